This is an optimization exercise on Yosys and OpenROAD, whose aim is small area, a short achievable clock period and few clock cycles per item, not a production implementation.
Where RTL was checked, it was by simulation tests only, not by an equivalence proof against the original.
The runs stand in the order in which they began. Some may have run side by side, so a run need not build on the results above it, and the first need not be the original design.
Some runs may be left out. An edit can pass the tests and still lose a function that they never use.
The RTL of runs 3, 4, 6 to 11, 15 and 20 was laid out without a check of its function.

File: flow/config.mk
export PLATFORM = sky130hd
export DESIGN_NAME = trilinear_interp_axis
export DESIGN_NICKNAME = trilinear_interp_axis
export VERILOG_FILES = /design/flow/design.v
export SDC_FILE = /design/flow/constraint.sdc
export NUM_CORES = 4
export LEC_CHECK = 0
export CAP_MARGIN = 20
export CORE_MARGIN = 2
export CORE_UTILIZATION = 40
export SLEW_MARGIN = 20
File: flow/constraint.sdc
create_clock -name core_clock -period 6.0 [get_ports {clk}]
set_input_delay 1.2000 -clock core_clock [delete_from_list [all_inputs] [get_ports {clk}]]
set_output_delay 1.2000 -clock core_clock [all_outputs]
set_load 0.01 [all_outputs]
File: flow/design.v
module trilinear_interp_axis #(
    parameter int FW     = 8,
    parameter int IN_CD  = 8,
    parameter int OUT_CD = IN_CD,
    parameter int NCH    = 3,
    parameter int GUARD  = 2,
    parameter int ROUND  = 1,
    parameter int USER_W = 8
) (
    input  logic                    clk,
    input  logic                    rstn,
    input  logic                    in_valid,
    output logic                    in_ready,
    input  logic [FW-1:0]           frac_r,
    input  logic [FW-1:0]           frac_g,
    input  logic [FW-1:0]           frac_b,
    input  logic                    mode,
    input  logic [USER_W-1:0]       in_user,
    input  logic [8*NCH*IN_CD-1:0]  pt_nbr,    
    output logic                    out_valid,
    input  logic                    out_ready,
    output logic [NCH*OUT_CD-1:0]   out_pt,
    output logic [USER_W-1:0]       out_user
);
    localparam int I_CD = IN_CD + GUARD;
    localparam int PW   = I_CD + FW + 1;
    localparam int WW   = FW + 1;
    localparam int D    = I_CD - OUT_CD;
    localparam int DS   = (D > 0) ? D - 1 : 0;
    localparam logic [FW:0]   W_ONE = {1'b1, {FW{1'b0}}};
    localparam logic [PW-1:0] HALF  = PW'(1) << (FW - 1);
    localparam logic [I_CD:0] RND   = (D > 0) ? ((I_CD + 1)'(1) << DS) : '0;
    localparam logic [I_CD:0] OMAX  = {{(I_CD + 1 - OUT_CD){1'b0}}, {OUT_CD{1'b1}}};
    function automatic logic [FW:0] w1_of(input logic [FW-1:0] f, input logic m);
        if (m) w1_of = f[FW-1] ? W_ONE : '0;
        else   w1_of = {1'b0, f};
    endfunction
    function automatic logic [PW-1:0] mul(input logic [I_CD-1:0] a, input logic [FW:0] w);
        mul = PW'(a) * PW'(w);
    endfunction
    function automatic logic [I_CD-1:0] lerp_sum(input logic [PW-1:0] pa, input logic [PW-1:0] pb);
        logic [PW-1:0] s;
        s = pa + pb + HALF;
        lerp_sum = s[FW +: I_CD];
    endfunction
    function automatic logic [OUT_CD-1:0] narrow(input logic [I_CD-1:0] v);
        logic [I_CD:0] t;
        t = {1'b0, v};
        if (ROUND != 0) t = t + RND;
        t = t >> D;
        if (t > OMAX) t = OMAX;
        narrow = t[OUT_CD-1:0];
    endfunction
    logic                    ce;
    logic [FW:0]             w1_r, w1_g, w1_b;
    logic [5:0]              v_q;
    logic [6*USER_W-1:0]     user_q;
    logic [8*NCH*I_CD-1:0]   s0_pt_q, s0_pt_d;
    logic [6*WW-1:0]         s0_w_q;
    logic [4*NCH*PW-1:0]     s1_pa_q, s1_pa_d, s1_pb_q, s1_pb_d;
    logic [4*WW-1:0]         s1_w_q;
    logic [4*NCH*I_CD-1:0]   s2_pt_q, s2_pt_d;
    logic [4*WW-1:0]         s2_w_q;
    logic [2*NCH*PW-1:0]     s3_pa_q, s3_pa_d, s3_pb_q, s3_pb_d;
    logic [2*WW-1:0]         s3_w_q;
    logic [2*NCH*I_CD-1:0]   s4_pt_q, s4_pt_d;
    logic [2*WW-1:0]         s4_w_q;
    logic [NCH*PW-1:0]       s5_pa_q, s5_pa_d, s5_pb_q, s5_pb_d;
    logic                    out_valid_q;
    logic [NCH*OUT_CD-1:0]   out_pt_q, out_pt_d;
    logic [USER_W-1:0]       out_user_q;
    assign ce        = !out_valid_q || out_ready;
    assign in_ready  = ce;
    assign out_valid = out_valid_q;
    assign out_pt    = out_pt_q;
    assign out_user  = out_user_q;
    assign w1_r = w1_of(frac_r, mode);
    assign w1_g = w1_of(frac_g, mode);
    assign w1_b = w1_of(frac_b, mode);
    always_comb begin
        for (int c = 0; c < NCH; c++) begin
            for (int k = 0; k < 8; k++)
                s0_pt_d[(k*NCH+c)*I_CD +: I_CD] = I_CD'(pt_nbr[k*NCH*IN_CD + c*IN_CD +: IN_CD]) << GUARD;
            for (int j = 0; j < 4; j++) begin
                s1_pa_d[(j*NCH+c)*PW +: PW] = mul(s0_pt_q[((2*j)*NCH+c)*I_CD +: I_CD], s0_w_q[0*WW +: WW]);
                s1_pb_d[(j*NCH+c)*PW +: PW] = mul(s0_pt_q[((2*j+1)*NCH+c)*I_CD +: I_CD], s0_w_q[1*WW +: WW]);
                s2_pt_d[(j*NCH+c)*I_CD +: I_CD] = lerp_sum(s1_pa_q[(j*NCH+c)*PW +: PW], s1_pb_q[(j*NCH+c)*PW +: PW]);
            end
            for (int m = 0; m < 2; m++) begin
                s3_pa_d[(m*NCH+c)*PW +: PW] = mul(s2_pt_q[((2*m)*NCH+c)*I_CD +: I_CD], s2_w_q[0*WW +: WW]);
                s3_pb_d[(m*NCH+c)*PW +: PW] = mul(s2_pt_q[((2*m+1)*NCH+c)*I_CD +: I_CD], s2_w_q[1*WW +: WW]);
                s4_pt_d[(m*NCH+c)*I_CD +: I_CD] = lerp_sum(s3_pa_q[(m*NCH+c)*PW +: PW], s3_pb_q[(m*NCH+c)*PW +: PW]);
            end
            s5_pa_d[c*PW +: PW] = mul(s4_pt_q[(0*NCH+c)*I_CD +: I_CD], s4_w_q[0*WW +: WW]);
            s5_pb_d[c*PW +: PW] = mul(s4_pt_q[(1*NCH+c)*I_CD +: I_CD], s4_w_q[1*WW +: WW]);
            out_pt_d[c*OUT_CD +: OUT_CD] = narrow(lerp_sum(s5_pa_q[c*PW +: PW], s5_pb_q[c*PW +: PW]));
        end
    end
    always_ff @(posedge clk or negedge rstn) begin
        if (!rstn) begin
            v_q         <= '0;
            user_q      <= '0;
            s0_pt_q     <= '0;
            s0_w_q      <= '0;
            s1_pa_q     <= '0;
            s1_pb_q     <= '0;
            s1_w_q      <= '0;
            s2_pt_q     <= '0;
            s2_w_q      <= '0;
            s3_pa_q     <= '0;
            s3_pb_q     <= '0;
            s3_w_q      <= '0;
            s4_pt_q     <= '0;
            s4_w_q      <= '0;
            s5_pa_q     <= '0;
            s5_pb_q     <= '0;
            out_valid_q <= 1'b0;
            out_pt_q    <= '0;
            out_user_q  <= '0;
        end else if (ce) begin
            v_q         <= {v_q[4:0], in_valid};
            user_q      <= {user_q[0 +: 5*USER_W], in_user};
            s0_pt_q     <= s0_pt_d;
            s0_w_q      <= {w1_b, W_ONE - w1_b, w1_g, W_ONE - w1_g, w1_r, W_ONE - w1_r};
            s1_pa_q     <= s1_pa_d;
            s1_pb_q     <= s1_pb_d;
            s1_w_q      <= s0_w_q[2*WW +: 4*WW];
            s2_pt_q     <= s2_pt_d;
            s2_w_q      <= s1_w_q;
            s3_pa_q     <= s3_pa_d;
            s3_pb_q     <= s3_pb_d;
            s3_w_q      <= s2_w_q[2*WW +: 2*WW];
            s4_pt_q     <= s4_pt_d;
            s4_w_q      <= s3_w_q;
            s5_pa_q     <= s5_pa_d;
            s5_pb_q     <= s5_pb_d;
            out_valid_q <= v_q[5];
            out_pt_q    <= out_pt_d;
            out_user_q  <= user_q[5*USER_W +: USER_W];
        end
    end
endmodule
File: flow/run.sh
#!/bin/bash
# synth_recipe.tcl (not shown) runs the flow's synth.tcl, then flattens the netlist and writes it again
# the make line also repeats each setting of config.mk as NAME=value (left out here)
make -C /OpenROAD-flow-scripts/flow DESIGN_CONFIG=/design/flow/config.mk WORK_HOME=/design/flow/orfs CLKGATE_MAP_FILE= SYNTH_SCRIPT=/design/flow/synth_recipe.tcl finish
==> results by group, run 1 <==
Logic synthesis
  – Largest cells by area after synthesis: fa_1 24%, dfrtp_1 20%, ha_1 16%
  – Post-synth top area share: 24.1%
  – Post-synth EDFFs: 0
  – YS warnings: 1
  – Top cell type by total area after synthesis: fa_1
  – Ys async rst share: 100%
  – Seq/Total Area, Yosys: 20.0%
  – Mapped Nets: 23300
  – Ys flop type: dfrtp_1
  – Cell Area, Synth: 165000 um2
  – Post-synthesis sequential element count: 1320
  – Library cells used by synthesis: 80
  – Syn avg cell area: 8.73 um2
  – Syn Inst Count: 18900

Routing
  – Initial DRC count: 6508
  – Routed WL per cell: 18.1 um
  – Detailed-route via count: 122000
  – DRT Wirelength: 440000 um
  – DRT antenna net count: 0
  – DRC Markers: 0
  – Via/cell ratio: 5.00
  – 1st-pass router iterations: 6

Global routing
  – Global-route track usage on met1: 28.2%
  – Met3 Use GR: 2.27%
  – All-layer global routing usage: 21.3%
  – Largest net degree at the start of global routing: 190
  – Antenna violations before repair: 19
  – GRT Residual Overflow: 0
  – Global routing usage on met2: 36.5%
  – First-pass GRT wire length: 706000 um
  – Number of global-route vias before repair: 125000
  – Most crowded layer after global routing: met2

Hold path
  – Min-Delay Path Class: in2async

Cells and area
  – Layout Area Growth over Synthesis: 9.17%
  – Most frequent cells in the layout: 3342 x nand2_1, 2858 x inv_1, 2115 x ha_1
  – Share of cells above drive strength 1: 3.73%
  – Commonest non-fill, non-tap cell in the layout: nand2_1
  – Layout fillers: 40800
  – Final core utilization: 43.8%
  – Fin nets: 23000

Clock network
  – TritonCTS clock tree: done
  – Hold-fix buffers, CTS: 0
  – Max clock buf depth: 4
  – Sink Count: 1320
  – TritonCTS Buffers: 177
  – Worst-Skew Late Latency: 920 ps
  – Post-CTS Setup Inserts: 0
  – Clock Tree Root: clkbuf_16
  – Worst-path clk slew: 60 ps
  – Post_cts resized: 0
  – H-tree levels: 4

Timing
  – Hold_ws: 158 ps
  – Post-route minimum period: 5430 ps
  – Endpoints failing setup: 0
  – Hold Fails Final Rpt: 0
  – Clk_skew: 63.2 ps
  – Worst-Margin Slew: 1080 ps
  – Final period utilization: 90.5%
  – Final setup TNS: 0 ps
  – RSZ-0062 raised after global routing: false
  – Slew Viols, Final: 0
  – Fmax: 0.184 GHz
  – Rel. slew slack: 28.0%

Die
  – Row cnt: 236
  – # IOs: 263
  – Initial Utilization: 40.1%
  – Core area: 412000 um2
  – Die Y-Extent: 647 um
  – Die area: 418000 um2
  – Die W: 647 um

Critical path
  – WP buf/inv: 3
  – Slowest CP cell: dfrtp_4
  – Setup CP Type: reg2reg
  – CP max stage delay: 830 ps
  – CP Capture Type: register
  – Startpoint types: register
  – Critical path required time: 6810 ps
  – CP delay by family, top: adder cells
  – Worst Path Arrival: 6240 ps
  – Crit-path max FO: 36
  – Worst path cell trace: nand2_1 -> fa_1 -> inv_1 -> fa_1 -> ha_1 -> inv_1 -> fa_1 -> inv_1 -> ha_1 -> a21o_1 -> a21oi_1 -> nand2b_1 -> a21oi_1 -> o41ai_1 -> o21bai_1 -> o211a_1 -> o21a_1 -> o31ai_1

Place
  – Detail Placement HPWL: 349000 um
  – Global placement routability congestion: 0.882
  – PortBufs: 262

Flow run
  – Max-capacitance violation count: 0

Outcome
  – Status: finished clean
## synthesized netlist by cell type, types with 10 or more instances
master,number
o211a_1,15
o311a_1,13
o31a_1,10
o41a_1,24
a41oi_1,22
dfrtp_1,1320
o41ai_1,20
o31ai_1,116
or3_1,89
nor4_1,17
a21oi_1,789
a21o_1,82
nand3_1,172
inv_1,2858
fa_1,1992
xnor2_1,468
nor3_1,189
and2_1,2076
clkbuf_1,846
o21ai_1,13
and3_1,62
a22o_1,11
nor2_1,870
a21boi_0,58
xor2_1,330
or2_2,34
a31oi_1,39
o211ai_1,15
nand2b_1,117
buf_1,107
a41o_1,39
nor2b_1,68
o21bai_1,39
a211oi_1,27
o2111ai_1,13
nand3b_1,10
a211o_1,30
o21a_1,69
clkbuf_2,13
ha_1,2115
o21ai_0,301
nand2_1,3342
## through the flow
stage,std cells,cell area (um2),worst slack [ps]
after floorplan,18900,165000,976
after global placement,24000,174000,545
after detailed placement,24000,174000,582
after CTS,24300,180000,542
after global routing,24300,180000,277
final,24300,180000,569
## final cells by class
type | instances | area (um2) | area share, %
Clock buffer | 226 | 4900 | 2.72
Sequential cell | 1320 | 33100 | 18.3
Tap cell | 5474 | 6850 | 3.80
Clock inverter | 96 | 1490 | 0.827
Timing Repair Buffer | 567 | 5500 | 3.05
Inverter | 2859 | 10700 | 5.95
Antenna cell | 7 | 17.5 | 0.00971
Multi-Input combinational cell | 13800 | 118000 | 65.3
## worst paths after layout
kind                                 start  cells past startpoint  slack, ps     endpoint
worst min register to register  user_q[24]                      2        420   user_q[32]
worst max register to register   s2_w_q[9]                     18        570  s3_pb_q[36]
worst min-delay path                  rstn                      1        160   s5_pb_q[3]
worst max-delay path             s2_w_q[9]                     18        570  s3_pb_q[36]
min in group core_clock         user_q[24]                      2        420   user_q[32]
max in group asynchronous             rstn                      2       4150    s0_w_q[8]
## layer usage
| layer | wire length [um] | vias up |
|---|---|---|
| li1 | - | 58200 |
| met1 | 196000 | 60800 |
| met2 | 210000 | 2152 |
| met3 | 17900 | 554 |
| met4 | 16200 | 6 |
| met5 | 34 | - |
## kinds of logic after synthesis
group                      count (synthesis)  synth area share, %
and+or+nand+nor                         7067                 20.1
AOI/OAI and AO/OA                       1789                 6.72
buffers and inverters                   3831                 8.72
muxes                                     12               0.0795
xor gates and xnor gates                 799                 4.24
adders and majority gates               4107                 40.1
DFF                                     1320                 20.0
## sequential cells by signal, indices dropped and copies added (netlist names), 24 cells and up
| register | count |
|---|---|
| s4_pt_q | 60 |
| s1_pb_q | 192 |
| s5_pa_q | 54 |
| s3_pb_q | 108 |
| s1_pa_q | 192 |
| s2_pt_q | 120 |
| s0_w_q | 51 |
| out_pt_q | 24 |
| s0_pt_q | 192 |
| s2_w_q | 34 |
| s5_pb_q | 54 |
| s3_pa_q | 108 |
| user_q | 48 |
| s1_w_q | 34 |
Testbench counts, summed over its fixed seeds: cycles 16,056, items 16,000.
Power of run 1 is left out: the tool's default activity adds up to more than one toggle a clock period on the data nets, which glitch-free logic cannot reach.
==> run 2: too many edits to list; what changed since run 1 <==
flow/design.v: 142 -> 4239 lines; modules unchanged: 0
  trilinear_interp_axis: edited, 142 -> 4239 lines, shown in part
==> module trilinear_interp_axis, changes in run 2, first 47 of 4377 lines <==
@@ -1,142 +1,4239 @@
-module trilinear_interp_axis #(
-    parameter int FW     = 8,
-    parameter int IN_CD  = 8,
-    parameter int OUT_CD = IN_CD,
-    parameter int NCH    = 3,
-    parameter int GUARD  = 2,
-    parameter int ROUND  = 1,
-    parameter int USER_W = 8
-) (
-    input  logic                    clk,
-    input  logic                    rstn,
-    input  logic                    in_valid,
-    output logic                    in_ready,
-    input  logic [FW-1:0]           frac_r,
-    input  logic [FW-1:0]           frac_g,
-    input  logic [FW-1:0]           frac_b,
-    input  logic                    mode,
-    input  logic [USER_W-1:0]       in_user,
-    input  logic [8*NCH*IN_CD-1:0]  pt_nbr,    
-    output logic                    out_valid,
-    input  logic                    out_ready,
-    output logic [NCH*OUT_CD-1:0]   out_pt,
-    output logic [USER_W-1:0]       out_user
+module trilinear_interp_axis (
+    input  logic         clk,
+    input  logic         rstn,
+    input  logic         in_valid,
+    output logic         in_ready,
+    input  logic [7:0]   frac_r,
+    input  logic [7:0]   frac_g,
+    input  logic [7:0]   frac_b,
+    input  logic         mode,
+    input  logic [7:0]   in_user,
+    input  logic [191:0] pt_nbr,
+    output logic         out_valid,
+    input  logic         out_ready,
+    output logic [23:0]  out_pt,
+    output logic [7:0]   out_user
 );
-    localparam int I_CD = IN_CD + GUARD;
-    localparam int PW   = I_CD + FW + 1;
-    localparam int WW   = FW + 1;
-    localparam int D    = I_CD - OUT_CD;
-    localparam int DS   = (D > 0) ? D - 1 : 0;
-    localparam logic [FW:0]   W_ONE = {1'b1, {FW{1'b0}}};
-    localparam logic [PW-1:0] HALF  = PW'(1) << (FW - 1);
--- a/flow/config.mk
+++ b/flow/config.mk
@@ -5,7 +5,9 @@
 export SDC_FILE = /design/flow/constraint.sdc
 export NUM_CORES = 4
 export LEC_CHECK = 0
+export ABC_CLOCK_PERIOD_IN_PS = 3700
 export CAP_MARGIN = 20
 export CORE_MARGIN = 2
 export CORE_UTILIZATION = 40
+export SETUP_SLACK_MARGIN = 2.3
 export SLEW_MARGIN = 20
==> results by group, run 2 <==
Outcome
  – Status: finished clean (unchanged)

Critical path
  – Worst Path Arrival: 2450 ps (was 6240 ps)
  – Worst R2R Path Depth: 7 (was 18)
  – Crit-path max FO: 3 (was 36)
  – CP Capture Type: output port (was register)
  – Critical path required time: 4800 ps (was 6810 ps)
  – Setup CP Type: in2out (was reg2reg)
  – RR Endpoint: st5_q[144] (was s3_pb_q[36])
  – Reg-to-reg startpoint: st4_q[14] (was s2_w_q[9])
  – Setup slack, reg-to-reg: 2440 ps (was 570 ps)
  – Startpoint types: input port (was register)

Logic synthesis
  – Mapped Nets: 8648 (was 23300)
  – Top cell type by total area after synthesis: edfxtp_1 (was fa_1)
  – Cell Area, Synth: 94200 um2 (was 165000 um2)
  – Ys flop type: edfxtp_1 (was dfrtp_1)
  – Syn Inst Count: 6871 (was 18900)
  – Top-count cell post-synth: edfxtp_1 (was nand2_1)
  – Post-synth top area share: 39.9% (was 24.1%)
  – Syn avg cell area: 13.7 um2 (was 8.73 um2)
  – Post-synth EDFFs: 1251 (was 0)
  – Post-synthesis sequential element count: 1257 (was 1320)
  – Largest cells by area after synthesis: edfxtp_1 40%, fa_1 21%, mux2_2 14% (was fa_1 24%, dfrtp_1 20%, ha_1 16%)
  – Ys async rst share: 0.477% (was 100%)
  – YS warnings: 1 (unchanged)
  – Library cells used by synthesis: 65 (was 80)
  – Post-synth top cells: 1251 x edfxtp_1, 1154 x mux2_2, 1008 x fa_1 (was 3342 x nand2_1, 2858 x inv_1, 2115 x ha_1)
  – Seq/Total Area, Yosys: 40.1% (was 20.0%)

Routing
  – Initial DRC count: 4012 (was 6508)
  – DRT antenna net count: 0 (unchanged)
  – DRC Markers: 0 (unchanged)
  – Detailed-route via count: 54100 (was 122000)
  – 1st-pass router iterations: 7 (was 6)
  – Routed WL per cell: 22.9 um (was 18.1 um)
  – DRT Wirelength: 235000 um (was 440000 um)
  – Via/cell ratio: 5.27 (was 5.00)

Cells and area
  – Layout Area Growth over Synthesis: 12.2% (was 9.17%)
  – Layout fillers: 21000 (was 40800)
  – Max reg flops: 530
  – Reg area: 37700 um2 (was 33100 um2)
  – Most frequent cells in the layout: 1251 x edfxtp_1, 1154 x mux2_2, 1008 x fa_1 (was 3342 x nand2_1, 2858 x inv_1, 2115 x ha_1)
  – Commonest non-fill, non-tap cell in the layout: edfxtp_1 (was nand2_1)
  – Biggest register: st1_q
  – Share of cells above drive strength 1: 21.4% (was 3.73%)
  – Final core utilization: 45.0% (was 43.8%)
  – Multi-input logic area: 51400 um2 (was 118000 um2)
  – Fin nets: 8763 (was 23000)

Die
  – Row cnt: 178 (was 236)
  – Die Y-Extent: 489 um (was 647 um)
  – Die W: 489 um (was 647 um)
  – Core area: 235000 um2 (was 412000 um2)
  – Die area: 239000 um2 (was 418000 um2)
  – Initial Utilization: 40.1% (about the same)
  – # IOs: 263 (unchanged)

Timing
  – Hold Fails Final Rpt: 0 (unchanged)
  – Final setup margin: 2350 ps (was 569 ps)
  – Post-route minimum period: 3650 ps (was 5430 ps)
  – Final period utilization: 60.8% (was 90.5%)
  – RSZ-0062 raised after global routing: false (unchanged)
  – Slew Viols, Final: 0 (unchanged)
  – Clk_skew: 52.3 ps (was 63.2 ps)
  – Endpoints failing setup: 0 (unchanged)
  – Final setup TNS: 0 ps (unchanged)
  – Rel. slew slack: 16.7% (was 28.0%)
  – Fmax: 0.274 GHz (was 0.184 GHz)
  – Worst-Margin Slew: 1250 ps (was 1080 ps)

Clock network
  – Sink Count: 1257 (was 1320)
  – TritonCTS Buffers: 155 (was 177)
  – Worst-Skew Late Latency: 820 ps (was 920 ps)
  – Max clock buf depth: 3 (was 4)
  – Clock Tree Root: clkbuf_16 (unchanged)
  – Hold-fix buffers, CTS: 0 (unchanged)
  – TritonCTS clock tree: done (unchanged)
  – H-tree levels: 4 (unchanged)
  – Worst-path clk slew: 60 ps (about the same)

Hold path
  – Min-Delay Path Class: reg2reg (was in2async)
  – Hold Path Cell Cnt: 0
  – Hold Path End: st4_q[10]
  – HP Start: st3_q[19]

Place
  – Setup WS pre-CTS: 850 ps (was 582 ps)
  – PortBufs: 262 (unchanged)
  – Detail Placement HPWL: 160000 um (was 349000 um)
  – Global placement routability congestion: 0.838 (was 0.882)

Global routing
  – GRT Residual Overflow: 0 (unchanged)
  – First-pass GRT wire length: 360000 um (was 706000 um)
  – Antenna violations before repair: 35 (was 19)
  – All-layer global routing usage: 19.7% (was 21.3%)
  – Number of global-route vias before repair: 58300 (was 125000)
  – Largest net degree at the start of global routing: 177 (was 190)

Flow run
  – Max-capacitance violation count: 0 (unchanged)
==> run 2: layout make-up <==
cell class	count	share of cell area [%]
Antenna cell	6	0.0142
Tap cell	3150	3.73
Clock inverter	99	0.907
Timing Repair Buffer	366	3.98
Multi-Input combinational cell	4304	48.6
Sequential cell	1257	35.7
Inverter	902	3.21
Clock buffer	179	3.80
==> run 2: routing by layer <==
metal	GRT usage, %	vias up	part of all wire [%]
met2	31.1	1508	45
met1	27.7	28000	46
met4	5.43	52	2.5
met5	0	-	0.13
met3	3.88	419	6.0
li1	-	24100	-
==> run 2: worst max-delay path by stage <==
stage / cells past startpoint / endpoint / slack [ps] / from
finish: 3 / in_ready / 2350 / out_ready
global route: 3 / in_ready / 2310 / out_ready
CTS: 3 / in_ready / 2300 / out_ready
detailed placement: 10 / st1_q[220] / 850 / mode
global placement: 10 / st1_q[214] / 920 / mode
floorplan: 2 / in_ready / 480 / out_ready
==> run 2: kinds of logic (layout without fill, tap and decap cells) <==
family                     Yosys count  count (layout)  synth area share, %
DFF                               1257            1257                 40.1
muxes                             1606            1606                 18.6
other                                0               6                    0
AOI/OAI and AO/OA                  467             467                 3.31
xor gates and xnor gates           147             147                 1.37
buffers and inverters             1310            1546                 5.46
adders and majority gates         1548            1548                 28.6
and+or+nand+nor                    536             536                 2.58
==> run 2: per-stage QoR <==
stage / instances / area [um2] / hold WS, ps
final: 10300 / 106000 / 400
after global placement: 9942 / 100000 / 402
after global routing: 10300 / 106000 / 400
after floorplan: 6871 / 94200 / 400
after detailed placement: 9942 / 100000 / 405
after CTS: 10300 / 106000 / 386
==> run 2: worst max-delay path, cell delays in order <==
cell and delay (ps):
clkdlybuf4s50_1 450, nand2b_4 260, clkdlybuf4s15_2 500
==> run 2: what timing repair did <==
item	4_1_cts	5_1_grt
resized for setup	11	6
gates cloned	13	1
pin swaps	7	1
setup buffers	19	4
endpoints found under the setup margin	151	61
Testbench counts for the RTL of run 2, summed over its fixed seeds: cycles 16,048, items 16,000.
Power of run 2 is left out for the same reason.
==> run 3, diff against run 2 <==
--- a/flow/design.v
+++ b/flow/design.v
@@ -19,8 +19,9 @@
     logic [319:0] st3_d, st3_q;
     logic [76:0] st4_d, st4_q;
     logic [163:0] st5_d, st5_q;
-    logic [31:0] st6_d, st6_q;
-    logic [5:0] v_q;
+    logic [4:0] v_q;
+    logic [3:0] cnt, wp, rp;
+    logic [31:0] mem [8];
     wire [8:0] sel_r = {mode & frac_r[7], mode ? {8{frac_r[7]}} : frac_r};
     wire [8:0] sel_g0 = {mode & frac_g[7], mode ? {8{frac_g[7]}} : frac_g};
     wire [8:0] sel_b0 = {mode & frac_b[7], mode ? {8{frac_b[7]}} : frac_b};
@@ -4216,24 +4217,31 @@
     wire [17:0] b0_sum4183 = {b0_c4118, b0_s4117, b0_s4115, b0_s4113, b0_s4111, b0_s4109, b0_s4107, b0_s4105, b0_s4103, b0_s4101, b0_s4099, b0_s4097, b0_s4095, b0_s4093, b0_s4091, b0_s4089, b0_s4087, st5_q[17]} + {1'b0, b0_c4116, b0_c4114, b0_c4112, b0_c4110, b0_c4108, b0_c4106, b0_c4104, b0_c4102, b0_c4100, b0_c4098, b0_c4096, b0_c4094, b0_c4092, b0_c4090, b0_c4088, st5_q[21], st5_q[18]};
     wire [17:0] b1_sum4184 = {b1_c4150, b1_s4149, b1_s4147, b1_s4145, b1_s4143, b1_s4141, b1_s4139, b1_s4137, b1_s4135, b1_s4133, b1_s4131, b1_s4129, b1_s4127, b1_s4125, b1_s4123, b1_s4121, b1_s4119, st5_q[66]} + {1'b0, b1_c4148, b1_c4146, b1_c4144, b1_c4142, b1_c4140, b1_c4138, b1_c4136, b1_c4134, b1_c4132, b1_c4130, b1_c4128, b1_c4126, b1_c4124, b1_c4122, b1_c4120, st5_q[70], st5_q[67]};
     wire [17:0] b2_sum4185 = {b2_c4182, b2_s4181, b2_s4179, b2_s4177, b2_s4175, b2_s4173, b2_s4171, b2_s4169, b2_s4167, b2_s4165, b2_s4163, b2_s4161, b2_s4159, b2_s4157, b2_s4155, b2_s4153, b2_s4151, st5_q[115]} + {1'b0, b2_c4180, b2_c4178, b2_c4176, b2_c4174, b2_c4172, b2_c4170, b2_c4168, b2_c4166, b2_c4164, b2_c4162, b2_c4160, b2_c4158, b2_c4156, b2_c4154, b2_c4152, st5_q[119], st5_q[116]};
-    assign st6_d = {b2_sum4185[17], b2_sum4185[16], b2_sum4185[15], b2_sum4185[14], b2_sum4185[13], b2_sum4185[12], b2_sum4185[11], b2_sum4185[10], b1_sum4184[17], b1_sum4184[16], b1_sum4184[15], b1_sum4184[14], b1_sum4184[13], b1_sum4184[12], b1_sum4184[11], b1_sum4184[10], b0_sum4183[17], b0_sum4183[16], b0_sum4183[15], b0_sum4183[14], b0_sum4183[13], b0_sum4183[12], b0_sum4183[11], b0_sum4183[10], st5_q[7], st5_q[6], st5_q[5], st5_q[4], st5_q[3], st5_q[2], st5_q[1], st5_q[0]};
-    assign out_pt = {st6_q[31], st6_q[30], st6_q[29], st6_q[28], st6_q[27], st6_q[26], st6_q[25], st6_q[24], st6_q[23], st6_q[22], st6_q[21], st6_q[20], st6_q[19], st6_q[18], st6_q[17], st6_q[16], st6_q[15], st6_q[14], st6_q[13], st6_q[12], st6_q[11], st6_q[10], st6_q[9], st6_q[8]};
-    assign out_user = {st6_q[7], st6_q[6], st6_q[5], st6_q[4], st6_q[3], st6_q[2], st6_q[1], st6_q[0]};
-    wire ce = !v_q[5] || out_ready;
-    assign in_ready = ce;
-    assign out_valid = v_q[5];
+    wire [31:0] res = {st5_q[7], st5_q[6], st5_q[5], st5_q[4], st5_q[3], st5_q[2], st5_q[1], st5_q[0], b2_sum4185[17], b2_sum4185[16], b2_sum4185[15], b2_sum4185[14], b2_sum4185[13], b2_sum4185[12], b2_sum4185[11], b2_sum4185[10], b1_sum4184[17], b1_sum4184[16], b1_sum4184[15], b1_sum4184[14], b1_sum4184[13], b1_sum4184[12], b1_sum4184[11], b1_sum4184[10], b0_sum4183[17], b0_sum4183[16], b0_sum4183[15], b0_sum4183[14], b0_sum4183[13], b0_sum4183[12], b0_sum4183[11], b0_sum4183[10]};
+    wire acc = in_valid && in_ready;
+    wire del = out_valid && out_ready;
+    assign in_ready = !cnt[3];
+    assign out_valid = wp != rp;
+    assign {out_user, out_pt} = mem[rp[2:0]];
     always_ff @(posedge clk or negedge rstn) begin
-        if (!rstn) v_q <= '0;
-        else if (ce) v_q <= {v_q[4:0], in_valid};
+        if (!rstn) begin
+            v_q <= '0;
+            cnt <= '0;
+            wp  <= '0;
+            rp  <= '0;
+        end else begin
+            v_q <= {v_q[3:0], acc};
+            cnt <= cnt + 4'(acc) - 4'(del);
+            if (v_q[4]) wp <= wp + 1'b1;
+            if (del) rp <= rp + 1'b1;
+        end
     end
     always_ff @(posedge clk) begin
-        if (ce) begin
-            st1_q <= st1_d;
-            st2_q <= st2_d;
-            st3_q <= st3_d;
-            st4_q <= st4_d;
-            st5_q <= st5_d;
-            st6_q <= st6_d;
-        end
+        st1_q <= st1_d;
+        st2_q <= st2_d;
+        st3_q <= st3_d;
+        st4_q <= st4_d;
+        st5_q <= st5_d;
+        if (v_q[4]) mem[wp[2:0]] <= res;
     end
 endmodule
--- a/flow/config.mk
+++ b/flow/config.mk
@@ -5,9 +5,9 @@
 export SDC_FILE = /design/flow/constraint.sdc
 export NUM_CORES = 4
 export LEC_CHECK = 0
-export ABC_CLOCK_PERIOD_IN_PS = 3700
+export ABC_CLOCK_PERIOD_IN_PS = 3400
 export CAP_MARGIN = 20
 export CORE_MARGIN = 2
 export CORE_UTILIZATION = 40
-export SETUP_SLACK_MARGIN = 2.3
+export SETUP_SLACK_MARGIN = 2.6
 export SLEW_MARGIN = 20
==> results by group, run 3 <==
Timing
  – Hold Fails Final Rpt: 0 (unchanged)
  – Slew Viols, Final: 0 (unchanged)
  – Clk_skew: 78.0 ps (was 52.3 ps)
  – Worst-Margin Slew: 1090 ps (was 1250 ps)
  – Post-route minimum period: 3860 ps (was 3650 ps)
  – Final setup TNS: 0 ps (unchanged)
  – Endpoints failing setup: 0 (unchanged)
  – Rel. slew slack: 27.0% (was 16.7%)
  – Final period utilization: 64.3% (was 60.8%)
  – Hold_ws: 319 ps (was 400 ps)
  – RSZ-0062 raised after global routing: true (was false)
  – Fmax: 0.259 GHz (was 0.274 GHz)

Critical path
  – Worst R2R Path Depth: 8 (was 7)
  – Worst Path Arrival: 2660 ps (was 2450 ps)
  – Setup slack, reg-to-reg: 2690 ps (was 2440 ps)
  – Critical path required time: 4800 ps (about the same)
  – Reg-to-reg startpoint: st2_q[8] (was st4_q[14])
  – Startpoint types: register (was input port)
  – RR Endpoint: st3_q[248] (was st5_q[144])
  – CP startpoint: rp[0] (was out_ready)
  – CP Capture Type: output port (unchanged)
  – Setup CP Type: reg2out (was in2out)
  – Crit-path max FO: 3 (unchanged)

Logic synthesis
  – Top cell type by total area after synthesis: dfxtp_1 (was edfxtp_1)
  – Post-synth EDFFs: 256 (was 1251)
  – Seq/Total Area, Yosys: 35.6% (was 40.1%)
  – Library cells used by synthesis: 73 (was 65)
  – Ys async rst share: 1.14% (was 0.477%)
  – Largest cells by area after synthesis: dfxtp_1 27%, fa_1 22%, mux2_2 15% (was edfxtp_1 40%, fa_1 21%, mux2_2 14%)
  – YS warnings: 1 (unchanged)
  – Top-count cell post-synth: dfxtp_1 (was edfxtp_1)
  – Compound-Gate Fraction of Synth Area: 3.32% (was 3.31%)
  – Largest family of logic cells by synthesized area: adder cells (unchanged)
  – Simple logic cell fraction of the synthesized area: 3.03% (was 2.58%)
  – Post-synth top cells: 1219 x dfxtp_1, 1183 x mux2_2, 1009 x fa_1 (was 1251 x edfxtp_1, 1154 x mux2_2, 1008 x fa_1)
  – Syn avg cell area: 12.4 um2 (was 13.7 um2)
  – Mapped Nets: 9122 (was 8648)
  – Post-synthesis xor/xnor area fraction: 1.47% (was 1.37%)
  – Syn Inst Count: 7338 (was 6871)
  – Post-synthesis adder-cell area fraction: 29.6% (was 28.6%)
  – Cell Area, Synth: 91300 um2 (was 94200 um2)
  – Post-synthesis sequential element count: 1492 (was 1257)
  – Ys flop type: dfxtp_1 (was edfxtp_1)
  – Post-synth top area share: 26.7% (was 39.9%)
  – Mux cell area share after synthesis: 21.1% (was 18.6%)

Global routing
  – Antenna violations before repair: 37 (was 35)
  – Largest net degree at the start of global routing: 61 (was 177)
  – First-pass GRT wire length: 365000 um (was 360000 um)
  – All-layer global routing usage: 20.5% (was 19.7%)
  – GRT Residual Overflow: 0 (unchanged)
  – Number of global-route vias before repair: 59600 (was 58300)

Clock network
  – Sink Count: 1492 (was 1257)
  – Worst-path clk slew: 60 ps (about the same)
  – Clock Tree Root: clkbuf_16 (unchanged)
  – Worst-Skew Late Latency: 870 ps (was 820 ps)
  – Max clock buf depth: 3 (unchanged)
  – H-tree levels: 4 (unchanged)
  – TritonCTS clock tree: done (unchanged)
  – TritonCTS Buffers: 170 (was 155)

Routing
  – Routed WL per cell: 22.4 um (was 22.9 um)
  – Initial DRC count: 3313 (was 4012)
  – Via/cell ratio: 5.13 (was 5.27)
  – Detailed-route via count: 55000 (was 54100)
  – DRT antenna net count: 0 (unchanged)
  – DRC Markers: 0 (unchanged)
  – DRT Wirelength: 240000 um (was 235000 um)
  – 1st-pass router iterations: 5 (was 7)

Cells and area
  – Layout Area Growth over Synthesis: 15.8% (was 12.2%)
  – Layout fillers: 20400 (was 21000)
  – Commonest non-fill, non-tap cell in the layout: dfxtp_1 (was edfxtp_1)
  – Reg area: 32600 um2 (was 37700 um2)
  – Max reg flops: 530 (unchanged)
  – Most frequent cells in the layout: 1206 x dfxtp_1, 1103 x mux2_2, 1009 x fa_1 (was 1251 x edfxtp_1, 1154 x mux2_2, 1008 x fa_1)
  – Multi-input logic area: 54200 um2 (was 51400 um2)
  – Fin nets: 9335 (was 8763)
  – Share of cells above drive strength 1: 24.3% (was 21.4%)
  – Biggest register: st1_q (unchanged)

Hold path
  – Min-Delay Path Class: reg2reg (unchanged)
  – Hold Path End: st2_q[1] (was st4_q[10])
  – Hold Path Cell Cnt: 0 (unchanged)
  – HP Start: st1_q[1] (was st3_q[19])

Place
  – Global placement routability congestion: 0.822 (was 0.838)
  – PortBufs: 262 (unchanged)
  – Detail Placement HPWL: 157000 um (was 160000 um)

Die
  – Die Y-Extent: 482 um (was 489 um)
  – Row cnt: 175 (was 178)
  – Initial Utilization: 40.2% (was 40.1%)
  – Core area: 227000 um2 (was 235000 um2)
  – Die area: 232000 um2 (was 239000 um2)
  – Die W: 482 um (was 489 um)
  – # IOs: 263 (unchanged)

Flow run
  – Max-capacitance violation count: 0 (unchanged)

Outcome
  – Status: finished clean (unchanged)
## run 3: cell type report
class	instances	share of cell area [%]
sequential	1492	30.8
inverter	925	3.29
antenna	11	0.0260
timing repair buffer	467	5.31
tap	3009	3.56
clock buffer	221	4.41
multi-input combinational	4495	51.2
clock inverter	98	1.40
## run 3: per-stage QoR
stage,utilization (%),worst slack (ps),instances,area (um2)
detailed placement,42.7,980,10200,97000
CTS,46.2,2050,10700,105000
floorplan,-,1970,7338,92000
finish,46.5,2140,10700,106000
global route,46.5,2060,10700,106000
global placement,42.7,1010,10200,97000
## run 3: what timing repair did
action	4_1_cts	5_1_grt
hold buffers	0	0
pin swaps	8	14
resized for setup	227	75
cloned	31	9
setup buffers	75	27
endpoints found under the setup margin	262	208
## run 3: routing by layer
metal	vias to the layer above	track usage, %	share of wire, %
li1	24900	-	-
met3	404	3.48	5.5
met5	-	0	0.099
met2	1471	32.6	46
met4	36	6.59	2.9
met1	28200	28.5	46
## run 3: how the worst max path moves through the flow
stage	endpoint	slack, ps
2_1_floorplan	st1_q[301]	1970
3_3_place_gp	st1_q[343]	1010
3_5_place_dp	st1_q[343]	980
4_1_cts	out_pt[18]	2050
5_1_grt	out_user[3]	2060
6_report	out_user[3]	2140
## run 3: critical path: stages, from the launching register on
cell     delay, ps
dfrtp_4        520
buf_8          160
buf_12         120
buf_4          140
mux4_2         440
mux2_4         290
buf_6          120
## run 3: cell families (layout without fill, tap and decap cells)
family	after synthesis	in the layout
buffers and inverters	1353	1711
and+or+nand+nor	617	619
DFF	1492	1492
muxes	1702	1702
AOI/OAI and AO/OA	466	466
other	0	11
xor gates and xnor gates	153	153
adders and majority gates	1555	1555
Power of run 3 is not shown: the default activity estimate is doubtful for this run.
==> run 4, diff against run 3 <==
--- a/flow/design.v
+++ b/flow/design.v
@@ -20,8 +20,11 @@
     logic [76:0] st4_d, st4_q;
     logic [163:0] st5_d, st5_q;
     logic [4:0] v_q;
-    logic [3:0] cnt, wp, rp;
-    logic [31:0] mem [8];
+    logic [2:0] cnt;
+    logic [2:0] wp, rp;
+    logic [3:0] mcnt;
+    logic [31:0] mem [6];
+    logic [31:0] hd_q;
     wire [8:0] sel_r = {mode & frac_r[7], mode ? {8{frac_r[7]}} : frac_r};
     wire [8:0] sel_g0 = {mode & frac_g[7], mode ? {8{frac_g[7]}} : frac_g};
     wire [8:0] sel_b0 = {mode & frac_b[7], mode ? {8{frac_b[7]}} : frac_b};
@@ -4218,22 +4221,33 @@
     wire [17:0] b1_sum4184 = {b1_c4150, b1_s4149, b1_s4147, b1_s4145, b1_s4143, b1_s4141, b1_s4139, b1_s4137, b1_s4135, b1_s4133, b1_s4131, b1_s4129, b1_s4127, b1_s4125, b1_s4123, b1_s4121, b1_s4119, st5_q[66]} + {1'b0, b1_c4148, b1_c4146, b1_c4144, b1_c4142, b1_c4140, b1_c4138, b1_c4136, b1_c4134, b1_c4132, b1_c4130, b1_c4128, b1_c4126, b1_c4124, b1_c4122, b1_c4120, st5_q[70], st5_q[67]};
     wire [17:0] b2_sum4185 = {b2_c4182, b2_s4181, b2_s4179, b2_s4177, b2_s4175, b2_s4173, b2_s4171, b2_s4169, b2_s4167, b2_s4165, b2_s4163, b2_s4161, b2_s4159, b2_s4157, b2_s4155, b2_s4153, b2_s4151, st5_q[115]} + {1'b0, b2_c4180, b2_c4178, b2_c4176, b2_c4174, b2_c4172, b2_c4170, b2_c4168, b2_c4166, b2_c4164, b2_c4162, b2_c4160, b2_c4158, b2_c4156, b2_c4154, b2_c4152, st5_q[119], st5_q[116]};
     wire [31:0] res = {st5_q[7], st5_q[6], st5_q[5], st5_q[4], st5_q[3], st5_q[2], st5_q[1], st5_q[0], b2_sum4185[17], b2_sum4185[16], b2_sum4185[15], b2_sum4185[14], b2_sum4185[13], b2_sum4185[12], b2_sum4185[11], b2_sum4185[10], b1_sum4184[17], b1_sum4184[16], b1_sum4184[15], b1_sum4184[14], b1_sum4184[13], b1_sum4184[12], b1_sum4184[11], b1_sum4184[10], b0_sum4183[17], b0_sum4183[16], b0_sum4183[15], b0_sum4183[14], b0_sum4183[13], b0_sum4183[12], b0_sum4183[11], b0_sum4183[10]};
-    wire acc = in_valid && in_ready;
-    wire del = out_valid && out_ready;
-    assign in_ready = !cnt[3];
-    assign out_valid = wp != rp;
-    assign {out_user, out_pt} = mem[rp[2:0]];
+    logic        hv_q;
+    wire arr  = v_q[4];
+    wire acc  = in_valid && in_ready;
+    wire del  = hv_q && out_ready;
+    wire pop  = !hv_q || out_ready;           
+    wire memne = mcnt != '0;
+    wire hld  = pop && (memne || arr);        
+    wire mrd  = pop && memne;                 
+    wire mwr  = arr && !(pop && !memne);      
+    assign in_ready  = cnt < 3'd7;
+    assign out_valid = hv_q;
+    assign {out_user, out_pt} = hd_q;
     always_ff @(posedge clk or negedge rstn) begin
         if (!rstn) begin
-            v_q <= '0;
-            cnt <= '0;
-            wp  <= '0;
-            rp  <= '0;
+            v_q  <= '0;
+            cnt  <= '0;
+            wp   <= '0;
+            rp   <= '0;
+            mcnt <= '0;
+            hv_q <= 1'b0;
         end else begin
             v_q <= {v_q[3:0], acc};
-            cnt <= cnt + 4'(acc) - 4'(del);
-            if (v_q[4]) wp <= wp + 1'b1;
-            if (del) rp <= rp + 1'b1;
+            cnt  <= cnt + 3'(acc) - 3'(del);
+            mcnt <= mcnt + 4'(mwr) - 4'(mrd);
+            if (mwr) wp <= ((wp == 3'd5) ? 3'd0 : wp + 3'd1);
+            if (mrd) rp <= ((rp == 3'd5) ? 3'd0 : rp + 3'd1);
+            if (pop) hv_q <= memne || arr;
         end
     end
     always_ff @(posedge clk) begin
@@ -4242,6 +4256,7 @@
         st3_q <= st3_d;
         st4_q <= st4_d;
         st5_q <= st5_d;
-        if (v_q[4]) mem[wp[2:0]] <= res;
+        if (mwr) mem[wp] <= res;
+        if (hld) hd_q <= memne ? mem[rp] : res;
     end
 endmodule
==> results by group, run 4 <==
Outcome
  – Status: finished clean (unchanged)

Global routing
  – Global-route track usage on met1: 28.4% (was 28.5%)
  – Met3 Use GR: 3.25% (was 3.48%)
  – Number of global-route vias before repair: 57700 (was 59600)
  – All-layer global routing usage: 20.2% (was 20.5%)
  – First-pass GRT wire length: 352000 um (was 365000 um)
  – Antenna violations before repair: 8 (was 37)
  – Largest net degree at the start of global routing: 68 (was 61)
  – Global routing usage on met2: 32.0% (was 32.6%)
  – GRT Residual Overflow: 0 (unchanged)
  – Most crowded layer after global routing: met2 (unchanged)

Cells and area
  – Share of cells above drive strength 1: 24.1% (was 24.3%)
  – Layout Area Growth over Synthesis: 15.1% (was 15.8%)
  – Max reg flops: 530 (unchanged)
  – Layout fillers: 19900 (was 20400)
  – Most frequent cells in the layout: 1207 x dfxtp_1, 1203 x mux2_2, 1008 x fa_1 (was 1206 x dfxtp_1, 1103 x mux2_2, 1009 x fa_1)
  – Final non-filler cell total: 10400 (was 10700)
  – Biggest register: st1_q (unchanged)
  – Commonest non-fill, non-tap cell in the layout: dfxtp_1 (unchanged)
  – Fin nets: 9084 (was 9335)

Logic synthesis
  – Top-count cell post-synth: dfxtp_1 (unchanged)
  – Ys async rst share: 1.30% (was 1.14%)
  – Largest cells by area after synthesis: dfxtp_1 27%, fa_1 23%, mux2_2 15% (was dfxtp_1 27%, fa_1 22%, mux2_2 15%)
  – Library cells used by synthesis: 77 (was 73)
  – Post-synth top area share: 27.4% (was 26.7%)
  – Post-synth top cells: 1219 x dfxtp_1, 1215 x mux2_2, 1010 x fa_1 (was 1219 x dfxtp_1, 1183 x mux2_2, 1009 x fa_1)
  – Seq/Total Area, Yosys: 35.5% (was 35.6%)
  – Post-synthesis sequential element count: 1462 (was 1492)
  – Post-synth EDFFs: 224 (was 256)
  – Top cell type by total area after synthesis: dfxtp_1 (unchanged)
  – Mapped Nets: 8867 (was 9122)
  – Syn avg cell area: 12.6 um2 (was 12.4 um2)
  – Ys flop type: dfxtp_1 (unchanged)
  – Syn Inst Count: 7080 (was 7338)
  – YS warnings: 1 (unchanged)
  – Cell Area, Synth: 89000 um2 (was 91300 um2)

Timing
  – Post-route minimum period: 3450 ps (was 3860 ps)
  – Endpoints failing setup: 0 (unchanged)
  – Hold Fails Final Rpt: 0 (unchanged)
  – Final period utilization: 57.5% (was 64.3%)
  – Hold_ws: 308 ps (was 319 ps)
  – Worst-Margin Slew: 1050 ps (was 1090 ps)
  – RSZ-0062 raised after global routing: true (unchanged)
  – Rel. slew slack: 29.8% (was 27.0%)
  – Final setup margin: 2550 ps (was 2140 ps)
  – Final setup TNS: 0 ps (unchanged)
  – Slew Viols, Final: 0 (unchanged)
  – Clk_skew: 52.8 ps (was 78.0 ps)
  – Fmax: 0.290 GHz (was 0.259 GHz)

Routing
  – Initial DRC count: 3067 (was 3313)
  – DRT antenna net count: 0 (unchanged)
  – Routed WL per cell: 22.5 um (was 22.4 um)
  – DRT Wirelength: 234000 um (was 240000 um)
  – 1st-pass router iterations: 6 (was 5)
  – DRC Markers: 0 (unchanged)
  – Via/cell ratio: 5.14 (was 5.13)
  – Detailed-route via count: 53500 (was 55000)

Clock network
  – Hold-fix buffers, CTS: 0 (unchanged)
  – H-tree levels: 4 (unchanged)
  – Sink Count: 1462 (was 1492)
  – TritonCTS clock tree: done (unchanged)
  – Worst-path clk slew: 60 ps (about the same)
  – TritonCTS Buffers: 165 (was 170)
  – Worst-Skew Late Latency: 850 ps (was 870 ps)
  – Max clock buf depth: 3 (unchanged)
  – Clock Tree Root: clkbuf_16 (unchanged)

Flow run
  – Max-capacitance violation count: 0 (unchanged)

Place
  – Detail Placement HPWL: 153000 um (was 157000 um)
  – Setup WS pre-CTS: 688 ps (was 980 ps)
  – Global placement routability congestion: 0.814 (was 0.822)
  – PortBufs: 262 (unchanged)
  – Dpl cells: 9987 (was 10200)

Hold path
  – Min-Delay Path Class: reg2reg (unchanged)

Die
  – Die area: 226000 um2 (was 232000 um2)
  – Die Y-Extent: 476 um (was 482 um)
  – Die W: 476 um (was 482 um)
  – Row cnt: 173 (was 175)
  – Initial Utilization: 40.1% (was 40.2%)
  – # IOs: 263 (unchanged)
  – Core area: 222000 um2 (was 227000 um2)

Critical path
  – Critical path required time: 6680 ps (was 4800 ps)
  – Startpoint types: input port (was register)
  – Worst Path Arrival: 4140 ps (was 2660 ps)
  – Crit-path max FO: 28 (was 3)
  – Setup slack, reg-to-reg: 2710 ps (was 2690 ps)
  – Setup CP Type: in2reg (was reg2out)
  – CP Capture Type: register (was output port)
## run 4: cell types whose count changed in the layout (fill, tap and decap cells not counted), moves of 20 or more
| cell | delta |
|---|---|
| mux2i_1 | -22 |
| o21ai_0 | +41 |
| clkdlybuf4s50_1 | +34 |
| mux2_2 | +100 |
| nor2_1 | -20 |
| nand2_1 | +43 |
| buf_6 | -34 |
| mux4_2 | -32 |
| mux2_4 | -68 |
| edfxtp_1 | -32 |
| inv_1 | -181 |
## run 4: critical path: stages
cell,delay [ps]
clkdlybuf4s50_1,470
a21oi_4,240
buf_6,160
buf_4,110
buf_4,140
bufbuf_16,410
mux2_2,390
fa_1,580
fa_1,410
## run 4: final cells by class
type                    instances  area [um2]  area share [%]
multi-input cells            4480       53200            52.0
flip-flops and latches       1462       31600            30.9
repair buffers                446        5080            4.96
clock buffers                 217        4540            4.44
well taps                    2975        3720            3.64
inverters                     742        2790            2.72
clock inverters                82        1360            1.33
diodes                          2        5.00         0.00489
## run 4: cells by family after synthesis
group	count (synthesis)	share of synthesized area, %
adder cells (fa/ha/maj)	1558	30.4
buffers and inverters	1139	5.01
AO/OA/AOI/OAI	508	3.74
flip-flops	1462	35.5
AND/OR/NAND/NOR	588	2.84
multiplexers	1665	20.9
XOR/XNOR	160	1.57
## run 4: per-layer routing
metal  routed length, um  up-vias  share of wire, %
li1                    -    24200                 -
met1              108000    27400                46
met2              106000     1482                45
met3               12700      393               5.4
met4                7350        4               3.1
met5                  23        -            0.0098
## run 4: stage by stage
step                      util (%)  cell area (um2)
after detailed placement      42.7            94600
final                         46.2           102000
after CTS                     45.7           101000
after global routing          46.2           102000
after global placement        42.7            94600
after floorplan                  -            89400
## run 4: worst paths after layout
kind,cells after the start,to,startpoint
max,9,st1_q[166],frac_r[3]
min,0,st3_q[2],st2_q[2]
max reg2reg,7,st5_q[141],st4_q[8]
min reg2reg,0,st3_q[2],st2_q[2]
max in group asynchronous,1,rp[0],rstn
min in group asynchronous,1,cnt[0],rstn
## run 4: what timing repair did
item	4_1_cts	5_1_grt
setup endpoints to repair	290	100
cloned	18	15
setup buffers	19	66
gates resized for setup	26	30
pin swaps	8	9
Power of run 4 is not shown: the default activity estimate is doubtful for this run.
==> run 5, diff against run 4 <==
==> flow/design.v: back to that of run 2 <==
==> results by group, run 5 <==
Outcome
  – Status: finished clean (unchanged)

Timing
  – Final setup TNS: 0 ps (unchanged)
  – Endpoints failing setup: 0 (unchanged)
  – Worst-Margin Slew: 1230 ps (was 1050 ps)
  – Post-route minimum period: 3490 ps (was 3450 ps)
  – Clk_skew: 53.2 ps (was 52.8 ps)
  – RSZ-0062 raised after global routing: true (unchanged)
  – Fmax: 0.286 GHz (was 0.290 GHz)
  – Slew Viols, Final: 0 (unchanged)
  – Final period utilization: 58.2% (was 57.5%)
  – Rel. slew slack: 17.9% (was 29.8%)
  – Hold Fails Final Rpt: 0 (unchanged)

Flow run
  – Max-capacitance violation count: 0 (unchanged)

Logic synthesis
  – Seq/Total Area, Yosys: 40.1% (was 35.5%)
  – YS warnings: 1 (unchanged)
  – Syn avg cell area: 13.7 um2 (was 12.6 um2)
  – Ys async rst share: 0.477% (was 1.30%)
  – Post-synthesis sequential element count: 1257 (was 1462)
  – Ys flop type: edfxtp_1 (was dfxtp_1)
  – Library cells used by synthesis: 65 (was 77)
  – Cell Area, Synth: 94200 um2 (was 89000 um2)
  – Post-synth top cells: 1251 x edfxtp_1, 1154 x mux2_2, 1008 x fa_1 (was 1219 x dfxtp_1, 1215 x mux2_2, 1010 x fa_1)
  – Top-count cell post-synth: edfxtp_1 (was dfxtp_1)
  – Largest cells by area after synthesis: edfxtp_1 40%, fa_1 21%, mux2_2 14% (was dfxtp_1 27%, fa_1 23%, mux2_2 15%)
  – Syn Inst Count: 6871 (was 7080)
  – Post-synth top area share: 39.9% (was 27.4%)
  – Mapped Nets: 8648 (was 8867)
  – Post-synth EDFFs: 1251 (was 224)
  – Top cell type by total area after synthesis: edfxtp_1 (was dfxtp_1)

Critical path
  – Setup CP Type: in2reg (unchanged)
  – CP Capture Type: register (unchanged)
  – Worst Path Arrival: 4050 ps (was 4140 ps)
  – Reg-to-reg startpoint: st3_q[276] (was st4_q[8])
  – Startpoint types: input port (unchanged)
  – Crit path capture: st1_q[514] (was st1_q[166])
  – Crit-path max FO: 8 (was 28)
  – Worst R2R Path Depth: 11 (was 7)
  – Critical path required time: 6560 ps (was 6680 ps)
  – CP startpoint: mode (was frac_r[3])
  – RR Endpoint: st4_q[74] (was st5_q[141])
  – Setup slack, reg-to-reg: 2700 ps (was 2710 ps)

Routing
  – Detailed-route via count: 55200 (was 53500)
  – Routed WL per cell: 23.7 um (was 22.5 um)
  – DRT antenna net count: 0 (unchanged)
  – Via/cell ratio: 5.32 (was 5.14)
  – Initial DRC count: 4114 (was 3067)
  – 1st-pass router iterations: 7 (was 6)
  – DRT Wirelength: 246000 um (was 234000 um)
  – DRC Markers: 0 (unchanged)

Die
  – Core area: 235000 um2 (was 222000 um2)
  – # IOs: 263 (unchanged)
  – Initial Utilization: 40.1% (about the same)
  – Die area: 239000 um2 (was 226000 um2)
  – Row cnt: 178 (was 173)
  – Die Y-Extent: 489 um (was 476 um)
  – Die W: 489 um (was 476 um)

Cells and area
  – Most frequent cells in the layout: 1251 x edfxtp_1, 1087 x mux2_2, 995 x fa_1 (was 1207 x dfxtp_1, 1203 x mux2_2, 1008 x fa_1)
  – Share of cells above drive strength 1: 23.4% (was 24.1%)
  – Commonest non-fill, non-tap cell in the layout: edfxtp_1 (was dfxtp_1)
  – Fin nets: 8877 (was 9084)
  – Final core utilization: 46.0% (was 46.2%)
  – Max reg flops: 530 (unchanged)
  – Layout Area Growth over Synthesis: 14.6% (was 15.1%)
  – Biggest register: st1_q (unchanged)
  – Final non-filler cell total: 10400 (about the same)

Place
  – Dpl cells: 9942 (was 9987)
  – Detail Placement HPWL: 160000 um (was 153000 um)
  – PortBufs: 262 (unchanged)
  – Global placement routability congestion: 0.838 (was 0.814)

Global routing
  – Number of global-route vias before repair: 58900 (was 57700)
  – Antenna violations before repair: 39 (was 8)
  – All-layer global routing usage: 20.4% (was 20.2%)
  – First-pass GRT wire length: 371000 um (was 352000 um)
  – Largest net degree at the start of global routing: 177 (was 68)
  – GRT Residual Overflow: 0 (unchanged)

Clock network
  – Worst-Skew Late Latency: 820 ps (was 850 ps)
  – Hold-fix buffers, CTS: 0 (unchanged)
  – Worst-path clk slew: 60 ps (about the same)
  – Max clock buf depth: 3 (unchanged)
  – Clock Tree Root: clkbuf_16 (unchanged)
  – H-tree levels: 4 (unchanged)
  – Sink Count: 1257 (was 1462)
  – TritonCTS clock tree: done (unchanged)
  – TritonCTS Buffers: 155 (was 165)

Hold path
  – Min-Delay Path Class: reg2reg (unchanged)
[run 5: cell types whose count changed after synthesis, sizes merged, moves of 23 or more]
cell / before / now
edfxtp: 224 / 1251
o21ai: 109 / 77
nand2: 329 / 272
xnor2: 106 / 83
buf: 229 / 259
mux2i: 418 / 452
nor2: 106 / 82
mux4: 32 / 0
mux2: 1215 / 1154
inv: 740 / 900
dfxtp: 1219 / 0
[run 5: critical path, cell delays in order]
cell and delay (ps):
buf_12 100, and2_4 290, a21oi_4 60, buf_12 140
buf_12 130, buf_12 130, buf_16 150, buf_4 140
mux2i_4 180, fa_2 600, fa_1 420, inv_2 80
fa_1 410
[run 5: cell families (layout without fill, tap and decap cells)]
logic type / after synthesis / count (layout) / share of synthesized area, %
compound gates: 467 / 467 / 3.31
xor+xnor: 147 / 147 / 1.37
fa+ha+maj: 1548 / 1548 / 28.6
buf+inv: 1310 / 1660 / 5.46
flops: 1257 / 1257 / 40.1
mux: 1606 / 1606 / 18.6
other cells: 0 / 9 / 0
simple gates: 536 / 536 / 2.58
[run 5: final cells by class]
| type | instances | area, um2 |
|---|---|---|
| clock inverters | 99 | 958 |
| diodes | 9 | 22.5 |
| clock buffers | 179 | 4010 |
| multi-input cells | 4304 | 51900 |
| inverters | 902 | 3400 |
| flip-flops and latches | 1257 | 37700 |
| fillers | 20800 | 127000 |
| repair buffers | 480 | 5950 |
| well taps | 3150 | 3940 |
[run 5: how the worst min path moves through the flow]
stage | from | end | slack [ps] | cells after the start
3_3_place_gp | st3_q[0] | st4_q[0] | 400 | 0
4_1_cts | st3_q[19] | st4_q[10] | 390 | 0
6_report | st3_q[19] | st4_q[10] | 400 | 0
2_1_floorplan | st1_q[0] | st2_q[0] | 400 | 0
3_5_place_dp | st1_q[25] | st2_q[25] | 400 | 0
5_1_grt | st3_q[19] | st4_q[10] | 400 | 0
[run 5: what timing repair did]
action                     CTS  global route
pin swaps                   13            43
gates cloned                33             8
setup buffers               78            32
setup endpoints to repair  315           115
resized for setup          108           132
[run 5: metrics by stage]
step	setup slack (ps)	instance area [um2]	hold slack [ps]
final	2510	108000	398
after CTS	2530	107000	386
after global routing	2510	108000	400
after floorplan	481	94200	400
after detailed placement	850	100000	405
after global placement	920	100000	402
[run 5: routing by layer]
metal	global-route usage (%)	vias to the layer above	share of wire, %
met5	0	-	0.12
met4	6.58	48	3.1
met3	4.32	489	6.7
met2	32.0	1720	45
met1	28.3	28600	45
li1	-	24400	-
Testbench counts for the RTL of run 5, summed over its fixed seeds: cycles 16,048, items 16,000.
Power of run 5 is not shown: default switching activity piles up to over one toggle a cycle in this logic, so the estimate is an artifact.
==> run 6, diff against run 5 <==
==> flow/design.v: back to that of run 4 <==
--- a/flow/config.mk
+++ b/flow/config.mk
@@ -5,9 +5,9 @@
 export SDC_FILE = /design/flow/constraint.sdc
 export NUM_CORES = 4
 export LEC_CHECK = 0
-export ABC_CLOCK_PERIOD_IN_PS = 3400
+export ABC_CLOCK_PERIOD_IN_PS = 3200
 export CAP_MARGIN = 20
 export CORE_MARGIN = 2
 export CORE_UTILIZATION = 40
-export SETUP_SLACK_MARGIN = 2.6
+export SETUP_SLACK_MARGIN = 2.8
 export SLEW_MARGIN = 20
==> results by group, run 6 <==
Timing
  – Clk_skew: 62.3 ps (was 53.2 ps)
  – Slew Viols, Final: 0 (unchanged)
  – Final period utilization: 55.6% (was 58.2%)
  – Endpoints failing setup: 0 (unchanged)
  – Worst-Margin Slew: 1080 ps (was 1230 ps)
  – RSZ-0062 raised after global routing: true (unchanged)
  – Fmax: 0.300 GHz (was 0.286 GHz)
  – Hold_ws: 321 ps (was 398 ps)
  – Hold Fails Final Rpt: 0 (unchanged)
  – Post-route minimum period: 3340 ps (was 3490 ps)
  – Final setup TNS: 0 ps (unchanged)
  – Rel. slew slack: 27.6% (was 17.9%)

Clock network
  – Clock Tree Root: clkbuf_16 (unchanged)
  – Max clock buf depth: 3 (unchanged)
  – Sink Count: 1462 (was 1257)
  – TritonCTS Buffers: 165 (was 155)
  – H-tree levels: 4 (unchanged)
  – Hold-fix buffers, CTS: 0 (unchanged)
  – Worst-Skew Late Latency: 810 ps (was 820 ps)
  – TritonCTS clock tree: done (unchanged)
  – Worst-path clk slew: 60 ps (about the same)

Place
  – PortBufs: 262 (unchanged)
  – Global placement routability congestion: 0.825 (was 0.838)
  – Detail Placement HPWL: 150000 um (was 160000 um)

Critical path
  – Worst R2R Path Depth: 12 (was 11)
  – CP max stage delay: 540 ps (was 600 ps)
  – CP Capture Type: register (unchanged)
  – Startpoint types: input port (unchanged)
  – Reg-to-reg startpoint: st1_q[79] (was st3_q[276])
  – Worst path cell trace: buf_12 -> and2_4 -> a21oi_4 -> buf_12 -> buf_16 -> buf_16 -> mux2_4 -> fa_1 -> inv_1 -> fa_1 -> inv_2 -> fa_2 (was buf_12 -> and2_4 -> a21oi_4 -> buf_12 -> buf_12 -> buf_12 -> buf_16 -> buf_4 -> mux2i_4 -> fa_2 -> fa_1 -> inv_2 -> fa_1)
  – Critical path required time: 6740 ps (was 6560 ps)
  – Crit-path max FO: 7 (was 8)
  – WP buf/inv: 6 (was 7)
  – CP delay by family, top: adder cells (unchanged)
  – Slowest CP cell: fa_1 (was fa_2)
  – RR Endpoint: st2_q[45] (was st4_q[74])
  – Worst Path Arrival: 4080 ps (was 4050 ps)
  – Setup CP Type: in2reg (unchanged)
  – Setup slack, reg-to-reg: 2910 ps (was 2700 ps)
  – Crit path capture: st1_q[46] (was st1_q[514])
  – Cell count along the critical path: 12 (was 13)
  – CP startpoint: mode (unchanged)

Die
  – Initial Utilization: 40.1% (about the same)
  – Core area: 222000 um2 (was 235000 um2)
  – Die W: 476 um (was 489 um)
  – Die Y-Extent: 476 um (was 489 um)
  – # IOs: 263 (unchanged)
  – Row cnt: 173 (was 178)
  – Die area: 226000 um2 (was 239000 um2)

Routing
  – DRT antenna net count: 0 (unchanged)
  – Routed WL per cell: 22.1 um (was 23.7 um)
  – Via/cell ratio: 5.11 (was 5.32)
  – DRC Markers: 0 (unchanged)
  – 1st-pass router iterations: 5 (was 7)
  – DRT Wirelength: 232000 um (was 246000 um)
  – Detailed-route via count: 53400 (was 55200)
  – Initial DRC count: 2976 (was 4114)

Logic synthesis
  – Post-synth top area share: 27.4% (was 39.9%)
  – Ys flop type: dfxtp_1 (was edfxtp_1)
  – YS warnings: 1 (unchanged)
  – Post-synthesis sequential element count: 1462 (was 1257)
  – Library cells used by synthesis: 77 (was 65)
  – Ys async rst share: 1.30% (was 0.477%)
  – Syn Inst Count: 7080 (was 6871)
  – Syn avg cell area: 12.6 um2 (was 13.7 um2)
  – Largest cells by area after synthesis: dfxtp_1 27%, fa_1 23%, mux2_2 15% (was edfxtp_1 40%, fa_1 21%, mux2_2 14%)
  – Top-count cell post-synth: dfxtp_1 (was edfxtp_1)
  – Post-synth top cells: 1219 x dfxtp_1, 1215 x mux2_2, 1010 x fa_1 (was 1251 x edfxtp_1, 1154 x mux2_2, 1008 x fa_1)
  – Top cell type by total area after synthesis: dfxtp_1 (was edfxtp_1)
  – Seq/Total Area, Yosys: 35.5% (was 40.1%)
  – Post-synth EDFFs: 224 (was 1251)
  – Mapped Nets: 8867 (was 8648)
  – Cell Area, Synth: 89000 um2 (was 94200 um2)

Outcome
  – Status: finished clean (unchanged)

Cells and area
  – Most frequent cells in the layout: 1209 x dfxtp_1, 1147 x mux2_2, 999 x fa_1 (was 1251 x edfxtp_1, 1087 x mux2_2, 995 x fa_1)
  – Share of cells above drive strength 1: 25.8% (was 23.4%)
  – Commonest non-fill, non-tap cell in the layout: dfxtp_1 (was edfxtp_1)
  – Layout Area Growth over Synthesis: 16.7% (was 14.6%)
  – Reg area: 31600 um2 (was 37700 um2)
  – Multi-input logic area: 53900 um2 (was 51900 um2)
  – Max reg flops: 530 (unchanged)
  – Fin nets: 9135 (was 8877)
  – Layout fillers: 19700 (was 20800)
  – Biggest register: st1_q (unchanged)

Global routing
  – Number of global-route vias before repair: 58000 (was 58900)
  – First-pass GRT wire length: 353000 um (was 371000 um)
  – GRT Residual Overflow: 0 (unchanged)
  – Antenna violations before repair: 10 (was 39)
  – Largest net degree at the start of global routing: 98 (was 177)
  – All-layer global routing usage: 20.3% (was 20.4%)

Flow run
  – Max-capacitance violation count: 0 (unchanged)

Hold path
  – Min-Delay Path Class: reg2reg (unchanged)
==> run 6: cell count changes after synthesis, sizes merged, moves of 34 or more <==
cell    previous run  this run
inv              900       740
nand2            272       329
edfxtp          1251       224
mux2            1154      1215
mux2i            452       418
dfxtp              0      1219
==> run 6: worst reg2reg max path, delay by kind of cell, from the launching register on <==
family / cells / cell delay, ps
flip-flops: 1 / 300
buffers and inverters: 2 / 90
AND/OR/NAND/NOR: 3 / 490
adder cells (fa/ha/maj): 2 / 810
AO/OA/AOI/OAI: 5 / 1200
==> run 6: final cells by class <==
type / instances / area share [%]
Sequential cell: 1462 / 30.5
Clock buffer: 212 / 4.37
Clock inverter: 86 / 1.23
Antenna cell: 7 / 0.0169
Multi-Input combinational cell: 4481 / 51.9
Tap cell: 2975 / 3.58
Timing Repair Buffer: 496 / 5.73
Inverter: 742 / 2.70
==> run 6: metal layers <==
metal	part of all wire, %	vias to the layer above	GRT usage [%]
met5	0.011	-	0.107
met4	3.4	4	6.44
met3	5.6	386	3.62
met2	45	1522	32.1
met1	46	27200	28.3
li1	-	24300	-
==> run 6: how the worst min path moves through the flow <==
stage / startpoint / endpoint / slack, ps / cells past startpoint
after floorplan: st1_q[0] / st2_q[0] / 310 / 0
after detailed placement: st1_q[11] / st2_q[11] / 310 / 0
final: st3_q[1] / st4_q[1] / 320 / 0
after global placement: st2_q[21] / st3_q[21] / 310 / 0
after CTS: st1_q[12] / st2_q[12] / 320 / 0
after global routing: st1_q[8] / st2_q[8] / 330 / 0
==> run 6: cell families (layout without fill, tap and decap cells) <==
kind of cell    count (synthesis)  in the layout  synth area share, %
compound gates                508            508                 3.74
other cells                     0              7                    0
fa+ha+maj                    1558           1558                 30.4
buf+inv                      1139           1536                 5.01
xor+xnor                      160            160                 1.57
simple gates                  588            590                 2.84
flops                        1462           1462                 35.5
mux                          1665           1665                 20.9
==> run 6: per-stage QoR <==
stage,utilization (%),cells,setup slack [ps],area [um2]
5_1_grt,46.9,10500,2680,104000
3_3_place_gp,42.7,9981,732,94600
6_report,46.9,10500,2660,104000
4_1_cts,46.2,10400,2740,102000
2_1_floorplan,-,7080,1930,89400
3_5_place_dp,42.7,9981,709,94600
==> run 6: timing repair <==
action	in CTS	in global routing
endpoints found under the setup margin	401	216
cloned	33	9
pin swaps	17	62
setup buffers	65	68
gates resized for setup	96	181
Power of run 6 is not shown: the default activity estimate is doubtful for this run.
==> run 7, diff against run 6 <==
--- a/flow/config.mk
+++ b/flow/config.mk
@@ -8,6 +8,7 @@
 export ABC_CLOCK_PERIOD_IN_PS = 3200
 export CAP_MARGIN = 20
 export CORE_MARGIN = 2
-export CORE_UTILIZATION = 40
+export CORE_UTILIZATION = 55
+export PLACE_DENSITY = 0.68
 export SETUP_SLACK_MARGIN = 2.8
 export SLEW_MARGIN = 20
==> results by group, run 7 <==
Outcome
  – Status: finished clean (unchanged)

Place
  – Dpl cells: 9195 (was 9981)
  – Global placement routability congestion: 0.834 (was 0.825)
  – Detail Placement HPWL: 146000 um (was 150000 um)
  – PortBufs: 262 (unchanged)

Clock network
  – Hold-fix buffers, CTS: 0 (unchanged)
  – H-tree levels: 4 (unchanged)
  – Max clock buf depth: 3 (unchanged)
  – Sink Count: 1462 (unchanged)
  – Worst-path clk slew: 60 ps (about the same)
  – TritonCTS clock tree: done (unchanged)
  – TritonCTS Buffers: 159 (was 165)
  – Clock Tree Root: clkbuf_16 (unchanged)
  – Worst-Skew Late Latency: 830 ps (was 810 ps)

Cells and area
  – Layout Area Growth over Synthesis: 17.0% (was 16.7%)
  – Fin nets: 9207 (was 9135)
  – Max reg flops: 530 (unchanged)
  – Share of cells above drive strength 1: 28.4% (was 25.8%)
  – Commonest non-fill, non-tap cell in the layout: dfxtp_1 (unchanged)
  – Biggest register: st1_q (unchanged)
  – Most frequent cells in the layout: 1206 x dfxtp_1, 1150 x mux2_2, 928 x fa_1 (was 1209 x dfxtp_1, 1147 x mux2_2, 999 x fa_1)
  – Final non-filler cell total: 9710 (was 10500)

Global routing
  – First-pass GRT wire length: 349000 um (was 353000 um)
  – All-layer global routing usage: 27.5% (was 20.3%)
  – Antenna violations before repair: 4 (was 10)
  – GRT Residual Overflow: 0 (unchanged)
  – Largest net degree at the start of global routing: 63 (was 98)
  – Number of global-route vias before repair: 59100 (was 58000)

Timing
  – Fmax: 0.282 GHz (was 0.300 GHz)
  – Final setup TNS: 0 ps (unchanged)
  – Worst-Margin Slew: 1050 ps (was 1080 ps)
  – Endpoints failing setup: 0 (unchanged)
  – RSZ-0062 raised after global routing: true (unchanged)
  – Hold Fails Final Rpt: 0 (unchanged)
  – Clk_skew: 56.4 ps (was 62.3 ps)
  – Final period utilization: 59.1% (was 55.6%)
  – Slew Viols, Final: 0 (unchanged)
  – Post-route minimum period: 3550 ps (was 3340 ps)
  – Rel. slew slack: 29.3% (was 27.6%)

Critical path
  – WP buf/inv: 7 (was 6)
  – Slowest CP cell: fa_1 (unchanged)
  – CP delay by family, top: adder cells (unchanged)
  – Cell repeated most along the worst path: buf_12
  – Crit path capture: st1_q[382] (was st1_q[46])
  – Worst Path Arrival: 4290 ps (was 4080 ps)
  – RR Endpoint: st3_q[98] (was st2_q[45])
  – Crit-path max FO: 7 (unchanged)
  – CP startpoint: mode (unchanged)
  – Startpoint types: input port (unchanged)
  – Worst path cell trace: buf_12 -> and2_4 -> buf_12 -> a21oi_4 -> buf_6 -> buf_6 -> buf_12 -> mux2_4 -> fa_1 -> inv_1 -> fa_1 -> inv_2 -> fa_2 (was buf_12 -> and2_4 -> a21oi_4 -> buf_12 -> buf_16 -> buf_16 -> mux2_4 -> fa_1 -> inv_1 -> fa_1 -> inv_2 -> fa_2)
  – Setup CP Type: in2reg (unchanged)
  – Cell count along the critical path: 13 (was 12)
  – CP Capture Type: register (unchanged)
  – Worst R2R Path Depth: 7 (was 12)
  – Setup slack, reg-to-reg: 2860 ps (was 2910 ps)
  – CP max stage delay: 560 ps (was 540 ps)
  – Critical path required time: 6750 ps (was 6740 ps)
  – Reg-to-reg startpoint: st2_q[11] (was st1_q[79])

Logic synthesis
  – Syn Inst Count: 7080 (unchanged)
  – Syn avg cell area: 12.6 um2 (unchanged)
  – Seq/Total Area, Yosys: 35.5% (unchanged)
  – Cell Area, Synth: 89000 um2 (unchanged)
  – YS warnings: 1 (unchanged)
  – Post-synthesis sequential element count: 1462 (unchanged)
  – Ys async rst share: 1.30% (unchanged)
  – Ys flop type: dfxtp_1 (unchanged)
  – Post-synth top cells: 1219 x dfxtp_1, 1215 x mux2_2, 1010 x fa_1 (unchanged)
  – Mapped Nets: 8867 (unchanged)
  – Largest cells by area after synthesis: dfxtp_1 27%, fa_1 23%, mux2_2 15% (unchanged)
  – Post-synth top area share: 27.4% (unchanged)
  – Library cells used by synthesis: 77 (unchanged)
  – Top-count cell post-synth: dfxtp_1 (unchanged)
  – Top cell type by total area after synthesis: dfxtp_1 (unchanged)
  – Post-synth EDFFs: 224 (unchanged)

Hold path
  – HP Start: st1_q[14] (was st3_q[1])
  – Min-Delay Path Class: reg2reg (unchanged)

Die
  – Die area: 165000 um2 (was 226000 um2)
  – Core area: 161000 um2 (was 222000 um2)
  – Initial Utilization: 55.4% (was 40.1%)
  – Row cnt: 147 (was 173)
  – Die Y-Extent: 406 um (was 476 um)
  – # IOs: 263 (unchanged)
  – Die W: 406 um (was 476 um)

Routing
  – Routed WL per cell: 23.2 um (was 22.1 um)
  – Initial DRC count: 3159 (was 2976)
  – Detailed-route via count: 54300 (was 53400)
  – DRT Wirelength: 225000 um (was 232000 um)
  – DRC Markers: 0 (unchanged)
  – DRT antenna net count: 0 (unchanged)
  – Via/cell ratio: 5.59 (was 5.11)
  – 1st-pass router iterations: 5 (unchanged)

Flow run
  – Max-capacitance violation count: 0 (unchanged)
run 7: routing by layer:
layer,vias up,routed length (um),global-route usage [%]
met1,27700,100000,38.3
li1,24500,-,-
met2,1682,102000,43.2
met5,-,20,0
met3,432,14100,4.79
met4,4,8410,10.2
run 7: final cells by class:
type / instances / area [um2]
Fill cell: 11900 / 56400
Multi-Input combinational cell: 4480 / 54500
Sequential cell: 1462 / 31600
Timing Repair Buffer: 575 / 6860
Clock buffer: 206 / 4360
Inverter: 742 / 2790
Tap cell: 2160 / 2700
Clock inverter: 83 / 1290
Antenna cell: 2 / 5.00
run 7: what timing repair did:
item / CTS / global route
gates cloned: 31 / 3
setup endpoints to repair: 455 / 231
pin swaps: 59 / 85
setup buffers: 125 / 65
resized for setup: 315 / 238
run 7: worst min-delay path by stage:
stage	to	depth (start not counted)
floorplan	st2_q[0]	0
global placement	st2_q[6]	0
detailed placement	st4_q[0]	0
CTS	st2_q[14]	0
global route	st3_q[19]	0
finish	st2_q[14]	0
run 7: kinds of logic after synthesis:
group,count (synthesis),share of synthesized area [%]
flip-flops,1462,35.5
AO/OA/AOI/OAI,508,3.74
AND/OR/NAND/NOR,588,2.84
adder cells (fa/ha/maj),1558,30.4
multiplexers,1665,20.9
XOR/XNOR,160,1.57
buffers and inverters,1139,5.01
run 7: worst reg2reg max path, cell delays in order, from the launching register on:
cell     delay (ps)
dfxtp_4         610
buf_4           390
mux2_2          400
fa_1            540
inv_1            50
fa_1            500
inv_1            70
fa_1            440
run 7: per-stage QoR:
| step | util (%) | hold WS (ps) | worst slack, ps | cell area [um2] |
|---|---|---|---|---|
| 6_report | 64.9 | 319 | 2450 | 104000 |
| 5_1_grt | 64.8 | 327 | 2470 | 104000 |
| 4_1_cts | 63.9 | 323 | 2620 | 103000 |
| 3_5_place_dp | 58.4 | 312 | 740 | 93800 |
| 3_3_place_gp | 58.4 | 310 | 792 | 93800 |
| 2_1_floorplan | - | 310 | 1930 | 89400 |
Power of run 7 is not shown: the default activity estimate is doubtful for this run.
==> run 8, diff against run 7 <==
--- a/flow/design.v
+++ b/flow/design.v
@@ -23,7 +23,7 @@
     logic [2:0] cnt;
     logic [2:0] wp, rp;
     logic [3:0] mcnt;
-    logic [31:0] mem [6];
+    logic [31:0] mem [5];
     logic [31:0] hd_q;
     wire [8:0] sel_r = {mode & frac_r[7], mode ? {8{frac_r[7]}} : frac_r};
     wire [8:0] sel_g0 = {mode & frac_g[7], mode ? {8{frac_g[7]}} : frac_g};
@@ -4230,7 +4230,7 @@
     wire hld  = pop && (memne || arr);        
     wire mrd  = pop && memne;                 
     wire mwr  = arr && !(pop && !memne);      
-    assign in_ready  = cnt < 3'd7;
+    assign in_ready  = (cnt < 3'd6) || (hv_q && out_ready);
     assign out_valid = hv_q;
     assign {out_user, out_pt} = hd_q;
     always_ff @(posedge clk or negedge rstn) begin
@@ -4245,8 +4245,8 @@
             v_q <= {v_q[3:0], acc};
             cnt  <= cnt + 3'(acc) - 3'(del);
             mcnt <= mcnt + 4'(mwr) - 4'(mrd);
-            if (mwr) wp <= ((wp == 3'd5) ? 3'd0 : wp + 3'd1);
-            if (mrd) rp <= ((rp == 3'd5) ? 3'd0 : rp + 3'd1);
+            if (mwr) wp <= ((wp == 3'd4) ? 3'd0 : wp + 3'd1);
+            if (mrd) rp <= ((rp == 3'd4) ? 3'd0 : rp + 3'd1);
             if (pop) hv_q <= memne || arr;
         end
     end
==> flow/config.mk (replaced) <==
export PLATFORM = sky130hd
export DESIGN_NAME = trilinear_interp_axis
export DESIGN_NICKNAME = trilinear_interp_axis
export VERILOG_FILES = /design/flow/design.v
export SDC_FILE = /design/flow/constraint.sdc
export NUM_CORES = 4
export LEC_CHECK = 0
export ABC_CLOCK_PERIOD_IN_PS = 3000
export CAP_MARGIN = 20
export CORE_MARGIN = 2
export CORE_UTILIZATION = 40
export SETUP_SLACK_MARGIN = 3.0
export SLEW_MARGIN = 20
==> results by group, run 8 <==
Critical path
  – Startpoint types: input port (unchanged)
  – Setup slack, reg-to-reg: 2840 ps (was 2860 ps)
  – CP Capture Type: register (unchanged)
  – Setup CP Type: in2reg (unchanged)
  – Worst Path Arrival: 4240 ps (was 4290 ps)
  – Worst path cell trace: buf_8 -> buf_8 -> and2_4 -> a21oi_4 -> buf_12 -> buf_12 -> buf_16 -> mux2_4 -> fa_1 -> inv_1 -> fa_1 -> inv_1 -> fa_2 (was buf_12 -> and2_4 -> buf_12 -> a21oi_4 -> buf_6 -> buf_6 -> buf_12 -> mux2_4 -> fa_1 -> inv_1 -> fa_1 -> inv_2 -> fa_2)
  – Critical path required time: 6770 ps (was 6750 ps)
  – WP buf/inv: 7 (unchanged)
  – CP delay by family, top: adder cells (unchanged)
  – Slowest CP cell: fa_1 (unchanged)
  – Crit-path max FO: 7 (unchanged)
  – CP max stage delay: 510 ps (was 560 ps)

Timing
  – Final setup TNS: 0 ps (unchanged)
  – Post-route minimum period: 3470 ps (was 3550 ps)
  – Hold Fails Final Rpt: 0 (unchanged)
  – Worst-Margin Slew: 1030 ps (was 1050 ps)
  – Rel. slew slack: 31.3% (was 29.3%)
  – Endpoints failing setup: 0 (unchanged)
  – Final period utilization: 57.8% (was 59.1%)
  – Slew Viols, Final: 0 (unchanged)
  – RSZ-0062 raised after global routing: true (unchanged)
  – Clk_skew: 81.8 ps (was 56.4 ps)
  – Fmax: 0.288 GHz (was 0.282 GHz)

Routing
  – DRT antenna net count: 0 (unchanged)
  – Detailed-route via count: 54900 (was 54300)
  – 1st-pass router iterations: 6 (was 5)
  – DRT Wirelength: 243000 um (was 225000 um)
  – Via/cell ratio: 5.22 (was 5.59)
  – DRC Markers: 0 (unchanged)
  – Routed WL per cell: 23.1 um (was 23.2 um)
  – Initial DRC count: 3149 (was 3159)

Logic synthesis
  – Post-synthesis sequential element count: 1430 (was 1462)
  – Post-synth top cells: 1219 x dfxtp_1, 1216 x mux2_2, 1010 x fa_1 (was 1219 x dfxtp_1, 1215 x mux2_2, 1010 x fa_1)
  – Post-synth EDFFs: 192 (was 224)
  – Top cell type by total area after synthesis: dfxtp_1 (unchanged)
  – Syn Inst Count: 7102 (was 7080)
  – Post-synth top area share: 27.7% (was 27.4%)
  – Ys async rst share: 1.33% (was 1.30%)
  – Largest cells by area after synthesis: dfxtp_1 28%, fa_1 23%, mux2_2 16% (was dfxtp_1 27%, fa_1 23%, mux2_2 15%)
  – Seq/Total Area, Yosys: 34.7% (was 35.5%)
  – Top-count cell post-synth: dfxtp_1 (unchanged)
  – Mapped Nets: 8893 (was 8867)
  – Post-synthesis xor/xnor area fraction: 1.59% (was 1.57%)
  – Simple logic cell fraction of the synthesized area: 2.98% (was 2.84%)
  – Compound-Gate Fraction of Synth Area: 3.77% (was 3.74%)
  – Ys flop type: dfxtp_1 (unchanged)
  – Library cells used by synthesis: 69 (was 77)
  – YS warnings: 1 (unchanged)
  – Cell Area, Synth: 88200 um2 (was 89000 um2)
  – Largest family of logic cells by synthesized area: adder cells (unchanged)
  – Mux cell area share after synthesis: 21.1% (was 20.9%)
  – Post-synthesis adder-cell area fraction: 30.7% (was 30.4%)
  – Syn avg cell area: 12.4 um2 (was 12.6 um2)

Clock network
  – TritonCTS clock tree: done (unchanged)
  – Max clock buf depth: 3 (unchanged)
  – TritonCTS Buffers: 164 (was 159)
  – Worst-path clk slew: 60 ps (about the same)
  – Hold-fix buffers, CTS: 0 (unchanged)
  – Clock Tree Root: clkbuf_16 (unchanged)
  – Worst-Skew Late Latency: 830 ps (about the same)
  – H-tree levels: 4 (unchanged)
  – Sink Count: 1430 (was 1462)

Cells and area
  – Layout Area Growth over Synthesis: 20.8% (was 17.0%)
  – Biggest register: st1_q (unchanged)
  – Fin nets: 9301 (was 9207)
  – Layout fillers: 19000 (was 11900)
  – Commonest non-fill, non-tap cell in the layout: dfxtp_1 (unchanged)
  – Share of cells above drive strength 1: 31.4% (was 28.4%)
  – Max reg flops: 530 (unchanged)
  – Most frequent cells in the layout: 1202 x dfxtp_1, 1079 x mux2_2, 890 x fa_1 (was 1206 x dfxtp_1, 1150 x mux2_2, 928 x fa_1)

Hold path
  – Min-Delay Path Class: reg2reg (unchanged)

Die
  – Die area: 224000 um2 (was 165000 um2)
  – Core area: 220000 um2 (was 161000 um2)
  – Initial Utilization: 40.2% (was 55.4%)
  – Row cnt: 172 (was 147)
  – Die Y-Extent: 474 um (was 406 um)
  – # IOs: 263 (unchanged)
  – Die W: 474 um (was 406 um)

Global routing
  – All-layer global routing usage: 21.5% (was 27.5%)
  – Largest net degree at the start of global routing: 66 (was 63)
  – Antenna violations before repair: 4 (unchanged)
  – First-pass GRT wire length: 371000 um (was 349000 um)
  – Number of global-route vias before repair: 59900 (was 59100)
  – GRT Residual Overflow: 0 (unchanged)

Outcome
  – Status: finished clean (unchanged)

Place
  – PortBufs: 262 (unchanged)
  – Detail Placement HPWL: 154000 um (was 146000 um)
  – Global placement routability congestion: 0.826 (was 0.834)

Flow run
  – Max-capacitance violation count: 0 (unchanged)
==> run 8: through the flow <==
stage | cells | hold slack, ps | instance area (um2) | setup slack [ps] | utilization (%)
6_report | 10500 | 324 | 107000 | 2530 | 48.5
5_1_grt | 10500 | 327 | 107000 | 2560 | 48.5
4_1_cts | 10400 | 324 | 105000 | 2660 | 47.7
3_5_place_dp | 9918 | 312 | 94300 | 900 | 42.9
3_3_place_gp | 9918 | 310 | 94300 | 1010 | 42.9
2_1_floorplan | 7102 | 310 | 89200 | 1880 | -
==> run 8: worst register-to-register path, stage by stage (launching register included) <==
cell and delay (ps):
dfxtp_1 310, inv_1 50, fa_1 540, inv_1 60, ha_2 180, a311o_1 280
a21oi_2 210, nor3_2 80, o21a_1 210, a31o_4 240, o31a_1 320, o41a_1 360
xor2_2 170
==> run 8: kinds of logic after synthesis <==
family / after synthesis
muxes: 1666
adders and majority gates: 1562
DFF: 1430
buffers and inverters: 1168
and+or+nand+nor: 605
AOI/OAI and AO/OA: 511
xor gates and xnor gates: 160
==> run 8: final timing paths <==
kind	to	cells past startpoint	startpoint
worst max-delay path	st1_q[130]	13	mode
worst min-delay path	st2_q[16]	0	st1_q[16]
worst max register to register	st4_q[56]	12	st3_q[178]
worst min register to register	st2_q[16]	0	st1_q[16]
max in group asynchronous	rp[2]	1	rstn
min in group asynchronous	v_q[3]	1	rstn
==> run 8: area by class of cell <==
class | instances | area (um2) | area share, %
Clock inverter | 83 | 1150 | 1.08
Multi-Input combinational cell | 4505 | 55800 | 52.4
Antenna cell | 2 | 5.00 | 0.00470
Inverter | 776 | 2940 | 2.76
Tap cell | 2871 | 3590 | 3.37
Sequential cell | 1430 | 30700 | 28.8
Timing Repair inverter | 1 | 11.3 | 0.0106
Clock buffer | 221 | 4700 | 4.41
Timing Repair Buffer | 632 | 7630 | 7.16
==> run 8: routing by layer <==
layer / up-vias / routed length (um) / track usage (%)
li1: 24600 / - / -
met1: 28100 / 109000 / 29.5
met2: 1671 / 112000 / 34.7
met3: 483 / 14400 / 3.73
met4: 4 / 8090 / 6.51
met5: - / 31 / 0
==> run 8: repair_timing <==
action                                  in CTS  in global routing
hold endpoints to repair                     0                  0
pin swaps                                  138                119
endpoints found under the setup margin     544                325
gates cloned                                44                  9
setup buffers                              176                 68
resized for setup                          481                263
Power of run 8 is not shown: the default activity estimate is doubtful for this run.
--- run 9: outline of the changes from run 8 ---
flow/design.v: 4262 -> 4266 lines; modules unchanged: 0
  trilinear_interp_axis: edited, 4262 -> 4266 lines, shown in part
==> module trilinear_interp_axis, changes in run 9, first 42 of 6278 lines <==
@@ -14,884 +14,887 @@
     output logic [23:0]  out_pt,
     output logic [7:0]   out_user
 );
-    logic [529:0] st1_d, st1_q;
-    logic [145:0] st2_d, st2_q;
-    logic [319:0] st3_d, st3_q;
-    logic [76:0] st4_d, st4_q;
-    logic [163:0] st5_d, st5_q;
-    logic [4:0] v_q;
+    logic [226:0] st1_d, st1_q;
+    logic [385:0] st2_d, st2_q;
+    logic [145:0] st3_d, st3_q;
+    logic [319:0] st4_d, st4_q;
+    logic [76:0] st5_d, st5_q;
+    logic [163:0] st6_d, st6_q;
+    logic [5:0] v_q;
     logic [2:0] cnt;
     logic [2:0] wp, rp;
     logic [3:0] mcnt;
-    logic [31:0] mem [5];
+    logic [31:0] mem [6];
     logic [31:0] hd_q;
-    wire [8:0] sel_r = {mode & frac_r[7], mode ? {8{frac_r[7]}} : frac_r};
+    wire [8:0] sel_r0 = {mode & frac_r[7], mode ? {8{frac_r[7]}} : frac_r};
     wire [8:0] sel_g0 = {mode & frac_g[7], mode ? {8{frac_g[7]}} : frac_g};
     wire [8:0] sel_b0 = {mode & frac_b[7], mode ? {8{frac_b[7]}} : frac_b};
-    wire r0_m1 = sel_r[0] ? pt_nbr[24] : pt_nbr[0];
-    wire r0_m2 = sel_r[0] ? pt_nbr[25] : pt_nbr[1];
-    wire r0_m3 = sel_r[0] ? pt_nbr[26] : pt_nbr[2];
-    wire r0_m4 = sel_r[0] ? pt_nbr[27] : pt_nbr[3];
-    wire r0_m5 = sel_r[0] ? pt_nbr[28] : pt_nbr[4];
-    wire r0_m6 = sel_r[0] ? pt_nbr[29] : pt_nbr[5];
-    wire r0_m7 = sel_r[0] ? pt_nbr[30] : pt_nbr[6];
-    wire r0_m8 = sel_r[0] ? pt_nbr[31] : pt_nbr[7];
-    wire r0_m9 = sel_r[1] ? pt_nbr[24] : pt_nbr[0];
-    wire r0_m10 = sel_r[1] ? pt_nbr[25] : pt_nbr[1];
-    wire r0_m11 = sel_r[1] ? pt_nbr[26] : pt_nbr[2];
-    wire r0_m12 = sel_r[1] ? pt_nbr[27] : pt_nbr[3];
-    wire r0_m13 = sel_r[1] ? pt_nbr[28] : pt_nbr[4];
-    wire r0_m14 = sel_r[1] ? pt_nbr[29] : pt_nbr[5];
-    wire r0_m15 = sel_r[1] ? pt_nbr[30] : pt_nbr[6];
--- a/flow/config.mk
+++ b/flow/config.mk
@@ -5,9 +5,9 @@
 export SDC_FILE = /design/flow/constraint.sdc
 export NUM_CORES = 4
 export LEC_CHECK = 0
-export ABC_CLOCK_PERIOD_IN_PS = 3000
+export ABC_CLOCK_PERIOD_IN_PS = 3200
 export CAP_MARGIN = 20
 export CORE_MARGIN = 2
 export CORE_UTILIZATION = 40
-export SETUP_SLACK_MARGIN = 3.0
+export SETUP_SLACK_MARGIN = 2.8
 export SLEW_MARGIN = 20
==> results by group, run 9 <==
Outcome
  – Status: finished clean (unchanged)

Cells and area
  – Share of cells above drive strength 1: 26.2% (was 31.4%)
  – Most frequent cells in the layout: 1277 x dfxtp_1, 1259 x mux2_2, 982 x fa_1 (was 1202 x dfxtp_1, 1079 x mux2_2, 890 x fa_1)
  – Fin nets: 9324 (was 9301)
  – Biggest register: st2_q (was st1_q)
  – Max reg flops: 386 (was 530)
  – Post-route cell area: 107000 um2 (unchanged)
  – Commonest non-fill, non-tap cell in the layout: dfxtp_1 (unchanged)
  – Layout Area Growth over Synthesis: 16.4% (was 20.8%)

Critical path
  – WP buf/inv: 5 (was 7)
  – RR Endpoint: st2_q[222] (was st4_q[56])
  – Setup CP Type: reg2reg (was in2reg)
  – Crit-path max FO: 5 (was 7)
  – Critical path required time: 6780 ps (was 6770 ps)
  – CP Capture Type: register (unchanged)
  – Startpoint types: register (was input port)
  – CP delay by family, top: adder cells (unchanged)
  – Worst R2R Path Depth: 10 (was 12)
  – Cell count along the critical path: 10 (was 13)
  – Setup slack, reg-to-reg: 2750 ps (was 2840 ps)
  – CP max stage delay: 510 ps (about the same)
  – Reg-to-reg startpoint: st1_q[30] (was st3_q[178])
  – Slowest CP cell: fa_1 (unchanged)
  – Worst Path Arrival: 4030 ps (was 4240 ps)
  – Worst path cell trace: buf_12 -> buf_4 -> clkbuf_16 -> mux2_2 -> fa_2 -> fa_1 -> inv_1 -> fa_1 -> inv_1 -> fa_2 (was buf_8 -> buf_8 -> and2_4 -> a21oi_4 -> buf_12 -> buf_12 -> buf_16 -> mux2_4 -> fa_1 -> inv_1 -> fa_1 -> inv_1 -> fa_2)

Clock network
  – Sink Count: 1546 (was 1430)
  – Worst-Skew Late Latency: 830 ps (about the same)
  – Max clock buf depth: 3 (unchanged)
  – H-tree levels: 4 (unchanged)
  – TritonCTS Buffers: 171 (was 164)
  – TritonCTS clock tree: done (unchanged)
  – Worst-path clk slew: 60 ps (about the same)
  – Clock Tree Root: clkbuf_16 (unchanged)

Hold path
  – Hold Path End: st3_q[19] (was st2_q[16])
  – Hold Path Cell Cnt: 0 (unchanged)
  – HP Start: st2_q[19] (was st1_q[16])
  – Min-Delay Path Class: reg2reg (unchanged)

Logic synthesis
  – Library cells used by synthesis: 71 (was 69)
  – Seq/Total Area, Yosys: 36.3% (was 34.7%)
  – Ys async rst share: 1.29% (was 1.33%)
  – Syn Inst Count: 7246 (was 7102)
  – Ys flop type: dfxtp_1 (unchanged)
  – Post-synth EDFFs: 224 (was 192)
  – Cell Area, Synth: 91600 um2 (was 88200 um2)
  – Syn avg cell area: 12.6 um2 (was 12.4 um2)
  – YS warnings: 1 (unchanged)
  – Top-count cell post-synth: mux2_2 (was dfxtp_1)
  – Post-synthesis sequential element count: 1546 (was 1430)
  – Largest cells by area after synthesis: dfxtp_1 28%, fa_1 22%, mux2_2 16% (was dfxtp_1 28%, fa_1 23%, mux2_2 16%)
  – Post-synth top area share: 28.5% (was 27.7%)
  – Post-synth top cells: 1322 x mux2_2, 1302 x dfxtp_1, 1010 x fa_1 (was 1219 x dfxtp_1, 1216 x mux2_2, 1010 x fa_1)
  – Top cell type by total area after synthesis: dfxtp_1 (unchanged)
  – Mapped Nets: 9033 (was 8893)

Place
  – PortBufs: 262 (unchanged)
  – Placed inst area: 97300 um2 (was 94300 um2)
  – Global placement routability congestion: 0.836 (was 0.826)
  – Detail Placement HPWL: 150000 um (was 154000 um)

Timing
  – Endpoints failing setup: 0 (unchanged)
  – Final setup TNS: 0 ps (unchanged)
  – Hold Fails Final Rpt: 0 (unchanged)
  – RSZ-0062 raised after global routing: true (unchanged)
  – Fmax: 0.307 GHz (was 0.288 GHz)
  – Clk_skew: 68.9 ps (was 81.8 ps)
  – Worst-Margin Slew: 970 ps (was 1030 ps)
  – Final period utilization: 54.2% (was 57.8%)
  – Post-route minimum period: 3250 ps (was 3470 ps)
  – Slew Viols, Final: 0 (unchanged)
  – Rel. slew slack: 35.3% (was 31.3%)

Global routing
  – Largest net degree at the start of global routing: 68 (was 66)
  – Antenna violations before repair: 8 (was 4)
  – GRT Residual Overflow: 0 (unchanged)
  – Number of global-route vias before repair: 59200 (was 59900)
  – First-pass GRT wire length: 347000 um (was 371000 um)
  – All-layer global routing usage: 19.1% (was 21.5%)

Die
  – Row cnt: 175 (was 172)
  – Die W: 483 um (was 474 um)
  – Core area: 227000 um2 (was 220000 um2)
  – Initial Utilization: 40.3% (was 40.2%)
  – # IOs: 263 (unchanged)
  – Die area: 233000 um2 (was 224000 um2)
  – Die Y-Extent: 483 um (was 474 um)

Routing
  – 1st-pass router iterations: 7 (was 6)
  – Max Used Layer: met5 (unchanged)
  – Routed wl met3: 10800 um (was 14400 um)
  – DRT met1 WL: 104000 um (was 109000 um)
  – DRC Markers: 0 (unchanged)
  – Met2 WL: 107000 um (was 112000 um)
  – DRT antenna net count: 0 (unchanged)
  – DRT Wirelength: 227000 um (was 243000 um)
  – Routed WL per cell: 21.3 um (was 23.1 um)
  – Via/cell ratio: 5.10 (was 5.22)
  – Detailed-route via count: 54500 (was 54900)
  – Initial DRC count: 2853 (was 3149)

Flow run
  – Max-capacitance violation count: 0 (unchanged)
-- run 9: changes by cell type in the layout (fill, tap and decap cells not counted), moves of 43 or more --
cell,delta
mux2i_4,-43
buf_4,-61
o21ai_0,+51
fa_1,+92
buf_6,-47
inv_1,+198
fa_2,-92
mux2i_1,+47
mux2_4,-74
inv_2,-67
mux2_2,+180
dfxtp_1,+75
nand2_1,-197
-- run 9: layout make-up --
| cell class | count | area, um2 |
|---|---|---|
| well taps | 3009 | 3760 |
| clock inverters | 104 | 1350 |
| repair buffers | 483 | 5800 |
| multi-input cells | 4431 | 54200 |
| inverters | 904 | 3390 |
| fillers | 20100 | 121000 |
| diodes | 2 | 5.00 |
| clock buffers | 213 | 4700 |
| flip-flops and latches | 1546 | 33400 |
-- run 9: worst max path at each step --
stage	from	slack, ps	end
floorplan	out_ready	2320	mem[2][0]
finish	st1_q[30]	2750	st2_q[222]
global placement	st1_q[31]	2220	st2_q[280]
CTS	st1_q[32]	2710	st2_q[134]
global route	st1_q[32]	2670	st2_q[252]
detailed placement	st1_q[31]	2160	st2_q[374]
-- run 9: per-layer routing --
metal / track usage [%] / up-vias
met2: 31.4 / 1363
met4: 5.45 / 4
met1: 26.1 / 27900
li1: - / 24900
met5: 0 / -
met3: 3.11 / 355
-- run 9: repair_timing --
| action | in CTS | in global routing |
|---|---|---|
| gates cloned | 18 | 12 |
| setup buffers | 62 | 65 |
| pin swaps | 14 | 68 |
| setup endpoints to repair | 312 | 133 |
| resized for setup | 104 | 139 |
| endpoints found under the hold margin | 0 | 0 |
| hold buffers | 0 | 0 |
-- run 9: cell families after synthesis --
group | synth area share [%]
AND/OR/NAND/NOR | 2.32
adder cells (fa/ha/maj) | 29.6
multiplexers | 21.3
XOR/XNOR | 1.40
buffers and inverters | 5.20
flip-flops | 36.3
AO/OA/AOI/OAI | 3.90
-- run 9: per-stage QoR --
| step | std cells | util [%] | hold WS [ps] | worst slack, ps |
|---|---|---|---|---|
| 2_1_floorplan | 7246 | - | 310 | 2320 |
| 3_5_place_dp | 10200 | 42.8 | 312 | 2160 |
| 5_1_grt | 10700 | 46.8 | 329 | 2670 |
| 3_3_place_gp | 10200 | 42.8 | 311 | 2220 |
| 4_1_cts | 10600 | 46.2 | 317 | 2710 |
| 6_report | 10700 | 46.8 | 310 | 2750 |
Power of run 9 is not shown: the default activity estimate is doubtful for this run.
==> run 10, diff against run 9 <==
--- a/flow/config.mk
+++ b/flow/config.mk
@@ -5,9 +5,9 @@
 export SDC_FILE = /design/flow/constraint.sdc
 export NUM_CORES = 4
 export LEC_CHECK = 0
-export ABC_CLOCK_PERIOD_IN_PS = 3200
+export ABC_CLOCK_PERIOD_IN_PS = 2900
 export CAP_MARGIN = 20
 export CORE_MARGIN = 2
 export CORE_UTILIZATION = 40
-export SETUP_SLACK_MARGIN = 2.8
+export SETUP_SLACK_MARGIN = 3.1
 export SLEW_MARGIN = 20
==> results by group, run 10 <==
Outcome
  – Status: finished clean (unchanged)

Routing
  – Initial DRC count: 2978 (was 2853)
  – DRT Wirelength: 241000 um (was 227000 um)
  – 1st-pass router iterations: 7 (unchanged)
  – Via/cell ratio: 5.12 (was 5.10)
  – Routed WL per cell: 22.1 um (was 21.3 um)
  – DRC Markers: 0 (unchanged)
  – DRT antenna net count: 0 (unchanged)
  – Detailed-route via count: 55700 (was 54500)

Logic synthesis
  – Ys flop type: dfxtp_1 (unchanged)
  – Ys async rst share: 1.29% (unchanged)
  – Seq/Total Area, Yosys: 36.3% (unchanged)
  – Largest cells by area after synthesis: dfxtp_1 28%, fa_1 22%, mux2_2 16% (unchanged)
  – Syn Inst Count: 7246 (unchanged)
  – Mux cell area share after synthesis: 21.3% (unchanged)
  – Cell Area, Synth: 91600 um2 (unchanged)
  – Syn avg cell area: 12.6 um2 (unchanged)
  – Post-synthesis xor/xnor area fraction: 1.40% (unchanged)
  – Simple logic cell fraction of the synthesized area: 2.32% (unchanged)
  – Post-synth EDFFs: 224 (unchanged)
  – Top cell type by total area after synthesis: dfxtp_1 (unchanged)
  – Top-count cell post-synth: mux2_2 (unchanged)
  – Largest family of logic cells by synthesized area: adder cells (unchanged)
  – Post-synth top area share: 28.5% (unchanged)
  – Post-synth top cells: 1322 x mux2_2, 1302 x dfxtp_1, 1010 x fa_1 (unchanged)
  – Compound-Gate Fraction of Synth Area: 3.90% (unchanged)
  – Library cells used by synthesis: 71 (unchanged)
  – Post-synthesis sequential element count: 1546 (unchanged)
  – Post-synthesis adder-cell area fraction: 29.6% (unchanged)
  – YS warnings: 1 (unchanged)
  – Mapped Nets: 9033 (unchanged)

Timing
  – Post-route minimum period: 3290 ps (was 3250 ps)
  – Final period utilization: 54.9% (was 54.2%)
  – Hold Fails Final Rpt: 0 (unchanged)
  – Slew Viols, Final: 0 (unchanged)
  – Final setup TNS: 0 ps (unchanged)
  – Endpoints failing setup: 0 (unchanged)
  – Clk_skew: 61.1 ps (was 68.9 ps)
  – Rel. slew slack: 29.6% (was 35.3%)
  – Worst-Margin Slew: 1050 ps (was 970 ps)
  – RSZ-0062 raised after global routing: true (unchanged)
  – Fmax: 0.304 GHz (was 0.307 GHz)

Die
  – # IOs: 263 (unchanged)
  – Die Y-Extent: 483 um (unchanged)
  – Initial Utilization: 40.3% (unchanged)
  – Core area: 227000 um2 (unchanged)
  – Row cnt: 175 (unchanged)
  – Die W: 483 um (unchanged)
  – Die area: 233000 um2 (unchanged)

Critical path
  – Critical path required time: 6760 ps (was 6780 ps)
  – Worst R2R Path Depth: 10 (unchanged)
  – Startpoint types: register (unchanged)
  – Reg-to-reg startpoint: st1_q[29] (was st1_q[30])
  – CP Capture Type: register (unchanged)
  – Crit-path max FO: 5 (unchanged)
  – CP max stage delay: 510 ps (about the same)
  – Setup CP Type: reg2reg (unchanged)
  – Cell count along the critical path: 10 (unchanged)
  – Worst Path Arrival: 4050 ps (was 4030 ps)
  – Slowest CP cell: fa_1 (unchanged)
  – Worst path cell trace: buf_12 -> clkbuf_16 -> buf_6 -> mux2_4 -> fa_2 -> fa_1 -> inv_1 -> fa_1 -> inv_2 -> fa_2 (was buf_12 -> buf_4 -> clkbuf_16 -> mux2_2 -> fa_2 -> fa_1 -> inv_1 -> fa_1 -> inv_1 -> fa_2)
  – CP delay by family, top: adder cells (unchanged)
  – CP startpoint: st1_q[29] (was st1_q[30])
  – WP buf/inv: 5 (unchanged)

Cells and area
  – Layout Area Growth over Synthesis: 21.3% (was 16.4%)
  – Fin nets: 9513 (was 9324)
  – Share of cells above drive strength 1: 32.6% (was 26.2%)
  – Max reg flops: 386 (unchanged)
  – Biggest register: st2_q (unchanged)
  – Commonest non-fill, non-tap cell in the layout: dfxtp_1 (unchanged)
  – Most frequent cells in the layout: 1268 x dfxtp_1, 1151 x mux2_2, 851 x fa_1 (was 1277 x dfxtp_1, 1259 x mux2_2, 982 x fa_1)

Global routing
  – GRT Residual Overflow: 0 (unchanged)
  – Antenna violations before repair: 10 (was 8)
  – Largest net degree at the start of global routing: 65 (was 68)
  – Number of global-route vias before repair: 59700 (was 59200)
  – All-layer global routing usage: 20.0% (was 19.1%)
  – First-pass GRT wire length: 360000 um (was 347000 um)

Clock network
  – Worst-Skew Late Latency: 830 ps (about the same)
  – TritonCTS Buffers: 171 (unchanged)
  – TritonCTS clock tree: done (unchanged)
  – Clock Tree Root: clkbuf_16 (unchanged)
  – H-tree levels: 4 (unchanged)
  – Sink Count: 1546 (unchanged)
  – Worst-path clk slew: 60 ps (about the same)
  – Max clock buf depth: 3 (unchanged)
  – Hold-fix buffers, CTS: 0 (unchanged)

Flow run
  – Max-capacitance violation count: 0 (unchanged)

Place
  – PortBufs: 262 (unchanged)
  – Detail Placement HPWL: 150000 um (about the same)
  – Global placement routability congestion: 0.820 (was 0.836)

Hold path
  – Min-Delay Path Class: reg2reg (unchanged)
  – HP Start: st4_q[24] (was st2_q[19])
  – Hold Path Cell Cnt: 0 (unchanged)
==> run 10: cell counts after synthesis <==
No cell type changed its count.
==> run 10: worst reg2reg max path, delay by kind of cell (launching register included) <==
kind	cells	cell delay [ps]
adder cells (fa/ha/maj)	4	1940
buffers and inverters	5	560
flip-flops	1	440
multiplexers	1	300
==> run 10: timing repair <==
action / in CTS / in global routing
cloned: 43 / 18
hold endpoints to repair: 0 / 0
pin swaps: 78 / 195
gates resized for setup: 416 / 487
setup buffers: 144 / 146
endpoints found under the setup margin: 578 / 326
==> run 10: routing by layer <==
layer,global-route usage (%),up-vias,wire (um)
met5,0,-,13
met4,7.20,2,10300
met3,3.10,454,12100
met2,32.7,1554,111000
met1,26.9,28400,107000
li1,-,25300,-
==> run 10: worst paths after layout <==
path	end	slack, ps
worst max-delay path	st2_q[102]	2710
worst max register to register	st2_q[102]	2710
worst min-delay path	st5_q[15]	320
min in group asynchronous	mcnt[2]	870
max in group asynchronous	rp[0]	4490
worst min register to register	st5_q[15]	320
==> run 10: per-stage QoR <==
step | util [%] | worst slack (ps) | cell area, um2 | hold WS, ps | instances
after global routing | 48.8 | 2660 | 111000 | 324 | 10900
final | 48.9 | 2710 | 111000 | 319 | 10900
after floorplan | - | 2840 | 92600 | 310 | 7246
after detailed placement | 42.9 | 2210 | 97500 | 312 | 10200
after global placement | 42.9 | 2250 | 97500 | 310 | 10200
after CTS | 47.3 | 2740 | 108000 | 319 | 10700
==> run 10: cells by family after synthesis <==
| logic type | after synthesis |
|---|---|
| muxes | 1741 |
| adders and majority gates | 1558 |
| DFF | 1546 |
| buffers and inverters | 1269 |
| AOI/OAI and AO/OA | 537 |
| and+or+nand+nor | 449 |
| xor gates and xnor gates | 146 |
==> run 10: final cells by class <==
class	count	area [um2]
Antenna cell	4	10.0
Clock buffer	233	4930
Tap cell	3009	3760
Fill cell	19400	116000
Timing Repair Buffer	672	8380
Sequential cell	1546	33400
Inverter	904	3390
Clock inverter	84	1100
Multi-Input combinational cell	4431	56200
Power of run 10 is not shown: the default activity estimate is doubtful for this run.
==> run 11, diff against run 10 <==
--- a/flow/config.mk
+++ b/flow/config.mk
@@ -5,9 +5,10 @@
 export SDC_FILE = /design/flow/constraint.sdc
 export NUM_CORES = 4
 export LEC_CHECK = 0
-export ABC_CLOCK_PERIOD_IN_PS = 2900
+export ABC_CLOCK_PERIOD_IN_PS = 3200
 export CAP_MARGIN = 20
 export CORE_MARGIN = 2
 export CORE_UTILIZATION = 40
-export SETUP_SLACK_MARGIN = 3.1
+export SETUP_SLACK_MARGIN = 2.8
 export SLEW_MARGIN = 20
+export TNS_END_PERCENT = 20
==> results by group, run 11 <==
Place
  – Global placement routability congestion: 0.831 (was 0.820)
  – Detail Placement HPWL: 150000 um (about the same)
  – PortBufs: 262 (unchanged)

Timing
  – Hold_ws: 324 ps (was 319 ps)
  – Worst-Margin Slew: 990 ps (was 1050 ps)
  – RSZ-0062 raised after global routing: true (unchanged)
  – Final period utilization: 54.6% (was 54.9%)
  – Post-route minimum period: 3280 ps (was 3290 ps)
  – Endpoints failing setup: 0 (unchanged)
  – Rel. slew slack: 33.4% (was 29.6%)
  – Final setup TNS: 0 ps (unchanged)
  – Fmax: 0.305 GHz (was 0.304 GHz)
  – Slew Viols, Final: 0 (unchanged)
  – Hold Fails Final Rpt: 0 (unchanged)
  – Clk_skew: 41.3 ps (was 61.1 ps)

Cells and area
  – Max reg flops: 386 (unchanged)
  – Share of cells above drive strength 1: 25.2% (was 32.6%)
  – Biggest register: st2_q (unchanged)
  – Final core utilization: 46.4% (was 48.9%)
  – Commonest non-fill, non-tap cell in the layout: mux2_2 (was dfxtp_1)
  – Most frequent cells in the layout: 1317 x mux2_2, 1281 x dfxtp_1, 1002 x fa_1 (was 1268 x dfxtp_1, 1151 x mux2_2, 851 x fa_1)
  – Layout Area Growth over Synthesis: 15.3% (was 21.3%)
  – Fin nets: 9282 (was 9513)

Routing
  – Detailed-route via count: 54200 (was 55700)
  – Max Used Layer: met5 (unchanged)
  – Via/cell ratio: 5.09 (was 5.12)
  – DRT Wirelength: 223000 um (was 241000 um)
  – Met2 WL: 104000 um (was 111000 um)
  – DRT met1 WL: 103000 um (was 107000 um)
  – 1st-pass router iterations: 5 (was 7)
  – Routed WL per cell: 20.9 um (was 22.1 um)
  – Initial DRC count: 2680 (was 2978)
  – Routed wl met3: 9920 um (was 12100 um)
  – DRC Markers: 0 (unchanged)
  – DRT antenna net count: 0 (unchanged)

Global routing
  – Number of global-route vias before repair: 58300 (was 59700)
  – Antenna violations before repair: 12 (was 10)
  – Largest net degree at the start of global routing: 68 (was 65)
  – First-pass GRT wire length: 345000 um (was 360000 um)
  – All-layer global routing usage: 19.0% (was 20.0%)
  – GRT Residual Overflow: 0 (unchanged)

Logic synthesis
  – Post-synth EDFFs: 224 (unchanged)
  – YS warnings: 1 (unchanged)
  – Post-synthesis sequential element count: 1546 (unchanged)
  – Syn Inst Count: 7246 (unchanged)
  – Library cells used by synthesis: 71 (unchanged)
  – Ys async rst share: 1.29% (unchanged)
  – Ys flop type: dfxtp_1 (unchanged)
  – Post-synth top cells: 1322 x mux2_2, 1302 x dfxtp_1, 1010 x fa_1 (unchanged)
  – Largest cells by area after synthesis: dfxtp_1 28%, fa_1 22%, mux2_2 16% (unchanged)
  – Seq/Total Area, Yosys: 36.3% (unchanged)
  – Syn avg cell area: 12.6 um2 (unchanged)
  – Cell Area, Synth: 91600 um2 (unchanged)
  – Top-count cell post-synth: mux2_2 (unchanged)
  – Mapped Nets: 9033 (unchanged)
  – Post-synth top area share: 28.5% (unchanged)
  – Top cell type by total area after synthesis: dfxtp_1 (unchanged)

Clock network
  – TritonCTS clock tree: done (unchanged)
  – Worst-Skew Late Latency: 820 ps (was 830 ps)
  – Max clock buf depth: 3 (unchanged)
  – Hold-fix buffers, CTS: 0 (unchanged)
  – Worst-path clk slew: 60 ps (about the same)
  – H-tree levels: 4 (unchanged)
  – TritonCTS Buffers: 170 (was 171)
  – Sink Count: 1546 (unchanged)
  – Clock Tree Root: clkbuf_16 (unchanged)

Die
  – Die area: 233000 um2 (unchanged)
  – Die Y-Extent: 483 um (unchanged)
  – # IOs: 263 (unchanged)
  – Row cnt: 175 (unchanged)
  – Initial Utilization: 40.3% (unchanged)
  – Die W: 483 um (unchanged)
  – Core area: 227000 um2 (unchanged)

Critical path
  – Setup CP Type: reg2reg (unchanged)
  – Crit-path max FO: 10 (was 5)
  – Critical path required time: 6680 ps (was 6760 ps)
  – CP Capture Type: register (unchanged)
  – Worst R2R Path Depth: 10 (unchanged)
  – Startpoint types: register (unchanged)
  – Worst Path Arrival: 3950 ps (was 4050 ps)

Outcome
  – Status: finished clean (unchanged)

Flow run
  – Max-capacitance violation count: 0 (unchanged)

Hold path
  – Min-Delay Path Class: reg2reg (unchanged)
  – Hold Path Cell Cnt: 0 (unchanged)
==> run 11: changes by cell type in the layout (fill, tap and decap cells not counted), moves of 31 or more <==
cell / previous run / this run
ha_1: 502 / 548
buf_4: 193 / 100
inv_1: 815 / 904
buf_6: 56 / 6
buf_12: 62 / 31
ha_4: 41 / 0
mux2_4: 171 / 5
inv_2: 89 / 0
fa_1: 851 / 1002
fa_2: 159 / 8
mux2_2: 1151 / 1317
clkdlybuf4s50_1: 227 / 259
dlygate4sd2_1: 33 / 1
==> run 11: logic make-up (layout without fill, tap and decap cells) <==
family	count (synthesis)	count (layout)	synth area share, %
multiplexers	1741	1741	21.3
adder cells (fa/ha/maj)	1558	1558	29.6
flip-flops	1546	1546	36.3
buffers and inverters	1269	1660	5.20
AO/OA/AOI/OAI	537	537	3.90
AND/OR/NAND/NOR	449	449	2.32
XOR/XNOR	146	146	1.40
other	0	1	0
==> run 11: layout make-up <==
type                    instances  area (um2)
multi-input cells            4431       53800
well taps                    3009        3760
diodes                          1        2.50
repair buffers                442        5220
flip-flops and latches       1546       33400
clock inverters                91        1290
clock buffers                 223        4770
inverters                     904        3390
fillers                     20300      122000
==> run 11: what timing repair did <==
item | CTS | global route
pin swaps | 10 | 10
gates resized for setup | 76 | 39
setup buffers | 72 | 25
cloned | 21 | 0
setup endpoints to repair | 313 | 250
==> run 11: worst paths after layout <==
check	endpoint	slack, ps	from
max	st2_q[42]	2720	st1_q[28]
min	st3_q[16]	320	st2_q[16]
max reg2reg	st2_q[42]	2720	st1_q[28]
min reg2reg	st3_q[16]	320	st2_q[16]
max in group asynchronous	rp[0]	4440	rstn
min in group asynchronous	cnt[0]	900	rstn
==> run 11: worst max-delay path: stages, from the launching register on <==
cell	delay, ps
dfxtp_4	400
buf_12	140
buf_12	110
buf_12	130
mux2_2	350
fa_1	460
fa_1	510
inv_1	50
fa_1	480
inv_1	50
fa_1	430
==> run 11: metal layers <==
| layer | global-route usage (%) | vias up |
|---|---|---|
| met5 | 0 | - |
| met4 | 5.70 | 2 |
| met3 | 2.70 | 353 |
| met2 | 31.1 | 1316 |
| met1 | 26.2 | 27600 |
| li1 | - | 24800 |
==> run 11: per-stage QoR <==
stage	area, um2	instances	worst slack [ps]
finish	106000	10600	2720
global route	106000	10600	2660
CTS	105000	10600	2660
detailed placement	97400	10200	1950
global placement	97300	10200	1980
floorplan	91600	7246	2320
Power of run 11 is not shown: the default activity estimate is doubtful for this run.
==> run 12: too many edits to list; what changed since run 11 <==
flow/design.v: 4266 -> 4266 lines; modules unchanged: 0
  trilinear_interp_axis: edited, 4266 -> 4266 lines, shown in part
==> module trilinear_interp_axis, changes in run 12, first 33 of 2250 lines <==
@@ -15,7 +15,7 @@
     output logic [7:0]   out_user
 );
     logic [226:0] st1_d, st1_q;
-    logic [385:0] st2_d, st2_q;
+    logic [529:0] st2_d, st2_q;
     logic [145:0] st3_d, st3_q;
     logic [319:0] st4_d, st4_q;
     logic [76:0] st5_d, st5_q;
@@ -967,1123 +967,1123 @@
     wire r0_c934 = (r0_s913 & r0_m61) | (r0_s913 & r0_c910) | (r0_m61 & r0_c910);
     wire r0_s935 = r0_m48 ^ r0_m55 ^ r0_m62;
     wire r0_c936 = (r0_m48 & r0_m55) | (r0_m48 & r0_m62) | (r0_m55 & r0_m62);
-    wire r0_s937 = r0_m2 ^ r0_m9;
-    wire r0_c938 = r0_m2 & r0_m9;
-    wire r0_s939 = r0_s915 ^ r0_m17 ^ r0_m67;
-    wire r0_c940 = (r0_s915 & r0_m17) | (r0_s915 & r0_m67) | (r0_m17 & r0_m67);
-    wire r0_s941 = r0_s917 ^ r0_m68 ^ r0_c916;
-    wire r0_c942 = (r0_s917 & r0_m68) | (r0_s917 & r0_c916) | (r0_m68 & r0_c916);
-    wire r0_s943 = r0_s919 ^ r0_c884 ^ r0_c918;
-    wire r0_c944 = (r0_s919 & r0_c884) | (r0_s919 & r0_c918) | (r0_c884 & r0_c918);
-    wire r0_s945 = r0_s921 ^ r0_c888 ^ r0_c920;
-    wire r0_c946 = (r0_s921 & r0_c888) | (r0_s921 & r0_c920) | (r0_c888 & r0_c920);
-    wire r0_s947 = r0_s923 ^ r0_c892 ^ r0_c922;
-    wire r0_c948 = (r0_s923 & r0_c892) | (r0_s923 & r0_c922) | (r0_c892 & r0_c922);
-    wire r0_s949 = r0_s925 ^ r0_c896 ^ r0_c924;
-    wire r0_c950 = (r0_s925 & r0_c896) | (r0_s925 & r0_c924) | (r0_c896 & r0_c924);
-    wire r0_s951 = r0_s927 ^ r0_c900 ^ r0_c926;
-    wire r0_c952 = (r0_s927 & r0_c900) | (r0_s927 & r0_c926) | (r0_c900 & r0_c926);
-    wire r0_s953 = r0_s929 ^ r0_c904 ^ r0_c928;
-    wire r0_c954 = (r0_s929 & r0_c904) | (r0_s929 & r0_c928) | (r0_c904 & r0_c928);
-    wire r0_s955 = r0_s931 ^ r0_c908 ^ r0_c930;
-    wire r0_c956 = (r0_s931 & r0_c908) | (r0_s931 & r0_c930) | (r0_c908 & r0_c930);
==> flow/config.mk (replaced) <==
export PLATFORM = sky130hd
export DESIGN_NAME = trilinear_interp_axis
export DESIGN_NICKNAME = trilinear_interp_axis
export VERILOG_FILES = /design/flow/design.v
export SDC_FILE = /design/flow/constraint.sdc
export NUM_CORES = 4
export LEC_CHECK = 0
export ABC_CLOCK_PERIOD_IN_PS = 3100
export CAP_MARGIN = 20
export CORE_MARGIN = 2
export CORE_UTILIZATION = 40
export SETUP_SLACK_MARGIN = 2.9
export SLEW_MARGIN = 20
==> results by group, run 12 <==
Outcome
  – Status: finished clean (unchanged)

Logic synthesis
  – Post-synthesis sequential element count: 1690 (was 1546)
  – Post-synth EDFFs: 224 (unchanged)
  – Ys async rst share: 1.18% (was 1.29%)
  – Syn avg cell area: 13.1 um2 (was 12.6 um2)
  – Post-synth top area share: 31.0% (was 28.5%)
  – YS warnings: 1 (unchanged)
  – Largest cells by area after synthesis: dfxtp_1 31%, fa_1 22%, mux2_2 16% (was dfxtp_1 28%, fa_1 22%, mux2_2 16%)
  – Ys flop type: dfxtp_1 (unchanged)
  – Seq/Total Area, Yosys: 38.7% (was 36.3%)
  – Cell Area, Synth: 93500 um2 (was 91600 um2)
  – Syn Inst Count: 7117 (was 7246)
  – Top-count cell post-synth: dfxtp_1 (was mux2_2)
  – Library cells used by synthesis: 70 (was 71)
  – Top cell type by total area after synthesis: dfxtp_1 (unchanged)
  – Post-synth top cells: 1446 x dfxtp_1, 1356 x mux2_2, 1010 x fa_1 (was 1322 x mux2_2, 1302 x dfxtp_1, 1010 x fa_1)
  – Mapped Nets: 8904 (was 9033)

Cells and area
  – Layout Area Growth over Synthesis: 14.6% (was 15.3%)
  – Max reg flops: 530 (was 386)
  – Biggest register: st2_q (unchanged)
  – Share of cells above drive strength 1: 25.7% (was 25.2%)
  – Most frequent cells in the layout: 1425 x dfxtp_1, 1356 x mux2_2, 1010 x fa_1 (was 1317 x mux2_2, 1281 x dfxtp_1, 1002 x fa_1)
  – Layout fillers: 20800 (was 20300)
  – Fin nets: 9126 (was 9282)
  – Commonest non-fill, non-tap cell in the layout: dfxtp_1 (was mux2_2)

Critical path
  – Worst R2R Path Depth: 8 (was 10)
  – Setup CP Type: in2out (was reg2reg)
  – Crit-path max FO: 2 (was 10)
  – CP Capture Type: output port (was register)
  – Critical path required time: 4800 ps (was 6680 ps)
  – Startpoint types: input port (was register)
  – RR Endpoint: st4_q[245] (was st2_q[42])
  – Worst Path Arrival: 1850 ps (was 3950 ps)
  – Reg-to-reg startpoint: st3_q[9] (was st1_q[28])
  – CP startpoint: out_ready (was st1_q[28])
  – Setup slack, reg-to-reg: 2980 ps (was 2720 ps)

Routing
  – 1st-pass router iterations: 5 (unchanged)
  – DRC Markers: 0 (unchanged)
  – DRT antenna net count: 0 (unchanged)
  – Routed WL per cell: 21.3 um (was 20.9 um)
  – Via/cell ratio: 5.09 (about the same)
  – Detailed-route via count: 53600 (was 54200)
  – Initial DRC count: 2588 (was 2680)
  – DRT Wirelength: 224000 um (was 223000 um)

Place
  – Global placement routability congestion: 0.813 (was 0.831)
  – PortBufs: 262 (unchanged)
  – Setup WS pre-CTS: 2120 ps (was 1950 ps)
  – Detail Placement HPWL: 154000 um (was 150000 um)

Timing
  – RSZ-0062 raised after global routing: true (unchanged)
  – Clk_skew: 46.8 ps (was 41.3 ps)
  – Final setup TNS: 0 ps (unchanged)
  – Hold Fails Final Rpt: 0 (unchanged)
  – Worst-Margin Slew: 1060 ps (was 990 ps)
  – Rel. slew slack: 29.1% (was 33.4%)
  – Final setup margin: 2950 ps (was 2720 ps)
  – Final period utilization: 50.8% (was 54.6%)
  – Hold_ws: 309 ps (was 324 ps)
  – Endpoints failing setup: 0 (unchanged)
  – Slew Viols, Final: 0 (unchanged)
  – Post-route minimum period: 3050 ps (was 3280 ps)
  – Fmax: 0.328 GHz (was 0.305 GHz)

Hold path
  – Hold Path End: st3_q[18] (was st3_q[16])
  – HP Start: st2_q[18] (was st2_q[16])
  – Hold Path Cell Cnt: 0 (unchanged)
  – Min-Delay Path Class: reg2reg (unchanged)

Die
  – Die area: 238000 um2 (was 233000 um2)
  – Row cnt: 177 (was 175)
  – Core area: 233000 um2 (was 227000 um2)
  – # IOs: 263 (unchanged)
  – Die W: 487 um (was 483 um)
  – Initial Utilization: 40.2% (was 40.3%)
  – Die Y-Extent: 487 um (was 483 um)

Global routing
  – Largest net degree at the start of global routing: 68 (unchanged)
  – GRT Residual Overflow: 0 (unchanged)
  – First-pass GRT wire length: 351000 um (was 345000 um)
  – Antenna violations before repair: 8 (was 12)
  – Number of global-route vias before repair: 59600 (was 58300)
  – All-layer global routing usage: 18.9% (was 19.0%)

Clock network
  – Max clock buf depth: 3 (unchanged)
  – Worst-path clk slew: 60 ps (about the same)
  – Sink Count: 1690 (was 1546)
  – Hold-fix buffers, CTS: 0 (unchanged)
  – TritonCTS Buffers: 185 (was 170)
  – H-tree levels: 4 (unchanged)
  – Worst-Skew Late Latency: 850 ps (was 820 ps)
  – TritonCTS clock tree: done (unchanged)
  – Clock Tree Root: clkbuf_16 (unchanged)

Flow run
  – Max-capacitance violation count: 0 (unchanged)
-- run 12: routing by layer --
layer / track usage [%] / wire length (um) / vias to the layer above / share of wire, %
li1: - / - / 24700 / -
met1: 26.7 / 108000 / 27500 / 48
met2: 30.3 / 102000 / 1164 / 45
met3: 2.66 / 9440 / 316 / 4.2
met4: 5.21 / 5520 / 0 / 2.5
met5: 0 / 0 / - / 0
-- run 12: how the worst max path moves through the flow --
| stage | cells after the start | slack (ps) | endpoint |
|---|---|---|---|
| 3_5_place_dp | 5 | 2120 | mem[4][5] |
| 2_1_floorplan | 3 | 2700 | mem[1][0] |
| 6_report | 4 | 2950 | in_ready |
| 3_3_place_gp | 5 | 2150 | mem[4][5] |
| 4_1_cts | 11 | 2790 | hd_q[11] |
| 5_1_grt | 11 | 2840 | hd_q[15] |
-- run 12: area by class of cell --
cell class	count	area, um2	share of cell area [%]
diodes	5	12.5	0.0117
well taps	3043	3810	3.55
multi-input cells	4427	54000	50.4
flip-flops and latches	1690	36300	33.8
clock buffers	240	5140	4.80
clock inverters	100	1390	1.29
repair buffers	372	4020	3.75
inverters	663	2490	2.32
-- run 12: per-stage QoR --
step                instances  util [%]  instance area, um2
finish                  10500      46.1              107000
global route            10500      46.1              107000
CTS                     10500      45.8              106000
detailed placement      10100      42.7               99400
global placement        10100      42.7               99400
floorplan                7117         -               93500
-- run 12: cell families after synthesis --
logic type      after synthesis  synth area share [%]
mux                        1742                  20.9
flops                      1690                  38.7
compound gates              550                  3.89
fa+ha+maj                  1558                  29.0
xor+xnor                    144                  1.35
simple gates                431                  2.18
buf+inv                    1002                  4.04
-- run 12: repair_timing --
item	CTS	global route
endpoints found under the setup margin	396	233
gates resized for setup	49	61
gates cloned	2	3
pin swaps	4	17
setup buffers	23	29
-- run 12: worst max-delay path, stage by stage --
cell and delay (ps):
clkdlybuf4s15_1 200, and2_4 150, nand3b_1 160, buf_2 150
Testbench counts for the RTL of run 12, summed over its fixed seeds: cycles 16,056, items 16,000.
Power of run 12 is not shown: default switching activity piles up to over one toggle a cycle in this logic, so the estimate is an artifact.
==> run 13, diff against run 12 <==
--- a/flow/config.mk
+++ b/flow/config.mk
@@ -5,9 +5,10 @@
 export SDC_FILE = /design/flow/constraint.sdc
 export NUM_CORES = 4
 export LEC_CHECK = 0
-export ABC_CLOCK_PERIOD_IN_PS = 3100
+export ABC_CLOCK_PERIOD_IN_PS = 3000
 export CAP_MARGIN = 20
 export CORE_MARGIN = 2
 export CORE_UTILIZATION = 40
-export SETUP_SLACK_MARGIN = 2.9
+export SETUP_SLACK_MARGIN = 3.0
 export SLEW_MARGIN = 20
+export TNS_END_PERCENT = 20
==> results by group, run 13 <==
Outcome
  – Status: finished clean (unchanged)

Clock network
  – H-tree levels: 4 (unchanged)
  – TritonCTS clock tree: done (unchanged)
  – TritonCTS Buffers: 187 (was 185)
  – Max clock buf depth: 3 (unchanged)
  – Clock Tree Root: clkbuf_16 (unchanged)
  – Worst-path clk slew: 60 ps (about the same)
  – Sink Count: 1690 (unchanged)
  – Worst-Skew Late Latency: 840 ps (was 850 ps)

Logic synthesis
  – Post-synthesis sequential element count: 1690 (unchanged)
  – Top-count cell post-synth: dfxtp_1 (unchanged)
  – Cell Area, Synth: 93500 um2 (unchanged)
  – Post-synth top cells: 1446 x dfxtp_1, 1356 x mux2_2, 1010 x fa_1 (unchanged)
  – Mapped Nets: 8904 (unchanged)
  – Seq/Total Area, Yosys: 38.7% (unchanged)
  – Top cell type by total area after synthesis: dfxtp_1 (unchanged)
  – Ys async rst share: 1.18% (unchanged)
  – Ys flop type: dfxtp_1 (unchanged)
  – Library cells used by synthesis: 70 (unchanged)
  – Post-synth top area share: 31.0% (unchanged)
  – Syn avg cell area: 13.1 um2 (unchanged)
  – Largest cells by area after synthesis: dfxtp_1 31%, fa_1 22%, mux2_2 16% (unchanged)
  – Post-synth EDFFs: 224 (unchanged)
  – Syn Inst Count: 7117 (unchanged)
  – YS warnings: 1 (unchanged)

Cells and area
  – Fin nets: 9118 (was 9126)
  – Biggest register: st2_q (unchanged)
  – Reg area: 36200 um2 (was 36300 um2)
  – Layout Area Growth over Synthesis: 14.4% (was 14.6%)
  – Most frequent cells in the layout: 1424 x dfxtp_1, 1356 x mux2_2, 1010 x fa_1 (was 1425 x dfxtp_1, 1356 x mux2_2, 1010 x fa_1)
  – Max reg flops: 530 (unchanged)
  – Multi-input logic area: 53900 um2 (was 54000 um2)
  – Final core utilization: 46.0% (was 46.1%)
  – Layout fillers: 20700 (was 20800)
  – Commonest non-fill, non-tap cell in the layout: dfxtp_1 (unchanged)
  – Share of cells above drive strength 1: 25.5% (was 25.7%)
  – Post-route cell area: 107000 um2 (about the same)

Die
  – Core area: 233000 um2 (unchanged)
  – Die W: 487 um (unchanged)
  – Die area: 238000 um2 (unchanged)
  – # IOs: 263 (unchanged)
  – Die Y-Extent: 487 um (unchanged)
  – Initial Utilization: 40.2% (unchanged)
  – Row cnt: 177 (unchanged)

Routing
  – DRC Markers: 0 (unchanged)
  – 1st-pass router iterations: 6 (was 5)
  – DRT antenna net count: 0 (unchanged)
  – Initial DRC count: 2609 (was 2588)
  – Routed WL per cell: 21.2 um (was 21.3 um)
  – Via/cell ratio: 5.09 (about the same)
  – DRT Wirelength: 224000 um (about the same)
  – Detailed-route via count: 53600 (about the same)

Critical path
  – Crit-path max FO: 2 (unchanged)
  – CP max stage delay: 270 ps (was 200 ps)
  – Worst Path Arrival: 1940 ps (was 1850 ps)
  – Reg-to-reg startpoint: st6_q[120] (was st3_q[9])
  – WP buf/inv: 2 (unchanged)
  – Startpoint types: input port (unchanged)
  – Critical path required time: 4800 ps (about the same)
  – Setup CP Type: in2out (unchanged)
  – Setup slack, reg-to-reg: 2950 ps (was 2980 ps)
  – Slowest CP cell: dlygate4sd2_1 (was clkdlybuf4s15_1)
  – Worst path cell trace: dlygate4sd2_1 -> and2_4 -> nand3b_1 -> buf_2 (was clkdlybuf4s15_1 -> and2_4 -> nand3b_1 -> buf_2)
  – CP startpoint: out_ready (unchanged)
  – CP delay by family, top: buffers and inverters (unchanged)
  – CP Capture Type: output port (unchanged)

Timing
  – Final setup margin: 2860 ps (was 2950 ps)
  – Worst-Margin Slew: 982 ps (was 1060 ps)
  – Hold Fails Final Rpt: 0 (unchanged)
  – Clk_skew: 87.1 ps (was 46.8 ps)
  – Post-route minimum period: 3140 ps (was 3050 ps)
  – Endpoints failing setup: 0 (unchanged)
  – Rel. slew slack: 34.4% (was 29.1%)
  – Fmax: 0.318 GHz (was 0.328 GHz)
  – Slew Viols, Final: 0 (unchanged)
  – Final period utilization: 52.4% (was 50.8%)
  – Final setup TNS: 0 ps (unchanged)
  – RSZ-0062 raised after global routing: true (unchanged)

Place
  – Global placement routability congestion: 0.811 (was 0.813)
  – PortBufs: 262 (unchanged)
  – Detail Placement HPWL: 154000 um (about the same)
  – Setup WS pre-CTS: 2060 ps (was 2120 ps)
  – Placed inst area: 99400 um2 (about the same)

Hold path
  – Min-Delay Path Class: reg2reg (unchanged)
  – HP Start: st2_q[5] (was st2_q[18])

Global routing
  – Antenna violations before repair: 9 (was 8)
  – All-layer global routing usage: 19.0% (was 18.9%)
  – Largest net degree at the start of global routing: 68 (unchanged)
  – Number of global-route vias before repair: 59200 (was 59600)
  – First-pass GRT wire length: 352000 um (was 351000 um)
  – GRT Residual Overflow: 0 (unchanged)

Flow run
  – Max-capacitance violation count: 0 (unchanged)
run 13: cell counts after synthesis:
Identical to the previous run, type by type.
run 13: worst reg2reg max path: cells and delay by family, from the launching register on:
kind                     cells  cell delay, ps
buffers and inverters        2              90
adder cells (fa/ha/maj)      2             820
XOR/XNOR                     1             570
AO/OA/AOI/OAI                4             770
AND/OR/NAND/NOR              2             340
flip-flops                   1             310
run 13: what timing repair did:
action,in CTS,in global routing
hold buffers,0,0
endpoints found under the hold margin,0,0
setup buffers,25,13
endpoints found under the setup margin,425,257
cloned,3,0
pin swaps,2,6
gates resized for setup,42,31
run 13: metrics by stage:
step / hold WS (ps) / instances
floorplan: 310 / 7117
global placement: 311 / 10100
detailed placement: 312 / 10100
CTS: 309 / 10500
global route: 319 / 10500
finish: 304 / 10500
run 13: cells by family after synthesis:
family | share of synthesized area [%]
simple gates | 2.18
mux | 20.9
flops | 38.7
compound gates | 3.89
xor+xnor | 1.35
buf+inv | 4.04
fa+ha+maj | 29.0
run 13: routing by layer:
layer | global-route usage (%) | routed length (um)
met4 | 5.20 | 5680
met5 | 0 | 0
met3 | 2.94 | 9280
met1 | 26.5 | 106000
met2 | 30.5 | 102000
run 13: final cells by class:
cell class / count / share of cell area (%)
diodes: 1 / 0.00234
flip-flops and latches: 1690 / 33.9
clock inverters: 104 / 1.36
inverters: 663 / 2.33
clock buffers: 247 / 4.83
well taps: 3043 / 3.56
repair buffers: 364 / 3.67
multi-input cells: 4425 / 50.4
run 13: path summary, 6_finish.rpt:
check,end,cells after the start
setup / recovery,in_ready,4
hold / removal,st3_q[5],0
setup reg to reg,hd_q[17],11
hold reg to reg,st3_q[5],0
max in group asynchronous,rp[0],1
min in group asynchronous,rp[2],1
Power of run 13 is left out for the same reason.
==> run 14, diff against run 13 <==
--- a/flow/config.mk
+++ b/flow/config.mk
@@ -5,10 +5,11 @@
 export SDC_FILE = /design/flow/constraint.sdc
 export NUM_CORES = 4
 export LEC_CHECK = 0
-export ABC_CLOCK_PERIOD_IN_PS = 3000
+export ABC_CLOCK_PERIOD_IN_PS = 3100
 export CAP_MARGIN = 20
 export CORE_MARGIN = 2
 export CORE_UTILIZATION = 40
-export SETUP_SLACK_MARGIN = 3.0
+export CTS_BUF_LIST = sky130_fd_sc_hd__clkbuf_4 sky130_fd_sc_hd__clkbuf_8
+export SETUP_SLACK_MARGIN = 2.9
 export SLEW_MARGIN = 20
 export TNS_END_PERCENT = 20
==> results by group, run 14 <==
Logic synthesis
  – Post-synth top area share: 31.0% (unchanged)
  – Mapped Nets: 8904 (unchanged)
  – Ys flop type: dfxtp_1 (unchanged)
  – Top cell type by total area after synthesis: dfxtp_1 (unchanged)
  – Seq/Total Area, Yosys: 38.7% (unchanged)
  – Library cells used by synthesis: 70 (unchanged)
  – Top-count cell post-synth: dfxtp_1 (unchanged)
  – YS warnings: 1 (unchanged)
  – Post-synthesis sequential element count: 1690 (unchanged)
  – Syn avg cell area: 13.1 um2 (unchanged)
  – Ys async rst share: 1.18% (unchanged)
  – Cell Area, Synth: 93500 um2 (unchanged)
  – Post-synth EDFFs: 224 (unchanged)
  – Largest cells by area after synthesis: dfxtp_1 31%, fa_1 22%, mux2_2 16% (unchanged)
  – Post-synth top cells: 1446 x dfxtp_1, 1356 x mux2_2, 1010 x fa_1 (unchanged)
  – Syn Inst Count: 7117 (unchanged)

Critical path
  – Setup CP Type: reg2out (was in2out)
  – Reg-to-reg startpoint: st5_q[9] (was st6_q[120])
  – CP Capture Type: output port (unchanged)
  – CP delay by family, top: buffers and inverters (unchanged)
  – Critical path required time: 4800 ps (about the same)
  – CP startpoint: hd_q[6] (was out_ready)
  – Crit-path max FO: 1 (was 2)
  – Worst path cell trace: clkdlybuf4s50_1 (was dlygate4sd2_1 -> and2_4 -> nand3b_1 -> buf_2)
  – Worst Path Arrival: 1970 ps (was 1940 ps)
  – CP max stage delay: 560 ps (was 270 ps)
  – Startpoint types: register (was input port)
  – Slowest CP cell: clkdlybuf4s50_1 (was dlygate4sd2_1)
  – WP buf/inv: 1 (was 2)

Timing
  – Post-route minimum period: 3170 ps (was 3140 ps)
  – Worst-Margin Slew: 1060 ps (was 982 ps)
  – Rel. slew slack: 29.3% (was 34.4%)
  – Hold_ws: 305 ps (was 304 ps)
  – RSZ-0062 raised after global routing: true (unchanged)
  – Fmax: 0.316 GHz (was 0.318 GHz)
  – Final setup TNS: 0 ps (unchanged)
  – Hold Fails Final Rpt: 0 (unchanged)
  – Final period utilization: 52.8% (was 52.4%)
  – Clk_skew: 105 ps (was 87.1 ps)
  – Slew Viols, Final: 0 (unchanged)
  – Endpoints failing setup: 0 (unchanged)

Routing
  – DRT met1 WL: 104000 um (was 106000 um)
  – Routed wl met3: 10900 um (was 9280 um)
  – Detailed-route via count: 54200 (was 53600)
  – Via/cell ratio: 5.07 (was 5.09)
  – DRC Markers: 0 (unchanged)
  – Met2 WL: 101000 um (was 102000 um)
  – Max Used Layer: met4 (unchanged)
  – 1st-pass router iterations: 5 (was 6)
  – Routed WL per cell: 20.9 um (was 21.2 um)
  – Initial DRC count: 2318 (was 2609)
  – DRT antenna net count: 0 (unchanged)
  – DRT Wirelength: 223000 um (was 224000 um)

Die
  – # IOs: 263 (unchanged)
  – Die area: 238000 um2 (unchanged)
  – Die W: 487 um (unchanged)
  – Row cnt: 177 (unchanged)
  – Initial Utilization: 40.2% (unchanged)
  – Core area: 233000 um2 (unchanged)
  – Die Y-Extent: 487 um (unchanged)

Hold path
  – Min-Delay Path Class: reg2reg (unchanged)
  – HP Start: st3_q[4] (was st2_q[5])

Flow run
  – Max-capacitance violation count: 0 (unchanged)

Global routing
  – Number of global-route vias before repair: 59900 (was 59200)
  – GRT Residual Overflow: 0 (unchanged)
  – Largest net degree at the start of global routing: 61 (was 68)
  – All-layer global routing usage: 18.9% (was 19.0%)
  – First-pass GRT wire length: 350000 um (was 352000 um)
  – Antenna violations before repair: 7 (was 9)

Outcome
  – Status: finished clean (unchanged)

Clock network
  – H-tree levels: 5 (was 4)
  – Worst-path clk slew: 60 ps (about the same)
  – Hold-fix buffers, CTS: 0 (unchanged)
  – Worst-Skew Late Latency: 1030 ps (was 840 ps)
  – TritonCTS clock tree: done (unchanged)
  – Sink Count: 1690 (unchanged)
  – Clock Tree Root: clkbuf_8 (was clkbuf_16)
  – TritonCTS Buffers: 311 (was 187)
  – Max clock buf depth: 4 (was 3)

Place
  – Placed inst area: 99400 um2 (about the same)
  – PortBufs: 262 (unchanged)
  – Global placement routability congestion: 0.826 (was 0.811)
  – Detail Placement HPWL: 154000 um (about the same)

Cells and area
  – Layout fillers: 20900 (was 20700)
  – Max reg flops: 530 (unchanged)
  – Most frequent cells in the layout: 1425 x dfxtp_1, 1356 x mux2_2, 1010 x fa_1 (was 1424 x dfxtp_1, 1356 x mux2_2, 1010 x fa_1)
  – Fin nets: 9223 (was 9118)
  – Commonest non-fill, non-tap cell in the layout: dfxtp_1 (unchanged)
  – Biggest register: st2_q (unchanged)
  – Post-route cell area: 106000 um2 (was 107000 um2)
  – Layout Area Growth over Synthesis: 13.8% (was 14.4%)
  – Share of cells above drive strength 1: 27.2% (was 25.5%)
[run 14: area by class of cell]
class | count | area, um2 | area share [%]
well taps | 3043 | 3810 | 3.58
diodes | 4 | 10.0 | 0.00941
inverters | 663 | 2490 | 2.34
flip-flops and latches | 1690 | 36200 | 34.1
clock buffers | 458 | 5860 | 5.51
repair buffers | 344 | 3660 | 3.44
multi-input cells | 4426 | 53800 | 50.6
clock inverters | 65 | 562 | 0.528
[run 14: routing by layer]
metal,GRT usage (%),up-vias
li1,-,24900
met1,25.7,27600
met2,30.0,1289
met3,3.45,428
met4,6.89,0
met5,0,-
[run 14: cell families (layout without fill, tap and decap cells)]
group / after synthesis / in the layout / synth area share, %
mux: 1742 / 1742 / 20.9
flops: 1690 / 1690 / 38.7
fa+ha+maj: 1558 / 1558 / 29.0
buf+inv: 1002 / 1530 / 4.04
compound gates: 550 / 550 / 3.89
simple gates: 431 / 432 / 2.18
xor+xnor: 144 / 144 / 1.35
other cells: 0 / 4 / 0
[run 14: path summary, 6_finish.rpt]
kind	cells after the start	slack [ps]	endpoint
hold reg to reg	0	300	st4_q[4]
setup / recovery	1	2830	out_pt[6]
setup reg to reg	8	2910	st6_q[40]
min in group asynchronous	1	700	rp[1]
max in group asynchronous	1	4630	rp[0]
hold / removal	0	300	st4_q[4]
[run 14: timing repair]
| action | 4_1_cts | 5_1_grt |
|---|---|---|
| resized for setup | 19 | 29 |
| cloned | 0 | 1 |
| setup endpoints to repair | 347 | 278 |
| pin swaps | 0 | 7 |
| setup buffers | 19 | 4 |
[run 14: through the flow]
| step | std cells | setup slack, ps | util [%] |
|---|---|---|---|
| finish | 10700 | 2830 | 45.8 |
| global route | 10700 | 2710 | 45.8 |
| CTS | 10700 | 2720 | 45.7 |
| global placement | 10100 | 2160 | 42.7 |
| floorplan | 7117 | 2630 | - |
| detailed placement | 10100 | 2170 | 42.8 |
Power of run 14 is left out for the same reason.
==> run 15, diff against run 14 <==
--- a/flow/design.v
+++ b/flow/design.v
@@ -21,10 +21,10 @@
     logic [76:0] st5_d, st5_q;
     logic [163:0] st6_d, st6_q;
     logic [5:0] v_q;
-    logic [2:0] cnt;
+    logic [3:0] cnt;
     logic [2:0] wp, rp;
     logic [3:0] mcnt;
-    logic [31:0] mem [6];
+    logic [31:0] mem [7];
     logic [31:0] hd_q;
     wire [8:0] sel_r0 = {mode & frac_r[7], mode ? {8{frac_r[7]}} : frac_r};
     wire [8:0] sel_g0 = {mode & frac_g[7], mode ? {8{frac_g[7]}} : frac_g};
@@ -4233,7 +4233,7 @@
     wire hld  = pop && (memne || arr);        
     wire mrd  = pop && memne;                 
     wire mwr  = arr && !(pop && !memne);      
-    assign in_ready  = (cnt < 3'd7) || (hv_q && out_ready);
+    assign in_ready  = cnt < 4'd8;
     assign out_valid = hv_q;
     assign {out_user, out_pt} = hd_q;
     always_ff @(posedge clk or negedge rstn) begin
@@ -4246,10 +4246,10 @@
             hv_q <= 1'b0;
         end else begin
             v_q <= {v_q[4:0], acc};
-            cnt  <= cnt + 3'(acc) - 3'(del);
+            cnt  <= cnt + 4'(acc) - 4'(del);
             mcnt <= mcnt + 4'(mwr) - 4'(mrd);
-            if (mwr) wp <= ((wp == 3'd5) ? 3'd0 : wp + 3'd1);
-            if (mrd) rp <= ((rp == 3'd5) ? 3'd0 : rp + 3'd1);
+            if (mwr) wp <= ((wp == 3'd6) ? 3'd0 : wp + 3'd1);
+            if (mrd) rp <= ((rp == 3'd6) ? 3'd0 : rp + 3'd1);
             if (pop) hv_q <= memne || arr;
         end
     end
--- a/flow/config.mk
+++ b/flow/config.mk
@@ -9,7 +9,6 @@
 export CAP_MARGIN = 20
 export CORE_MARGIN = 2
 export CORE_UTILIZATION = 40
-export CTS_BUF_LIST = sky130_fd_sc_hd__clkbuf_4 sky130_fd_sc_hd__clkbuf_8
 export SETUP_SLACK_MARGIN = 2.9
 export SLEW_MARGIN = 20
 export TNS_END_PERCENT = 20
==> results by group, run 15 <==
Clock network
  – Hold-fix buffers, CTS: 0 (unchanged)
  – Clock Tree Root: clkbuf_16 (was clkbuf_8)
  – TritonCTS clock tree: done (unchanged)
  – Max clock buf depth: 3 (was 4)
  – Worst-path clk slew: 60 ps (about the same)
  – TritonCTS Buffers: 186 (was 311)
  – Worst-Skew Late Latency: 860 ps (was 1030 ps)
  – H-tree levels: 4 (was 5)
  – Sink Count: 1723 (was 1690)

Logic synthesis
  – Top-count cell post-synth: dfxtp_1 (unchanged)
  – Largest cells by area after synthesis: dfxtp_1 31%, fa_1 21%, mux2_2 16% (was dfxtp_1 31%, fa_1 22%, mux2_2 16%)
  – Post-synthesis sequential element count: 1723 (was 1690)
  – Post-synth top cells: 1446 x dfxtp_1, 1357 x mux2_2, 1010 x fa_1 (was 1446 x dfxtp_1, 1356 x mux2_2, 1010 x fa_1)
  – Post-synth top area share: 30.7% (was 31.0%)
  – Syn Inst Count: 7134 (was 7117)
  – Syn avg cell area: 13.2 um2 (was 13.1 um2)
  – Post-synth EDFFs: 256 (was 224)
  – Ys async rst share: 1.22% (was 1.18%)
  – Mapped Nets: 8922 (was 8904)
  – YS warnings: 1 (unchanged)
  – Ys flop type: dfxtp_1 (unchanged)
  – Top cell type by total area after synthesis: dfxtp_1 (unchanged)
  – Seq/Total Area, Yosys: 39.4% (was 38.7%)
  – Library cells used by synthesis: 73 (was 70)
  – Cell Area, Synth: 94400 um2 (was 93500 um2)

Global routing
  – All-layer global routing usage: 18.6% (was 18.9%)
  – Number of global-route vias before repair: 58900 (was 59900)
  – GRT Residual Overflow: 0 (unchanged)
  – Largest net degree at the start of global routing: 65 (was 61)
  – First-pass GRT wire length: 347000 um (was 350000 um)
  – Antenna violations before repair: 7 (unchanged)

Cells and area
  – Layout Area Growth over Synthesis: 14.5% (was 13.8%)
  – Reg area: 37200 um2 (was 36200 um2)
  – Final non-filler cell total: 10600 (was 10700)
  – Share of cells above drive strength 1: 25.9% (was 27.2%)
  – Most frequent cells in the layout: 1423 x dfxtp_1, 1357 x mux2_2, 1010 x fa_1 (was 1425 x dfxtp_1, 1356 x mux2_2, 1010 x fa_1)
  – Fin nets: 9116 (was 9223)
  – Max reg flops: 530 (unchanged)
  – Multi-input logic area: 54000 um2 (was 53800 um2)
  – Commonest non-fill, non-tap cell in the layout: dfxtp_1 (unchanged)
  – Post-route cell area: 108000 um2 (was 106000 um2)
  – Layout fillers: 20900 (about the same)
  – Biggest register: st2_q (unchanged)

Flow run
  – Max-capacitance violation count: 0 (unchanged)

Die
  – Die Y-Extent: 490 um (was 487 um)
  – Die area: 240000 um2 (was 238000 um2)
  – Initial Utilization: 40.2% (about the same)
  – Core area: 235000 um2 (was 233000 um2)
  – # IOs: 263 (unchanged)
  – Row cnt: 178 (was 177)
  – Die W: 490 um (was 487 um)

Routing
  – DRT antenna net count: 0 (unchanged)
  – Initial DRC count: 2394 (was 2318)
  – Detailed-route via count: 53600 (was 54200)
  – Routed WL per cell: 20.9 um (about the same)
  – DRC Markers: 0 (unchanged)
  – 1st-pass router iterations: 5 (unchanged)
  – DRT Wirelength: 222000 um (was 223000 um)
  – Via/cell ratio: 5.04 (was 5.07)

Critical path
  – Worst R2R Path Depth: 5 (was 8)
  – CP startpoint: st1_q[28] (was hd_q[6])
  – Startpoint types: register (unchanged)
  – Crit-path max FO: 24 (was 1)
  – RR Endpoint: st2_q[85] (was st6_q[40])
  – CP Capture Type: register (was output port)
  – Crit path capture: st2_q[85] (was out_pt[6])
  – Setup slack, reg-to-reg: 2830 ps (was 2910 ps)
  – Critical path required time: 6730 ps (was 4800 ps)
  – Reg-to-reg startpoint: st1_q[28] (was st5_q[9])
  – Worst Path Arrival: 3900 ps (was 1970 ps)
  – Setup CP Type: reg2reg (was reg2out)

Timing
  – Final setup TNS: 0 ps (unchanged)
  – Fmax: 0.316 GHz (about the same)
  – Rel. slew slack: 30.0% (was 29.3%)
  – Hold Fails Final Rpt: 0 (unchanged)
  – Worst-Margin Slew: 1050 ps (was 1060 ps)
  – Clk_skew: 72.3 ps (was 105 ps)
  – Endpoints failing setup: 0 (unchanged)
  – Post-route minimum period: 3170 ps (about the same)
  – Slew Viols, Final: 0 (unchanged)
  – Hold_ws: 296 ps (was 305 ps)
  – Final period utilization: 52.8% (about the same)
  – RSZ-0062 raised after global routing: true (unchanged)

Place
  – Global placement routability congestion: 0.811 (was 0.826)
  – Dpl cells: 10300 (was 10100)
  – Detail Placement HPWL: 153000 um (was 154000 um)
  – PortBufs: 262 (unchanged)
  – Placed inst area: 100000 um2 (was 99400 um2)

Outcome
  – Status: finished clean (unchanged)

Hold path
  – Min-Delay Path Class: in2async (was reg2reg)
## run 15: cell count changes after synthesis, sizes merged, moves of 26 or more
cell | before | now
o21ai | 129 | 155
a211oi | 51 | 20
xor2 | 69 | 43
xnor2 | 75 | 102
a21oi | 137 | 95
edfxtp | 224 | 256
a21o | 73 | 34
mux2i | 354 | 382
## run 15: through the flow
stage | util [%] | setup WS [ps]
after floorplan | - | 2530
after global placement | 42.7 | 2390
after detailed placement | 42.7 | 2290
after CTS | 45.7 | 2730
after global routing | 46.0 | 2730
final | 46.0 | 2830
## run 15: how the worst min path moves through the flow
stage | from | to | slack (ps) | depth (start not counted)
2_1_floorplan | st1_q[0] | st2_q[0] | 310 | 0
3_3_place_gp | st1_q[18] | st2_q[18] | 310 | 0
3_5_place_dp | st4_q[24] | st5_q[15] | 310 | 0
4_1_cts | st1_q[20] | st2_q[20] | 310 | 0
5_1_grt | rstn | wp[0] | 290 | 1
6_report | rstn | wp[0] | 300 | 1
## run 15: layer usage
metal	vias to the layer above	part of all wire, %	wire (um)	track usage [%]
met5	-	0	0	0
met4	0	2.1	4720	4.88
met3	317	3.9	8670	2.58
met2	1105	47	104000	30.5
met1	27600	47	106000	26.0
li1	24600	-	-	-
## run 15: worst max-delay path, stage by stage (launching register included)
cell	delay (ps)
dfxtp_4	740
buf_4	420
mux2_2	400
fa_1	560
fa_1	460
fa_1	450
## run 15: logic make-up after synthesis
| kind of cell | share of synthesized area [%] |
|---|---|
| mux | 21.0 |
| flops | 39.4 |
| fa+ha+maj | 28.7 |
| buf+inv | 4.01 |
| simple gates | 2.45 |
| compound gates | 3.10 |
| xor+xnor | 1.35 |
## run 15: layout make-up
type / instances / share of cell area, %
diodes: 9 / 0.0208
inverters: 662 / 2.30
clock inverters: 96 / 1.28
multi-input cells: 4405 / 50.0
well taps: 3150 / 3.65
flip-flops and latches: 1723 / 34.5
repair buffers: 350 / 3.35
clock buffers: 250 / 4.95
## run 15: repair_timing
item | in CTS | in global routing
pin swaps | 2 | 37
setup buffers | 14 | 19
endpoints found under the hold margin | 0 | 0
gates cloned | 0 | 0
gates resized for setup | 34 | 66
endpoints found under the setup margin | 336 | 252
Power of run 15 is not shown: the default activity estimate is doubtful for this run.
--- run 16: outline of the changes from run 15 ---
flow/design.v: 4266 -> 4274 lines; modules unchanged: 0
  trilinear_interp_axis: edited, 4266 -> 4266 lines, shown in part
  csa_fa: new, 4 lines
  csa_ha: new, 4 lines
==> module trilinear_interp_axis as of run 16, first 31 of 4266 lines <==
module trilinear_interp_axis (
    input  logic         clk,
    input  logic         rstn,
    input  logic         in_valid,
    output logic         in_ready,
    input  logic [7:0]   frac_r,
    input  logic [7:0]   frac_g,
    input  logic [7:0]   frac_b,
    input  logic         mode,
    input  logic [7:0]   in_user,
    input  logic [191:0] pt_nbr,
    output logic         out_valid,
    input  logic         out_ready,
    output logic [23:0]  out_pt,
    output logic [7:0]   out_user
);
    logic [226:0] st1_d, st1_q;
    logic [529:0] st2_d, st2_q;
    logic [145:0] st3_d, st3_q;
    logic [319:0] st4_d, st4_q;
    logic [76:0] st5_d, st5_q;
    logic [163:0] st6_d, st6_q;
    logic [5:0] v_q;
    logic [2:0] cnt;
    logic [2:0] wp, rp;
    logic [3:0] mcnt;
    logic [31:0] mem [6];
    logic [31:0] hd_q;
    wire [8:0] sel_r0 = {mode & frac_r[7], mode ? {8{frac_r[7]}} : frac_r};
    wire [8:0] sel_g0 = {mode & frac_g[7], mode ? {8{frac_g[7]}} : frac_g};
    wire [8:0] sel_b0 = {mode & frac_b[7], mode ? {8{frac_b[7]}} : frac_b};
==> module csa_fa as of run 16 <==
module csa_fa (input logic a, input logic b, input logic c, output logic s, output logic co);
    assign s  = a ^ b ^ c;
    assign co = (a & b) | (a & c) | (b & c);
endmodule
==> module csa_ha as of run 16 <==
module csa_ha (input logic a, input logic b, output logic s, output logic co);
    assign s  = a ^ b;
    assign co = a & b;
endmodule
--- a/flow/config.mk
+++ b/flow/config.mk
@@ -11,4 +11,4 @@
 export CORE_UTILIZATION = 40
 export SETUP_SLACK_MARGIN = 2.9
 export SLEW_MARGIN = 20
-export TNS_END_PERCENT = 20
+export SYNTH_HIERARCHICAL = 1
==> results by group, run 16 <==
Outcome
  – Status: finished clean (unchanged)

Die
  – Die W: 482 um (was 490 um)
  – Core area: 227000 um2 (was 235000 um2)
  – Die area: 233000 um2 (was 240000 um2)
  – Row cnt: 175 (was 178)
  – # IOs: 263 (unchanged)
  – Die Y-Extent: 482 um (was 490 um)
  – Initial Utilization: 40.3% (was 40.2%)

Timing
  – Endpoints failing setup: 0 (unchanged)
  – Hold Fails Final Rpt: 0 (unchanged)
  – Clk_skew: 76.1 ps (was 72.3 ps)
  – Worst-Margin Slew: 1000 ps (was 1050 ps)
  – Final period utilization: 50.9% (was 52.8%)
  – RSZ-0062 raised after global routing: true (unchanged)
  – Slew Viols, Final: 0 (unchanged)
  – Rel. slew slack: 33.0% (was 30.0%)
  – Final setup TNS: 0 ps (unchanged)
  – Fmax: 0.328 GHz (was 0.316 GHz)
  – Post-route minimum period: 3050 ps (was 3170 ps)
  – Hold_ws: 317 ps (was 296 ps)

Logic synthesis
  – Ys flop type: dfxtp_1 (unchanged)
  – Library cells used by synthesis: 69 (was 73)
  – Top-count cell post-synth: mux2_2 (was dfxtp_1)
  – Post-synth top cells: 1635 x mux2_2, 1446 x dfxtp_1, 1010 x fa_1 (was 1446 x dfxtp_1, 1357 x mux2_2, 1010 x fa_1)
  – Post-synth top area share: 31.6% (was 30.7%)
  – Seq/Total Area, Yosys: 39.5% (was 39.4%)
  – Largest cells by area after synthesis: dfxtp_1 32%, fa_1 22%, mux2_2 20% (was dfxtp_1 31%, fa_1 21%, mux2_2 16%)
  – Top cell type by total area after synthesis: dfxtp_1 (unchanged)
  – Syn Inst Count: 6499 (was 7134)
  – Syn avg cell area: 14.1 um2 (was 13.2 um2)
  – Cell Area, Synth: 91500 um2 (was 94400 um2)
  – Mapped Nets: 8286 (was 8922)
  – Ys async rst share: 1.18% (was 1.22%)
  – Post-synthesis sequential element count: 1690 (was 1723)
  – YS warnings: 7 (was 1)
  – Post-synth EDFFs: 224 (was 256)

Hold path
  – HP Start: st2_q[16]
  – Hold Path End: st3_q[16]
  – Hold Path Cell Cnt: 0
  – Min-Delay Path Class: reg2reg (was in2async)

Place
  – Dpl cells: 9605 (was 10300)
  – Detail Placement HPWL: 147000 um (was 153000 um)
  – PortBufs: 262 (unchanged)
  – Global placement routability congestion: 0.816 (was 0.811)

Clock network
  – Worst-path clk slew: 60 ps (about the same)
  – TritonCTS Buffers: 183 (was 186)
  – Hold-fix buffers, CTS: 0 (unchanged)
  – H-tree levels: 4 (unchanged)
  – Sink Count: 1690 (was 1723)
  – TritonCTS clock tree: done (unchanged)
  – Worst-Skew Late Latency: 840 ps (was 860 ps)
  – Clock Tree Root: clkbuf_16 (unchanged)
  – Max clock buf depth: 3 (unchanged)

Critical path
  – Worst path cell trace: fa_1 -> ha_1 -> a21o_1 -> a221oi_1 -> o31a_1 -> o21ai_0 -> a21oi_1 -> xnor2_2 -> a21o_1 (was buf_4 -> mux2_2 -> fa_1 -> fa_1 -> fa_1)
  – Startpoint types: register (unchanged)
  – Setup CP Type: reg2reg (unchanged)
  – Slowest CP cell: fa_1 (was dfxtp_4)
  – Cell repeated most along the worst path: a21o_1 (was fa_1)
  – CP max stage delay: 470 ps (was 740 ps)
  – WP buf/inv: 0 (was 1)
  – RR Endpoint: hd_q[9] (was st2_q[85])
  – Critical path required time: 6570 ps (was 6730 ps)
  – CP Capture Type: register (unchanged)
  – Worst Path Arrival: 3630 ps (was 3900 ps)
  – CP delay by family, top: compound AO/OA/AOI/OAI gates (was adder cells)
  – Worst R2R Path Depth: 9 (was 5)
  – Crit-path max FO: 7 (was 24)
  – Setup slack, reg-to-reg: 2950 ps (was 2830 ps)
  – Reg-to-reg startpoint: st6_q[83] (was st1_q[28])

Cells and area
  – Most frequent cells in the layout: 1635 x mux2_2, 1426 x dfxtp_1, 1010 x fa_1 (was 1423 x dfxtp_1, 1357 x mux2_2, 1010 x fa_1)
  – Commonest non-fill, non-tap cell in the layout: mux2_2 (was dfxtp_1)
  – Fin nets: 8626 (was 9116)
  – Max reg flops: 530 (unchanged)
  – Multi-input logic area: 54400 um2 (was 54000 um2)
  – Biggest register: st2_q (unchanged)
  – Layout Area Growth over Synthesis: 15.2% (was 14.5%)
  – Layout fillers: 20000 (was 20900)
  – Reg area: 36200 um2 (was 37200 um2)
  – Final non-filler cell total: 10000 (was 10600)
  – Share of cells above drive strength 1: 31.4% (was 25.9%)

Global routing
  – All-layer global routing usage: 18.7% (was 18.6%)
  – Number of global-route vias before repair: 57300 (was 58900)
  – Largest net degree at the start of global routing: 68 (was 65)
  – Antenna violations before repair: 4 (was 7)
  – GRT Residual Overflow: 0 (unchanged)
  – First-pass GRT wire length: 340000 um (was 347000 um)

Routing
  – DRC Markers: 0 (unchanged)
  – Via/cell ratio: 5.21 (was 5.04)
  – Initial DRC count: 2694 (was 2394)
  – Routed WL per cell: 21.8 um (was 20.9 um)
  – DRT Wirelength: 218000 um (was 222000 um)
  – Detailed-route via count: 52100 (was 53600)
  – DRT antenna net count: 0 (unchanged)
  – 1st-pass router iterations: 7 (was 5)

Flow run
  – Max-capacitance violation count: 0 (unchanged)
## run 16: kinds of logic after synthesis
logic type | Yosys count | synth area share, %
compound gates | 545 | 3.89
xor+xnor | 146 | 1.40
fa+ha+maj | 1558 | 29.6
buf+inv | 343 | 1.42
flops | 1690 | 39.5
mux | 1740 | 21.7
simple gates | 477 | 2.45
## run 16: per-layer routing
layer	global-route usage, %	wire length, um	vias up
met5	0	32	-
met4	4.62	4660	4
met3	3.05	9530	309
met2	30.4	102000	1070
met1	26.1	102000	27000
li1	-	-	23800
## run 16: worst max-delay path by stage
stage          cells past startpoint  startpoint          to  slack [ps]
2_1_floorplan                      3   out_ready   mem[1][0]        2700
3_3_place_gp                       6   out_ready  mem[0][25]        2070
3_5_place_dp                       6   out_ready  mem[0][27]        2090
4_1_cts                            8   st6_q[37]     hd_q[1]        2860
5_1_grt                            9   st6_q[95]    hd_q[13]        2800
6_report                           9   st6_q[83]     hd_q[9]        2950
## run 16: area by class of cell
type,count,area share (%)
clock inverters,100,1.26
clock buffers,237,4.92
repair buffers,372,3.83
multi-input cells,4467,51.6
flip-flops and latches,1690,34.4
inverters,125,0.445
well taps,3009,3.57
diodes,2,0.00475
## run 16: modules after synthesis, one instance, submodules excluded
module | area, um2 | flops+latches
csa_ha | 12.5 | 0
csa_fa | 20.0 | 0
trilinear_interp_axis | 68600 | 1690
## run 16: through the flow
stage | setup slack, ps | area [um2] | utilization [%]
after detailed placement | 2090 | 97700 | 43.0
after global placement | 2070 | 97700 | 43.0
after global routing | 2800 | 105000 | 46.4
after floorplan | 2700 | 91500 | -
after CTS | 2860 | 105000 | 46.1
final | 2950 | 105000 | 46.4
## run 16: timing repair
action / 4_1_cts / 5_1_grt
pin swaps: 1 / 17
gates resized for setup: 33 / 44
endpoints found under the setup margin: 259 / 170
gates cloned: 2 / 2
setup buffers: 25 / 26
Testbench counts for the RTL of run 16, summed over its fixed seeds: cycles 16,056, items 16,000.
Power of run 16 is not shown: default switching activity piles up to over one toggle a cycle in this logic, so the estimate is an artifact.
==> run 17, diff against run 16 <==
--- a/flow/config.mk
+++ b/flow/config.mk
@@ -5,10 +5,10 @@
 export SDC_FILE = /design/flow/constraint.sdc
 export NUM_CORES = 4
 export LEC_CHECK = 0
-export ABC_CLOCK_PERIOD_IN_PS = 3100
+export ABC_CLOCK_PERIOD_IN_PS = 2900
 export CAP_MARGIN = 20
 export CORE_MARGIN = 2
 export CORE_UTILIZATION = 40
-export SETUP_SLACK_MARGIN = 2.9
+export SETUP_SLACK_MARGIN = 3.1
 export SLEW_MARGIN = 20
 export SYNTH_HIERARCHICAL = 1
==> results by group, run 17 <==
Routing
  – Via/cell ratio: 5.22 (was 5.21)
  – Initial DRC count: 2669 (was 2694)
  – DRC Markers: 0 (unchanged)
  – 1st-pass router iterations: 9 (was 7)
  – DRT antenna net count: 0 (unchanged)
  – DRT Wirelength: 225000 um (was 218000 um)
  – Detailed-route via count: 52700 (was 52100)
  – Routed WL per cell: 22.3 um (was 21.8 um)

Cells and area
  – Reg area: 36300 um2 (was 36200 um2)
  – Biggest register: st2_q (unchanged)
  – Layout Area Growth over Synthesis: 17.1% (was 15.2%)
  – Commonest non-fill, non-tap cell in the layout: mux2_2 (unchanged)
  – Multi-input logic area: 55100 um2 (was 54400 um2)
  – Share of cells above drive strength 1: 33.3% (was 31.4%)
  – Max reg flops: 530 (unchanged)
  – Fin nets: 8701 (was 8626)
  – Final core utilization: 47.1% (was 46.4%)
  – Most frequent cells in the layout: 1628 x mux2_2, 1419 x dfxtp_1, 1004 x fa_1 (was 1635 x mux2_2, 1426 x dfxtp_1, 1010 x fa_1)
  – Layout fillers: 19900 (was 20000)

Clock network
  – Max clock buf depth: 3 (unchanged)
  – H-tree levels: 4 (unchanged)
  – TritonCTS clock tree: done (unchanged)
  – Hold-fix buffers, CTS: 0 (unchanged)
  – Clock Tree Root: clkbuf_16 (unchanged)
  – Sink Count: 1690 (unchanged)
  – Worst-Skew Late Latency: 840 ps (about the same)
  – Worst-path clk slew: 60 ps (about the same)
  – TritonCTS Buffers: 185 (was 183)

Logic synthesis
  – Post-synth EDFFs: 224 (unchanged)
  – Post-synth top cells: 1635 x mux2_2, 1446 x dfxtp_1, 1010 x fa_1 (unchanged)
  – Top cell type by total area after synthesis: dfxtp_1 (unchanged)
  – Seq/Total Area, Yosys: 39.5% (unchanged)
  – Cell Area, Synth: 91500 um2 (unchanged)
  – YS warnings: 7 (unchanged)
  – Mapped Nets: 8286 (unchanged)
  – Ys async rst share: 1.18% (unchanged)
  – Ys flop type: dfxtp_1 (unchanged)
  – Top-count cell post-synth: mux2_2 (unchanged)
  – Syn Inst Count: 6499 (unchanged)
  – Largest cells by area after synthesis: dfxtp_1 32%, fa_1 22%, mux2_2 20% (unchanged)
  – Syn avg cell area: 14.1 um2 (unchanged)
  – Post-synthesis sequential element count: 1690 (unchanged)
  – Library cells used by synthesis: 69 (unchanged)
  – Post-synth top area share: 31.6% (unchanged)

Timing
  – Endpoints failing setup: 0 (unchanged)
  – Fmax: 0.340 GHz (was 0.328 GHz)
  – Hold Fails Final Rpt: 0 (unchanged)
  – RSZ-0062 raised after global routing: true (unchanged)
  – Post-route minimum period: 2940 ps (was 3050 ps)
  – Rel. slew slack: 32.4% (was 33.0%)
  – Slew Viols, Final: 0 (unchanged)
  – Final period utilization: 49.0% (was 50.9%)
  – Clk_skew: 77.6 ps (was 76.1 ps)
  – Worst-Margin Slew: 1010 ps (was 1000 ps)
  – Final setup TNS: 0 ps (unchanged)
  – Hold_ws: 318 ps (was 317 ps)

Critical path
  – Crit-path max FO: 2 (was 7)
  – Worst Path Arrival: 1740 ps (was 3630 ps)
  – Startpoint types: input port (was register)
  – Setup CP Type: in2out (was reg2reg)
  – CP Capture Type: output port (was register)
  – Critical path required time: 4800 ps (was 6570 ps)

Die
  – Initial Utilization: 40.3% (unchanged)
  – Die area: 233000 um2 (unchanged)
  – Row cnt: 175 (unchanged)
  – Core area: 227000 um2 (unchanged)
  – Die W: 482 um (unchanged)
  – Die Y-Extent: 482 um (unchanged)
  – # IOs: 263 (unchanged)

Hold path
  – Min-Delay Path Class: reg2reg (unchanged)

Global routing
  – All-layer global routing usage: 19.3% (was 18.7%)
  – GRT Residual Overflow: 0 (unchanged)
  – First-pass GRT wire length: 348000 um (was 340000 um)
  – Antenna violations before repair: 6 (was 4)
  – Number of global-route vias before repair: 58100 (was 57300)
  – Largest net degree at the start of global routing: 69 (was 68)

Place
  – Global placement routability congestion: 0.817 (was 0.816)
  – PortBufs: 262 (unchanged)
  – Detail Placement HPWL: 148000 um (was 147000 um)

Outcome
  – Status: finished clean (unchanged)

Flow run
  – Max-capacitance violation count: 0 (unchanged)
-- run 17: cell types whose count changed in the layout (fill, tap and decap cells not counted), moves of 12 or more --
cell | previous run | this run
a21oi_1 | 135 | 119
a21oi_2 | 0 | 16
buf_4 | 64 | 105
clkbuf_1 | 22 | 39
clkbuf_8 | 23 | 35
clkdlybuf4s50_1 | 259 | 229
dlygate4sd2_1 | 0 | 30
ha_1 | 548 | 527
ha_4 | 0 | 17
o21ai_0 | 136 | 124
xnor2_1 | 90 | 78
-- run 17: area by class of cell --
cell class	instances	share of cell area [%]
antenna	1	0.00234
clock buffer	262	4.98
inverter	125	0.438
timing repair buffer	445	4.61
clock inverter	83	1.16
multi-input combinational	4467	51.4
sequential	1690	33.9
tap	3009	3.51
-- run 17: repair_timing --
action                     CTS  global route
hold endpoints to repair     0             0
pin swaps                   39            65
resized for setup          163           125
setup buffers               74            40
gates cloned                 7             2
setup endpoints to repair  469           197
-- run 17: routing by layer --
layer,track usage (%),wire [um]
met4,5.65,5810
met3,2.99,9470
met5,0,0
met2,31.1,105000
met1,26.7,105000
-- run 17: worst max-delay path, cell delays in order --
cell and delay, ps:
buf_6 100, and2_4 130, nand3b_1 160, buf_2 150
-- run 17: kinds of logic (layout without fill, tap and decap cells) --
group	count (synthesis)	after routing	share of synthesized area (%)
multiplexers	1740	1740	21.7
XOR/XNOR	146	146	1.40
AND/OR/NAND/NOR	477	478	2.45
adder cells (fa/ha/maj)	1558	1558	29.6
buffers and inverters	343	915	1.42
other	0	1	0
AO/OA/AOI/OAI	545	545	3.89
flip-flops	1690	1690	39.5
-- run 17: metrics by stage --
stage	worst slack, ps	instances	cell area [um2]
floorplan	3040	6499	91600
global placement	2210	9610	97700
detailed placement	2180	9610	97700
CTS	2940	10000	106000
global route	2960	10100	107000
finish	3060	10100	107000
-- run 17: per-module statistics from Yosys (local to each module, per instance) --
module / cell area [um2] / flip-flops and latches
csa_ha: 12.5 / 0
csa_fa: 20.0 / 0
trilinear_interp_axis: 68600 / 1690
-- run 17: final timing paths --
| check | from | end | slack [ps] | depth (start not counted) |
|---|---|---|---|---|
| worst max-delay path | out_ready | in_ready | 3060 | 4 |
| worst min-delay path | st2_q[14] | st3_q[14] | 320 | 0 |
| worst max register to register | st6_q[132] | hd_q[18] | 3070 | 10 |
| worst min register to register | st2_q[14] | st3_q[14] | 320 | 0 |
| max in group asynchronous | rstn | rp[0] | 4420 | 1 |
| min in group asynchronous | rstn | v_q[0] | 900 | 1 |
Power of run 17 is left out for the same reason.
==> run 18, diff against run 17 <==
--- a/flow/config.mk
+++ b/flow/config.mk
@@ -5,10 +5,10 @@
 export SDC_FILE = /design/flow/constraint.sdc
 export NUM_CORES = 4
 export LEC_CHECK = 0
-export ABC_CLOCK_PERIOD_IN_PS = 2900
+export ABC_CLOCK_PERIOD_IN_PS = 2700
 export CAP_MARGIN = 20
 export CORE_MARGIN = 2
 export CORE_UTILIZATION = 40
-export SETUP_SLACK_MARGIN = 3.1
+export SETUP_SLACK_MARGIN = 3.3
 export SLEW_MARGIN = 20
 export SYNTH_HIERARCHICAL = 1
==> results by group, run 18 <==
Clock network
  – TritonCTS Buffers: 186 (was 185)
  – Hold-fix buffers, CTS: 0 (unchanged)
  – Worst-Skew Late Latency: 830 ps (was 840 ps)
  – H-tree levels: 4 (unchanged)
  – Sink Count: 1690 (unchanged)
  – Clock Tree Root: clkbuf_16 (unchanged)
  – Max clock buf depth: 3 (unchanged)
  – Worst-path clk slew: 60 ps (about the same)
  – TritonCTS clock tree: done (unchanged)

Logic synthesis
  – Post-synth EDFFs: 224 (unchanged)
  – Ys flop type: dfxtp_1 (unchanged)
  – Cell Area, Synth: 91500 um2 (unchanged)
  – Top-count cell post-synth: mux2_2 (unchanged)
  – Mapped Nets: 8286 (unchanged)
  – Syn Inst Count: 6499 (unchanged)
  – Post-synth top cells: 1635 x mux2_2, 1446 x dfxtp_1, 1010 x fa_1 (unchanged)
  – YS warnings: 7 (unchanged)
  – Post-synth top area share: 31.6% (unchanged)
  – Largest cells by area after synthesis: dfxtp_1 32%, fa_1 22%, mux2_2 20% (unchanged)
  – Seq/Total Area, Yosys: 39.5% (unchanged)
  – Post-synthesis sequential element count: 1690 (unchanged)
  – Library cells used by synthesis: 69 (unchanged)
  – Top cell type by total area after synthesis: dfxtp_1 (unchanged)
  – Ys async rst share: 1.18% (unchanged)
  – Syn avg cell area: 14.1 um2 (unchanged)

Place
  – PortBufs: 262 (unchanged)
  – Global placement routability congestion: 0.811 (was 0.817)
  – Dpl cells: 9612 (was 9610)
  – Detail Placement HPWL: 147000 um (was 148000 um)
  – Setup WS pre-CTS: 2160 ps (was 2180 ps)

Critical path
  – Setup slack, reg-to-reg: 3020 ps (was 3070 ps)
  – Reg-to-reg startpoint: st6_q[134] (was st6_q[132])
  – Startpoint types: register (was input port)
  – Setup CP Type: reg2reg (was in2out)
  – Crit-path max FO: 3 (was 2)
  – Worst Path Arrival: 3540 ps (was 1740 ps)
  – Worst R2R Path Depth: 10 (unchanged)
  – RR Endpoint: hd_q[22] (was hd_q[18])
  – CP Capture Type: register (was output port)
  – Critical path required time: 6570 ps (was 4800 ps)

Die
  – Die W: 482 um (unchanged)
  – Row cnt: 175 (unchanged)
  – # IOs: 263 (unchanged)
  – Die Y-Extent: 482 um (unchanged)
  – Die area: 233000 um2 (unchanged)
  – Core area: 227000 um2 (unchanged)
  – Initial Utilization: 40.3% (unchanged)

Global routing
  – Antenna violations before repair: 9 (was 6)
  – Number of global-route vias before repair: 59400 (was 58100)
  – First-pass GRT wire length: 374000 um (was 348000 um)
  – GRT Residual Overflow: 0 (unchanged)
  – All-layer global routing usage: 21.2% (was 19.3%)
  – Largest net degree at the start of global routing: 68 (was 69)

Cells and area
  – Final core utilization: 50.0% (was 47.1%)
  – Biggest register: st2_q (unchanged)
  – Fin nets: 8995 (was 8701)
  – Share of cells above drive strength 1: 40.7% (was 33.3%)
  – Max reg flops: 530 (unchanged)
  – Layout Area Growth over Synthesis: 24.2% (was 17.1%)
  – Final non-filler cell total: 10400 (was 10100)
  – Commonest non-fill, non-tap cell in the layout: mux2_2 (unchanged)
  – Layout fillers: 19200 (was 19900)
  – Most frequent cells in the layout: 1493 x mux2_2, 1401 x dfxtp_1, 882 x fa_1 (was 1628 x mux2_2, 1419 x dfxtp_1, 1004 x fa_1)
  – Reg area: 36300 um2 (about the same)
  – Multi-input logic area: 57400 um2 (was 55100 um2)

Timing
  – RSZ-0062 raised after global routing: true (unchanged)
  – Final setup TNS: 0 ps (unchanged)
  – Worst-Margin Slew: 1010 ps (about the same)
  – Rel. slew slack: 32.6% (was 32.4%)
  – Final period utilization: 49.6% (was 49.0%)
  – Clk_skew: 70.9 ps (was 77.6 ps)
  – Fmax: 0.336 GHz (was 0.340 GHz)
  – Endpoints failing setup: 0 (unchanged)
  – Post-route minimum period: 2980 ps (was 2940 ps)
  – Hold Fails Final Rpt: 0 (unchanged)
  – Slew Viols, Final: 0 (unchanged)
  – Final setup margin: 3020 ps (was 3060 ps)

Routing
  – Routed WL per cell: 24.2 um (was 22.3 um)
  – 1st-pass router iterations: 6 (was 9)
  – DRC Markers: 0 (unchanged)
  – DRT Wirelength: 251000 um (was 225000 um)
  – DRT antenna net count: 0 (unchanged)
  – Via/cell ratio: 5.29 (was 5.22)
  – Detailed-route via count: 54900 (was 52700)
  – Initial DRC count: 2937 (was 2669)

Hold path
  – Hold Path Cell Cnt: 0 (unchanged)
  – HP Start: st4_q[21] (was st2_q[14])
  – Hold Path End: st5_q[12] (was st3_q[14])
  – Min-Delay Path Class: reg2reg (unchanged)

Outcome
  – Status: finished clean (unchanged)

Flow run
  – Max-capacitance violation count: 0 (unchanged)
[run 18: cell counts after synthesis]
Identical to the previous run, type by type.
[run 18: area by class of cell]
cell class | count | area share (%)
multi-input cells | 4467 | 50.5
diodes | 3 | 0.00660
flip-flops and latches | 1690 | 31.9
inverters | 125 | 0.413
repair buffers | 738 | 8.15
clock buffers | 256 | 4.69
clock inverters | 90 | 0.999
well taps | 3009 | 3.31
[run 18: kinds of logic after synthesis]
logic type	after synthesis	share of synthesized area (%)
fa+ha+maj	1558	29.6
flops	1690	39.5
buf+inv	343	1.42
xor+xnor	146	1.40
simple gates	477	2.45
compound gates	545	3.89
mux	1740	21.7
[run 18: worst max-delay path by stage]
stage	start	to	slack [ps]	cells after the start
2_1_floorplan	out_ready	mem[0][0]	3020	4
6_report	st6_q[134]	hd_q[22]	3020	10
4_1_cts	out_ready	in_ready	2900	4
3_5_place_dp	out_ready	mem[0][4]	2160	6
5_1_grt	st6_q[134]	hd_q[22]	2960	10
3_3_place_gp	out_ready	in_ready	2200	4
[run 18: through the flow]
step                area (um2)  hold slack [ps]
finish                  114000              323
global route            114000              325
CTS                     111000              323
detailed placement       98100              312
global placement         98000              310
floorplan                92400              310
[run 18: worst max-delay path: stages (launching register included)]
cell	delay [ps]
dfxtp_2	320
fa_1	590
ha_4	220
a21o_1	170
a221oi_2	320
o31a_1	280
buf_4	150
o221ai_4	110
a31oi_4	240
xnor2_2	110
a21o_1	220
[run 18: repair_timing]
action | 4_1_cts | 5_1_grt
setup endpoints to repair | 735 | 477
setup buffers | 236 | 118
cloned | 56 | 7
pin swaps | 337 | 345
resized for setup | 615 | 387
[run 18: layer usage]
layer,share of wire (%),global-route usage [%],vias up
li1,-,-,24600
met1,44,28.4,28500
met2,47,34.8,1370
met3,4.9,3.72,420
met4,3.2,6.62,8
met5,0.018,0,-
[run 18: modules after synthesis, one instance, submodules excluded]
module | copies in the design | flip-flops and latches | cell area [um2] | cells inside
trilinear_interp_axis | 1 | 1690 | 68600 | 5278
csa_fa | 1008 | 0 | 20.0 | 1
csa_ha | 213 | 0 | 12.5 | 1
Power of run 18 is not shown: the default activity estimate is doubtful for this run.
==> run 19, diff against run 18 <==
--- a/flow/config.mk
+++ b/flow/config.mk
@@ -5,10 +5,11 @@
 export SDC_FILE = /design/flow/constraint.sdc
 export NUM_CORES = 4
 export LEC_CHECK = 0
-export ABC_CLOCK_PERIOD_IN_PS = 2700
+export ABC_CLOCK_PERIOD_IN_PS = 2800
 export CAP_MARGIN = 20
 export CORE_MARGIN = 2
 export CORE_UTILIZATION = 40
-export SETUP_SLACK_MARGIN = 3.3
+export SETUP_SLACK_MARGIN = 3.2
 export SLEW_MARGIN = 20
 export SYNTH_HIERARCHICAL = 1
+export TNS_END_PERCENT = 30
==> results by group, run 19 <==
Outcome
  – Status: finished clean (unchanged)

Routing
  – Initial DRC count: 2729 (was 2937)
  – Via/cell ratio: 5.23 (was 5.29)
  – Routed WL per cell: 22.6 um (was 24.2 um)
  – 1st-pass router iterations: 5 (was 6)
  – Detailed-route via count: 52900 (was 54900)
  – DRC Markers: 0 (unchanged)
  – DRT Wirelength: 229000 um (was 251000 um)
  – DRT antenna net count: 0 (unchanged)

Critical path
  – CP Capture Type: register (unchanged)
  – Startpoint types: register (unchanged)
  – Crit-path max FO: 3 (unchanged)
  – Critical path required time: 6590 ps (was 6570 ps)
  – WP buf/inv: 0 (was 1)
  – CP max stage delay: 570 ps (was 590 ps)
  – Slowest CP cell: fa_1 (unchanged)
  – Worst Path Arrival: 3580 ps (was 3540 ps)
  – Setup CP Type: reg2reg (unchanged)
  – Worst path cell trace: fa_1 -> ha_4 -> a21o_1 -> a221oi_2 -> o31a_1 -> o221ai_2 -> a31oi_2 -> xnor2_2 -> a21o_1 (was fa_1 -> ha_4 -> a21o_1 -> a221oi_2 -> o31a_1 -> buf_4 -> o221ai_4 -> a31oi_4 -> xnor2_2 -> a21o_1)
  – CP delay by family, top: compound AO/OA/AOI/OAI gates (unchanged)
  – Cell repeated most along the worst path: a21o_1 (unchanged)

Timing
  – Final setup TNS: 0 ps (unchanged)
  – Final setup margin: 3010 ps (was 3020 ps)
  – Endpoints failing setup: 0 (unchanged)
  – Slew Viols, Final: 0 (unchanged)
  – Fmax: 0.334 GHz (was 0.336 GHz)
  – Post-route minimum period: 2990 ps (was 2980 ps)
  – Clk_skew: 82.6 ps (was 70.9 ps)
  – Final period utilization: 49.9% (was 49.6%)
  – Worst-Margin Slew: 1040 ps (was 1010 ps)
  – Hold Fails Final Rpt: 0 (unchanged)
  – Rel. slew slack: 30.1% (was 32.6%)
  – RSZ-0062 raised after global routing: true (unchanged)

Logic synthesis
  – Post-synth top area share: 31.6% (unchanged)
  – Post-synth top cells: 1635 x mux2_2, 1446 x dfxtp_1, 1010 x fa_1 (unchanged)
  – Library cells used by synthesis: 69 (unchanged)
  – Syn avg cell area: 14.1 um2 (unchanged)
  – Mapped Nets: 8286 (unchanged)
  – Ys flop type: dfxtp_1 (unchanged)
  – Post-synthesis sequential element count: 1690 (unchanged)
  – Cell Area, Synth: 91500 um2 (unchanged)
  – Post-synth EDFFs: 224 (unchanged)
  – YS warnings: 7 (unchanged)
  – Seq/Total Area, Yosys: 39.5% (unchanged)
  – Top cell type by total area after synthesis: dfxtp_1 (unchanged)
  – Ys async rst share: 1.18% (unchanged)
  – Top-count cell post-synth: mux2_2 (unchanged)
  – Syn Inst Count: 6499 (unchanged)
  – Largest cells by area after synthesis: dfxtp_1 32%, fa_1 22%, mux2_2 20% (unchanged)

Clock network
  – Max clock buf depth: 3 (unchanged)
  – TritonCTS clock tree: done (unchanged)
  – H-tree levels: 4 (unchanged)
  – Worst-Skew Late Latency: 850 ps (was 830 ps)
  – Worst-path clk slew: 60 ps (about the same)
  – TritonCTS Buffers: 186 (unchanged)
  – Sink Count: 1690 (unchanged)
  – Hold-fix buffers, CTS: 0 (unchanged)
  – Clock Tree Root: clkbuf_16 (unchanged)

Global routing
  – GRT Residual Overflow: 0 (unchanged)
  – Antenna violations before repair: 6 (was 9)
  – Number of global-route vias before repair: 58500 (was 59400)
  – First-pass GRT wire length: 355000 um (was 374000 um)
  – Largest net degree at the start of global routing: 68 (unchanged)
  – All-layer global routing usage: 19.8% (was 21.2%)

Die
  – Die area: 233000 um2 (unchanged)
  – Row cnt: 175 (unchanged)
  – Initial Utilization: 40.3% (unchanged)
  – # IOs: 263 (unchanged)
  – Core area: 227000 um2 (unchanged)
  – Die Y-Extent: 482 um (unchanged)
  – Die W: 482 um (unchanged)

Cells and area
  – Max reg flops: 530 (unchanged)
  – Share of cells above drive strength 1: 34.3% (was 40.7%)
  – Commonest non-fill, non-tap cell in the layout: mux2_2 (unchanged)
  – Biggest register: st2_q (unchanged)
  – Layout Area Growth over Synthesis: 17.9% (was 24.2%)
  – Fin nets: 8742 (was 8995)
  – Final non-filler cell total: 10100 (was 10400)
  – Layout fillers: 19800 (was 19200)
  – Most frequent cells in the layout: 1629 x mux2_2, 1417 x dfxtp_1, 997 x fa_1 (was 1493 x mux2_2, 1401 x dfxtp_1, 882 x fa_1)

Place
  – Setup WS pre-CTS: 2220 ps (was 2160 ps)
  – PortBufs: 262 (unchanged)
  – Dpl cells: 9609 (was 9612)
  – Global placement routability congestion: 0.819 (was 0.811)
  – Detail Placement HPWL: 149000 um (was 147000 um)

Flow run
  – Max-capacitance violation count: 0 (unchanged)

Hold path
  – Min-Delay Path Class: reg2reg (unchanged)
-- run 19: cell counts after synthesis --
Identical to the previous run, type by type.
-- run 19: kinds of logic (layout without fill, tap and decap cells) --
kind of cell / after synthesis / after routing / share of synthesized area (%)
muxes: 1740 / 1740 / 21.7
DFF: 1690 / 1690 / 39.5
adders and majority gates: 1558 / 1558 / 29.6
AOI/OAI and AO/OA: 545 / 545 / 3.89
and+or+nand+nor: 477 / 478 / 2.45
buffers and inverters: 343 / 955 / 1.42
xor gates and xnor gates: 146 / 146 / 1.40
other: 0 / 3 / 0
-- run 19: repair_timing --
action | in CTS | in global routing
pin swaps | 53 | 72
gates cloned | 12 | 1
endpoints found under the setup margin | 710 | 395
resized for setup | 174 | 164
setup buffers | 105 | 46
-- run 19: per-module statistics from Yosys, one instance, submodules excluded --
module / flip-flops and latches / copies in the design / area, um2 / cells
trilinear_interp_axis: 1690 / 1 / 68600 / 5278
csa_ha: 0 / 213 / 12.5 / 1
csa_fa: 0 / 1008 / 20.0 / 1
-- run 19: area by class of cell --
class / instances / area (um2) / area share, %
sequential: 1690 / 36300 / 33.6
antenna: 3 / 7.51 / 0.00696
tap: 3009 / 3760 / 3.49
clock inverter: 96 / 1240 / 1.15
multi-input combinational: 4467 / 55400 / 51.4
timing repair buffer: 485 / 5450 / 5.06
clock buffer: 249 / 5230 / 4.85
inverter: 125 / 469 / 0.435
-- run 19: final timing paths --
path / startpoint / end / slack, ps / depth (start not counted)
max: st6_q[77] / hd_q[14] / 3010 / 9
min: st2_q[15] / st3_q[15] / 320 / 0
max reg2reg: st6_q[77] / hd_q[14] / 3010 / 9
min reg2reg: st2_q[15] / st3_q[15] / 320 / 0
max in group asynchronous: rstn / rp[0] / 4490 / 1
min in group asynchronous: rstn / cnt[1] / 860 / 1
-- run 19: worst register-to-register path, cell delays in order, from the launching register on --
cell and delay (ps):
dfxtp_1 310, fa_1 570, ha_4 210, a21o_1 210
a221oi_2 280, o31a_1 340, o221ai_2 180, a31oi_2 270
xnor2_2 120, a21o_1 240
-- run 19: metrics by stage --
stage / util [%] / hold WS (ps) / area [um2]
after floorplan: - / 310 / 91600
after detailed placement: 43.0 / 312 / 97700
after CTS: 46.9 / 325 / 106000
final: 47.4 / 321 / 108000
after global placement: 43.0 / 310 / 97700
after global routing: 47.4 / 325 / 108000
-- run 19: layer usage --
layer	global-route usage (%)	vias to the layer above	routed length (um)
li1	-	24000	-
met1	27.3	27400	106000
met2	32.1	1177	107000
met3	2.91	346	9750
met4	5.90	2	5570
met5	0	-	13
Power of run 19 is not shown: default switching activity piles up to over one toggle a cycle in this logic, so the estimate is an artifact.
==> run 20: too many edits to list; what changed since run 19 <==
flow/design.v: 4274 -> 4277 lines; modules unchanged: 2
  trilinear_interp_axis: edited, 4266 -> 4269 lines, shown in part
==> module trilinear_interp_axis, changes in run 20, first 22 of 3860 lines <==
@@ -14,12 +14,12 @@
     output logic [23:0]  out_pt,
     output logic [7:0]   out_user
 );
-    logic [226:0] st1_d, st1_q;
+    logic [235:0] st1_d, st1_q;
     logic [529:0] st2_d, st2_q;
-    logic [145:0] st3_d, st3_q;
-    logic [319:0] st4_d, st4_q;
-    logic [76:0] st5_d, st5_q;
-    logic [163:0] st6_d, st6_q;
+    logic [154:0] st3_d, st3_q;
+    logic [310:0] st4_d, st4_q;
+    logic [85:0] st5_d, st5_q;
+    logic [154:0] st6_d, st6_q;
     logic [5:0] v_q;
     logic [2:0] cnt;
     logic [2:0] wp, rp;
@@ -29,872 +29,873 @@
     wire [8:0] sel_r0 = {mode & frac_r[7], mode ? {8{frac_r[7]}} : frac_r};
     wire [8:0] sel_g0 = {mode & frac_g[7], mode ? {8{frac_g[7]}} : frac_g};
     wire [8:0] sel_b0 = {mode & frac_b[7], mode ? {8{frac_b[7]}} : frac_b};
==> flow/config.mk (replaced) <==
export PLATFORM = sky130hd
export DESIGN_NAME = trilinear_interp_axis
export DESIGN_NICKNAME = trilinear_interp_axis
export VERILOG_FILES = /design/flow/design.v
export SDC_FILE = /design/flow/constraint.sdc
export NUM_CORES = 4
export LEC_CHECK = 0
export ABC_CLOCK_PERIOD_IN_PS = 2900
export CAP_MARGIN = 20
export CORE_MARGIN = 2
export CORE_UTILIZATION = 40
export SETUP_SLACK_MARGIN = 3.1
export SLEW_MARGIN = 20
export SYNTH_HIERARCHICAL = 1
==> results by group, run 20 <==
Cells and area
  – Most frequent cells in the layout: 1635 x mux2_2, 1434 x dfxtp_1, 1007 x fa_1 (was 1629 x mux2_2, 1417 x dfxtp_1, 997 x fa_1)
  – Reg area: 36800 um2 (was 36300 um2)
  – Commonest non-fill, non-tap cell in the layout: mux2_2 (unchanged)
  – Layout fillers: 20200 (was 19800)
  – Multi-input logic area: 55400 um2 (about the same)
  – Fin nets: 8775 (was 8742)
  – Layout Area Growth over Synthesis: 16.8% (was 17.9%)
  – Share of cells above drive strength 1: 33.2% (was 34.3%)
  – Biggest register: st2_q (unchanged)
  – Max reg flops: 530 (unchanged)

Logic synthesis
  – Library cells used by synthesis: 75 (was 69)
  – Syn Inst Count: 6571 (was 6499)
  – YS warnings: 7 (unchanged)
  – Ys async rst share: 1.16% (was 1.18%)
  – Mapped Nets: 8358 (was 8286)
  – Largest cells by area after synthesis: dfxtp_1 32%, fa_1 22%, mux2_2 20% (unchanged)
  – Ys flop type: dfxtp_1 (unchanged)
  – Post-synth top cells: 1635 x mux2_2, 1473 x dfxtp_1, 1010 x fa_1 (was 1635 x mux2_2, 1446 x dfxtp_1, 1010 x fa_1)
  – Post-synthesis sequential element count: 1717 (was 1690)
  – Syn avg cell area: 14.1 um2 (about the same)
  – Post-synth top area share: 31.9% (was 31.6%)
  – Cell Area, Synth: 92400 um2 (was 91500 um2)
  – Seq/Total Area, Yosys: 39.7% (was 39.5%)
  – Top-count cell post-synth: mux2_2 (unchanged)
  – Top cell type by total area after synthesis: dfxtp_1 (unchanged)
  – Post-synth EDFFs: 224 (unchanged)

Routing
  – Detailed-route via count: 53100 (was 52900)
  – Via/cell ratio: 5.21 (was 5.23)
  – 1st-pass router iterations: 5 (unchanged)
  – Initial DRC count: 2534 (was 2729)
  – Routed WL per cell: 22.5 um (was 22.6 um)
  – DRT Wirelength: 230000 um (was 229000 um)
  – DRT antenna net count: 0 (unchanged)
  – DRC Markers: 0 (unchanged)

Timing
  – Post-route minimum period: 2960 ps (was 2990 ps)
  – Slew Viols, Final: 0 (unchanged)
  – Clk_skew: 74.6 ps (was 82.6 ps)
  – Final setup TNS: 0 ps (unchanged)
  – Final period utilization: 49.3% (was 49.9%)
  – Worst-Margin Slew: 1000 ps (was 1040 ps)
  – Fmax: 0.338 GHz (was 0.334 GHz)
  – Hold Fails Final Rpt: 0 (unchanged)
  – Rel. slew slack: 33.2% (was 30.1%)
  – RSZ-0062 raised after global routing: true (unchanged)
  – Endpoints failing setup: 0 (unchanged)

Global routing
  – All-layer global routing usage: 19.5% (was 19.8%)
  – GRT Residual Overflow: 0 (unchanged)
  – Largest net degree at the start of global routing: 68 (unchanged)
  – First-pass GRT wire length: 355000 um (about the same)
  – Antenna violations before repair: 9 (was 6)
  – Number of global-route vias before repair: 58300 (was 58500)

Clock network
  – Worst-path clk slew: 60 ps (about the same)
  – Clock Tree Root: clkbuf_16 (unchanged)
  – Hold-fix buffers, CTS: 0 (unchanged)
  – H-tree levels: 4 (unchanged)
  – Worst-Skew Late Latency: 840 ps (was 850 ps)
  – Max clock buf depth: 3 (unchanged)
  – TritonCTS clock tree: done (unchanged)
  – Sink Count: 1717 (was 1690)
  – TritonCTS Buffers: 189 (was 186)

Outcome
  – Status: finished clean (unchanged)

Place
  – PortBufs: 262 (unchanged)
  – Detail Placement HPWL: 159000 um (was 149000 um)
  – Global placement routability congestion: 0.809 (was 0.819)

Die
  – Die W: 485 um (was 482 um)
  – Die Y-Extent: 485 um (was 482 um)
  – Row cnt: 176 (was 175)
  – Initial Utilization: 40.2% (was 40.3%)
  – # IOs: 263 (unchanged)
  – Core area: 230000 um2 (was 227000 um2)
  – Die area: 235000 um2 (was 233000 um2)

Critical path
  – Critical path required time: 4800 ps (was 6590 ps)
  – Reg-to-reg startpoint: st2_q[508] (was st6_q[77])
  – Setup CP Type: in2out (was reg2reg)
  – Startpoint types: input port (was register)
  – CP max stage delay: 160 ps (was 570 ps)
  – Worst Path Arrival: 1760 ps (was 3580 ps)
  – Crit-path max FO: 2 (was 3)
  – RR Endpoint: st3_q[153] (was hd_q[14])
  – Setup slack, reg-to-reg: 3070 ps (was 3010 ps)
  – CP Capture Type: output port (was register)
  – Cell count along the critical path: 4 (was 9)
  – Slowest CP cell: nand3b_1 (was fa_1)
  – WP buf/inv: 2 (was 0)
  – Worst path cell trace: clkbuf_2 -> and2_4 -> nand3b_1 -> buf_2 (was fa_1 -> ha_4 -> a21o_1 -> a221oi_2 -> o31a_1 -> o221ai_2 -> a31oi_2 -> xnor2_2 -> a21o_1)
  – CP delay by family, top: simple AND/OR/NAND/NOR gates (was compound AO/OA/AOI/OAI gates)
  – Worst R2R Path Depth: 8 (was 9)

Flow run
  – Max-capacitance violation count: 0 (unchanged)

Hold path
  – Hold Path End: st3_q[22] (was st3_q[15])
  – HP Start: st2_q[22] (was st2_q[15])
  – Min-Delay Path Class: reg2reg (unchanged)
  – Hold Path Cell Cnt: 0 (unchanged)
[run 20: modules after synthesis, one instance, submodules excluded]
module,times used,cells,cell area [um2],flops+latches
csa_fa,1008,1,20.0,0
csa_ha,213,1,12.5,0
trilinear_interp_axis,1,5350,69500,1717
[run 20: how the worst max path moves through the flow]
stage,start,to,slack [ps]
final,out_ready,in_ready,3040
after global routing,st2_q[508],st3_q[153],2990
after CTS,out_ready,in_ready,2850
after detailed placement,out_ready,in_ready,2230
after global placement,out_ready,in_ready,2230
after floorplan,st1_q[28],st2_q[136],2990
[run 20: cells by family (layout without fill, tap and decap cells)]
family                     Yosys count  count (layout)  share of synthesized area (%)
muxes                             1742            1742                           21.5
DFF                               1717            1717                           39.7
adders and majority gates         1558            1558                           29.3
AOI/OAI and AO/OA                  592             592                           4.28
and+or+nand+nor                    455             455                           2.28
buffers and inverters              359             939                           1.47
xor gates and xnor gates           148             148                           1.40
other                                0              12                              0
[run 20: through the flow]
| step | setup WS (ps) | util (%) | hold slack (ps) | area, um2 | std cells |
|---|---|---|---|---|---|
| after global placement | 2230 | 42.9 | 310 | 98600 | 9719 |
| final | 3040 | 46.9 | 292 | 108000 | 10200 |
| after CTS | 2850 | 46.4 | 287 | 107000 | 10100 |
| after global routing | 2990 | 46.9 | 305 | 108000 | 10200 |
| after detailed placement | 2230 | 42.9 | 312 | 98600 | 9719 |
| after floorplan | 2990 | - | 310 | 92500 | 6571 |
[run 20: worst register-to-register path, stage by stage (launching register included)]
cell and delay, ps:
dfxtp_1 310, fa_1 600, ha_4 240, a211oi_4 260, o211ai_1 180, a221o_1 390
o31a_1 350, a311oi_2 310, xnor2_1 140
[run 20: what timing repair did]
action,in CTS,in global routing
setup endpoints to repair,407,198
gates cloned,6,0
pin swaps,25,75
resized for setup,194,148
setup buffers,51,46
[run 20: layout make-up]
type                            instances  share of cell area [%]
Multi-Input combinational cell       4495                    51.4
Sequential cell                      1717                    34.1
Clock buffer                          257                    5.06
Timing Repair Buffer                  433                    4.13
Tap cell                             3026                    3.51
Clock inverter                         97                    1.23
Inverter                              152                   0.529
Antenna cell                           12                  0.0278
[run 20: metal layers]
layer	up-vias	track usage, %	share of wire [%]
met3	349	2.78	4.2
li1	24200	-	-
met4	6	6.08	3.1
met1	27400	26.8	46
met5	-	0	0.012
met2	1166	31.8	47
Power of run 20 is left out for the same reason.
## Run 21: large edit since run 20, in outline
flow/design.v: 4277 -> 4274 lines; modules unchanged: 2
  trilinear_interp_axis: edited, 4269 -> 4266 lines, shown in part
==> module trilinear_interp_axis as of run 21, first 31 of 4266 lines <==
module trilinear_interp_axis (
    input  logic         clk,
    input  logic         rstn,
    input  logic         in_valid,
    output logic         in_ready,
    input  logic [7:0]   frac_r,
    input  logic [7:0]   frac_g,
    input  logic [7:0]   frac_b,
    input  logic         mode,
    input  logic [7:0]   in_user,
    input  logic [191:0] pt_nbr,
    output logic         out_valid,
    input  logic         out_ready,
    output logic [23:0]  out_pt,
    output logic [7:0]   out_user
);
    logic [226:0] st1_d, st1_q;
    logic [529:0] st2_d, st2_q;
    logic [145:0] st3_d, st3_q;
    logic [310:0] st4_d, st4_q;
    logic [76:0] st5_d, st5_q;
    logic [154:0] st6_d, st6_q;
    logic [5:0] v_q;
    logic [2:0] cnt;
    logic [2:0] wp, rp;
    logic [3:0] mcnt;
    logic [31:0] mem [6];
    logic [31:0] hd_q;
    wire [8:0] sel_r0 = {mode & frac_r[7], mode ? {8{frac_r[7]}} : frac_r};
    wire [8:0] sel_g0 = {mode & frac_g[7], mode ? {8{frac_g[7]}} : frac_g};
    wire [8:0] sel_b0 = {mode & frac_b[7], mode ? {8{frac_b[7]}} : frac_b};
==> results by group, run 21 <==
Cells and area
  – Max reg flops: 530 (unchanged)
  – Fin nets: 8671 (was 8775)
  – Layout fillers: 19800 (was 20200)
  – Layout Area Growth over Synthesis: 17.4% (was 16.8%)
  – Most frequent cells in the layout: 1627 x mux2_2, 1418 x dfxtp_1, 1004 x fa_1 (was 1635 x mux2_2, 1434 x dfxtp_1, 1007 x fa_1)
  – Commonest non-fill, non-tap cell in the layout: mux2_2 (unchanged)
  – Share of cells above drive strength 1: 34.0% (was 33.2%)
  – Biggest register: st2_q (unchanged)

Timing
  – Clk_skew: 44.9 ps (was 74.6 ps)
  – Rel. slew slack: 32.4% (was 33.2%)
  – RSZ-0062 raised after global routing: true (unchanged)
  – Slew Viols, Final: 0 (unchanged)
  – Hold_ws: 313 ps (was 292 ps)
  – Post-route minimum period: 2940 ps (was 2960 ps)
  – Endpoints failing setup: 0 (unchanged)
  – Hold Fails Final Rpt: 0 (unchanged)
  – Final setup TNS: 0 ps (unchanged)
  – Worst-Margin Slew: 1010 ps (was 1000 ps)
  – Fmax: 0.341 GHz (was 0.338 GHz)
  – Final period utilization: 48.9% (was 49.3%)

Logic synthesis
  – Library cells used by synthesis: 71 (was 75)
  – Post-synth top area share: 31.7% (was 31.9%)
  – Syn Inst Count: 6470 (was 6571)
  – Top-count cell post-synth: mux2_2 (unchanged)
  – Post-synth top cells: 1635 x mux2_2, 1446 x dfxtp_1, 1010 x fa_1 (was 1635 x mux2_2, 1473 x dfxtp_1, 1010 x fa_1)
  – Post-synthesis sequential element count: 1690 (was 1717)
  – Syn avg cell area: 14.1 um2 (about the same)
  – Mapped Nets: 8257 (was 8358)
  – Ys async rst share: 1.18% (was 1.16%)
  – Ys flop type: dfxtp_1 (unchanged)
  – Post-synth EDFFs: 224 (unchanged)
  – Largest cells by area after synthesis: dfxtp_1 32%, fa_1 22%, mux2_2 20% (unchanged)
  – Top cell type by total area after synthesis: dfxtp_1 (unchanged)
  – Cell Area, Synth: 91400 um2 (was 92400 um2)
  – Seq/Total Area, Yosys: 39.6% (was 39.7%)
  – YS warnings: 7 (unchanged)

Global routing
  – GRT Residual Overflow: 0 (unchanged)
  – Largest net degree at the start of global routing: 68 (unchanged)
  – All-layer global routing usage: 19.2% (was 19.5%)
  – Antenna violations before repair: 3 (was 9)
  – Number of global-route vias before repair: 58000 (was 58300)
  – First-pass GRT wire length: 347000 um (was 355000 um)

Clock network
  – Worst-Skew Late Latency: 850 ps (was 840 ps)
  – TritonCTS clock tree: done (unchanged)
  – Sink Count: 1690 (was 1717)
  – Max clock buf depth: 3 (unchanged)
  – TritonCTS Buffers: 188 (was 189)
  – H-tree levels: 4 (unchanged)
  – Clock Tree Root: clkbuf_16 (unchanged)
  – Worst-path clk slew: 60 ps (about the same)

Critical path
  – Startpoint types: input port (unchanged)
  – Worst path cell trace: buf_6 -> and2_4 -> nand3b_1 -> buf_2 (was clkbuf_2 -> and2_4 -> nand3b_1 -> buf_2)
  – CP delay by family, top: simple AND/OR/NAND/NOR gates (unchanged)
  – Slowest CP cell: nand3b_1 (unchanged)
  – Worst Path Arrival: 1740 ps (was 1760 ps)
  – WP buf/inv: 2 (unchanged)
  – CP max stage delay: 160 ps (about the same)
  – Setup CP Type: in2out (unchanged)
  – CP Capture Type: output port (unchanged)
  – Crit-path max FO: 2 (unchanged)
  – Critical path required time: 4800 ps (about the same)

Hold path
  – Min-Delay Path Class: reg2reg (unchanged)

Die
  – Core area: 227000 um2 (was 230000 um2)
  – Die W: 482 um (was 485 um)
  – Row cnt: 175 (was 176)
  – # IOs: 263 (unchanged)
  – Die Y-Extent: 482 um (was 485 um)
  – Die area: 232000 um2 (was 235000 um2)
  – Initial Utilization: 40.2% (about the same)

Routing
  – Via/cell ratio: 5.21 (about the same)
  – DRT antenna net count: 0 (unchanged)
  – DRC Markers: 0 (unchanged)
  – DRT Wirelength: 223000 um (was 230000 um)
  – 1st-pass router iterations: 5 (unchanged)
  – Routed WL per cell: 22.2 um (was 22.5 um)
  – Initial DRC count: 2705 (was 2534)
  – Detailed-route via count: 52300 (was 53100)

Outcome
  – Status: finished clean (unchanged)

Place
  – Detail Placement HPWL: 147000 um (was 159000 um)
  – Global placement routability congestion: 0.810 (was 0.809)
  – PortBufs: 262 (unchanged)

Flow run
  – Max-capacitance violation count: 0 (unchanged)
-- run 21: path summary, 6_finish.rpt --
| check | cells after the start | end | start | slack, ps |
|---|---|---|---|---|
| setup / recovery | 4 | in_ready | out_ready | 3060 |
| hold / removal | 0 | st3_q[6] | st2_q[6] | 310 |
| setup reg to reg | 9 | hd_q[14] | st6_q[77] | 3090 |
| hold reg to reg | 0 | st3_q[6] | st2_q[6] | 310 |
| max in group asynchronous | 1 | rp[0] | rstn | 4460 |
| min in group asynchronous | 1 | cnt[0] | rstn | 910 |
-- run 21: what timing repair did --
item | 4_1_cts | 5_1_grt
hold buffers | 0 | 0
resized for setup | 192 | 141
pin swaps | 42 | 88
hold endpoints to repair | 0 | 0
cloned | 7 | 2
setup endpoints to repair | 483 | 227
setup buffers | 65 | 51
-- run 21: layout make-up --
| class | instances | area [um2] | share of cell area (%) |
|---|---|---|---|
| clock inverters | 89 | 1220 | 1.14 |
| diodes | 1 | 2.50 | 0.00233 |
| multi-input cells | 4435 | 55300 | 51.5 |
| flip-flops and latches | 1690 | 36300 | 33.8 |
| repair buffers | 442 | 4910 | 4.58 |
| inverters | 127 | 477 | 0.444 |
| well taps | 3009 | 3760 | 3.51 |
| clock buffers | 262 | 5410 | 5.04 |
-- run 21: cells by family (layout without fill, tap and decap cells) --
| family | after synthesis | in the layout | synth area share, % |
|---|---|---|---|
| XOR/XNOR | 155 | 155 | 1.48 |
| buffers and inverters | 345 | 920 | 1.44 |
| multiplexers | 1739 | 1739 | 21.7 |
| other | 0 | 1 | 0 |
| adder cells (fa/ha/maj) | 1558 | 1558 | 29.6 |
| flip-flops | 1690 | 1690 | 39.6 |
| AO/OA/AOI/OAI | 548 | 548 | 3.93 |
| AND/OR/NAND/NOR | 435 | 435 | 2.26 |
-- run 21: routing by layer --
metal  track usage (%)  part of all wire [%]  up-vias
met5                 0                     0        -
met4              5.18                   2.3        0
met3              2.54                   3.6      303
met2              31.7                    47     1060
met1              26.4                    47    27100
li1                  -                     -    23900
-- run 21: modules after synthesis, one instance, submodules excluded --
module / cells / flip-flops and latches / copies in the design
csa_ha: 1 / 0 / 213
csa_fa: 1 / 0 / 1008
trilinear_interp_axis: 5249 / 1690 / 1
-- run 21: metrics by stage --
step                      utilization, %  area, um2  setup slack (ps)  cells
after floorplan                        -      91600              2930   6470
after global placement              43.0      97600              2160   9575
after detailed placement            43.0      97600              2100   9575
after CTS                           46.6     106000              3030   9998
after global routing                47.2     107000              2980  10100
final                               47.2     107000              3060  10100
Testbench counts for the RTL of run 21, summed over its fixed seeds: cycles 16,056, items 16,000.
Power of run 21 is left out for the same reason.
==> run 22, diff against run 21 <==
--- a/flow/config.mk
+++ b/flow/config.mk
@@ -5,10 +5,10 @@
 export SDC_FILE = /design/flow/constraint.sdc
 export NUM_CORES = 4
 export LEC_CHECK = 0
-export ABC_CLOCK_PERIOD_IN_PS = 2900
+export ABC_CLOCK_PERIOD_IN_PS = 3000
 export CAP_MARGIN = 20
 export CORE_MARGIN = 2
 export CORE_UTILIZATION = 40
-export SETUP_SLACK_MARGIN = 3.1
+export SETUP_SLACK_MARGIN = 3.0
 export SLEW_MARGIN = 20
 export SYNTH_HIERARCHICAL = 1
==> results by group, run 22 <==
Critical path
  – Crit-path max FO: 3 (was 2)
  – Worst R2R Path Depth: 9 (unchanged)
  – Crit path capture: st3_q[75] (was in_ready)
  – WP buf/inv: 0 (was 2)
  – CP delay by family, top: compound AO/OA/AOI/OAI gates (was simple AND/OR/NAND/NOR gates)
  – Slowest CP cell: fa_1 (was nand3b_1)
  – Cell count along the critical path: 9 (was 4)
  – Worst Path Arrival: 3660 ps (was 1740 ps)
  – Setup CP Type: reg2reg (was in2out)
  – Critical path required time: 6680 ps (was 4800 ps)
  – Startpoint types: register (was input port)
  – CP Capture Type: register (was output port)
  – RR Endpoint: st3_q[75] (was hd_q[14])
  – Cell repeated most along the worst path: a21o_1
  – CP startpoint: st2_q[208] (was out_ready)
  – CP max stage delay: 470 ps (was 160 ps)
  – Reg-to-reg startpoint: st2_q[208] (was st6_q[77])
  – Worst path cell trace: fa_1 -> ha_1 -> a21o_1 -> a221o_1 -> a31o_2 -> a211oi_4 -> o21bai_1 -> a21o_1 -> a21o_4 (was buf_6 -> and2_4 -> nand3b_1 -> buf_2)
  – Setup slack, reg-to-reg: 3010 ps (was 3090 ps)

Die
  – # IOs: 263 (unchanged)
  – Die Y-Extent: 482 um (unchanged)
  – Die area: 232000 um2 (unchanged)
  – Row cnt: 175 (unchanged)
  – Die W: 482 um (unchanged)
  – Initial Utilization: 40.2% (unchanged)
  – Core area: 227000 um2 (unchanged)

Place
  – PortBufs: 262 (unchanged)
  – Global placement routability congestion: 0.814 (was 0.810)
  – Dpl cells: 9576 (was 9575)
  – Detail Placement HPWL: 146000 um (was 147000 um)

Timing
  – Fmax: 0.335 GHz (was 0.341 GHz)
  – Worst-Margin Slew: 901 ps (was 1010 ps)
  – Final setup TNS: 0 ps (unchanged)
  – Post-route minimum period: 2990 ps (was 2940 ps)
  – Hold_ws: 285 ps (was 313 ps)
  – Endpoints failing setup: 0 (unchanged)
  – Final period utilization: 49.8% (was 48.9%)
  – Slew Viols, Final: 0 (unchanged)
  – Hold Fails Final Rpt: 0 (unchanged)
  – Clk_skew: 57.9 ps (was 44.9 ps)
  – RSZ-0062 raised after global routing: true (unchanged)
  – Rel. slew slack: 39.8% (was 32.4%)

Logic synthesis
  – Post-synthesis sequential element count: 1690 (unchanged)
  – Post-synth top cells: 1635 x mux2_2, 1446 x dfxtp_1, 1010 x fa_1 (unchanged)
  – Ys async rst share: 1.18% (unchanged)
  – Ys flop type: dfxtp_1 (unchanged)
  – Top-count cell post-synth: mux2_2 (unchanged)
  – Mapped Nets: 8257 (unchanged)
  – Syn Inst Count: 6470 (unchanged)
  – Syn avg cell area: 14.1 um2 (unchanged)
  – Post-synth top area share: 31.7% (unchanged)
  – Seq/Total Area, Yosys: 39.6% (unchanged)
  – YS warnings: 7 (unchanged)
  – Top cell type by total area after synthesis: dfxtp_1 (unchanged)
  – Library cells used by synthesis: 71 (unchanged)
  – Largest cells by area after synthesis: dfxtp_1 32%, fa_1 22%, mux2_2 20% (unchanged)
  – Cell Area, Synth: 91400 um2 (unchanged)
  – Post-synth EDFFs: 224 (unchanged)

Cells and area
  – Biggest register: st2_q (unchanged)
  – Max reg flops: 530 (unchanged)
  – Reg area: 36300 um2 (about the same)
  – Commonest non-fill, non-tap cell in the layout: mux2_2 (unchanged)
  – Multi-input logic area: 54700 um2 (was 55300 um2)
  – Final non-filler cell total: 9998 (was 10100)
  – Fin nets: 8615 (was 8671)
  – Layout fillers: 19900 (was 19800)
  – Share of cells above drive strength 1: 32.4% (was 34.0%)
  – Most frequent cells in the layout: 1635 x mux2_2, 1425 x dfxtp_1, 1010 x fa_1 (was 1627 x mux2_2, 1418 x dfxtp_1, 1004 x fa_1)
  – Layout Area Growth over Synthesis: 16.1% (was 17.4%)

Clock network
  – Hold-fix buffers, CTS: 0 (unchanged)
  – TritonCTS Buffers: 181 (was 188)
  – Clock Tree Root: clkbuf_16 (unchanged)
  – Worst-Skew Late Latency: 820 ps (was 850 ps)
  – Sink Count: 1690 (unchanged)
  – TritonCTS clock tree: done (unchanged)
  – Max clock buf depth: 3 (unchanged)
  – Worst-path clk slew: 60 ps (about the same)
  – H-tree levels: 4 (unchanged)

Routing
  – DRT Wirelength: 219000 um (was 223000 um)
  – Initial DRC count: 2608 (was 2705)
  – Via/cell ratio: 5.19 (was 5.21)
  – DRC Markers: 0 (unchanged)
  – Routed WL per cell: 21.9 um (was 22.2 um)
  – DRT antenna net count: 0 (unchanged)
  – 1st-pass router iterations: 5 (unchanged)
  – Detailed-route via count: 51900 (was 52300)

Global routing
  – Antenna violations before repair: 6 (was 3)
  – Number of global-route vias before repair: 56700 (was 58000)
  – First-pass GRT wire length: 339000 um (was 347000 um)
  – All-layer global routing usage: 18.8% (was 19.2%)
  – Largest net degree at the start of global routing: 97 (was 68)
  – GRT Residual Overflow: 0 (unchanged)

Flow run
  – Max-capacitance violation count: 0 (unchanged)

Outcome
  – Status: finished clean (unchanged)

Hold path
  – Min-Delay Path Class: reg2reg (unchanged)
## run 22: cell types whose count changed in the layout (fill, tap and decap cells not counted), sizes merged, moves of 2 or more
| cell | previous run | this run |
|---|---|---|
| clkbuf | 264 | 244 |
| diode | 1 | 3 |
| clkinvlp | 15 | 10 |
| bufinv | 20 | 30 |
| dlygate4sd2 | 33 | 2 |
| clkdlybuf4s50 | 226 | 257 |
| clkinv | 42 | 45 |
| buf | 176 | 126 |
## run 22: cells by family (layout without fill, tap and decap cells)
| kind of cell | count (synthesis) | after routing | share of synthesized area [%] |
|---|---|---|---|
| multiplexers | 1739 | 1739 | 21.7 |
| AND/OR/NAND/NOR | 435 | 435 | 2.26 |
| XOR/XNOR | 155 | 155 | 1.48 |
| flip-flops | 1690 | 1690 | 39.6 |
| adder cells (fa/ha/maj) | 1558 | 1558 | 29.6 |
| AO/OA/AOI/OAI | 548 | 548 | 3.93 |
| other | 0 | 3 | 0 |
| buffers and inverters | 345 | 861 | 1.44 |
## run 22: final cells by class
cell class,count,share of cell area (%)
antenna,3,0.00707
clock buffer,243,4.83
clock inverter,98,1.44
inverter,127,0.449
multi-input combinational,4435,51.5
sequential,1690,34.1
tap,3009,3.55
timing repair buffer,393,4.10
## run 22: metal layers
layer	track usage [%]	share of wire [%]	up-vias
met2	30.6	47	1147
met1	26.1	47	26700
met5	0	0	-
met4	4.77	2.3	0
li1	-	-	23700
met3	2.86	4.0	288
## run 22: worst min-delay path by stage
stage | from | end | depth (start not counted)
floorplan | st1_q[0] | st2_q[0] | 0
global placement | st3_q[25] | st4_q[16] | 0
detailed placement | st2_q[8] | st3_q[8] | 0
CTS | st4_q[4] | st5_q[4] | 0
global route | st4_q[4] | st5_q[4] | 0
finish | st4_q[4] | st5_q[4] | 0
## run 22: timing repair
action	in CTS	in global routing
pin swaps	4	18
gates resized for setup	80	86
gates cloned	6	1
endpoints found under the setup margin	290	154
setup buffers	30	37
## run 22: Yosys stat by module, one instance, submodules excluded
| module | cells inside | flip-flops and latches | copies in the design |
|---|---|---|---|
| trilinear_interp_axis | 5249 | 1690 | 1 |
| csa_fa | 1 | 0 | 1008 |
| csa_ha | 1 | 0 | 213 |
## run 22: metrics by stage
stage / instance area (um2) / setup slack, ps / util, %
after floorplan: 91500 / 2700 / -
after global placement: 97600 / 2240 / 43.0
final: 106000 / 3010 / 46.7
after global routing: 106000 / 2910 / 46.7
after detailed placement: 97600 / 2260 / 43.0
after CTS: 105000 / 2860 / 46.3
Power of run 22 is left out for the same reason.
==> run 23, diff against run 22 <==
--- a/flow/config.mk
+++ b/flow/config.mk
@@ -5,10 +5,10 @@
 export SDC_FILE = /design/flow/constraint.sdc
 export NUM_CORES = 4
 export LEC_CHECK = 0
-export ABC_CLOCK_PERIOD_IN_PS = 3000
+export ABC_CLOCK_PERIOD_IN_PS = 2800
 export CAP_MARGIN = 20
 export CORE_MARGIN = 2
 export CORE_UTILIZATION = 40
-export SETUP_SLACK_MARGIN = 3.0
+export SETUP_SLACK_MARGIN = 3.2
 export SLEW_MARGIN = 20
 export SYNTH_HIERARCHICAL = 1
==> results by group, run 23 <==
Critical path
  – CP startpoint: st2_q[208] (unchanged)
  – Setup slack, reg-to-reg: 3040 ps (was 3010 ps)
  – CP max stage delay: 570 ps (was 470 ps)
  – Reg-to-reg startpoint: st2_q[208] (unchanged)
  – Startpoint types: register (unchanged)
  – Setup CP Type: reg2reg (unchanged)
  – Crit-path max FO: 5 (was 3)
  – Slowest CP cell: fa_1 (unchanged)
  – WP buf/inv: 0 (unchanged)
  – Worst R2R Path Depth: 8 (was 9)
  – Crit path capture: st3_q[69] (was st3_q[75])
  – CP Capture Type: register (unchanged)
  – RR Endpoint: st3_q[69] (was st3_q[75])
  – Worst path cell trace: fa_1 -> ha_4 -> a21o_1 -> a221o_1 -> a31o_4 -> and2_4 -> or3_4 -> a22oi_2 (was fa_1 -> ha_1 -> a21o_1 -> a221o_1 -> a31o_2 -> a211oi_4 -> o21bai_1 -> a21o_1 -> a21o_4)
  – CP delay by family, top: compound AO/OA/AOI/OAI gates (unchanged)
  – Worst Path Arrival: 3610 ps (was 3660 ps)
  – Critical path required time: 6650 ps (was 6680 ps)
  – Cell count along the critical path: 8 (was 9)

Logic synthesis
  – Simple logic cell fraction of the synthesized area: 2.26% (unchanged)
  – Post-synth EDFFs: 224 (unchanged)
  – Post-synthesis xor/xnor area fraction: 1.48% (unchanged)
  – Post-synthesis sequential element count: 1690 (unchanged)
  – Ys flop type: dfxtp_1 (unchanged)
  – Largest family of logic cells by synthesized area: adder cells (unchanged)
  – Post-synth top area share: 31.7% (unchanged)
  – Cell Area, Synth: 91400 um2 (unchanged)
  – Ys async rst share: 1.18% (unchanged)
  – Mux cell area share after synthesis: 21.7% (unchanged)
  – Mapped Nets: 8257 (unchanged)
  – YS warnings: 7 (unchanged)
  – Compound-Gate Fraction of Synth Area: 3.93% (unchanged)
  – Largest cells by area after synthesis: dfxtp_1 32%, fa_1 22%, mux2_2 20% (unchanged)
  – Top-count cell post-synth: mux2_2 (unchanged)
  – Post-synthesis adder-cell area fraction: 29.6% (unchanged)
  – Top cell type by total area after synthesis: dfxtp_1 (unchanged)
  – Syn Inst Count: 6470 (unchanged)
  – Syn avg cell area: 14.1 um2 (unchanged)
  – Post-synth top cells: 1635 x mux2_2, 1446 x dfxtp_1, 1010 x fa_1 (unchanged)
  – Seq/Total Area, Yosys: 39.6% (unchanged)
  – Library cells used by synthesis: 71 (unchanged)

Timing
  – Clk_skew: 62.2 ps (was 57.9 ps)
  – Worst-Margin Slew: 1110 ps (was 901 ps)
  – RSZ-0062 raised after global routing: true (unchanged)
  – Rel. slew slack: 25.7% (was 39.8%)
  – Slew Viols, Final: 0 (unchanged)
  – Fmax: 0.338 GHz (was 0.335 GHz)
  – Hold Fails Final Rpt: 0 (unchanged)
  – Endpoints failing setup: 0 (unchanged)
  – Final period utilization: 49.3% (was 49.8%)
  – Post-route minimum period: 2960 ps (was 2990 ps)
  – Final setup TNS: 0 ps (unchanged)
  – Hold_ws: 310 ps (was 285 ps)

Routing
  – DRC Markers: 0 (unchanged)
  – Detailed-route via count: 52900 (was 51900)
  – 1st-pass router iterations: 5 (unchanged)
  – Initial DRC count: 2634 (was 2608)
  – DRT Wirelength: 234000 um (was 219000 um)
  – Routed WL per cell: 23.1 um (was 21.9 um)
  – Via/cell ratio: 5.22 (was 5.19)
  – DRT antenna net count: 0 (unchanged)

Global routing
  – Largest net degree at the start of global routing: 68 (was 97)
  – All-layer global routing usage: 19.4% (was 18.8%)
  – GRT Residual Overflow: 0 (unchanged)
  – First-pass GRT wire length: 348000 um (was 339000 um)
  – Antenna violations before repair: 10 (was 6)
  – Number of global-route vias before repair: 57600 (was 56700)

Cells and area
  – Share of cells above drive strength 1: 35.7% (was 32.4%)
  – Commonest non-fill, non-tap cell in the layout: mux2_2 (unchanged)
  – Biggest register: st2_q (unchanged)
  – Fin nets: 8741 (was 8615)
  – Most frequent cells in the layout: 1621 x mux2_2, 1405 x dfxtp_1, 1000 x fa_1 (was 1635 x mux2_2, 1425 x dfxtp_1, 1010 x fa_1)
  – Layout Area Growth over Synthesis: 19.7% (was 16.1%)
  – Max reg flops: 530 (unchanged)

Clock network
  – Max clock buf depth: 3 (unchanged)
  – Clock Tree Root: clkbuf_16 (unchanged)
  – TritonCTS Buffers: 184 (was 181)
  – Sink Count: 1690 (unchanged)
  – Worst-path clk slew: 60 ps (about the same)
  – TritonCTS clock tree: done (unchanged)
  – H-tree levels: 4 (unchanged)
  – Hold-fix buffers, CTS: 0 (unchanged)
  – Worst-Skew Late Latency: 830 ps (was 820 ps)

Die
  – Initial Utilization: 40.2% (unchanged)
  – Die Y-Extent: 482 um (unchanged)
  – Die W: 482 um (unchanged)
  – Row cnt: 175 (unchanged)
  – # IOs: 263 (unchanged)
  – Core area: 227000 um2 (unchanged)
  – Die area: 232000 um2 (unchanged)

Hold path
  – Min-Delay Path Class: reg2reg (unchanged)

Place
  – PortBufs: 262 (unchanged)
  – Detail Placement HPWL: 146000 um (about the same)
  – Global placement routability congestion: 0.806 (was 0.814)

Flow run
  – Max-capacitance violation count: 0 (unchanged)

Outcome
  – Status: finished clean (unchanged)
-- run 23: cell types whose count changed in the layout (fill, tap and decap cells not counted), sizes merged --
cell,before,now
bufbuf,6,7
dlymetal6s2s,1,0
buf,126,231
nor2,129,130
clkdlybuf4s50,257,226
dlygate4sd2,2,33
bufinv,30,36
clkinvlp,10,17
clkbuf,244,257
diode,3,5
inv,140,139
-- run 23: worst reg2reg max path: stages (launching register included) --
cell	delay, ps
dfxtp_2	320
fa_1	570
ha_4	210
a21o_1	180
a221o_1	320
a31o_4	230
and2_4	150
or3_4	350
a22oi_2	420
-- run 23: through the flow --
stage | instance area (um2) | std cells | worst slack [ps] | utilization, %
after detailed placement | 97700 | 9574 | 2220 | 43.0
after global placement | 97700 | 9574 | 2190 | 43.0
after floorplan | 91800 | 6470 | 3020 | -
after global routing | 109000 | 10100 | 3020 | 48.2
after CTS | 107000 | 10000 | 3020 | 47.2
final | 109000 | 10100 | 3040 | 48.2
-- run 23: layer usage --
metal | vias to the layer above | track usage, % | part of all wire [%] | wire [um]
met1 | 27200 | 26.5 | 46 | 107000
li1 | 24100 | - | - | -
met3 | 342 | 2.94 | 4.3 | 10100
met2 | 1229 | 31.7 | 47 | 110000
met4 | 6 | 5.97 | 2.9 | 6800
met5 | - | 0 | 0.013 | 31
-- run 23: worst min path at each step --
stage              start         to  slack, ps  cells past startpoint
3_5_place_dp    st1_q[4]   st2_q[4]        310                      0
2_1_floorplan   st1_q[0]   st2_q[0]        310                      0
4_1_cts           v_q[2]     v_q[3]        310                      0
3_3_place_gp   st1_q[14]  st2_q[14]        310                      0
5_1_grt           v_q[2]     v_q[3]        320                      0
6_report          v_q[2]     v_q[3]        310                      0
-- run 23: modules after synthesis, one instance, submodules excluded --
module                 cell area (um2)  flops+latches  cells inside  copies in the design
csa_fa                            20.0              0             1                  1008
csa_ha                            12.5              0             1                   213
trilinear_interp_axis            68600           1690          5249                     1
-- run 23: cells by family (layout without fill, tap and decap cells) --
group,after synthesis,after routing
buffers and inverters,345,991
adders and majority gates,1558,1558
xor gates and xnor gates,155,155
DFF,1690,1690
AOI/OAI and AO/OA,548,548
muxes,1739,1739
and+or+nand+nor,435,436
other,0,5
-- run 23: layout make-up --
cell class / instances / area, um2
tap: 3009 / 3760
sequential: 1690 / 36300
antenna: 5 / 12.5
fill: 19700 / 118000
clock inverter: 110 / 1730
timing repair buffer: 515 / 6190
multi-input combinational: 4436 / 55800
clock buffer: 239 / 5150
inverter: 127 / 477
-- run 23: timing repair --
action / in CTS / in global routing
setup buffers: 102 / 67
pin swaps: 93 / 172
gates resized for setup: 273 / 224
cloned: 14 / 19
setup endpoints to repair: 553 / 307
Power of run 23 is left out for the same reason.
==> run 24, diff against run 23 <==
==> flow/flow/run.sh (new file) <==
#!/bin/bash
# The standard layout (standard.sh, unchanged synthesis and steps), with the
# port buffers that global placement inserts made from the smallest buffer cell.
set -o pipefail
export BUFFER_PORTS_ARGS="-buffer_cell sky130_fd_sc_hd__buf_1"
bash standard.sh 2>&1 | tee standard.log
==> flow/standard.sh (new file) <==
#!/bin/bash
# synth_recipe.tcl (not shown) runs the flow's synth.tcl, then flattens the netlist and writes it again
# the make line also repeats each setting of config.mk as NAME=value (left out here)
make -C /OpenROAD-flow-scripts/flow DESIGN_CONFIG=/design/flow/config.mk WORK_HOME=/design/flow/orfs CLKGATE_MAP_FILE= SYNTH_SCRIPT=/design/flow/synth_recipe.tcl "${@:-finish}"
--- a/flow/config.mk
+++ b/flow/config.mk
@@ -5,10 +5,10 @@
 export SDC_FILE = /design/flow/constraint.sdc
 export NUM_CORES = 4
 export LEC_CHECK = 0
-export ABC_CLOCK_PERIOD_IN_PS = 2800
+export ABC_CLOCK_PERIOD_IN_PS = 2900
 export CAP_MARGIN = 20
 export CORE_MARGIN = 2
 export CORE_UTILIZATION = 40
-export SETUP_SLACK_MARGIN = 3.2
+export SETUP_SLACK_MARGIN = 3.1
 export SLEW_MARGIN = 20
 export SYNTH_HIERARCHICAL = 1
removed: flow/run.sh
==> results by group, run 24 <==
Cells and area
  – Biggest register: st2_q (unchanged)
  – Share of cells above drive strength 1: 33.9% (was 35.7%)
  – Layout fillers: 20000 (was 19700)
  – Layout Area Growth over Synthesis: 15.5% (was 19.7%)
  – Final core utilization: 46.5% (was 48.2%)
  – Final non-filler cell total: 10100 (about the same)
  – Max reg flops: 530 (unchanged)
  – Most frequent cells in the layout: 1632 x mux2_2, 1421 x dfxtp_1, 1007 x fa_1 (was 1621 x mux2_2, 1405 x dfxtp_1, 1000 x fa_1)
  – Commonest non-fill, non-tap cell in the layout: mux2_2 (unchanged)
  – Fin nets: 8679 (was 8741)
  – Post-route cell area: 106000 um2 (was 109000 um2)

Global routing
  – First-pass GRT wire length: 347000 um (was 348000 um)
  – Number of global-route vias before repair: 57600 (about the same)
  – Largest net degree at the start of global routing: 69 (was 68)
  – All-layer global routing usage: 19.4% (about the same)
  – Antenna violations before repair: 14 (was 10)
  – GRT Residual Overflow: 0 (unchanged)

Critical path
  – Worst path cell trace: buf_8 -> and2_4 -> nand3b_1 -> buf_2 (was fa_1 -> ha_4 -> a21o_1 -> a221o_1 -> a31o_4 -> and2_4 -> or3_4 -> a22oi_2)
  – Slowest CP cell: nand3b_1 (was fa_1)
  – WP buf/inv: 2 (was 0)
  – RR Endpoint: st3_q[69] (unchanged)
  – Setup CP Type: in2out (was reg2reg)
  – CP Capture Type: output port (was register)
  – CP delay by family, top: simple AND/OR/NAND/NOR gates (was compound AO/OA/AOI/OAI gates)
  – Setup slack, reg-to-reg: 3080 ps (was 3040 ps)
  – Critical path required time: 4800 ps (was 6650 ps)
  – Reg-to-reg startpoint: st2_q[213] (was st2_q[208])
  – Worst R2R Path Depth: 8 (unchanged)
  – Crit-path max FO: 2 (was 5)
  – Worst Path Arrival: 1720 ps (was 3610 ps)
  – Startpoint types: input port (was register)
  – CP max stage delay: 150 ps (was 570 ps)

Clock network
  – TritonCTS clock tree: done (unchanged)
  – Worst-Skew Late Latency: 810 ps (was 830 ps)
  – Sink Count: 1690 (unchanged)
  – TritonCTS Buffers: 185 (was 184)
  – Max clock buf depth: 3 (unchanged)
  – H-tree levels: 4 (unchanged)
  – Worst-path clk slew: 60 ps (about the same)
  – Hold-fix buffers, CTS: 0 (unchanged)
  – Clock Tree Root: clkbuf_16 (unchanged)

Routing
  – Routed WL per cell: 22.4 um (was 23.1 um)
  – 1st-pass router iterations: 5 (unchanged)
  – DRT antenna net count: 0 (unchanged)
  – DRT Wirelength: 225000 um (was 234000 um)
  – Via/cell ratio: 5.22 (about the same)
  – DRC Markers: 0 (unchanged)
  – Initial DRC count: 2450 (was 2634)
  – Detailed-route via count: 52500 (was 52900)

Die
  – Row cnt: 175 (unchanged)
  – Core area: 227000 um2 (unchanged)
  – Die W: 482 um (unchanged)
  – Die Y-Extent: 482 um (unchanged)
  – Initial Utilization: 40.2% (unchanged)
  – # IOs: 263 (unchanged)
  – Die area: 232000 um2 (unchanged)

Logic synthesis
  – Ys async rst share: 1.18% (unchanged)
  – Post-synth EDFFs: 224 (unchanged)
  – Top-count cell post-synth: mux2_2 (unchanged)
  – Cell Area, Synth: 91400 um2 (unchanged)
  – Syn Inst Count: 6470 (unchanged)
  – YS warnings: 7 (unchanged)
  – Library cells used by synthesis: 71 (unchanged)
  – Syn avg cell area: 14.1 um2 (unchanged)
  – Seq/Total Area, Yosys: 39.6% (unchanged)
  – Post-synthesis sequential element count: 1690 (unchanged)
  – Largest cells by area after synthesis: dfxtp_1 32%, fa_1 22%, mux2_2 20% (unchanged)
  – Top cell type by total area after synthesis: dfxtp_1 (unchanged)
  – Post-synth top area share: 31.7% (unchanged)
  – Ys flop type: dfxtp_1 (unchanged)
  – Mapped Nets: 8257 (unchanged)
  – Post-synth top cells: 1635 x mux2_2, 1446 x dfxtp_1, 1010 x fa_1 (unchanged)

Hold path
  – Min-Delay Path Class: reg2reg (unchanged)
  – HP Start: st5_q[4] (was v_q[2])
  – Hold Path End: st6_q[4] (was v_q[3])
  – Hold Path Cell Cnt: 0 (unchanged)

Timing
  – Worst-Margin Slew: 1030 ps (was 1110 ps)
  – Rel. slew slack: 31.4% (was 25.7%)
  – Endpoints failing setup: 0 (unchanged)
  – RSZ-0062 raised after global routing: true (unchanged)
  – Clk_skew: 66.7 ps (was 62.2 ps)
  – Post-route minimum period: 2920 ps (was 2960 ps)
  – Final setup TNS: 0 ps (unchanged)
  – Hold Fails Final Rpt: 0 (unchanged)
  – Slew Viols, Final: 0 (unchanged)
  – Fmax: 0.343 GHz (was 0.338 GHz)
  – Final period utilization: 48.7% (was 49.3%)

Flow run
  – Max-capacitance violation count: 0 (unchanged)

Place
  – Global placement routability congestion: 0.816 (was 0.806)
  – Dpl cells: 9577 (was 9574)
  – Placed inst area: 96000 um2 (was 97700 um2)
  – PortBufs: 262 (unchanged)
  – Detail Placement HPWL: 147000 um (was 146000 um)

Outcome
  – Status: finished clean (unchanged)
-- run 24: cells by family after synthesis --
| logic type | after synthesis | synth area share [%] |
|---|---|---|
| mux | 1739 | 21.7 |
| flops | 1690 | 39.6 |
| fa+ha+maj | 1558 | 29.6 |
| compound gates | 548 | 3.93 |
| simple gates | 435 | 2.26 |
| buf+inv | 345 | 1.44 |
| xor+xnor | 155 | 1.48 |
-- run 24: how the worst max path moves through the flow --
stage | slack, ps | from | cells past startpoint | endpoint
floorplan | 2930 | st3_q[9] | 7 | st4_q[138]
global placement | 2320 | st3_q[8] | 6 | st4_q[187]
detailed placement | 2330 | st3_q[8] | 6 | st4_q[138]
CTS | 3020 | st3_q[9] | 7 | st4_q[288]
global route | 3000 | st6_q[27] | 9 | hd_q[6]
finish | 3080 | out_ready | 4 | in_ready
-- run 24: repair_timing --
| item | 4_1_cts | 5_1_grt |
|---|---|---|
| gates resized for setup | 134 | 121 |
| pin swaps | 37 | 91 |
| setup buffers | 80 | 45 |
| gates cloned | 12 | 0 |
| endpoints found under the setup margin | 393 | 213 |
-- run 24: stage by stage --
stage / worst slack [ps] / hold slack (ps)
finish: 3080 / 288
global route: 3000 / 298
CTS: 3020 / 280
detailed placement: 2330 / 312
global placement: 2320 / 311
floorplan: 2930 / 310
-- run 24: layout make-up --
type / instances / area (um2) / area share [%]
clock buffers: 242 / 5230 / 4.95
repair buffers: 453 / 3470 / 3.29
clock inverters: 103 / 1280 / 1.21
flip-flops and latches: 1690 / 36300 / 34.3
multi-input cells: 4435 / 55200 / 52.2
diodes: 3 / 7.51 / 0.00711
well taps: 3009 / 3760 / 3.56
inverters: 127 / 477 / 0.451
-- run 24: per-module statistics from Yosys, one instance, submodules excluded --
module	cells	area, um2	flip-flops and latches	copies in the design
csa_ha	1	12.5	0	213
csa_fa	1	20.0	0	1008
trilinear_interp_axis	5249	68600	1690	1
-- run 24: metal layers --
layer	global-route usage (%)	share of wire [%]
met5	0	0.042
met4	7.74	4.0
met3	3.96	5.1
met2	31.3	46
met1	25.5	44
Power of run 24 is left out for the same reason.
==> run 25, diff against run 24 <==
--- a/flow/config.mk
+++ b/flow/config.mk
@@ -12,3 +12,4 @@
 export SETUP_SLACK_MARGIN = 3.1
 export SLEW_MARGIN = 20
 export SYNTH_HIERARCHICAL = 1
+export TNS_END_PERCENT = 20
==> results by group, run 25 <==
Cells and area
  – Most frequent cells in the layout: 1631 x mux2_2, 1424 x dfxtp_1, 1006 x fa_1 (was 1632 x mux2_2, 1421 x dfxtp_1, 1007 x fa_1)
  – Fin nets: 8644 (was 8679)
  – Layout Area Growth over Synthesis: 14.9% (was 15.5%)
  – Layout fillers: 20000 (about the same)
  – Final non-filler cell total: 10000 (was 10100)
  – Biggest register: st2_q (unchanged)
  – Max reg flops: 530 (unchanged)
  – Commonest non-fill, non-tap cell in the layout: mux2_2 (unchanged)
  – Share of cells above drive strength 1: 33.0% (was 33.9%)

Global routing
  – All-layer global routing usage: 19.2% (was 19.4%)
  – First-pass GRT wire length: 346000 um (was 347000 um)
  – Largest net degree at the start of global routing: 68 (was 69)
  – Antenna violations before repair: 14 (unchanged)
  – GRT Residual Overflow: 0 (unchanged)
  – Number of global-route vias before repair: 58100 (was 57600)

Die
  – Die Y-Extent: 482 um (unchanged)
  – Die W: 482 um (unchanged)
  – Initial Utilization: 40.2% (unchanged)
  – # IOs: 263 (unchanged)
  – Core area: 227000 um2 (unchanged)
  – Die area: 232000 um2 (unchanged)
  – Row cnt: 175 (unchanged)

Logic synthesis
  – Top cell type by total area after synthesis: dfxtp_1 (unchanged)
  – YS warnings: 7 (unchanged)
  – Largest cells by area after synthesis: dfxtp_1 32%, fa_1 22%, mux2_2 20% (unchanged)
  – Post-synthesis sequential element count: 1690 (unchanged)
  – Ys async rst share: 1.18% (unchanged)
  – Post-synth EDFFs: 224 (unchanged)
  – Seq/Total Area, Yosys: 39.6% (unchanged)
  – Syn avg cell area: 14.1 um2 (unchanged)
  – Syn Inst Count: 6470 (unchanged)
  – Ys flop type: dfxtp_1 (unchanged)
  – Cell Area, Synth: 91400 um2 (unchanged)
  – Mapped Nets: 8257 (unchanged)
  – Top-count cell post-synth: mux2_2 (unchanged)
  – Post-synth top area share: 31.7% (unchanged)
  – Post-synth top cells: 1635 x mux2_2, 1446 x dfxtp_1, 1010 x fa_1 (unchanged)
  – Library cells used by synthesis: 71 (unchanged)

Clock network
  – TritonCTS clock tree: done (unchanged)
  – Worst-path clk slew: 60 ps (about the same)
  – Max clock buf depth: 3 (unchanged)
  – Clock Tree Root: clkbuf_16 (unchanged)
  – Worst-Skew Late Latency: 860 ps (was 810 ps)
  – H-tree levels: 4 (unchanged)
  – Sink Count: 1690 (unchanged)
  – Hold-fix buffers, CTS: 0 (unchanged)
  – TritonCTS Buffers: 184 (was 185)

Flow run
  – Max-capacitance violation count: 0 (unchanged)

Critical path
  – Slowest CP cell: dfxtp_4 (was nand3b_1)
  – Worst Path Arrival: 3740 ps (was 1720 ps)
  – Crit-path max FO: 27 (was 2)
  – CP delay by family, top: adder cells (was simple AND/OR/NAND/NOR gates)
  – Cell repeated most along the worst path: fa_1
  – CP Capture Type: register (was output port)
  – Cell count along the critical path: 5 (was 4)
  – Setup CP Type: reg2reg (was in2out)
  – Worst path cell trace: buf_12 -> mux2_2 -> fa_1 -> fa_1 -> fa_1 (was buf_8 -> and2_4 -> nand3b_1 -> buf_2)
  – Worst R2R Path Depth: 5 (was 8)
  – Critical path required time: 6710 ps (was 4800 ps)
  – CP max stage delay: 720 ps (was 150 ps)
  – WP buf/inv: 1 (was 2)
  – Startpoint types: register (was input port)

Hold path
  – Hold Path Cell Cnt: 0 (unchanged)
  – Min-Delay Path Class: reg2reg (unchanged)

Timing
  – Fmax: 0.331 GHz (was 0.343 GHz)
  – Slew Viols, Final: 0 (unchanged)
  – RSZ-0062 raised after global routing: true (unchanged)
  – Post-route minimum period: 3020 ps (was 2920 ps)
  – Clk_skew: 79.4 ps (was 66.7 ps)
  – Endpoints failing setup: 0 (unchanged)
  – Final period utilization: 50.4% (was 48.7%)
  – Hold Fails Final Rpt: 0 (unchanged)
  – Rel. slew slack: 37.5% (was 31.4%)
  – Worst-Margin Slew: 935 ps (was 1030 ps)
  – Final setup TNS: 0 ps (unchanged)

Routing
  – Met2 WL: 104000 um (about the same)
  – Routed WL per cell: 22.3 um (was 22.4 um)
  – Initial DRC count: 2612 (was 2450)
  – DRT Wirelength: 223000 um (was 225000 um)
  – Detailed-route via count: 52600 (was 52500)
  – DRC Markers: 0 (unchanged)
  – Via/cell ratio: 5.24 (was 5.22)
  – 1st-pass router iterations: 7 (was 5)
  – Routed wl met3: 9300 um (was 11600 um)
  – DRT met1 WL: 103000 um (was 100000 um)
  – Max Used Layer: met5 (unchanged)
  – DRT antenna net count: 0 (unchanged)

Place
  – Global placement routability congestion: 0.818 (was 0.816)
  – PortBufs: 262 (unchanged)
  – Dpl cells: 9584 (was 9577)
  – Detail Placement HPWL: 148000 um (was 147000 um)

Outcome
  – Status: finished clean (unchanged)
==> run 25: cell counts after synthesis <==
Identical to the previous run, type by type.
==> run 25: per-layer routing <==
layer  up-vias  GRT usage, %
met2      1113          31.2
met1     27300          26.2
met5         -             0
met3       362          3.09
li1      23800             -
met4         6          6.07
==> run 25: timing repair <==
| item | 4_1_cts | 5_1_grt |
|---|---|---|
| setup buffers | 66 | 23 |
| endpoints found under the setup margin | 452 | 354 |
| pin swaps | 30 | 36 |
| resized for setup | 90 | 126 |
| cloned | 7 | 0 |
==> run 25: area by class of cell <==
class | instances | area [um2] | area share [%]
repair buffers | 419 | 3060 | 2.91
flip-flops and latches | 1690 | 36300 | 34.5
inverters | 127 | 477 | 0.454
clock inverters | 87 | 1320 | 1.26
clock buffers | 257 | 5290 | 5.03
well taps | 3009 | 3760 | 3.58
multi-input cells | 4435 | 54900 | 52.3
diodes | 3 | 7.51 | 0.00714
==> run 25: logic make-up after synthesis <==
group	share of synthesized area (%)
AND/OR/NAND/NOR	2.26
XOR/XNOR	1.48
multiplexers	21.7
AO/OA/AOI/OAI	3.93
adder cells (fa/ha/maj)	29.6
buffers and inverters	1.44
flip-flops	39.6
==> run 25: worst reg2reg max path, cell delays in order (launching register included) <==
cell     delay, ps
dfxtp_4        720
buf_12         330
mux2_2         390
fa_1           460
fa_1           510
fa_1           480
==> run 25: worst paths after layout <==
path | start | to | slack [ps]
max reg2reg | st1_q[32] | st2_q[427] | 2980
min in group asynchronous | rstn | wp[0] | 350
max | st1_q[32] | st2_q[427] | 2980
min reg2reg | st4_q[14] | st5_q[14] | 320
max in group asynchronous | rstn | rp[0] | 5280
min | st4_q[14] | st5_q[14] | 320
==> run 25: Yosys stat by module, one instance, submodules excluded <==
module / copies in the design / flops+latches / cell area (um2) / cells inside
csa_ha: 213 / 0 / 12.5 / 1
csa_fa: 1008 / 0 / 20.0 / 1
trilinear_interp_axis: 1 / 1690 / 68600 / 5249
==> run 25: metrics by stage <==
step	area [um2]	utilization (%)	setup slack, ps	hold slack (ps)
floorplan	91500	-	2840	310
global placement	96100	42.3	2290	310
detailed placement	96100	42.3	2310	312
CTS	104000	45.8	2910	325
global route	105000	46.2	2910	327
finish	105000	46.2	2980	324
Power of run 25 is left out for the same reason.
==> run 26, diff against run 25 <==
==> flow/config.mk (replaced) <==
export PLATFORM = sky130hd
export DESIGN_NAME = trilinear_interp_axis
export DESIGN_NICKNAME = trilinear_interp_axis
export VERILOG_FILES = /design/flow/design.v
export SDC_FILE = /design/flow/constraint.sdc
export NUM_CORES = 4
export LEC_CHECK = 0
export ABC_CLOCK_PERIOD_IN_PS = 2850
export CAP_MARGIN = 20
export CORE_MARGIN = 2
export CORE_UTILIZATION = 40
export SETUP_SLACK_MARGIN = 3.15
export SLEW_MARGIN = 20
export SYNTH_HIERARCHICAL = 1
==> results by group, run 26 <==
Critical path
  – Critical path required time: 4800 ps (was 6710 ps)
  – Crit-path max FO: 2 (was 27)
  – Worst Path Arrival: 1720 ps (was 3740 ps)
  – CP Capture Type: output port (was register)
  – RR Endpoint: st4_q[138] (was st2_q[427])
  – Setup slack, reg-to-reg: 3080 ps (was 2980 ps)
  – CP max stage delay: 160 ps (was 720 ps)
  – Worst path cell trace: buf_8 -> and2_4 -> nand3b_1 -> buf_2 (was buf_12 -> mux2_2 -> fa_1 -> fa_1 -> fa_1)
  – CP delay by family, top: simple AND/OR/NAND/NOR gates (was adder cells)
  – Setup CP Type: in2out (was reg2reg)
  – Startpoint types: input port (was register)
  – Slowest CP cell: nand3b_1 (was dfxtp_4)
  – WP buf/inv: 2 (was 1)
  – Reg-to-reg startpoint: st3_q[9] (was st1_q[32])
  – Worst R2R Path Depth: 8 (was 5)

Cells and area
  – Biggest register: st2_q (unchanged)
  – Layout Area Growth over Synthesis: 15.7% (was 14.9%)
  – Max reg flops: 530 (unchanged)
  – Multi-input logic area: 55500 um2 (was 54900 um2)
  – Most frequent cells in the layout: 1624 x mux2_2, 1416 x dfxtp_1, 1004 x fa_1 (was 1631 x mux2_2, 1424 x dfxtp_1, 1006 x fa_1)
  – Reg area: 36300 um2 (about the same)
  – Commonest non-fill, non-tap cell in the layout: mux2_2 (unchanged)
  – Fin nets: 8696 (was 8644)
  – Share of cells above drive strength 1: 34.4% (was 33.0%)
  – Layout fillers: 19900 (was 20000)

Hold path
  – Hold Path End: st6_q[2] (was st5_q[14])
  – HP Start: st5_q[2] (was st4_q[14])
  – Hold Path Cell Cnt: 0 (unchanged)
  – Min-Delay Path Class: reg2reg (unchanged)

Routing
  – Via/cell ratio: 5.21 (was 5.24)
  – DRT Wirelength: 224000 um (was 223000 um)
  – Detailed-route via count: 52400 (was 52600)
  – Initial DRC count: 2636 (was 2612)
  – Routed WL per cell: 22.3 um (about the same)
  – DRC Markers: 0 (unchanged)
  – 1st-pass router iterations: 7 (unchanged)
  – DRT antenna net count: 0 (unchanged)

Outcome
  – Status: finished clean (unchanged)

Logic synthesis
  – Post-synthesis sequential element count: 1690 (unchanged)
  – Top cell type by total area after synthesis: dfxtp_1 (unchanged)
  – Library cells used by synthesis: 71 (unchanged)
  – Post-synth top cells: 1635 x mux2_2, 1446 x dfxtp_1, 1010 x fa_1 (unchanged)
  – Ys async rst share: 1.18% (unchanged)
  – Post-synth top area share: 31.7% (unchanged)
  – Ys flop type: dfxtp_1 (unchanged)
  – Mapped Nets: 8257 (unchanged)
  – Seq/Total Area, Yosys: 39.6% (unchanged)
  – Cell Area, Synth: 91400 um2 (unchanged)
  – Syn Inst Count: 6470 (unchanged)
  – Largest cells by area after synthesis: dfxtp_1 32%, fa_1 22%, mux2_2 20% (unchanged)
  – Syn avg cell area: 14.1 um2 (unchanged)
  – Top-count cell post-synth: mux2_2 (unchanged)
  – Post-synth EDFFs: 224 (unchanged)
  – YS warnings: 7 (unchanged)

Timing
  – RSZ-0062 raised after global routing: true (unchanged)
  – Worst-Margin Slew: 1060 ps (was 935 ps)
  – Fmax: 0.342 GHz (was 0.331 GHz)
  – Hold Fails Final Rpt: 0 (unchanged)
  – Final setup margin: 3080 ps (was 2980 ps)
  – Clk_skew: 67.7 ps (was 79.4 ps)
  – Final setup TNS: 0 ps (unchanged)
  – Post-route minimum period: 2920 ps (was 3020 ps)
  – Final period utilization: 48.7% (was 50.4%)
  – Rel. slew slack: 29.3% (was 37.5%)
  – Endpoints failing setup: 0 (unchanged)
  – Slew Viols, Final: 0 (unchanged)

Flow run
  – Max-capacitance violation count: 0 (unchanged)

Die
  – Die W: 482 um (unchanged)
  – # IOs: 263 (unchanged)
  – Die Y-Extent: 482 um (unchanged)
  – Die area: 232000 um2 (unchanged)
  – Core area: 227000 um2 (unchanged)
  – Row cnt: 175 (unchanged)
  – Initial Utilization: 40.2% (unchanged)

Place
  – Detail Placement HPWL: 146000 um (was 148000 um)
  – Global placement routability congestion: 0.822 (was 0.818)
  – Setup WS pre-CTS: 2420 ps (was 2310 ps)
  – PortBufs: 262 (unchanged)

Global routing
  – Antenna violations before repair: 5 (was 14)
  – Largest net degree at the start of global routing: 69 (was 68)
  – GRT Residual Overflow: 0 (unchanged)
  – Number of global-route vias before repair: 57600 (was 58100)
  – First-pass GRT wire length: 345000 um (was 346000 um)
  – All-layer global routing usage: 19.1% (was 19.2%)

Clock network
  – H-tree levels: 4 (unchanged)
  – Sink Count: 1690 (unchanged)
  – Clock Tree Root: clkbuf_16 (unchanged)
  – Worst-Skew Late Latency: 830 ps (was 860 ps)
  – TritonCTS Buffers: 181 (was 184)
  – Max clock buf depth: 3 (unchanged)
  – TritonCTS clock tree: done (unchanged)
  – Hold-fix buffers, CTS: 0 (unchanged)
  – Worst-path clk slew: 60 ps (about the same)
## run 26: metal layers
metal | wire length (um) | track usage [%] | share of wire, %
met5 | 0 | 0 | 0
met1 | 103000 | 26.2 | 46
met3 | 9300 | 2.84 | 4.1
met2 | 104000 | 31.2 | 47
met4 | 7360 | 5.65 | 3.3
## run 26: Yosys stat by module (local to each module, per instance)
module	area [um2]	times used	cells	flops+latches
csa_fa	20.0	1008	1	0
csa_ha	12.5	213	1	0
trilinear_interp_axis	68600	1	5249	1690
## run 26: worst max path at each step
stage | startpoint | endpoint | slack [ps] | cells after the start
final | out_ready | in_ready | 3080 | 4
after global routing | st3_q[9] | st4_q[138] | 3020 | 8
after CTS | st4_q[227] | st5_q[57] | 3000 | 7
after detailed placement | st3_q[9] | st4_q[92] | 2420 | 6
after global placement | st3_q[9] | st4_q[89] | 2450 | 6
after floorplan | st3_q[8] | st4_q[239] | 2950 | 7
## run 26: repair_timing
action                                 4_1_cts  5_1_grt
pin swaps                                   62      118
setup endpoints to repair                  474      250
endpoints found under the hold margin        0        0
resized for setup                          178      166
cloned                                       7        5
setup buffers                               90       50
## run 26: area by class of cell
type / count / area share (%)
Inverter: 127 / 0.450
Multi-Input combinational cell: 4435 / 52.4
Sequential cell: 1690 / 34.3
Clock buffer: 242 / 4.82
Clock inverter: 83 / 0.972
Timing Repair Buffer: 474 / 3.47
Antenna cell: 3 / 0.00709
Tap cell: 3009 / 3.56
## run 26: cells by family after synthesis
group	Yosys count	synth area share, %
buffers and inverters	345	1.44
AND/OR/NAND/NOR	435	2.26
adder cells (fa/ha/maj)	1558	29.6
flip-flops	1690	39.6
XOR/XNOR	155	1.48
AO/OA/AOI/OAI	548	3.93
multiplexers	1739	21.7
## run 26: per-stage QoR
| stage | cell area [um2] | cells | hold slack (ps) | utilization [%] |
|---|---|---|---|---|
| global route | 106000 | 10100 | 291 | 46.6 |
| finish | 106000 | 10100 | 288 | 46.6 |
| CTS | 104000 | 10000 | 291 | 45.9 |
| floorplan | 91600 | 6470 | 310 | - |
| global placement | 96100 | 9583 | 311 | 42.3 |
| detailed placement | 96100 | 9583 | 312 | 42.3 |
Power of run 26 is left out for the same reason.

## what the ideal ports hide
The flow's constraints put no driver on any port. The routed layouts listed below were extracted and timed again, unchanged, in two steps.
Step 1 assumes that a clkbuf_16 drives the clock port and a buf_2 every other input.
Step 2 adds t to the input delays and takes it off the output delays; t is the mean of the earliest and latest rising clock arrival at the registers after step 1. Input paths then give back, and output paths get back, about the clock's delay inside the block.
Slacks: ideal / step 1 / step 2; pairs: ideal / step 1.
| run | shift t [ns] | setup slack, ns | hold WS [ns] | worst register clock-pin slew, ns |
|---|---|---|---|---|
| run 1 | 0.994 | 0.569 / 0.569 / 0.569 | 0.158 / 0.137 / 0.421 | 0.07 / 0.07 |
| run 2 | 0.897 | 2.350 / 2.322 / 1.534 | 0.400 / 0.400 / 0.400 | 0.06 / 0.06 |
| run 3 | 0.917 | 2.144 / 2.057 / 1.606 | 0.319 / 0.319 / 0.319 | 0.06 / 0.06 |
| run 4 | 0.903 | 2.547 / 2.604 / 1.701 | 0.308 / 0.308 / 0.308 | 0.07 / 0.07 |
| run 5 | 0.900 | 2.508 / 2.537 / 1.637 | 0.398 / 0.398 / 0.398 | 0.06 / 0.06 |
| run 6 | 0.887 | 2.664 / 2.717 / 1.829 | 0.321 / 0.321 / 0.321 | 0.06 / 0.06 |
| run 7 | 0.895 | 2.455 / 2.392 / 1.497 | 0.319 / 0.319 / 0.319 | 0.07 / 0.07 |
| run 8 | 0.873 | 2.532 / 2.582 / 1.708 | 0.324 / 0.324 / 0.324 | 0.07 / 0.07 |
| run 9 | 0.895 | 2.745 / 2.745 / 2.493 | 0.310 / 0.310 / 0.310 | 0.07 / 0.07 |
| run 10 | 0.905 | 2.706 / 2.706 / 2.620 | 0.319 / 0.319 / 0.319 | 0.08 / 0.08 |
| run 11 | 0.898 | 2.724 / 2.724 / 2.186 | 0.324 / 0.324 / 0.324 | 0.07 / 0.07 |
| run 12 | 0.923 | 2.951 / 2.901 / 2.511 | 0.309 / 0.264 / 0.309 | 0.07 / 0.07 |
| run 13 | 0.892 | 2.857 / 2.832 / 2.731 | 0.304 / 0.304 / 0.304 | 0.06 / 0.06 |
| run 14 | 1.076 | 2.834 / 2.745 / 2.436 | 0.305 / 0.305 / 0.305 | 0.07 / 0.07 |
| run 15 | 0.917 | 2.832 / 2.832 / 2.337 | 0.296 / 0.226 / 0.304 | 0.07 / 0.07 |
| run 16 | 0.897 | 2.947 / 2.919 / 2.531 | 0.317 / 0.317 / 0.317 | 0.07 / 0.07 |
| run 17 | 0.883 | 3.061 / 3.021 / 2.961 | 0.318 / 0.318 / 0.318 | 0.07 / 0.07 |
| run 18 | 0.893 | 3.025 / 2.999 / 2.981 | 0.323 / 0.323 / 0.323 | 0.07 / 0.07 |
| run 19 | 0.894 | 3.008 / 3.008 / 2.901 | 0.321 / 0.321 / 0.321 | 0.07 / 0.07 |
| run 20 | 0.904 | 3.040 / 3.016 / 2.845 | 0.292 / 0.292 / 0.292 | 0.07 / 0.07 |
| run 21 | 0.901 | 3.064 / 3.026 / 2.857 | 0.313 / 0.313 / 0.313 | 0.07 / 0.07 |
| run 22 | 0.889 | 3.012 / 2.996 / 2.729 | 0.285 / 0.285 / 0.285 | 0.07 / 0.07 |
| run 23 | 0.909 | 3.041 / 3.020 / 2.770 | 0.310 / 0.310 / 0.310 | 0.07 / 0.07 |
| run 24 | 0.876 | 3.081 / 3.040 / 2.629 | 0.288 / 0.276 / 0.288 | 0.08 / 0.08 |
| run 25 | 0.913 | 2.976 / 2.968 / 2.804 | 0.324 / 0.279 / 0.324 | 0.07 / 0.07 |
| run 26 | 0.883 | 3.076 / 3.036 / 2.901 | 0.288 / 0.288 / 0.288 | 0.07 / 0.07 |
After both steps setup and hold are still met in every run listed. The setup slack of run 7, which loses most, moves by -0.063 ns with the drivers and by -0.958 ns with both steps.
